Background: an optimization exercise with open tools, aiming at small area. Do not read the settings as production practice. RTL that was checked went through simulation tests only; none was proved equivalent to the original. Order is by start time. A run may have started before the one above it ended, and the first run may already hold edits. Not every run is shown, and edits may drop behaviour that the tests do not exercise. Only the layout flow was run in runs 3 to 5; the RTL was not checked for function there.

==> design.v <==
package rt_pkg;
  localparam int unsigned RAY_HWORDS = 12;
  localparam int unsigned CNT_HWORDS = 2;
  localparam int unsigned TRI_HWORDS = 18;
  typedef enum logic [2:0] {
    StIdle0 = 3'b000,   
    StIdle1 = 3'b001,   
    StRay   = 3'b010,
    StCnt   = 3'b011,
    StDone  = 3'b100,
    StTri   = 3'b110,
    StHold  = 3'b111
  } fetch_state_e;
endpackage
module avm_read_issuer (
  input  logic        clk,
  input  logic        load_i,
  input  logic [31:0] load_addr_i,
  input  logic        active_i,
  input  logic [4:0]  rec_len_i,
  input  logic        rsp_i,
  input  logic        waitrequest_i,
  output logic        read_o,
  output logic [31:0] address_o,
  output logic        rec_done_o
);
  logic [31:0] addr_q;
  logic [4:0]  req_q;
  logic [2:0]  pend_q;
  logic        all_req, accept;
  assign all_req    = (req_q == rec_len_i);
  assign read_o     = active_i && !all_req && !pend_q[2];
  assign accept     = read_o && !waitrequest_i;
  assign rec_done_o = rsp_i && all_req && (pend_q == 3'd1);
  always_ff @(posedge clk) begin
    if (load_i) begin
      addr_q <= load_addr_i;
      req_q  <= '0;
      pend_q <= '0;
    end else begin
      if (accept) addr_q[31:1] <= addr_q[31:1] + 31'd1;
      if (rec_done_o)  req_q <= '0;
      else if (accept) req_q <= req_q + 5'd1;
      if (accept && !rsp_i)      pend_q <= pend_q + 3'd1;
      else if (!accept && rsp_i) pend_q <= pend_q - 3'd1;
    end
  end
  assign address_o = addr_q;
endmodule
module scene_fetch (
  input  logic                 clk,
  input  logic                 reset,
  input  logic                 start,
  input  logic [31:0]          base_addr,
  output logic                 avm_m0_read,
  output logic [31:0]          avm_m0_address,
  output logic [1:0]           avm_m0_byteenable,
  input  logic                 avm_m0_waitrequest,
  input  logic [15:0]          avm_m0_readdata,
  input  logic                 avm_m0_readdatavalid,
  output logic [191:0]         o_ray,
  output logic                 o_ray_valid,
  output logic [287:0]         o_tri,
  output logic [31:0]          o_tri_index,
  output logic                 o_tri_valid,
  input  logic                 i_tri_ready,
  output logic                 o_tri_last,
  output logic [31:0]          o_tri_cnt,
  output logic                 o_busy,
  output logic                 o_done
);
  rt_pkg::fetch_state_e state_q;
  logic [287:0] rec_q;
  logic [191:0] ray_q;
  logic [31:0]  cnt_q, idx_q, cnt_new;
  logic [4:0]   rec_len;
  logic         idle, fetching, hold, last_hw, is_last, load;
  assign idle     = (state_q == rt_pkg::StIdle0) || (state_q == rt_pkg::StIdle1);
  assign hold     = (state_q == rt_pkg::StHold);
  assign fetching = (state_q == rt_pkg::StRay) || (state_q == rt_pkg::StCnt) || (state_q == rt_pkg::StTri);
  assign load     = idle && start;
  assign is_last  = (idx_q == cnt_q - 32'd1);
  assign cnt_new  = {avm_m0_readdata, rec_q[287:272]};
  always_comb begin
    unique case (state_q)
      rt_pkg::StRay: rec_len = 5'(rt_pkg::RAY_HWORDS);
      rt_pkg::StCnt: rec_len = 5'(rt_pkg::CNT_HWORDS);
      default:       rec_len = 5'(rt_pkg::TRI_HWORDS);
    endcase
  end
  avm_read_issuer u_issuer (
    .clk           (clk),
    .load_i        (load),
    .load_addr_i   (base_addr),
    .active_i      (fetching),
    .rec_len_i     (rec_len),
    .rsp_i         (avm_m0_readdatavalid),
    .waitrequest_i (avm_m0_waitrequest),
    .read_o        (avm_m0_read),
    .address_o     (avm_m0_address),
    .rec_done_o    (last_hw)
  );
  always_ff @(posedge clk) begin
    if (avm_m0_readdatavalid) rec_q <= {avm_m0_readdata, rec_q[287:16]};
    if (avm_m0_readdatavalid && state_q == rt_pkg::StRay) ray_q <= {avm_m0_readdata, ray_q[191:16]};
    if (load) idx_q <= '0;
    else if (hold && i_tri_ready) idx_q <= idx_q + 32'd1;
  end
  always_ff @(posedge clk) begin
    if (!reset) begin
      state_q <= rt_pkg::StIdle0;
      cnt_q   <= '0;
    end else begin
      unique case (state_q)
        rt_pkg::StIdle0, rt_pkg::StIdle1: if (start) begin
          state_q <= rt_pkg::StRay;
          cnt_q   <= '0;
        end
        rt_pkg::StRay: if (last_hw) state_q <= rt_pkg::StCnt;
        rt_pkg::StCnt: if (last_hw) begin
          cnt_q   <= cnt_new;
          state_q <= (cnt_new == 32'd0) ? rt_pkg::StDone : rt_pkg::StTri;
        end
        rt_pkg::StTri: if (last_hw) state_q <= rt_pkg::StHold;
        rt_pkg::StHold: if (i_tri_ready) state_q <= is_last ? rt_pkg::StDone : rt_pkg::StTri;
        rt_pkg::StDone: state_q <= rt_pkg::StIdle1;
        default: state_q <= rt_pkg::StIdle0;
      endcase
    end
  end
  assign avm_m0_byteenable = 2'b11;
  assign o_ray       = ray_q;
  assign o_ray_valid = (state_q != rt_pkg::StIdle0) && (state_q != rt_pkg::StRay);
  assign o_tri       = rec_q;
  assign o_tri_index = idx_q;
  assign o_tri_valid = hold;
  assign o_tri_last  = is_last;
  assign o_tri_cnt   = cnt_q;
  assign o_busy      = !idle;
  assign o_done      = (state_q == rt_pkg::StDone);
endmodule
==> run.sh <==
#!/bin/bash
# synth_recipe.tcl (not shown) runs the flow's synth.tcl, then flattens the netlist and writes it again
# the make line also repeats each setting of config.mk as NAME=value (left out here)
make -C /OpenROAD-flow-scripts/flow DESIGN_CONFIG=/design/flow/config.mk WORK_HOME=/design/flow/orfs CLKGATE_MAP_FILE= SYNTH_SCRIPT=/design/flow/synth_recipe.tcl finish
==> config.mk <==
export PLATFORM = sky130hd
export DESIGN_NAME = scene_fetch
export DESIGN_NICKNAME = scene_fetch
export VERILOG_FILES = /design/flow/design.v
export SDC_FILE = /design/flow/constraint.sdc
export NUM_CORES = 4
export LEC_CHECK = 0
export ABC_AREA = 1
export CAP_MARGIN = 20
export CORE_MARGIN = 2
export CORE_UTILIZATION = 60
export SLEW_MARGIN = 20
==> constraint.sdc <==
create_clock -name core_clock -period 10.0 [get_ports {clk}]
set_input_delay 2.0000 -clock core_clock [delete_from_list [all_inputs] [get_ports {clk}]]
set_output_delay 2.0000 -clock core_clock [all_outputs]
set_load 0.01 [all_outputs]
==> Flow_metrics.wiki, run 1 <==
{| class="wikitable"
! Metric !! Value
|-
| Cell count after synthesis || 1,458
|-
| Via-per-instance ratio || 6.01
|-
| Number of remaining DRC errors || 0
|-
| Clock slew seen by the registers of the worst setup and hold paths || 0.07 ns
|-
| Commonest cells after routing, fill and taps aside || sky130_fd_sc_hd__clkdlybuf4s50_1, sky130_fd_sc_hd__edfxtp_1, sky130_fd_sc_hd__nand2_1
|-
| Synth cell types || 42
|-
| Final slew viol count || 0
|-
| Fmax || 174 MHz
|-
| Placement Rows || 69
|-
| Clock buffer count from CTS || 55
|-
| Fin Setup TNS || 0 ns
|-
| Area occupied by multi-input gates || 0.00398 mm²
|-
| Final ANT Viol Nets || 0
|-
| Maximum number of pins on one net before global-route repair || 193
|-
| Post-DP HPWL || 55.5 mm
|-
| Global routing usage summed across all routing layers || 0.413
|-
| CTS tree || built
|-
| Clock Skew || 0.0268 ns
|-
| Share of layout cells above drive strength 1 || 0.0660
|-
| Clk Latency, worst-skew pair || 0.63 ns
|-
| Count of buffers added by post-CTS timing repair for setup || 0
|-
| Die Span Y || 193 µm
|-
| Number of enable flip-flop cells after synthesis || 512
|-
| Critical path required time || 8.00 ns
|-
| Post-synthesis instance area || 0.0214 mm²
|-
| Class of the most critical hold timing path || reg2reg
|-
| Final critical-path required period || 5.74 ns
|-
| Number of hold-repair buffers added at the cts stage || 0
|-
| Total overflow reported by the global router || 0
|-
| Initial standard-cell utilization of the core || 0.605
|-
| Number of levels in the clock H-tree || 2
|-
| Number of global-route vias before repair || 14,938
|-
| Final worst-path cycle share || 0.574
|-
| Total length of routed wires || 79.3 mm
|-
| Number of vias after detailed routing || 15,894
|-
| Arrival time at the worst endpoint || 3.74 ns
|-
| Number of top-level pins || 638
|-
| Top_reg_cell synth || sky130_fd_sc_hd__edfxtp_1
|-
| Unrepaired setup endpoints after global routing || no
|-
| Max_cap viols || 0
|-
| Max clock buf depth || 3
|-
| Flip-flop and latch area || 0.0169 mm²
|-
| Die Span X || 193 µm
|-
| Sequential fraction of the synthesis area || 0.790
|-
| Wire length of the first global-routing pass || 107 mm
|-
| Antenna violations before repair || 0
|-
| Relative max-transition margin || 0.281
|-
| Synth Register Bits || 587
|-
| Synth async-reset ratio || 0
|-
| Worst setup slack after layout || 4.26 ns
|-
| Result of the run || no timing/DRC/antenna violations
|-
| Leading cell type in the layout, fill and taps excluded || sky130_fd_sc_hd__clkdlybuf4s50_1
|-
| Worst setup slack before clock tree synthesis || 5.07 ns
|-
| Largest fanout on the critical path || 3
|-
| Yosys warning count || 2
|-
| Die ar. || 0.0371 mm²
|-
| Number of detailed-routing iterations run before antenna repair || 9
|-
| Root Driver || sky130_fd_sc_hd__clkbuf_16
|-
| Number of failing setup endpoints in the final timing report || 0
|-
| WS Path Type || reg2out
|-
| Average cell area after synthesis || 14.6 µm²
|-
| Number of endpoints with negative hold slack in the final report || 0
|-
| Critical path launch point type || register
|-
| Net count reported at finish || 2,197
|-
| Number of port buffers || 635
|-
| Number of fillers in the final layout || 1,659
|-
| Initial detailed-routing violation count || 2,178
|-
| Average routed wire per standard cell || 30.0 µm
|-
| Total core area || 0.0353 mm²
|-
| Slew at the pin with the worst max-slew slack || 1.07 ns
|-
| Weighted congestion at the end of routability-driven global placement || 1.01
|-
| # resized after CTS || 0
|-
| Layout-stage area growth over the synthesis result || 40.8%
|-
| Number of sinks driven by the clock tree || 587
|-
| Kind of capture point of the worst setup path || output pin
|}
[Yosys cell counts (all sizes together), types with 3 or more instances]
| cell | count | area (µm²) |
|---|---|---|
| inv | 96 | 360 |
| o21ai | 46 | 230 |
| ha | 8 | 100 |
| o21bai | 4 | 30.0 |
| nor4 | 12 | 75.1 |
| nor3 | 26 | 161 |
| or2 | 4 | 25.0 |
| nand4 | 32 | 219 |
| nor3b | 4 | 30.0 |
| edfxtp | 512 | 15400 |
| dfxtp | 75 | 1500 |
| xnor2 | 23 | 201 |
| a211oi | 18 | 200 |
| nor2 | 141 | 591 |
| a31oi | 3 | 18.8 |
| xor2 | 51 | 447 |
| clkbuf | 18 | 67.6 |
| a21oi | 65 | 325 |
| nand3 | 65 | 330 |
| buf | 8 | 72.6 |
| nand2 | 236 | 916 |
[cell families (layout without fill, tap and decap cells)]
family / after synthesis / in the layout / share of synthesized area
AO/OA/AOI/OAI: 140 / 140 / 0.0393
XOR/XNOR: 74 / 74 / 0.0304
adder cells (fa/ha/maj): 8 / 8 / 0.00469
buffers and inverters: 124 / 846 / 0.0238
flip-flops: 587 / 587 / 0.790
other: 1 / 4 / 0.000176
AND/OR/NAND/NOR: 524 / 524 / 0.111
[registers in the layout (all words and copies together), names as in the netlist]
register	cells
ray_q	192
cnt_q	32
u_issuer.req_q	5
u_issuer.addr_q	32
state_q	3
idx_q	32
rec_q	288
u_issuer.pend_q	3
[per-layer routing]
layer	vias up	track usage	part of all wire	wire length [µm]
met5	-	0	0	0
met4	0	0.180	0.052	4090
met3	259	0.156	0.13	10500
met2	1283	0.657	0.48	38100
met1	7767	0.506	0.34	26600
li1	6585	-	-	-
[path summary, 6_finish.rpt]
check                                   to        from  slack (ns)  depth (start not counted)
worst min register to register  rec_q[188]  rec_q[204]        0.43                          0
worst max-delay path            o_tri_last    cnt_q[0]        4.26                         13
worst max register to register    cnt_q[3]  state_q[1]        6.66                         12
worst min-delay path            rec_q[188]  rec_q[204]        0.43                          0
[area by class of cell]
cell class	instances	area share
flip-flops and latches	587	0.561
repair buffers	645	0.215
multi-input cells	748	0.132
clock buffers	71	0.0495
well taps	461	0.0192
inverters	98	0.0122
clock inverters	32	0.00957
diodes	2	0.000166
[critical path: stages (launching register included)]
cell	delay, ns
sky130_fd_sc_hd__dfxtp_1	0.36
sky130_fd_sc_hd__inv_1	0.10
sky130_fd_sc_hd__ha_1	0.32
sky130_fd_sc_hd__nand2_1	0.08
sky130_fd_sc_hd__inv_1	0.05
sky130_fd_sc_hd__nor3_1	0.41
sky130_fd_sc_hd__o21ai_0	0.15
sky130_fd_sc_hd__a21oi_1	0.14
sky130_fd_sc_hd__nand3_1	0.10
sky130_fd_sc_hd__nor2_1	0.14
sky130_fd_sc_hd__and3_1	0.17
sky130_fd_sc_hd__nand4_1	0.11
sky130_fd_sc_hd__nor2_1	0.37
sky130_fd_sc_hd__clkdlybuf4s50_1	0.63
[through the flow]
stage / hold slack, ns / area (µm²) / cells / util
2_1_floorplan: 0.453 / 21400 / 1459 / -
3_3_place_gp: 0.427 / 28200 / 2537 / 0.800
3_5_place_dp: 0.430 / 28300 / 2538 / 0.800
4_1_cts: 0.440 / 30000 / 2641 / 0.850
5_1_grt: 0.448 / 30100 / 2642 / 0.851
6_report: 0.434 / 30100 / 2644 / 0.851
Power of run 1 is not shown: the default activity estimate is doubtful for this run.
==> run 2: changes to the inputs <==
--- a/design.v
+++ b/design.v
@@ -72,14 +72,15 @@
   rt_pkg::fetch_state_e state_q;
   logic [287:0] rec_q;
   logic [191:0] ray_q;
-  logic [31:0]  cnt_q, idx_q, cnt_new;
+  logic [31:0]  cnt_q, idx_q, idx_inc, cnt_new;
   logic [4:0]   rec_len;
   logic         idle, fetching, hold, last_hw, is_last, load;
   assign idle     = (state_q == rt_pkg::StIdle0) || (state_q == rt_pkg::StIdle1);
   assign hold     = (state_q == rt_pkg::StHold);
   assign fetching = (state_q == rt_pkg::StRay) || (state_q == rt_pkg::StCnt) || (state_q == rt_pkg::StTri);
   assign load     = idle && start;
-  assign is_last  = (idx_q == cnt_q - 32'd1);
+  assign idx_inc  = idx_q + 32'd1;
+  assign is_last  = (idx_inc == cnt_q);
   assign cnt_new  = {avm_m0_readdata, rec_q[287:272]};
   always_comb begin
     unique case (state_q)
@@ -104,7 +105,7 @@
     if (avm_m0_readdatavalid) rec_q <= {avm_m0_readdata, rec_q[287:16]};
     if (avm_m0_readdatavalid && state_q == rt_pkg::StRay) ray_q <= {avm_m0_readdata, ray_q[191:16]};
     if (load) idx_q <= '0;
-    else if (hold && i_tri_ready) idx_q <= idx_q + 32'd1;
+    else if (hold && i_tri_ready) idx_q <= idx_inc;
   end
   always_ff @(posedge clk) begin
     if (!reset) begin
==> flow/run.sh (new file) <==
#!/bin/bash
# The standard layout (standard.sh, standard synthesis unchanged) with two changes:
# ports get the smallest buffer (buf_1) instead of the one buffer_ports picks by default,
# and CTS inserts no dummy loads.
set -eo pipefail
cfg="${FLOW_CONFIG:-config.mk}"
cat >> "$cfg" <<'EOF'
export BUFFER_PORTS_ARGS = -buffer_cell sky130_fd_sc_hd__buf_1
export CTS_ARGS = -sink_clustering_enable -repair_clock_nets -dont_use_dummy_load
EOF
bash standard.sh > standard.log 2>&1
==> standard.sh (new file) <==
#!/bin/bash
# synth_recipe.tcl (not shown) runs the flow's synth.tcl, then flattens the netlist and writes it again
# the make line also repeats each setting of config.mk as NAME=value (left out here)
make -C /OpenROAD-flow-scripts/flow DESIGN_CONFIG=/design/flow/config.mk WORK_HOME=/design/flow/orfs CLKGATE_MAP_FILE= SYNTH_SCRIPT=/design/flow/synth_recipe.tcl "${@:-finish}"
--- a/config.mk
+++ b/config.mk
@@ -5,8 +5,9 @@
 export SDC_FILE = /design/flow/constraint.sdc
 export NUM_CORES = 4
 export LEC_CHECK = 0
-export ABC_AREA = 1
 export CAP_MARGIN = 20
 export CORE_MARGIN = 2
 export CORE_UTILIZATION = 60
 export SLEW_MARGIN = 20
+export BUFFER_PORTS_ARGS = -buffer_cell sky130_fd_sc_hd__buf_1
+export CTS_ARGS = -sink_clustering_enable -repair_clock_nets -dont_use_dummy_load
removed: run.sh
==> run 2 against run 1 <==
Still clean on timing, DRC and antenna. Fmax fell by 0.90%. Clock skew up 0.025 ns. Register-to-register slack got worse by 0.18 ns. Design area is 17% lower. Largest cell class unchanged. Flip-flop and latch count stayed put. Worst setup slack worse by 0.052 ns. Synthesized area decreased by 3.4%.
==> Flow_metrics.wiki, run 2 <==
{| class="wikitable"
! Metric !! Value
|-
| Result of the run || no timing/DRC/antenna violations
|-
| Unrepaired setup endpoints after global routing || no
|-
| Maximum number of pins on one net before global-route repair || 95 (-51%)
|-
| Number of non-filler instances in the completed layout || 2,330 (-12%)
|-
| Root Driver || sky130_fd_sc_hd__clkbuf_16
|-
| Post-DP HPWL || 47.8 mm (-14%)
|-
| # placed instances || 2,273 (-10%)
|-
| Wire length of the first global-routing pass || 89.2 mm (-17%)
|-
| Net count reported at finish || 1,943 (-12%)
|-
| Beginning of the critical path || idx_q[0]
|-
| Max clock buf depth || 3 (unchanged)
|-
| Hold Path Origin || rec_q[76]
|-
| Total core area || 0.0337 mm² (-4.6%)
|-
| Largest registers || rec_q x288, ray_q x192
|-
| Initial detailed-routing violation count || 1,209 (-44%)
|-
| Clock Skew || 0.0517 ns (+0.0249 ns)
|-
| Global routing usage summed across all routing layers || 0.352 (-0.0602)
|-
| Synth cell types || 59 (+40%)
|-
| Initial standard-cell utilization of the core || 0.612 (+0.00721)
|-
| Leading cell type in the layout, fill and taps excluded || sky130_fd_sc_hd__buf_1
|-
| Die Span Y || 189 µm (-1.7%)
|-
| Final worst-path cycle share || 0.580 (+0.00524)
|-
| Most repeated cell in the gate-level netlist after synthesis || sky130_fd_sc_hd__edfxtp_1
|-
| Average routed wire per standard cell || 27.7 µm (-7.6%)
|-
| Fmax || 173 MHz (-0.90%)
|-
| Biggest register || rec_q
|-
| Crit path cell chain || ha_1 -> nand3_1 -> nor4_2 -> o21ai_0 -> a221oi_1 -> nand4_1 -> nor2_1 -> buf_1
|-
| Number of levels in the clock H-tree || 2 (unchanged)
|-
| CP max stage delay || 0.76 ns (+0.13 ns)
|-
| Layout-stage area growth over the synthesis result || 20.5%
|-
| Family with the most delay on the worst path || simple AND/OR/NAND/NOR gates
|-
| Fin Setup TNS || 0 ns (unchanged)
|-
| Count of buffers added by post-CTS timing repair for setup || 0 (unchanged)
|-
| Startpoint of the lowest-slack register-to-register path || idx_q[0]
|-
| Slew at the pin with the worst max-slew slack || 1.06 ns (-0.0117 ns)
|-
| Number of fillers in the final layout || 2,143 (+29%)
|-
| Number of enable flip-flop cells after synthesis || 512 (unchanged)
|-
| Clk Latency, worst-skew pair || 0.60 ns (-0.03 ns)
|-
| Sequential fraction of the synthesis area || 0.818 (+0.0280)
|-
| Number of detailed-routing iterations run before antenna repair || 5 (-4)
|-
| Critical-path top delay cell || sky130_fd_sc_hd__nor4_2
|-
| Number of sinks driven by the clock tree || 587 (unchanged)
|-
| Number of global-route vias before repair || 12,634 (-15%)
|-
| Worst setup slack after layout || 4.20 ns (-0.0524 ns)
|-
| Number of vias after detailed routing || 13,666 (-14%)
|-
| # resized after CTS || 0 (unchanged)
|-
| Top_reg_cell synth || sky130_fd_sc_hd__edfxtp_1
|-
| Die Span X || 189 µm (-1.7%)
|-
| Final ANT Viol Nets || 0 (unchanged)
|-
| Post-synthesis instance area || 0.0206 mm² (-3.4%)
|-
| Number of failing setup endpoints in the final timing report || 0 (unchanged)
|-
| Number of endpoints with negative hold slack in the final report || 0 (unchanged)
|-
| CTS tree || built
|-
| Yosys warning count || 2 (unchanged)
|-
| Max_cap viols || 0 (unchanged)
|-
| Antenna violations before repair || 5 (+5)
|-
| Largest fanout on the critical path || 11 (+8)
|-
| Placement Rows || 67 (-2.9%)
|-
| Cell count after synthesis || 1,224 (-16%)
|-
| Final slew viol count || 0 (unchanged)
|-
| Number of top-level pins || 638 (unchanged)
|-
| Flip-flop count of the largest register after layout || 288 (unchanged)
|-
| Via-per-instance ratio || 5.87 (-2.4%)
|-
| Buffer and inverter count on the worst path || 1 (-2)
|-
| Final standard cell utilization of the core || 0.738 (-0.114)
|-
| WS Path Type || reg2out
|-
| Critical path required time || 8.00 ns (about the same)
|-
| Number of remaining DRC errors || 0 (unchanged)
|-
| Total overflow reported by the global router || 0 (unchanged)
|-
| Commonest cells after routing, fill and taps aside || sky130_fd_sc_hd__buf_1, sky130_fd_sc_hd__edfxtp_1, sky130_fd_sc_hd__nand2_1
|-
| Arrival time at the worst endpoint || 3.80 ns (+0.06 ns)
|-
| Weighted congestion at the end of routability-driven global placement || 0.958 (-4.7%)
|-
| Top-area cell type share of the netlist area || 0.746 (+0.0255)
|-
| Kind of capture point of the worst setup path || output pin
|-
| Total length of routed wires || 64.6 mm (-19%)
|-
| Critical path launch point type || register
|-
| Die ar. || 0.0359 mm² (-3.4%)
|-
| Ranking of synthesized cells by area || sky130_fd_sc_hd__edfxtp_1, sky130_fd_sc_hd__dfxtp_1, sky130_fd_sc_hd__xnor2_1, sky130_fd_sc_hd__nand2_1, sky130_fd_sc_hd__xor2_1
|-
| Synth async-reset ratio || 0 (unchanged)
|-
| Number of port buffers || 635 (unchanged)
|-
| Worst setup slack before clock tree synthesis || 4.86 ns (-0.212 ns)
|-
| Synth Register Bits || 587 (unchanged)
|-
| Relative max-transition margin || 0.292 (+0.0104)
|-
| Share of layout cells above drive strength 1 || 0.0441 (-0.0219)
|-
| Clock slew seen by the registers of the worst setup and hold paths || 0.06 ns (about the same)
|-
| Clock buffer count from CTS || 55 (unchanged)
|-
| Class of the most critical hold timing path || reg2reg
|-
| Number of hold-repair buffers added at the cts stage || 0 (unchanged)
|-
| Final critical-path required period || 5.80 ns (+0.0524 ns)
|-
| Average cell area after synthesis || 16.8 µm² (+15%)
|-
| Top cells by count, synth || sky130_fd_sc_hd__edfxtp_1, sky130_fd_sc_hd__nand2_1, sky130_fd_sc_hd__dfxtp_1
|-
| Post-synthesis cell type with the largest combined area || sky130_fd_sc_hd__edfxtp_1
|}
==> run 2: changes by cell type in the layout (fill, tap and decap cells not counted), sizes merged, moves of 25 or more <==
cell	delta
nor2	-95
a21oi	-37
buf	+633
clkinv	-27
a21boi	+32
nand2	-129
inv	-83
clkdlybuf4s50	-634
xnor2	+25
==> run 2: path summary, 6_finish.rpt <==
check | endpoint | slack, ns | cells past startpoint
setup / recovery | o_tri_last | 4.20 | 8
hold / removal | rec_q[60] | 0.41 | 0
setup reg to reg | state_q[1] | 6.48 | 8
hold reg to reg | rec_q[60] | 0.41 | 0
==> run 2: area by class of cell <==
type	count	area, µm²	share of cell area
clock buffer	55	1380	0.0554
sequential	587	16900	0.679
multi-input combinational	579	3510	0.141
tap	448	561	0.0226
inverter	14	52.6	0.00211
timing repair buffer	645	2470	0.0994
antenna	2	5.00	0.000201
==> run 2: stage by stage <==
step	area, µm²	hold WS (ns)
6_report	24900	0.411
3_5_place_dp	23500	0.431
2_1_floorplan	20600	0.466
5_1_grt	24900	0.412
3_3_place_gp	23500	0.427
4_1_cts	24800	0.408
==> run 2: logic make-up after synthesis <==
logic type,share of synthesized area
xor+xnor,0.0395
fa+ha+maj,0.00425
buf+inv,0.0117
simple gates,0.0816
mux,0.00194
compound gates,0.0425
other cells,0.000182
flops,0.818
==> run 2: routing by layer <==
metal / global-route usage / routed length [µm] / up-vias
met4: 0.110 / 2200 / 4
met3: 0.141 / 8390 / 120
li1: - / - / 5863
met2: 0.581 / 32000 / 842
met1: 0.430 / 22000 / 6837
met5: 0 / 20 / -
Power of run 2 is not shown: the default activity estimate is doubtful for this run.
==> run 3: changes to the inputs <==
--- a/design.v
+++ b/design.v
@@ -28,6 +28,11 @@
   logic [4:0]  req_q;
   logic [2:0]  pend_q;
   logic        all_req, accept;
+  logic [31:1] addr_c;
+  always_comb begin
+    addr_c[1] = 1'b1;
+    for (int i = 2; i < 32; i++) addr_c[i] = addr_c[i-1] & addr_q[i-1];
+  end
   assign all_req    = (req_q == rec_len_i);
   assign read_o     = active_i && !all_req && !pend_q[2];
   assign accept     = read_o && !waitrequest_i;
@@ -38,7 +43,7 @@
       req_q  <= '0;
       pend_q <= '0;
     end else begin
-      if (accept) addr_q[31:1] <= addr_q[31:1] + 31'd1;
+      if (accept) addr_q[31:1] <= addr_q[31:1] ^ addr_c;
       if (rec_done_o)  req_q <= '0;
       else if (accept) req_q <= req_q + 5'd1;
       if (accept && !rsp_i)      pend_q <= pend_q + 3'd1;
@@ -79,7 +84,12 @@
   assign hold     = (state_q == rt_pkg::StHold);
   assign fetching = (state_q == rt_pkg::StRay) || (state_q == rt_pkg::StCnt) || (state_q == rt_pkg::StTri);
   assign load     = idle && start;
-  assign idx_inc  = idx_q + 32'd1;
+  logic [31:0] idx_c;
+  always_comb begin
+    idx_c[0] = 1'b1;
+    for (int i = 1; i < 32; i++) idx_c[i] = idx_c[i-1] & idx_q[i-1];
+  end
+  assign idx_inc  = idx_q ^ idx_c;
   assign is_last  = (idx_inc == cnt_q);
   assign cnt_new  = {avm_m0_readdata, rec_q[287:272]};
   always_comb begin
==> flow/run.sh (replaced) <==
#!/bin/bash
# The standard layout (standard.sh) with these changes:
# - synthesis maps logic with an area-oriented ABC script (flow/area.abc); the rest of the
#   synthesis, and so every register, is the standard one;
# - ports get the smallest buffer (buf_1) instead of the one buffer_ports picks by default;
# - CTS uses smaller clock buffers, larger sink clusters and no dummy loads.
set -eo pipefail
here=$(pwd)
cfg="${FLOW_CONFIG:-config.mk}"
cat >> "$cfg" <<'EOF'
export BUFFER_PORTS_ARGS = -buffer_cell sky130_fd_sc_hd__buf_1
export CTS_ARGS = -sink_clustering_enable -repair_clock_nets -dont_use_dummy_load -buf_list sky130_fd_sc_hd__clkbuf_8
EOF
export AREA_ABC_SCRIPT="$here/flow/area.abc"
{ head -n 1 synth_recipe.tcl; cat flow/abc_override.tcl; tail -n +2 synth_recipe.tcl; } > flow_synth.tcl
sed "s#SYNTH_SCRIPT=[^ ]*#SYNTH_SCRIPT=$here/flow_synth.tcl#" standard.sh > flow_standard.sh
grep -q "SYNTH_SCRIPT=$here/flow_synth.tcl" flow_standard.sh
bash flow_standard.sh > standard.log 2>&1
==> flow/abc_override.tcl (new file) <==
# Technology mapping with an area-oriented ABC script (flow/area.abc) instead of ORFS's
# speed script; everything else in the synthesis is the standard one.
proc abc {args} {
  set out {}
  for {set i 0} {$i < [llength $args]} {incr i} {
    set a [lindex $args $i]
    if {$a eq "-script"} { incr i; lappend out -script $::env(AREA_ABC_SCRIPT); continue }
    if {$a eq "-D"} { incr i; continue }
    lappend out $a
  }
  yosys abc {*}$out
}
==> flow/area.abc (new file) <==
strash
dch -f
amap
topo
--- a/config.mk
+++ b/config.mk
@@ -10,4 +10,4 @@
 export CORE_UTILIZATION = 60
 export SLEW_MARGIN = 20
 export BUFFER_PORTS_ARGS = -buffer_cell sky130_fd_sc_hd__buf_1
-export CTS_ARGS = -sink_clustering_enable -repair_clock_nets -dont_use_dummy_load
+export CTS_ARGS = -sink_clustering_enable -repair_clock_nets -dont_use_dummy_load -buf_list sky130_fd_sc_hd__clkbuf_8
==> run 3 against run 2 <==
Synthesized cell count down 18%. Fmax decreased by 40%. Flip-flop and latch count stayed put. Die area shrank 4.9%. Critical path depth grew 28. Wire length down 17%. Synthesized area shrank 5.0%. Final cell count shrank 6.1%. Critical endpoint unchanged. Register-to-register slack worse by 4.1 ns. Worst setup slack got worse by 3.9 ns.
==> Flow_metrics.wiki, run 3 <==
{| class="wikitable"
! Metric !! Value
|-
| Commonest cells after routing, fill and taps aside || sky130_fd_sc_hd__buf_1, sky130_fd_sc_hd__edfxtp_1, sky130_fd_sc_hd__nor2_1
|-
| Root Driver || sky130_fd_sc_hd__clkbuf_8
|-
| Worst hold stages || 0 (unchanged)
|-
| Arrival time at the worst endpoint || 7.72 ns (+3.92 ns)
|-
| Top_reg_cell synth || sky130_fd_sc_hd__edfxtp_1
|-
| Critical-path top delay cell || sky130_fd_sc_hd__or4_1
|-
| Kind of capture point of the worst setup path || output pin
|-
| Number of global-route vias before repair || 11,388 (-9.9%)
|-
| Post-synthesis cell type with the largest combined area || sky130_fd_sc_hd__edfxtp_1
|-
| Clock Skew || 0.0346 ns (-0.0171 ns)
|-
| Number of top-level pins || 638 (unchanged)
|-
| Post-synthesis instance area || 0.0196 mm² (-5.0%)
|-
| Die Span X || 185 µm (-2.5%)
|-
| Share of layout cells above drive strength 1 || 0.0790 (+0.0349)
|-
| Number of enable flip-flop cells after synthesis || 512 (unchanged)
|-
| Fmax || 103 MHz (-40%)
|-
| Clk Latency, worst-skew pair || 0.63 ns (+0.03 ns)
|-
| Via-per-instance ratio || 5.54 (-5.6%)
|-
| Top cells by count, synth || sky130_fd_sc_hd__edfxtp_1, sky130_fd_sc_hd__nor2_1, sky130_fd_sc_hd__dfxtp_1
|-
| Ranking of synthesized cells by area || sky130_fd_sc_hd__edfxtp_1, sky130_fd_sc_hd__dfxtp_1, sky130_fd_sc_hd__ha_1, sky130_fd_sc_hd__nor2_1, sky130_fd_sc_hd__o22a_1
|-
| Largest fanout on the critical path || 3 (-8)
|-
| Yosys warning count || 2 (unchanged)
|-
| Final Instance Area || 0.0240 mm² (-3.3%)
|-
| Class of the most critical hold timing path || reg2reg
|-
| Number of levels in the clock H-tree || 3 (+1)
|-
| Final ANT Viol Nets || 0 (unchanged)
|-
| Average routed wire per standard cell || 24.5 µm (-12%)
|-
| Most numerous cell on the critical path || sky130_fd_sc_hd__ha_2
|-
| Antenna violations before repair || 1 (-4)
|-
| Placement Rows || 66 (-1.5%)
|-
| Initial standard-cell utilization of the core || 0.605 (-0.00669)
|-
| Cell count after synthesis || 1,008 (-18%)
|-
| Total overflow reported by the global router || 0 (unchanged)
|-
| Largest registers || rec_q x288, ray_q x192
|-
| Total core area || 0.0324 mm² (-3.9%)
|-
| Family with the most delay on the worst path || adder cells
|-
| Clock buffer count from CTS || 90 (+64%)
|-
| Initial detailed-routing violation count || 977 (-19%)
|-
| Number of vias after detailed routing || 12,120 (-11%)
|-
| Average cell area after synthesis || 19.4 µm² (+15%)
|-
| Buffer and inverter count on the worst path || 2 (+1)
|-
| Total length of routed wires || 53.6 mm (-17%)
|-
| CP max stage delay || 0.52 ns (-0.24 ns)
|-
| Fin Setup TNS || 0 ns (unchanged)
|-
| Post-detailed-placement cell area || 0.0226 mm² (-3.6%)
|-
| Die ar. || 0.0341 mm² (-4.9%)
|-
| Synth cell types || 27 (-54%)
|-
| Number of detailed-routing iterations run before antenna repair || 5 (unchanged)
|-
| Reg2Reg Depth || 40 (+32)
|-
| Most repeated cell in the gate-level netlist after synthesis || sky130_fd_sc_hd__edfxtp_1
|-
| Wire length of the first global-routing pass || 73.2 mm (-18%)
|-
| Relative max-transition margin || 0.274 (-0.0174)
|-
| Flip-flop count of the largest register after layout || 288 (unchanged)
|-
| Layout-stage area growth over the synthesis result || 22.7%
|-
| Max_cap viols || 0 (unchanged)
|-
| Number of sinks driven by the clock tree || 587 (unchanged)
|-
| WP depth || 36 (+28)
|-
| Final critical-path required period || 9.72 ns (+3.93 ns)
|-
| Result of the run || no timing/DRC/antenna violations
|-
| Number of fillers in the final layout || 2,153 (+0.47%)
|-
| Number of hold-repair buffers added at the cts stage || 0 (unchanged)
|-
| Number of port buffers || 635 (unchanged)
|-
| Leading cell type in the layout, fill and taps excluded || sky130_fd_sc_hd__buf_1
|-
| CTS tree || built
|-
| Synth Register Bits || 587 (unchanged)
|-
| Final slew viol count || 0 (unchanged)
|-
| Maximum number of pins on one net before global-route repair || 89 (-6.3%)
|-
| WS Path Type || reg2out
|-
| Sequential fraction of the synthesis area || 0.861 (+0.0430)
|-
| Final worst-path cycle share || 0.972 (+0.393)
|-
| Weighted congestion at the end of routability-driven global placement || 0.892 (-6.9%)
|-
| Critical path launch point type || register
|-
| Biggest register || rec_q
|-
| Number of remaining DRC errors || 0 (unchanged)
|-
| Top-area cell type share of the netlist area || 0.785 (+0.0392)
|-
| Die Span Y || 185 µm (-2.5%)
|-
| Post-DP HPWL || 39.5 mm (-17%)
|-
| Max clock buf depth || 3 (unchanged)
|-
| Net count reported at finish || 1,866 (-4.0%)
|-
| Global routing usage summed across all routing layers || 0.304 (-0.0482)
|-
| Unrepaired setup endpoints after global routing || no
|-
| Clock slew seen by the registers of the worst setup and hold paths || 0.06 ns (about the same)
|-
| Number of endpoints with negative hold slack in the final report || 0 (unchanged)
|-
| Slew at the pin with the worst max-slew slack || 1.09 ns (+0.0262 ns)
|-
| Critical path required time || 8.00 ns (about the same)
|-
| Synth async-reset ratio || 0 (unchanged)
|-
| Number of failing setup endpoints in the final timing report || 0 (unchanged)
|}
## run 3: path summary, 6_finish.rpt
check	slack [ns]	to	startpoint
setup / recovery	0.28	o_tri_last	idx_q[0]
setup reg to reg	2.36	state_q[1]	idx_q[0]
hold reg to reg	0.42	ray_q[134]	ray_q[150]
hold / removal	0.42	ray_q[134]	ray_q[150]
## run 3: cell families (layout without fill, tap and decap cells)
family / Yosys count / in the layout / share of synthesized area
other: 1 / 3 / 0.000191
buffers and inverters: 40 / 777 / 0.00805
AOI/OAI and AO/OA: 149 / 149 / 0.0538
adders and majority gates: 64 / 64 / 0.0409
DFF: 587 / 587 / 0.861
and+or+nand+nor: 167 / 167 / 0.0357
## run 3: metal layers
metal,GRT usage,part of all wire,vias up
li1,-,-,5396
met1,0.364,0.35,5942
met2,0.491,0.49,665
met3,0.117,0.12,117
met4,0.143,0.042,0
met5,0,0,-
## run 3: cell type report
type	instances	area, µm²	area share
tap	442	553	0.0230
inverter	38	143	0.00593
antenna	1	2.50	0.000104
sequential	587	16900	0.702
timing repair buffer	649	2510	0.104
clock buffer	90	1240	0.0515
multi-input combinational	382	2710	0.113
## run 3: through the flow
stage,worst slack [ns],hold WS (ns),utilization,std cells
6_report,0.276,0.418,0.743,2189
3_3_place_gp,0.404,0.426,0.699,2094
3_5_place_dp,0.315,0.430,0.699,2094
2_1_floorplan,0.704,0.451,-,1009
5_1_grt,0.00253,0.436,0.743,2188
4_1_cts,0.00741,0.412,0.741,2186
## run 3: timing repair
item	CTS	global route
pin swaps	4	4
setup buffers	2	1
resized for setup	29	6
endpoints found under the setup margin	1	1
Power of run 3 is not shown: the default activity estimate is doubtful for this run.
==> run 4: changes to the inputs <==
--- a/flow/run.sh
+++ b/flow/run.sh
@@ -9,7 +9,7 @@
 cfg="${FLOW_CONFIG:-config.mk}"
 cat >> "$cfg" <<'EOF'
 export BUFFER_PORTS_ARGS = -buffer_cell sky130_fd_sc_hd__buf_1
-export CTS_ARGS = -sink_clustering_enable -repair_clock_nets -dont_use_dummy_load -buf_list sky130_fd_sc_hd__clkbuf_8
+export CTS_ARGS = -sink_clustering_enable -repair_clock_nets -dont_use_dummy_load -buf_list sky130_fd_sc_hd__clkbuf_16 -sink_clustering_size 30 -sink_clustering_max_diameter 60
 EOF
 export AREA_ABC_SCRIPT="$here/flow/area.abc"
 { head -n 1 synth_recipe.tcl; cat flow/abc_override.tcl; tail -n +2 synth_recipe.tcl; } > flow_synth.tcl
--- a/config.mk
+++ b/config.mk
@@ -10,4 +10,4 @@
 export CORE_UTILIZATION = 60
 export SLEW_MARGIN = 20
 export BUFFER_PORTS_ARGS = -buffer_cell sky130_fd_sc_hd__buf_1
-export CTS_ARGS = -sink_clustering_enable -repair_clock_nets -dont_use_dummy_load -buf_list sky130_fd_sc_hd__clkbuf_8
+export CTS_ARGS = -sink_clustering_enable -repair_clock_nets -dont_use_dummy_load -buf_list sky130_fd_sc_hd__clkbuf_16 -sink_clustering_size 30 -sink_clustering_max_diameter 60
==> run 4 against run 3 <==
Clock-buffer cell count fell by 53. First-iteration DRC count fell by 1.8%. Final cell count fell by 2.4%. Clock skew rose by 0.0044 ns. Worst setup slack got worse by 0.046 ns. Die area did not move. Critical path depth rose by 1. Synthesized cell count did not move. Largest cell class unchanged. Non-clock buffer count did not move. Hold slack improved by 0.0038 ns. Wire length fell by 1.6%.
==> Flow_metrics.wiki, run 4 <==
{| class="wikitable"
! Metric !! Value
|-
| Most repeated cell in the gate-level netlist after synthesis || sky130_fd_sc_hd__edfxtp_1
|-
| Share of layout cells above drive strength 1 || 0.0473 (-0.0318)
|-
| Antenna violations before repair || 1 (unchanged)
|-
| Total core area || 0.0324 mm² (unchanged)
|-
| Ranking of synthesized cells by area || sky130_fd_sc_hd__edfxtp_1, sky130_fd_sc_hd__dfxtp_1, sky130_fd_sc_hd__ha_1, sky130_fd_sc_hd__nor2_1, sky130_fd_sc_hd__o22a_1
|-
| CTS tree || built
|-
| Class of the most critical hold timing path || reg2reg
|-
| Critical path required time || 8.00 ns (about the same)
|-
| Synth cell types || 27 (unchanged)
|-
| Number of failing setup endpoints in the final timing report || 0 (unchanged)
|-
| Die Span X || 185 µm (unchanged)
|-
| Relative max-transition margin || 0.266 (-0.00801)
|-
| Beginning of the critical path || idx_q[0]
|-
| Top cells by count, synth || sky130_fd_sc_hd__edfxtp_1, sky130_fd_sc_hd__nor2_1, sky130_fd_sc_hd__dfxtp_1
|-
| Die Span Y || 185 µm (unchanged)
|-
| Total overflow reported by the global router || 0 (unchanged)
|-
| Clock Skew || 0.0390 ns (+0.00436 ns)
|-
| Synth async-reset ratio || 0 (unchanged)
|-
| Flip-flop count of the largest register after layout || 288 (unchanged)
|-
| Largest registers || rec_q x288, ray_q x192
|-
| Number of vias after detailed routing || 11,811 (-2.5%)
|-
| Sequential fraction of the synthesis area || 0.861 (unchanged)
|-
| Total length of routed wires || 52.8 mm (-1.6%)
|-
| Number of hold-repair buffers added at the cts stage || 0 (unchanged)
|-
| Cell count after synthesis || 1,008 (unchanged)
|-
| Net count reported at finish || 1,813 (-2.8%)
|-
| Global routing usage summed across all routing layers || 0.297 (-0.00741)
|-
| Final slew viol count || 0 (unchanged)
|-
| Max clock buf depth || 3 (unchanged)
|-
| Number of port buffers || 635 (unchanged)
|-
| Clock slew seen by the registers of the worst setup and hold paths || 0.09 ns (+0.03 ns)
|-
| Via-per-instance ratio || 5.53 (-0.13%)
|-
| Number of detailed-routing iterations run before antenna repair || 6 (+1)
|-
| Post-synthesis cell type with the largest combined area || sky130_fd_sc_hd__edfxtp_1
|-
| Number of endpoints with negative hold slack in the final report || 0 (unchanged)
|-
| Top-area cell type share of the netlist area || 0.785 (unchanged)
|-
| Number of enable flip-flop cells after synthesis || 512 (unchanged)
|-
| CP max stage delay || 0.50 ns (-0.02 ns)
|-
| Number of global-route vias before repair || 10,963 (-3.7%)
|-
| Synth Register Bits || 587 (unchanged)
|-
| Initial standard-cell utilization of the core || 0.605 (unchanged)
|-
| Biggest register || rec_q
|-
| Critical path launch point type || register
|-
| Result of the run || no timing/DRC/antenna violations
|-
| Worst setup slack before clock tree synthesis || 0.315 ns (unchanged)
|-
| Number of fillers in the final layout || 2,170 (+0.79%)
|-
| Number of sinks driven by the clock tree || 587 (unchanged)
|-
| Final worst-path cycle share || 0.977 (+0.00460)
|-
| Kind of capture point of the worst setup path || output pin
|-
| Final Instance Area || 0.0237 mm² (-1.4%)
|-
| Final standard cell utilization of the core || 0.732 (-0.0104)
|-
| Startpoint of the lowest-slack register-to-register path || idx_q[0]
|-
| Worst setup slack after layout || 0.230 ns (-0.0460 ns)
|-
| Number of levels in the clock H-tree || 2 (-1)
|-
| Initial detailed-routing violation count || 959 (-1.8%)
|-
| Number of top-level pins || 638 (unchanged)
|-
| Critical-path top delay cell || sky130_fd_sc_hd__or4_1
|-
| Die ar. || 0.0341 mm² (unchanged)
|-
| Max_cap viols || 0 (unchanged)
|-
| Wire length of the first global-routing pass || 72.0 mm (-1.6%)
|-
| Largest fanout on the critical path || 3 (unchanged)
|-
| Slew at the pin with the worst max-slew slack || 1.10 ns (+0.0120 ns)
|-
| Post-detailed-placement cell area || 0.0226 mm² (unchanged)
|-
| Commonest cells after routing, fill and taps aside || sky130_fd_sc_hd__buf_1, sky130_fd_sc_hd__edfxtp_1, sky130_fd_sc_hd__nor2_1
|-
| Post-DP HPWL || 39.5 mm (unchanged)
|-
| Final ANT Viol Nets || 0 (unchanged)
|-
| Clk Latency, worst-skew pair || 0.53 ns (-0.10 ns)
|-
| Weighted congestion at the end of routability-driven global placement || 0.892 (unchanged)
|-
| Yosys warning count || 2 (unchanged)
|-
| Final critical-path required period || 9.77 ns (+0.0460 ns)
|-
| Maximum number of pins on one net before global-route repair || 89 (unchanged)
|-
| Root Driver || sky130_fd_sc_hd__clkbuf_16
|-
| Hold Path Origin || rec_q[91]
|-
| Average cell area after synthesis || 19.4 µm² (unchanged)
|-
| Average routed wire per standard cell || 24.7 µm (+0.83%)
|-
| Arrival time at the worst endpoint || 7.77 ns (+0.05 ns)
|-
| Clock buffer count from CTS || 37 (-59%)
|-
| Post-synthesis instance area || 0.0196 mm² (unchanged)
|-
| Fin Setup TNS || 0 ns (unchanged)
|-
| Number of remaining DRC errors || 0 (unchanged)
|-
| Leading cell type in the layout, fill and taps excluded || sky130_fd_sc_hd__buf_1
|-
| Most numerous cell on the critical path || sky130_fd_sc_hd__ha_2
|-
| Layout-stage area growth over the synthesis result || 21.0%
|-
| WS Path Type || reg2out
|-
| Fmax || 102 MHz (-0.47%)
|-
| Placement Rows || 66 (unchanged)
|-
| Top_reg_cell synth || sky130_fd_sc_hd__edfxtp_1
|}
## run 4: cell count changes in the layout (fill, tap and decap cells not counted), sizes merged
cell / change
clkbuf: -53
## run 4: layout make-up
cell class / instances / area, µm² / area share
timing repair buffer: 649 / 2510 / 0.106
tap: 442 / 553 / 0.0233
antenna: 1 / 2.50 / 0.000106
multi-input combinational: 382 / 2690 / 0.114
sequential: 587 / 16900 / 0.712
clock buffer: 37 / 926 / 0.0391
inverter: 38 / 143 / 0.00602
## run 4: metrics by stage
stage,instances,hold slack [ns]
global placement,2094,0.426
floorplan,1009,0.451
finish,2136,0.422
detailed placement,2094,0.430
global route,2135,0.425
CTS,2133,0.415
## run 4: logic make-up after synthesis
kind of cell	Yosys count	share of synthesized area
compound gates	149	0.0538
simple gates	167	0.0357
flops	587	0.861
other cells	1	0.000191
fa+ha+maj	64	0.0409
buf+inv	40	0.00805
## run 4: path summary, 6_finish.rpt
path         cells past startpoint  slack (ns)    endpoint
max                             37        0.23  o_tri_last
min                              0        0.42   rec_q[75]
max reg2reg                     41        2.22  state_q[1]
min reg2reg                      0        0.42   rec_q[75]
## run 4: layer usage
layer	global-route usage	up-vias	share of wire
li1	-	5303	-
met1	0.369	5812	0.36
met2	0.491	599	0.50
met3	0.0992	97	0.11
met4	0.105	0	0.036
met5	0	-	0
## run 4: worst max-delay path, delay by kind of cell (launching register included)
family                   cells  cell delay, ns
AO/OA/AOI/OAI                1            0.04
adder cells (fa/ha/maj)     29            5.04
buffers and inverters        2            0.26
AND/OR/NAND/NOR              5            1.56
flip-flops                   1            0.34
## run 4: timing repair
item	4_1_cts	5_1_grt
cloned	0	0
endpoints found under the setup margin	1	1
setup buffers	2	1
pin swaps	3	3
resized for setup	21	8
Power of run 4 is not shown: the default activity estimate is doubtful for this run.
==> run 5: changes to the inputs <==
--- a/flow/run.sh
+++ b/flow/run.sh
@@ -9,7 +9,7 @@
 cfg="${FLOW_CONFIG:-config.mk}"
 cat >> "$cfg" <<'EOF'
 export BUFFER_PORTS_ARGS = -buffer_cell sky130_fd_sc_hd__buf_1
-export CTS_ARGS = -sink_clustering_enable -repair_clock_nets -dont_use_dummy_load -buf_list sky130_fd_sc_hd__clkbuf_16 -sink_clustering_size 30 -sink_clustering_max_diameter 60
+export CTS_ARGS = -sink_clustering_enable -repair_clock_nets -dont_use_dummy_load -root_buf sky130_fd_sc_hd__clkbuf_16 -buf_list sky130_fd_sc_hd__clkbuf_8 -sink_clustering_size 20 -sink_clustering_max_diameter 50
 EOF
 export AREA_ABC_SCRIPT="$here/flow/area.abc"
 { head -n 1 synth_recipe.tcl; cat flow/abc_override.tcl; tail -n +2 synth_recipe.tcl; } > flow_synth.tcl
--- a/config.mk
+++ b/config.mk
@@ -10,4 +10,4 @@
 export CORE_UTILIZATION = 60
 export SLEW_MARGIN = 20
 export BUFFER_PORTS_ARGS = -buffer_cell sky130_fd_sc_hd__buf_1
-export CTS_ARGS = -sink_clustering_enable -repair_clock_nets -dont_use_dummy_load -buf_list sky130_fd_sc_hd__clkbuf_16 -sink_clustering_size 30 -sink_clustering_max_diameter 60
+export CTS_ARGS = -sink_clustering_enable -repair_clock_nets -dont_use_dummy_load -root_buf sky130_fd_sc_hd__clkbuf_16 -buf_list sky130_fd_sc_hd__clkbuf_8 -sink_clustering_size 20 -sink_clustering_max_diameter 50
==> run 5 against run 4 <==
Still clean. Non-clock buffer count unchanged. Critical path depth down 1. Final cell count up 0.33%. Utilization down 0.80 points. Synthesized area unchanged. Wire length down 0.46%. Via count up 0.54%. First-iteration DRC count down 1.5%. Design area down 1.1%. Synthesized cell count unchanged. Worst setup slack better by 0.045 ns.
==> Flow_metrics.wiki, run 5 <==
{| class="wikitable"
! Metric !! Value
|-
| Number of top-level pins || 638 (unchanged)
|-
| Layout-stage area growth over the synthesis result || 19.7%
|-
| Die Span X || 185 µm (unchanged)
|-
| Max clock buf depth || 3 (unchanged)
|-
| Critical path launch point type || register
|-
| Flip-flop count of the largest register after layout || 288 (unchanged)
|-
| Number of levels in the clock H-tree || 2 (unchanged)
|-
| Maximum number of pins on one net before global-route repair || 89 (unchanged)
|-
| Met1 layer usage reported by global route || 0.364 (-0.00533)
|-
| Final Instance Area || 0.0235 mm² (-1.1%)
|-
| Largest fanout on the critical path || 3 (unchanged)
|-
| Final worst-path cycle share || 0.972 (-0.00454)
|-
| Max_cap viols || 0 (unchanged)
|-
| Clk Latency, worst-skew pair || 0.55 ns (+0.02 ns)
|-
| Number of hold-repair buffers added at the cts stage || 0 (unchanged)
|-
| # placed instances || 2,094 (unchanged)
|-
| Beginning of the critical path || idx_q[0]
|-
| Commonest cells after routing, fill and taps aside || sky130_fd_sc_hd__buf_1, sky130_fd_sc_hd__edfxtp_1, sky130_fd_sc_hd__nor2_1
|-
| Number of endpoints with negative hold slack in the final report || 0 (unchanged)
|-
| Final ANT Viol Nets || 0 (unchanged)
|-
| Relative max-transition margin || 0.278 (+0.0119)
|-
| Class of the most critical hold timing path || reg2reg
|-
| Cell count after synthesis || 1,008 (unchanged)
|-
| Post-detailed-placement cell area || 0.0226 mm² (unchanged)
|-
| Largest registers || rec_q x288, ray_q x192
|-
| Yosys warning count || 2 (unchanged)
|-
| Arrival time at the worst endpoint || 7.72 ns (-0.05 ns)
|-
| Number of enable flip-flop cells after synthesis || 512 (unchanged)
|-
| Weighted congestion at the end of routability-driven global placement || 0.892 (unchanged)
|-
| Fmax || 103 MHz (+0.47%)
|-
| Ranking of synthesized cells by area || sky130_fd_sc_hd__edfxtp_1, sky130_fd_sc_hd__dfxtp_1, sky130_fd_sc_hd__ha_1, sky130_fd_sc_hd__nor2_1, sky130_fd_sc_hd__o22a_1
|-
| Synth Register Bits || 587 (unchanged)
|-
| Clock buffer count from CTS || 44 (+19%)
|-
| Global routing usage summed across all routing layers || 0.296 (-0.000911)
|-
| Global-route track usage on met3 || 0.104 (+0.00454)
|-
| Synth cell types || 27 (unchanged)
|-
| Via-per-instance ratio || 5.54 (+0.21%)
|-
| Kind of capture point of the worst setup path || output pin
|-
| Die Span Y || 185 µm (unchanged)
|-
| Fraction of met2 tracks used by global routing || 0.483 (-0.00737)
|-
| Final slew viol count || 0 (unchanged)
|-
| Number of port buffers || 635 (unchanged)
|-
| Die ar. || 0.0341 mm² (unchanged)
|-
| Top_reg_cell synth || sky130_fd_sc_hd__edfxtp_1
|-
| Initial standard-cell utilization of the core || 0.605 (unchanged)
|-
| Leading cell type in the layout, fill and taps excluded || sky130_fd_sc_hd__buf_1
|-
| Net count reported at finish || 1,820 (+0.39%)
|-
| Number of failing setup endpoints in the final timing report || 0 (unchanged)
|-
| Root Driver || sky130_fd_sc_hd__clkbuf_16
|-
| Total core area || 0.0324 mm² (unchanged)
|-
| Startpoint of the lowest-slack register-to-register path || idx_q[0]
|-
| Routing layer with the top usage in global route || met2
|-
| Number of sinks driven by the clock tree || 587 (unchanged)
|-
| Number of remaining DRC errors || 0 (unchanged)
|-
| Average cell area after synthesis || 19.4 µm² (unchanged)
|-
| Post-DP HPWL || 39.5 mm (unchanged)
|-
| Clock Skew || 0.0645 ns (+0.0255 ns)
|-
| Average routed wire per standard cell || 24.5 µm (-0.78%)
|-
| WS Path Type || reg2out
|-
| Post-synthesis instance area || 0.0196 mm² (unchanged)
|-
| Number of vias after detailed routing || 11,875 (+0.54%)
|-
| CP max stage delay || 0.51 ns (about the same)
|-
| Number of global-route vias before repair || 10,972 (+0.082%)
|-
| Number of non-filler instances in the completed layout || 2,143 (+0.33%)
|-
| Hold Path Origin || rec_q[264]
|-
| Top-area cell type share of the netlist area || 0.785 (unchanged)
|-
| Share of layout cells above drive strength 1 || 0.0529 (+0.00569)
|-
| Total length of routed wires || 52.5 mm (-0.46%)
|-
| Most numerous cell on the critical path || sky130_fd_sc_hd__ha_2
|-
| Final standard cell utilization of the core || 0.724 (-0.00796)
|-
| Synth async-reset ratio || 0 (unchanged)
|-
| Result of the run || no timing/DRC/antenna violations
|-
| Critical-path top delay cell || sky130_fd_sc_hd__or4_1
|-
| Placement Rows || 66 (unchanged)
|-
| Antenna violations before repair || 1 (unchanged)
|-
| Total overflow reported by the global router || 0 (unchanged)
|-
| Clock slew seen by the registers of the worst setup and hold paths || 0.11 ns (+0.02 ns)
|-
| Top cells by count, synth || sky130_fd_sc_hd__edfxtp_1, sky130_fd_sc_hd__nor2_1, sky130_fd_sc_hd__dfxtp_1
|-
| Number of detailed-routing iterations run before antenna repair || 6 (unchanged)
|-
| Critical path required time || 8.00 ns (about the same)
|-
| Wire length of the first global-routing pass || 71.5 mm (-0.64%)
|-
| Initial detailed-routing violation count || 945 (-1.5%)
|-
| Slew at the pin with the worst max-slew slack || 1.08 ns (-0.0179 ns)
|-
| Biggest register || rec_q
|-
| CTS tree || built
|-
| Sequential fraction of the synthesis area || 0.861 (unchanged)
|-
| Final critical-path required period || 9.72 ns (-0.0454 ns)
|-
| Post-synthesis cell type with the largest combined area || sky130_fd_sc_hd__edfxtp_1
|-
| Most repeated cell in the gate-level netlist after synthesis || sky130_fd_sc_hd__edfxtp_1
|}
run 5: cell counts after synthesis:
Identical to the previous run, type by type.
run 5: repair_timing:
item	CTS	global route
pin swaps	3	3
setup buffers	2	1
hold endpoints to repair	0	0
gates resized for setup	25	6
setup endpoints to repair	1	1
run 5: cell type report:
| cell class | count | area [µm²] |
|---|---|---|
| Fill cell | 2206 | 8920 |
| Sequential cell | 587 | 16900 |
| Antenna cell | 1 | 2.50 |
| Timing Repair Buffer | 649 | 2510 |
| Clock buffer | 44 | 662 |
| Multi-Input combinational cell | 382 | 2700 |
| Inverter | 38 | 143 |
| Tap cell | 442 | 553 |
run 5: worst paths after layout:
path,to,slack (ns),depth (start not counted)
min reg2reg,rec_q[248],0.42,0
min,rec_q[248],0.42,0
max,o_tri_last,0.28,36
max reg2reg,state_q[1],2.31,40
run 5: logic make-up (layout without fill, tap and decap cells):
logic type | after synthesis | after routing | synth area share
compound gates | 149 | 149 | 0.0538
fa+ha+maj | 64 | 64 | 0.0409
buf+inv | 40 | 731 | 0.00805
flops | 587 | 587 | 0.861
other cells | 1 | 3 | 0.000191
simple gates | 167 | 167 | 0.0357
run 5: per-layer routing:
layer	routed length (µm)	share of wire
met4	2170	0.041
met2	25900	0.49
met1	18500	0.35
met5	0	0
met3	5940	0.11
run 5: stage by stage:
stage	setup TNS (ns)	setup WS [ns]	hold slack (ns)
2_1_floorplan	0	0.704	0.451
3_3_place_gp	0	0.404	0.426
3_5_place_dp	0	0.315	0.430
4_1_cts	0	0.0228	0.415
5_1_grt	-0.0153	-0.0153	0.418
6_report	0	0.276	0.416
run 5: critical path, delay by kind of cell, from the launching register on:
| family | cells | cell delay (ns) |
|---|---|---|
| AOI/OAI and AO/OA | 1 | 0.09 |
| adders and majority gates | 28 | 4.83 |
| buffers and inverters | 2 | 0.26 |
| DFF | 1 | 0.36 |
| and+or+nand+nor | 5 | 1.64 |
Power of run 5 is not shown: the default activity estimate is doubtful for this run.
==> run 6: changes to the inputs <==
--- a/design.v
+++ b/design.v
@@ -79,7 +79,7 @@
   logic [191:0] ray_q;
   logic [31:0]  cnt_q, idx_q, idx_inc, cnt_new;
   logic [4:0]   rec_len;
-  logic         idle, fetching, hold, last_hw, is_last, load;
+  logic         idle, fetching, hold, last_hw, is_last, last_q, load;
   assign idle     = (state_q == rt_pkg::StIdle0) || (state_q == rt_pkg::StIdle1);
   assign hold     = (state_q == rt_pkg::StHold);
   assign fetching = (state_q == rt_pkg::StRay) || (state_q == rt_pkg::StCnt) || (state_q == rt_pkg::StTri);
@@ -112,6 +112,7 @@
     .rec_done_o    (last_hw)
   );
   always_ff @(posedge clk) begin
+    last_q <= is_last;
     if (avm_m0_readdatavalid) rec_q <= {avm_m0_readdata, rec_q[287:16]};
     if (avm_m0_readdatavalid && state_q == rt_pkg::StRay) ray_q <= {avm_m0_readdata, ray_q[191:16]};
     if (load) idx_q <= '0;
@@ -133,7 +134,7 @@
           state_q <= (cnt_new == 32'd0) ? rt_pkg::StDone : rt_pkg::StTri;
         end
         rt_pkg::StTri: if (last_hw) state_q <= rt_pkg::StHold;
-        rt_pkg::StHold: if (i_tri_ready) state_q <= is_last ? rt_pkg::StDone : rt_pkg::StTri;
+        rt_pkg::StHold: if (i_tri_ready) state_q <= last_q ? rt_pkg::StDone : rt_pkg::StTri;
         rt_pkg::StDone: state_q <= rt_pkg::StIdle1;
         default: state_q <= rt_pkg::StIdle0;
       endcase
@@ -145,7 +146,7 @@
   assign o_tri       = rec_q;
   assign o_tri_index = idx_q;
   assign o_tri_valid = hold;
-  assign o_tri_last  = is_last;
+  assign o_tri_last  = last_q;
   assign o_tri_cnt   = cnt_q;
   assign o_busy      = !idle;
   assign o_done      = (state_q == rt_pkg::StDone);
==> run 6 against run 5 <==
Via count up 0.56%. Still clean on timing, DRC and antenna. Synthesized area up 0.17%. First-iteration DRC count up 14%.
==> Flow_metrics.wiki, run 6 <==
{| class="wikitable"
! Metric !! Value
|-
| Result of the run || no timing/DRC/antenna violations
|-
| Number of remaining DRC errors || 0 (unchanged)
|-
| Die ar. || 0.0342 mm² (+0.17%)
|-
| Worst hold stages || 0 (unchanged)
|-
| Slew at the pin with the worst max-slew slack || 1.10 ns (+0.0214 ns)
|-
| Average routed wire per standard cell || 25.5 µm (+4.0%)
|-
| Fin Setup TNS || 0 ns (unchanged)
|-
| Relative max-transition margin || 0.264 (-0.0143)
|-
| Layout-stage area growth over the synthesis result || 18.9%
|-
| Global routing usage summed across all routing layers || 0.311 (+0.0149)
|-
| Clock Skew || 0.0663 ns (+0.00181 ns)
|-
| Number of endpoints with negative hold slack in the final report || 0 (unchanged)
|-
| Number of non-filler instances in the completed layout || 2,146 (+0.14%)
|-
| Clock slew seen by the registers of the worst setup and hold paths || 0.11 ns (about the same)
|-
| # resized after CTS || 0 (-100%)
|-
| Post-DP HPWL || 41.8 mm (+5.8%)
|-
| Top cells by count, synth || sky130_fd_sc_hd__edfxtp_1, sky130_fd_sc_hd__nor2_1, sky130_fd_sc_hd__dfxtp_1
|-
| Number of levels in the clock H-tree || 2 (unchanged)
|-
| Post-synthesis instance area || 0.0196 mm² (+0.17%)
|-
| Biggest register || rec_q
|-
| Net count reported at finish || 1,822 (+0.11%)
|-
| Leading cell type in the layout, fill and taps excluded || sky130_fd_sc_hd__buf_1
|-
| Met1 layer usage reported by global route || 0.373 (+0.00949)
|-
| Synth cell types || 30 (+11%)
|-
| Critical path required time || 10.40 ns (+2.40 ns)
|-
| Most repeated cell in the gate-level netlist after synthesis || sky130_fd_sc_hd__edfxtp_1
|-
| Class of the most critical hold timing path || reg2reg
|-
| Maximum number of pins on one net before global-route repair || 202 (+130%)
|-
| Die Span X || 185 µm (about the same)
|-
| Ranking of synthesized cells by area || sky130_fd_sc_hd__edfxtp_1, sky130_fd_sc_hd__dfxtp_1, sky130_fd_sc_hd__ha_1, sky130_fd_sc_hd__nor2_1, sky130_fd_sc_hd__o22a_1
|-
| Number of enable flip-flop cells after synthesis || 512 (unchanged)
|-
| Fmax || 137 MHz (+33%)
|-
| Largest registers || rec_q x288, ray_q x192
|-
| Number of failing setup endpoints in the final timing report || 0 (unchanged)
|-
| Count of buffers added by post-CTS timing repair for setup || 0 (-2)
|-
| Final hold slack || 0.405 ns (-0.0112 ns)
|-
| Most numerous cell on the critical path || sky130_fd_sc_hd__ha_1
|-
| Top_reg_cell synth || sky130_fd_sc_hd__edfxtp_1
|-
| Final critical-path required period || 7.29 ns (-2.43 ns)
|-
| Number of detailed-routing iterations run before antenna repair || 5 (-1)
|-
| Critical-path top delay cell || sky130_fd_sc_hd__or4_1
|-
| Number of global-route vias before repair || 11,160 (+1.7%)
|-
| Synth async-reset ratio || 0 (unchanged)
|-
| Number of hold-repair buffers added at the cts stage || 0 (unchanged)
|-
| Placement Rows || 66 (unchanged)
|-
| Max clock buf depth || 3 (unchanged)
|-
| Post-synthesis cell type with the largest combined area || sky130_fd_sc_hd__edfxtp_1
|-
| Final slew viol count || 0 (unchanged)
|-
| Critical path launch point type || register
|-
| Root Driver || sky130_fd_sc_hd__clkbuf_16
|-
| Global-route track usage on met3 || 0.134 (+0.0300)
|-
| Weighted congestion at the end of routability-driven global placement || 0.890 (-0.27%)
|-
| Antenna violations before repair || 2 (+1)
|-
| Unrepaired setup endpoints after global routing || no
|-
| Setup slack on the worst flop-to-flop path || 2.71 ns (+0.40 ns)
|-
| Clock buffer count from CTS || 46 (+4.5%)
|-
| Top-area cell type share of the netlist area || 0.783 (-0.00135)
|-
| WS Path Type || reg2reg
|-
| Total core area || 0.0324 mm² (unchanged)
|-
| Synth Register Bits || 588 (+0.17%)
|-
| Max_cap viols || 0 (unchanged)
|-
| Number of port buffers || 635 (unchanged)
|-
| Number of vias after detailed routing || 11,942 (+0.56%)
|-
| CTS tree || built
|-
| Total length of routed wires || 54.7 mm (+4.2%)
|-
| Wire length of the first global-routing pass || 74.6 mm (+4.2%)
|-
| Fraction of met2 tracks used by global routing || 0.495 (+0.0120)
|-
| Share of layout cells above drive strength 1 || 0.0341 (-0.0189)
|-
| Total overflow reported by the global router || 0 (unchanged)
|-
| Largest fanout on the critical path || 5 (+2)
|-
| Initial detailed-routing violation count || 1,073 (+14%)
|-
| Number of fillers in the final layout || 2,185 (-0.95%)
|-
| Initial standard-cell utilization of the core || 0.606 (+0.00104)
|-
| Final worst-path cycle share || 0.729 (-0.243)
|-
| Reg2Reg Depth || 34 (-15%)
|-
| Final ANT Viol Nets || 0 (unchanged)
|-
| Commonest cells after routing, fill and taps aside || sky130_fd_sc_hd__buf_1, sky130_fd_sc_hd__edfxtp_1, sky130_fd_sc_hd__nor2_1
|-
| Arrival time at the worst endpoint || 7.69 ns (-0.03 ns)
|-
| Number of sinks driven by the clock tree || 588 (+0.17%)
|-
| Kind of capture point of the worst setup path || register
|-
| Cell count after synthesis || 1,014 (+0.60%)
|-
| Routing layer with the top usage in global route || met2
|-
| Average cell area after synthesis || 19.4 µm² (-0.42%)
|-
| Via-per-instance ratio || 5.56 (+0.42%)
|-
| Clk Latency, worst-skew pair || 0.53 ns (-0.02 ns)
|-
| Number of top-level pins || 638 (unchanged)
|-
| Yosys warning count || 2 (unchanged)
|-
| CP max stage delay || 0.51 ns (about the same)
|-
| Die Span Y || 185 µm (about the same)
|-
| # placed instances || 2,098 (+0.19%)
|-
| Sequential fraction of the synthesis area || 0.861 (about the same)
|-
| Flip-flop count of the largest register after layout || 288 (unchanged)
|}
==> run 6: cell count changes after synthesis, moves of 3 or more <==
cell,delta
sky130_fd_sc_hd__nand2_1,+4
sky130_fd_sc_hd__a32oi_1,-4
sky130_fd_sc_hd__o21ai_0,+7
sky130_fd_sc_hd__a211oi_1,-3
==> run 6: routing by layer <==
metal | part of all wire | vias to the layer above
met5 | 0 | -
met4 | 0.047 | 0
met3 | 0.13 | 132
met2 | 0.48 | 652
met1 | 0.35 | 5860
li1 | - | 5298
==> run 6: worst paths after layout <==
kind,start,endpoint
setup / recovery,idx_q[0],last_q
hold / removal,rec_q[213],rec_q[197]
setup reg to reg,idx_q[0],last_q
hold reg to reg,rec_q[213],rec_q[197]
==> run 6: cells by family after synthesis <==
group                      count (synthesis)  share of synthesized area
AOI/OAI and AO/OA                        150                     0.0532
adders and majority gates                 64                     0.0408
buffers and inverters                     41                    0.00822
DFF                                      588                      0.861
other                                      1                   0.000191
and+or+nand+nor                          170                     0.0367
==> run 6: final cells by class <==
type / count / area [µm²] / area share
inverters: 39 / 146 / 0.00627
flip-flops and latches: 588 / 16900 / 0.724
well taps: 442 / 553 / 0.0237
repair buffers: 643 / 2470 / 0.106
multi-input cells: 386 / 2580 / 0.111
diodes: 2 / 5.00 / 0.000214
clock buffers: 46 / 689 / 0.0295
==> run 6: worst max-delay path: cells and delay by family, from the launching register on <==
| family | cells | cell delay [ns] |
|---|---|---|
| flip-flops | 1 | 0.38 |
| AND/OR/NAND/NOR | 4 | 1.25 |
| adder cells (fa/ha/maj) | 29 | 5.48 |
| AO/OA/AOI/OAI | 1 | 0.09 |
==> run 6: per-stage QoR <==
| stage | setup slack, ns | area [µm²] | utilization |
|---|---|---|---|
| 6_report | 2.71 | 23300 | 0.721 |
| 5_1_grt | 2.46 | 23300 | 0.721 |
| 4_1_cts | 2.70 | 23300 | 0.721 |
| 3_5_place_dp | 2.70 | 22600 | 0.700 |
| 3_3_place_gp | 2.91 | 22600 | 0.700 |
| 2_1_floorplan | 2.43 | 19600 | - |
Power of run 6 is not shown: the default activity estimate is doubtful for this run.
==> run 7: changes to the inputs <==
--- a/flow/run.sh
+++ b/flow/run.sh
@@ -9,7 +9,7 @@
 cfg="${FLOW_CONFIG:-config.mk}"
 cat >> "$cfg" <<'EOF'
 export BUFFER_PORTS_ARGS = -buffer_cell sky130_fd_sc_hd__buf_1
-export CTS_ARGS = -sink_clustering_enable -repair_clock_nets -dont_use_dummy_load -root_buf sky130_fd_sc_hd__clkbuf_16 -buf_list sky130_fd_sc_hd__clkbuf_8 -sink_clustering_size 20 -sink_clustering_max_diameter 50
+export CTS_ARGS = -sink_clustering_enable -repair_clock_nets -dont_use_dummy_load -root_buf sky130_fd_sc_hd__clkbuf_16 -buf_list sky130_fd_sc_hd__clkbuf_8 -sink_clustering_size 24 -sink_clustering_max_diameter 70
 EOF
 export AREA_ABC_SCRIPT="$here/flow/area.abc"
 { head -n 1 synth_recipe.tcl; cat flow/abc_override.tcl; tail -n +2 synth_recipe.tcl; } > flow_synth.tcl
==> config.mk (replaced) <==
export PLATFORM = sky130hd
export DESIGN_NAME = scene_fetch
export DESIGN_NICKNAME = scene_fetch
export VERILOG_FILES = /design/flow/design.v
export SDC_FILE = /design/flow/constraint.sdc
export NUM_CORES = 4
export LEC_CHECK = 0
export CAP_MARGIN = 20
export CORE_MARGIN = 2
export CORE_UTILIZATION = 70
export SLEW_MARGIN = 20
export BUFFER_PORTS_ARGS = -buffer_cell sky130_fd_sc_hd__buf_1
export CTS_ARGS = -sink_clustering_enable -repair_clock_nets -dont_use_dummy_load -root_buf sky130_fd_sc_hd__clkbuf_16 -buf_list sky130_fd_sc_hd__clkbuf_8 -sink_clustering_size 24 -sink_clustering_max_diameter 70
==> run 7 against run 6 <==
The flow now stops in I/O pin placement. Synthesized area stayed put. Synthesized cell count did not move.
==> Flow_metrics.wiki, run 7 <==
{| class="wikitable"
! Metric !! Value
|-
| Placement Rows || 61 (-7.6%)
|-
| Log Error || [ERROR PPL-0024] Number of IO pins (638) exceeds maximum number of available positions (614). Increase the die perimeter from 685.78um to 867.68um.
|-
| Average cell area after synthesis || 19.4 µm² (unchanged)
|-
| Post-synthesis cell type with the largest combined area || sky130_fd_sc_hd__edfxtp_1
|-
| Initial standard-cell utilization of the core || 0.708 (+0.102)
|-
| Yosys warning count || 2 (unchanged)
|-
| Synth cell types || 30 (unchanged)
|-
| Die Span X || 171 µm (-7.3%)
|-
| Top-area cell type share of the netlist area || 0.783 (unchanged)
|-
| Number of enable flip-flop cells after synthesis || 512 (unchanged)
|-
| Sequential fraction of the synthesis area || 0.861 (unchanged)
|-
| Post-synthesis instance area || 0.0196 mm² (unchanged)
|-
| Stage at which the flow ended || I/O pin placement
|-
| Synth async-reset ratio || 0 (unchanged)
|-
| Top cells by count, synth || sky130_fd_sc_hd__edfxtp_1, sky130_fd_sc_hd__nor2_1, sky130_fd_sc_hd__dfxtp_1
|-
| Top_reg_cell synth || sky130_fd_sc_hd__edfxtp_1
|-
| Synth Register Bits || 588 (unchanged)
|-
| Cell count after synthesis || 1,014 (unchanged)
|-
| Ranking of synthesized cells by area || sky130_fd_sc_hd__edfxtp_1, sky130_fd_sc_hd__dfxtp_1, sky130_fd_sc_hd__ha_1, sky130_fd_sc_hd__nor2_1, sky130_fd_sc_hd__o22a_1
|-
| Result of the run || did not finish
|-
| Most repeated cell in the gate-level netlist after synthesis || sky130_fd_sc_hd__edfxtp_1
|-
| Die Span Y || 171 µm (-7.3%)
|}
## run 7: cell counts after synthesis
No cell type changed its count.
## run 7: kinds of logic after synthesis
group	synth area share
flip-flops	0.861
AND/OR/NAND/NOR	0.0367
AO/OA/AOI/OAI	0.0532
adder cells (fa/ha/maj)	0.0408
buffers and inverters	0.00822
other	0.000191
==> run 8: changes to the inputs <==
--- a/flow/run.sh
+++ b/flow/run.sh
@@ -9,7 +9,7 @@
 cfg="${FLOW_CONFIG:-config.mk}"
 cat >> "$cfg" <<'EOF'
 export BUFFER_PORTS_ARGS = -buffer_cell sky130_fd_sc_hd__buf_1
-export CTS_ARGS = -sink_clustering_enable -repair_clock_nets -dont_use_dummy_load -root_buf sky130_fd_sc_hd__clkbuf_16 -buf_list sky130_fd_sc_hd__clkbuf_8 -sink_clustering_size 24 -sink_clustering_max_diameter 70
+export CTS_ARGS = -sink_clustering_enable -repair_clock_nets -dont_use_dummy_load -root_buf sky130_fd_sc_hd__clkbuf_16 -buf_list sky130_fd_sc_hd__clkbuf_16 -sink_clustering_size 40 -sink_clustering_max_diameter 45
 EOF
 export AREA_ABC_SCRIPT="$here/flow/area.abc"
 { head -n 1 synth_recipe.tcl; cat flow/abc_override.tcl; tail -n +2 synth_recipe.tcl; } > flow_synth.tcl
==> config.mk (replaced) <==
export PLATFORM = sky130hd
export DESIGN_NAME = scene_fetch
export DESIGN_NICKNAME = scene_fetch
export VERILOG_FILES = /design/flow/design.v
export SDC_FILE = /design/flow/constraint.sdc
export NUM_CORES = 4
export LEC_CHECK = 0
export CAP_MARGIN = 20
export CORE_MARGIN = 2
export CORE_UTILIZATION = 60
export PLACE_DENSITY = 0.9
export SLEW_MARGIN = 20
export BUFFER_PORTS_ARGS = -buffer_cell sky130_fd_sc_hd__buf_1
export CTS_ARGS = -sink_clustering_enable -repair_clock_nets -dont_use_dummy_load -root_buf sky130_fd_sc_hd__clkbuf_16 -buf_list sky130_fd_sc_hd__clkbuf_16 -sink_clustering_size 40 -sink_clustering_max_diameter 45
==> run 8 against run 7 <==
The run now finishes clean. Synthesized area did not move. Synthesized cell count unchanged.
==> Flow_metrics.wiki, run 8 <==
{| class="wikitable"
! Metric !! Value
|-
| Initial standard-cell utilization of the core || 0.606 (-0.102)
|-
| Share of layout cells above drive strength 1 || 0.0341
|-
| Number of remaining DRC errors || 0
|-
| Clock Skew || 0.0540 ns
|-
| Number of hold-repair buffers added at the cts stage || 0
|-
| Total overflow reported by the global router || 0
|-
| Maximum number of pins on one net before global-route repair || 166
|-
| Final critical-path required period || 7.30 ns
|-
| Number of sinks driven by the clock tree || 588
|-
| Average routed wire per standard cell || 25.6 µm
|-
| Flip-flop and latch area || 0.0169 mm²
|-
| Slew at the pin with the worst max-slew slack || 1.02 ns
|-
| WS Path Type || reg2reg
|-
| Sequential fraction of the synthesis area || 0.861 (unchanged)
|-
| Initial detailed-routing violation count || 1,405
|-
| Number of antenna repair diodes || 0
|-
| Biggest register || rec_q
|-
| Flip-flop count of the largest register after layout || 288
|-
| Post-DP HPWL || 39.9 mm
|-
| Via-per-instance ratio || 5.85
|-
| Relative max-transition margin || 0.314
|-
| CP max stage delay || 0.49 ns
|-
| Clock slew seen by the registers of the worst setup and hold paths || 0.07 ns
|-
| Largest fanout on the critical path || 5
|-
| Placement Rows || 66 (+8.2%)
|-
| Arrival time at the worst endpoint || 7.73 ns
|-
| Result of the run || no timing/DRC/antenna violations
|-
| Number of top-level pins || 638
|-
| Layout-stage area growth over the synthesis result || 21.3%
|-
| Average cell area after synthesis || 19.4 µm² (unchanged)
|-
| Final worst-path cycle share || 0.730
|-
| Die ar. || 0.0342 mm²
|-
| Most numerous cell on the critical path || sky130_fd_sc_hd__ha_1
|-
| CTS tree || built
|-
| Number of global-route vias before repair || 12,198
|-
| Leading cell type in the layout, fill and taps excluded || sky130_fd_sc_hd__buf_1
|-
| Fin Setup TNS || 0 ns
|-
| Total length of routed wires || 54.9 mm
|-
| # resized after CTS || 0
|-
| Clock buffer count from CTS || 47
|-
| Ranking of synthesized cells by area || sky130_fd_sc_hd__edfxtp_1, sky130_fd_sc_hd__dfxtp_1, sky130_fd_sc_hd__ha_1, sky130_fd_sc_hd__nor2_1, sky130_fd_sc_hd__o22a_1
|-
| Kind of capture point of the worst setup path || register
|-
| Max_cap viols || 0
|-
| Weighted congestion at the end of routability-driven global placement || 0.929
|-
| Synth Register Bits || 588 (unchanged)
|-
| Final ANT Viol Nets || 0
|-
| Critical path launch point type || register
|-
| Top-area cell type share of the netlist area || 0.783 (unchanged)
|-
| Number of port buffers || 635
|-
| Total core area || 0.0324 mm²
|-
| Number of vias after detailed routing || 12,558
|-
| Cell count after synthesis || 1,014 (unchanged)
|-
| Number of detailed-routing iterations run before antenna repair || 6
|-
| Largest registers || rec_q x288, ray_q x192
|-
| Wire length of the first global-routing pass || 77.3 mm
|-
| Class of the most critical hold timing path || reg2reg
|-
| Clk Latency, worst-skew pair || 0.55 ns
|-
| Critical-path top delay cell || sky130_fd_sc_hd__or4_1
|-
| Number of enable flip-flop cells after synthesis || 512 (unchanged)
|-
| Most repeated cell in the gate-level netlist after synthesis || sky130_fd_sc_hd__edfxtp_1
|-
| Top_reg_cell synth || sky130_fd_sc_hd__edfxtp_1
|-
| Number of fillers in the final layout || 1,846
|-
| Number of levels in the clock H-tree || 2
|-
| Root Driver || sky130_fd_sc_hd__clkbuf_16
|-
| Synth cell types || 30 (unchanged)
|-
| Die Span X || 185 µm (+7.8%)
|-
| Max clock buf depth || 3
|-
| Commonest cells after routing, fill and taps aside || sky130_fd_sc_hd__buf_1, sky130_fd_sc_hd__edfxtp_1, sky130_fd_sc_hd__nor2_1
|-
| Fmax || 137 MHz
|-
| Count of buffers added by post-CTS timing repair for setup || 0
|-
| Top cells by count, synth || sky130_fd_sc_hd__edfxtp_1, sky130_fd_sc_hd__nor2_1, sky130_fd_sc_hd__dfxtp_1
|-
| Net count reported at finish || 1,823
|-
| Area occupied by multi-input gates || 0.00258 mm²
|-
| Yosys warning count || 2 (unchanged)
|-
| Post-synthesis cell type with the largest combined area || sky130_fd_sc_hd__edfxtp_1
|-
| Unrepaired setup endpoints after global routing || no
|-
| Final slew viol count || 0
|-
| Number of failing setup endpoints in the final timing report || 0
|-
| Post-synthesis instance area || 0.0196 mm² (unchanged)
|-
| Synth async-reset ratio || 0 (unchanged)
|-
| Global routing usage summed across all routing layers || 0.311
|-
| Die Span Y || 185 µm (+7.8%)
|-
| Antenna violations before repair || 1
|-
| Critical path required time || 10.43 ns
|-
| Number of endpoints with negative hold slack in the final report || 0
|}
-- run 8: cell counts after synthesis --
No cell type changed its count.
-- run 8: path summary, 6_finish.rpt --
| path | start | end | slack (ns) | cells after the start |
|---|---|---|---|---|
| setup / recovery | idx_q[0] | last_q | 2.70 | 34 |
| hold / removal | ray_q[40] | ray_q[24] | 0.43 | 0 |
| setup reg to reg | idx_q[0] | last_q | 2.70 | 34 |
| hold reg to reg | ray_q[40] | ray_q[24] | 0.43 | 0 |
-- run 8: critical path, delay by kind of cell, from the launching register on --
family | cells | cell delay, ns
flops | 1 | 0.34
fa+ha+maj | 29 | 5.57
simple gates | 4 | 1.22
compound gates | 1 | 0.06
-- run 8: cell type report --
class,count,share of cell area
well taps,442,0.0232
clock buffers,47,0.0494
inverters,39,0.00615
multi-input cells,386,0.108
repair buffers,643,0.103
flip-flops and latches,588,0.710
-- run 8: cell families (layout without fill, tap and decap cells) --
kind of cell,after synthesis,in the layout,synth area share
flip-flops,588,588,0.861
AO/OA/AOI/OAI,150,150,0.0532
adder cells (fa/ha/maj),64,64,0.0408
AND/OR/NAND/NOR,170,170,0.0367
buffers and inverters,41,729,0.00822
other,1,2,0.000191
-- run 8: per-stage QoR --
step,hold WS [ns],instances,util,instance area [µm²],worst slack [ns]
detailed placement,0.430,2098,0.699,22600,2.76
CTS,0.432,2145,0.736,23800,2.74
finish,0.431,2145,0.736,23800,2.70
global route,0.439,2145,0.736,23800,2.40
global placement,0.427,2098,0.699,22600,2.96
floorplan,0.452,1015,-,19600,2.43
-- run 8: layer usage --
layer	track usage	share of wire	up-vias	routed length, µm
met3	0.0954	0.11	198	6290
met5	0	0.00022	-	12
li1	-	-	5305	-
met4	0.182	0.066	2	3600
met1	0.345	0.31	6130	17300
met2	0.532	0.50	923	27700
Power of run 8 is not shown: the default activity estimate is doubtful for this run.
==> run 9: changes to the inputs <==
--- a/flow/run.sh
+++ b/flow/run.sh
@@ -9,7 +9,7 @@
 cfg="${FLOW_CONFIG:-config.mk}"
 cat >> "$cfg" <<'EOF'
 export BUFFER_PORTS_ARGS = -buffer_cell sky130_fd_sc_hd__buf_1
-export CTS_ARGS = -sink_clustering_enable -repair_clock_nets -dont_use_dummy_load -root_buf sky130_fd_sc_hd__clkbuf_16 -buf_list sky130_fd_sc_hd__clkbuf_16 -sink_clustering_size 40 -sink_clustering_max_diameter 45
+export CTS_ARGS = -sink_clustering_enable -repair_clock_nets -dont_use_dummy_load -root_buf sky130_fd_sc_hd__clkbuf_16 -buf_list sky130_fd_sc_hd__clkbuf_8 -sink_clustering_size 25 -sink_clustering_max_diameter 45
 EOF
 export AREA_ABC_SCRIPT="$here/flow/area.abc"
 { head -n 1 synth_recipe.tcl; cat flow/abc_override.tcl; tail -n +2 synth_recipe.tcl; } > flow_synth.tcl
--- a/config.mk
+++ b/config.mk
@@ -11,4 +11,4 @@
 export PLACE_DENSITY = 0.9
 export SLEW_MARGIN = 20
 export BUFFER_PORTS_ARGS = -buffer_cell sky130_fd_sc_hd__buf_1
-export CTS_ARGS = -sink_clustering_enable -repair_clock_nets -dont_use_dummy_load -root_buf sky130_fd_sc_hd__clkbuf_16 -buf_list sky130_fd_sc_hd__clkbuf_16 -sink_clustering_size 40 -sink_clustering_max_diameter 45
+export CTS_ARGS = -sink_clustering_enable -repair_clock_nets -dont_use_dummy_load -root_buf sky130_fd_sc_hd__clkbuf_16 -buf_list sky130_fd_sc_hd__clkbuf_8 -sink_clustering_size 25 -sink_clustering_max_diameter 45
==> run 9 against run 8 <==
Wire length shrank 3.5%. Critical endpoint unchanged. Still clean on timing, DRC and antenna. Fmax is 0.18% higher. Register-to-register slack about the same. Die area unchanged.
==> Flow_metrics.wiki, run 9 <==
{| class="wikitable"
! Metric !! Value
|-
| Class of the most critical hold timing path || reg2reg
|-
| Critical path launch point type || register
|-
| Clk Latency, worst-skew pair || 0.54 ns (about the same)
|-
| Number of enable flip-flop cells after synthesis || 512 (unchanged)
|-
| Clock Skew || 0.0731 ns (+0.0191 ns)
|-
| Post-synthesis cell type with the largest combined area || sky130_fd_sc_hd__edfxtp_1
|-
| Post-detailed-placement cell area || 0.0226 mm² (unchanged)
|-
| Maximum number of pins on one net before global-route repair || 166 (unchanged)
|-
| Top-area cell type share of the netlist area || 0.783 (unchanged)
|-
| Number of global-route vias before repair || 11,897 (-2.5%)
|-
| Top cells by count, synth || sky130_fd_sc_hd__edfxtp_1, sky130_fd_sc_hd__nor2_1, sky130_fd_sc_hd__dfxtp_1
|-
| Number of fillers in the final layout || 1,949 (+5.6%)
|-
| Number of vias after detailed routing || 12,322 (-1.9%)
|-
| Most repeated cell in the gate-level netlist after synthesis || sky130_fd_sc_hd__edfxtp_1
|-
| Unrepaired setup endpoints after global routing || no
|-
| Total core area || 0.0324 mm² (unchanged)
|-
| Count of buffers added by post-CTS timing repair for setup || 0 (unchanged)
|-
| Number of hold-repair buffers added at the cts stage || 0 (unchanged)
|-
| Largest registers || rec_q x288, ray_q x192
|-
| Kind of capture point of the worst setup path || register
|-
| Root Driver || sky130_fd_sc_hd__clkbuf_16
|-
| Final Instance Area || 0.0233 mm² (-2.0%)
|-
| Number of remaining DRC errors || 0 (unchanged)
|-
| Layout-stage area growth over the synthesis result || 18.9%
|-
| Placement Rows || 66 (unchanged)
|-
| Number of detailed-routing iterations run before antenna repair || 5 (-1)
|-
| Sequential fraction of the synthesis area || 0.861 (unchanged)
|-
| Post-synthesis instance area || 0.0196 mm² (unchanged)
|-
| Antenna violations before repair || 0 (-1)
|-
| Critical path required time || 10.40 ns (-0.03 ns)
|-
| Flip-flop count of the largest register after layout || 288 (unchanged)
|-
| Leading cell type in the layout, fill and taps excluded || sky130_fd_sc_hd__buf_1
|-
| Die ar. || 0.0342 mm² (unchanged)
|-
| Commonest cells after routing, fill and taps aside || sky130_fd_sc_hd__buf_1, sky130_fd_sc_hd__edfxtp_1, sky130_fd_sc_hd__nor2_1
|-
| Clock buffer count from CTS || 47 (unchanged)
|-
| Relative max-transition margin || 0.302 (-0.0122)
|-
| Final worst-path cycle share || 0.729 (-0.00132)
|-
| Arrival time at the worst endpoint || 7.69 ns (-0.04 ns)
|-
| Cell count after synthesis || 1,014 (unchanged)
|-
| # resized after CTS || 0 (unchanged)
|-
| Number of antenna repair diodes || 0 (unchanged)
|-
| Fin Setup TNS || 0 ns (unchanged)
|-
| Share of layout cells above drive strength 1 || 0.0341 (unchanged)
|-
| Critical-path top delay cell || sky130_fd_sc_hd__or4_1
|-
| Number of port buffers || 635 (unchanged)
|-
| Number of top-level pins || 638 (unchanged)
|-
| Max clock buf depth || 3 (unchanged)
|-
| Max_cap viols || 0 (unchanged)
|-
| Yosys warning count || 2 (unchanged)
|-
| CTS tree || built
|-
| Weighted congestion at the end of routability-driven global placement || 0.929 (unchanged)
|-
| Clock slew seen by the registers of the worst setup and hold paths || 0.12 ns (+0.05 ns)
|-
| Wire length of the first global-routing pass || 74.1 mm (-4.1%)
|-
| Top_reg_cell synth || sky130_fd_sc_hd__edfxtp_1
|-
| Final critical-path required period || 7.29 ns (-0.0132 ns)
|-
| Total length of routed wires || 53.0 mm (-3.5%)
|-
| Result of the run || no timing/DRC/antenna violations
|-
| Via-per-instance ratio || 5.74 (-1.9%)
|-
| Number of sinks driven by the clock tree || 588 (unchanged)
|-
| Synth cell types || 30 (unchanged)
|-
| Die Span X || 185 µm (unchanged)
|-
| Largest fanout on the critical path || 5 (unchanged)
|-
| Slew at the pin with the worst max-slew slack || 1.04 ns (+0.0182 ns)
|-
| CP max stage delay || 0.49 ns (about the same)
|-
| Synth async-reset ratio || 0 (unchanged)
|-
| Average cell area after synthesis || 19.4 µm² (unchanged)
|-
| Average routed wire per standard cell || 24.7 µm (-3.5%)
|-
| Number of levels in the clock H-tree || 2 (unchanged)
|-
| Die Span Y || 185 µm (unchanged)
|-
| WS Path Type || reg2reg
|-
| Total overflow reported by the global router || 0 (unchanged)
|-
| Synth Register Bits || 588 (unchanged)
|-
| Final ANT Viol Nets || 0 (unchanged)
|-
| Ranking of synthesized cells by area || sky130_fd_sc_hd__edfxtp_1, sky130_fd_sc_hd__dfxtp_1, sky130_fd_sc_hd__ha_1, sky130_fd_sc_hd__nor2_1, sky130_fd_sc_hd__o22a_1
|-
| Net count reported at finish || 1,823 (unchanged)
|-
| Initial detailed-routing violation count || 1,257 (-11%)
|-
| Post-DP HPWL || 39.9 mm (unchanged)
|-
| Number of failing setup endpoints in the final timing report || 0 (unchanged)
|-
| Initial standard-cell utilization of the core || 0.606 (unchanged)
|-
| Number of endpoints with negative hold slack in the final report || 0 (unchanged)
|-
| Global routing usage summed across all routing layers || 0.299 (-0.0125)
|-
| Final standard cell utilization of the core || 0.721 (-0.0146)
|-
| Most numerous cell on the critical path || sky130_fd_sc_hd__ha_1
|-
| Final slew viol count || 0 (unchanged)
|-
| Biggest register || rec_q
|-
| Fmax || 137 MHz (+0.18%)
|}
[run 9: cell families after synthesis]
group,after synthesis,synth area share
buf+inv,41,0.00822
fa+ha+maj,64,0.0408
simple gates,170,0.0367
other cells,1,0.000191
compound gates,150,0.0532
flops,588,0.861
[run 9: worst max-delay path: cells and delay by family, from the launching register on]
family	cells	cell delay (ns)
fa+ha+maj	29	5.54
simple gates	4	1.24
flops	1	0.35
compound gates	1	0.06
[run 9: layout make-up]
| class | instances | area, µm² | share of cell area |
|---|---|---|---|
| multi-input cells | 386 | 2580 | 0.111 |
| inverters | 39 | 146 | 0.00627 |
| flip-flops and latches | 588 | 16900 | 0.724 |
| well taps | 442 | 553 | 0.0237 |
| repair buffers | 643 | 2460 | 0.105 |
| clock buffers | 47 | 703 | 0.0301 |
[run 9: final timing paths]
path | start | end | slack [ns] | cells after the start
setup / recovery | idx_q[0] | last_q | 2.71 | 34
hold / removal | rec_q[96] | rec_q[80] | 0.42 | 0
setup reg to reg | idx_q[0] | last_q | 2.71 | 34
hold reg to reg | rec_q[96] | rec_q[80] | 0.42 | 0
[run 9: stage by stage]
step | hold WS (ns) | instances | setup slack, ns
floorplan | 0.452 | 1015 | 2.43
global placement | 0.427 | 2098 | 2.96
detailed placement | 0.430 | 2098 | 2.76
CTS | 0.432 | 2145 | 2.74
global route | 0.429 | 2145 | 2.40
finish | 0.423 | 2145 | 2.71
[run 9: layer usage]
layer | vias up | track usage | part of all wire
met1 | 6007 | 0.340 | 0.33
met5 | - | 0 | 0
li1 | 5309 | - | -
met3 | 144 | 0.0775 | 0.11
met4 | 0 | 0.143 | 0.049
met2 | 862 | 0.528 | 0.52
Power of run 9 is not shown: the default activity estimate is doubtful for this run.
==> run 10: changes to the inputs <==
--- a/flow/run.sh
+++ b/flow/run.sh
@@ -9,7 +9,7 @@
 cfg="${FLOW_CONFIG:-config.mk}"
 cat >> "$cfg" <<'EOF'
 export BUFFER_PORTS_ARGS = -buffer_cell sky130_fd_sc_hd__buf_1
-export CTS_ARGS = -sink_clustering_enable -repair_clock_nets -dont_use_dummy_load -root_buf sky130_fd_sc_hd__clkbuf_16 -buf_list sky130_fd_sc_hd__clkbuf_8 -sink_clustering_size 25 -sink_clustering_max_diameter 45
+export CTS_ARGS = -sink_clustering_enable -repair_clock_nets -dont_use_dummy_load -root_buf sky130_fd_sc_hd__clkbuf_16 -buf_list sky130_fd_sc_hd__clkbuf_4 -sink_clustering_size 12 -sink_clustering_max_diameter 35
 EOF
 export AREA_ABC_SCRIPT="$here/flow/area.abc"
 { head -n 1 synth_recipe.tcl; cat flow/abc_override.tcl; tail -n +2 synth_recipe.tcl; } > flow_synth.tcl
==> config.mk (replaced) <==
export PLATFORM = sky130hd
export DESIGN_NAME = scene_fetch
export DESIGN_NICKNAME = scene_fetch
export VERILOG_FILES = /design/flow/design.v
export SDC_FILE = /design/flow/constraint.sdc
export NUM_CORES = 4
export LEC_CHECK = 0
export CAP_MARGIN = 20
export CORE_MARGIN = 2
export CORE_UTILIZATION = 60
export SLEW_MARGIN = 20
export BUFFER_PORTS_ARGS = -buffer_cell sky130_fd_sc_hd__buf_1
export CTS_ARGS = -sink_clustering_enable -repair_clock_nets -dont_use_dummy_load -root_buf sky130_fd_sc_hd__clkbuf_16 -buf_list sky130_fd_sc_hd__clkbuf_4 -sink_clustering_size 12 -sink_clustering_max_diameter 35
==> run 10 against run 9 <==
Fmax up 0.26%. Non-clock buffer count up 1. Final cell count up 1.9%. Hold slack worse by 0.024 ns. Still clean on timing, DRC and antenna. Via count down 0.99%. Register-to-register slack better by 0.02 ns. Clock skew up 0.012 ns. Wire length up 4.8%. Clock-buffer cell count up 38. Sequential share of layout area down 0.41 points.
==> Flow_metrics.wiki, run 10 <==
{| class="wikitable"
! Metric !! Value
|-
| Startpoint of the lowest-slack register-to-register path || idx_q[0]
|-
| Number of sinks driven by the clock tree || 588 (unchanged)
|-
| Max_cap viols || 0 (unchanged)
|-
| Number of levels in the clock H-tree || 3 (+1)
|-
| Worst R2R End || last_q
|-
| Total overflow reported by the global router || 0 (unchanged)
|-
| Worst setup slack after layout || 2.73 ns (+0.0190 ns)
|-
| Mux share of post-synthesis cell area || 0 (unchanged)
|-
| Biggest register || rec_q
|-
| Synth async-reset ratio || 0 (unchanged)
|-
| Placement Rows || 66 (unchanged)
|-
| Die Span X || 185 µm (unchanged)
|-
| Post-DP HPWL || 41.8 mm (+4.8%)
|-
| Yosys warning count || 2 (unchanged)
|-
| Reg2Reg Depth || 34 (unchanged)
|-
| Clock buffer count from CTS || 85 (+81%)
|-
| Kind of capture point of the worst setup path || register
|-
| Adder and majority cell fraction of the synthesized area || 0.0408 (unchanged)
|-
| Final slew viol count || 0 (unchanged)
|-
| Flip-flop count of the largest register after layout || 288 (unchanged)
|-
| Weighted congestion at the end of routability-driven global placement || 0.890 (-4.3%)
|-
| Global routing usage summed across all routing layers || 0.318 (+0.0188)
|-
| Met1 layer usage reported by global route || 0.379 (+0.0390)
|-
| Fraction of met2 tracks used by global routing || 0.495 (-0.0325)
|-
| Maximum number of pins on one net before global-route repair || 202 (+22%)
|-
| Cell count after synthesis || 1,014 (unchanged)
|-
| Count of buffers added by post-CTS timing repair for setup || 0 (unchanged)
|-
| Critical path launch point type || register
|-
| Via-per-instance ratio || 5.58 (-2.8%)
|-
| Total length of routed wires || 55.5 mm (+4.8%)
|-
| Max clock buf depth || 3 (unchanged)
|-
| Relative max-transition margin || 0.247 (-0.0551)
|-
| Setup slack on the worst flop-to-flop path || 2.73 ns (+0.02 ns)
|-
| Beginning of the critical path || idx_q[0]
|-
| Fmax || 138 MHz (+0.26%)
|-
| Fin Setup TNS || 0 ns (unchanged)
|-
| Area share of xor/xnor cells in the synthesized design || 0 (unchanged)
|-
| Number of endpoints with negative hold slack in the final report || 0 (unchanged)
|-
| Average cell area after synthesis || 19.4 µm² (unchanged)
|-
| Initial detailed-routing violation count || 1,005 (-20%)
|-
| Final ANT Viol Nets || 0 (unchanged)
|-
| Largest registers || rec_q x288, ray_q x192
|-
| Number of global-route vias before repair || 11,531 (-3.1%)
|-
| Number of port buffers || 635 (unchanged)
|-
| WS Path Type || reg2reg
|-
| Slew at the pin with the worst max-slew slack || 1.13 ns (+0.0891 ns)
|-
| Number of enable flip-flop cells after synthesis || 512 (unchanged)
|-
| Global-route track usage on met3 || 0.145 (+0.0678)
|-
| Clock Skew || 0.0852 ns (+0.0121 ns)
|-
| Number of detailed-routing iterations run before antenna repair || 5 (unchanged)
|-
| Critical-path top delay cell || sky130_fd_sc_hd__or4_1
|-
| Total core area || 0.0324 mm² (unchanged)
|-
| Number of hold-repair buffers added at the cts stage || 0 (unchanged)
|-
| Clock slew seen by the registers of the worst setup and hold paths || 0.11 ns (about the same)
|-
| CP max stage delay || 0.51 ns (+0.02 ns)
|-
| CTS tree || built
|-
| Number of vias after detailed routing || 12,200 (-0.99%)
|-
| Post-synthesis instance area || 0.0196 mm² (unchanged)
|-
| Critical path required time || 10.47 ns (+0.07 ns)
|-
| # resized after CTS || 0 (unchanged)
|-
| Initial standard-cell utilization of the core || 0.606 (unchanged)
|-
| Final standard cell utilization of the core || 0.725 (+0.00410)
|-
| Unrepaired setup endpoints after global routing || no
|-
| Final worst-path cycle share || 0.727 (-0.00190)
|-
| Worst hold stages || 0 (unchanged)
|-
| Class of the most critical hold timing path || reg2reg
|-
| Most numerous cell on the critical path || sky130_fd_sc_hd__ha_1
|-
| Average routed wire per standard cell || 25.4 µm (+2.9%)
|-
| Arrival time at the worst endpoint || 7.74 ns (+0.05 ns)
|-
| Number of failing setup endpoints in the final timing report || 0 (unchanged)
|-
| Worst setup slack before clock tree synthesis || 2.70 ns (-0.0573 ns)
|-
| Sequential fraction of the synthesis area || 0.861 (unchanged)
|-
| Most repeated cell in the gate-level netlist after synthesis || sky130_fd_sc_hd__edfxtp_1
|-
| Synth Register Bits || 588 (unchanged)
|-
| Leading cell type in the layout, fill and taps excluded || sky130_fd_sc_hd__buf_1
|-
| Largest family of logic cells by synthesized area || compound AO/OA/AOI/OAI gates
|-
| Largest fanout on the critical path || 5 (unchanged)
|-
| Top-area cell type share of the netlist area || 0.783 (unchanged)
|-
| Final critical-path required period || 7.27 ns (-0.0190 ns)
|-
| Number of top-level pins || 638 (unchanged)
|-
| Synth cell types || 30 (unchanged)
|-
| Fraction of the mapped netlist area in compound gates || 0.0532 (unchanged)
|-
| Die Span Y || 185 µm (unchanged)
|-
| Synthesized-area fraction occupied by and/or/nand/nor cells || 0.0367 (unchanged)
|-
| Wire length of the first global-routing pass || 76.0 mm (+2.5%)
|-
| Antenna violations before repair || 2 (+2)
|-
| Ranking of synthesized cells by area || sky130_fd_sc_hd__edfxtp_1, sky130_fd_sc_hd__dfxtp_1, sky130_fd_sc_hd__ha_1, sky130_fd_sc_hd__nor2_1, sky130_fd_sc_hd__o22a_1
|-
| Share of layout cells above drive strength 1 || 0.0563 (+0.0222)
|-
| Capture point of the worst path || last_q
|-
| Result of the run || no timing/DRC/antenna violations
|-
| Number of remaining DRC errors || 0 (unchanged)
|-
| Routing layer with the top usage in global route || met2
|-
| Top_reg_cell synth || sky130_fd_sc_hd__edfxtp_1
|-
| Die ar. || 0.0342 mm² (unchanged)
|-
| Clk Latency, worst-skew pair || 0.58 ns (+0.04 ns)
|-
| Layout-stage area growth over the synthesis result || 19.6%
|-
| Post-synthesis cell type with the largest combined area || sky130_fd_sc_hd__edfxtp_1
|-
| Top cells by count, synth || sky130_fd_sc_hd__edfxtp_1, sky130_fd_sc_hd__nor2_1, sky130_fd_sc_hd__dfxtp_1
|-
| Net count reported at finish || 1,862 (+2.1%)
|-
| Root Driver || sky130_fd_sc_hd__clkbuf_16
|-
| Commonest cells after routing, fill and taps aside || sky130_fd_sc_hd__buf_1, sky130_fd_sc_hd__edfxtp_1, sky130_fd_sc_hd__nor2_1
|}
run 10: cell counts after synthesis:
Identical to the previous run, type by type.
run 10: kinds of logic (layout without fill, tap and decap cells):
group	after synthesis	in the layout
fa+ha+maj	64	64
flops	588	588
simple gates	170	170
buf+inv	41	768
compound gates	150	150
other cells	1	3
run 10: per-stage QoR:
step / hold slack, ns / std cells / area (µm²)
after floorplan: 0.452 / 1015 / 19600
after global placement: 0.427 / 2098 / 22600
after detailed placement: 0.430 / 2098 / 22600
after CTS: 0.396 / 2183 / 23400
after global routing: 0.396 / 2184 / 23500
final: 0.400 / 2185 / 23500
run 10: routing by layer:
metal / vias up / wire length, µm
met3: 134 / 7000
li1: 5407 / -
met4: 0 / 2660
met1: 5979 / 19600
met5: - / 0
met2: 680 / 26300
run 10: final cells by class:
cell class,count,area (µm²)
Multi-Input combinational cell,386,2580
Clock buffer,85,796
Timing Repair Buffer,644,2500
Sequential cell,588,16900
Antenna cell,1,2.50
Fill cell,2197,8900
Inverter,39,146
Tap cell,442,553
run 10: worst min-delay path by stage:
stage / startpoint / to / slack (ns)
after floorplan: u_issuer.req_q[0] / u_issuer.req_q[0] / 0.45
after global placement: rec_q[46] / rec_q[30] / 0.43
after detailed placement: rec_q[187] / rec_q[171] / 0.43
after CTS: rec_q[26] / rec_q[10] / 0.40
after global routing: rec_q[26] / rec_q[10] / 0.40
final: rec_q[26] / rec_q[10] / 0.40
run 10: worst max-delay path: cells and delay by family, from the launching register on:
kind,cells,cell delay (ns)
AOI/OAI and AO/OA,1,0.08
adders and majority gates,29,5.48
DFF,1,0.38
and+or+nand+nor,4,1.25
Power of run 10 is not shown: the default activity estimate is doubtful for this run.
==> run 11: changes to the inputs <==
--- a/flow/run.sh
+++ b/flow/run.sh
@@ -9,7 +9,7 @@
 cfg="${FLOW_CONFIG:-config.mk}"
 cat >> "$cfg" <<'EOF'
 export BUFFER_PORTS_ARGS = -buffer_cell sky130_fd_sc_hd__buf_1
-export CTS_ARGS = -sink_clustering_enable -repair_clock_nets -dont_use_dummy_load -root_buf sky130_fd_sc_hd__clkbuf_16 -buf_list sky130_fd_sc_hd__clkbuf_4 -sink_clustering_size 12 -sink_clustering_max_diameter 35
+export CTS_ARGS = -sink_clustering_enable -repair_clock_nets -dont_use_dummy_load -root_buf sky130_fd_sc_hd__clkbuf_16 -buf_list {sky130_fd_sc_hd__clkbuf_4 sky130_fd_sc_hd__clkbuf_8} -sink_clustering_size 20 -sink_clustering_max_diameter 45
 EOF
 export AREA_ABC_SCRIPT="$here/flow/area.abc"
 { head -n 1 synth_recipe.tcl; cat flow/abc_override.tcl; tail -n +2 synth_recipe.tcl; } > flow_synth.tcl
--- a/config.mk
+++ b/config.mk
@@ -10,4 +10,4 @@
 export CORE_UTILIZATION = 60
 export SLEW_MARGIN = 20
 export BUFFER_PORTS_ARGS = -buffer_cell sky130_fd_sc_hd__buf_1
-export CTS_ARGS = -sink_clustering_enable -repair_clock_nets -dont_use_dummy_load -root_buf sky130_fd_sc_hd__clkbuf_16 -buf_list sky130_fd_sc_hd__clkbuf_4 -sink_clustering_size 12 -sink_clustering_max_diameter 35
+export CTS_ARGS = -sink_clustering_enable -repair_clock_nets -dont_use_dummy_load -root_buf sky130_fd_sc_hd__clkbuf_16 -buf_list {sky130_fd_sc_hd__clkbuf_4 sky130_fd_sc_hd__clkbuf_8} -sink_clustering_size 20 -sink_clustering_max_diameter 45
==> run 11 against run 10 <==
Design area down 0.51%. Clock-buffer cell count down 38. Critical path depth unchanged. Die area unchanged. First-iteration DRC count up 11%. Clock skew down 0.023 ns. Wire length down 0.90%. Synthesized cell count unchanged. Critical path type unchanged.
==> Flow_metrics.wiki, run 11 <==
{| class="wikitable"
! Metric !! Value
|-
| Number of top-level pins || 638 (unchanged)
|-
| CTS tree || built
|-
| Largest registers || rec_q x288, ray_q x192
|-
| Number of failing setup endpoints in the final timing report || 0 (unchanged)
|-
| Largest fanout on the critical path || 5 (unchanged)
|-
| Die ar. || 0.0342 mm² (unchanged)
|-
| Net count reported at finish || 1,823 (-2.1%)
|-
| Critical-path top delay cell || sky130_fd_sc_hd__or4_1
|-
| Number of hold-repair buffers added at the cts stage || 0 (unchanged)
|-
| Reg2Reg Depth || 34 (unchanged)
|-
| Yosys warning count || 2 (unchanged)
|-
| Layout-stage area growth over the synthesis result || 19.0%
|-
| WS Path Type || reg2reg
|-
| Beginning of the critical path || idx_q[0]
|-
| Post-synthesis cell type with the largest combined area || sky130_fd_sc_hd__edfxtp_1
|-
| Leading cell type in the layout, fill and taps excluded || sky130_fd_sc_hd__buf_1
|-
| Top_reg_cell synth || sky130_fd_sc_hd__edfxtp_1
|-
| Count of buffers added by post-CTS timing repair for setup || 0 (unchanged)
|-
| Global routing usage summed across all routing layers || 0.313 (-0.00457)
|-
| Number of sinks driven by the clock tree || 588 (unchanged)
|-
| Uppermost metal layer occupied by signal nets || met4
|-
| Die Span X || 185 µm (unchanged)
|-
| Class of the most critical hold timing path || reg2reg
|-
| Die Span Y || 185 µm (unchanged)
|-
| Weighted congestion at the end of routability-driven global placement || 0.890 (unchanged)
|-
| Number of levels in the clock H-tree || 2 (-1)
|-
| Synth Register Bits || 588 (unchanged)
|-
| Unrepaired setup endpoints after global routing || no
|-
| Setup slack on the worst flop-to-flop path || 2.71 ns (-0.02 ns)
|-
| Arrival time at the worst endpoint || 7.73 ns (about the same)
|-
| Number of detailed-routing iterations run before antenna repair || 7 (+2)
|-
| Biggest register || rec_q
|-
| Number of enable flip-flop cells after synthesis || 512 (unchanged)
|-
| Post-synthesis instance area || 0.0196 mm² (unchanged)
|-
| Placement Rows || 66 (unchanged)
|-
| Initial detailed-routing violation count || 1,117 (+11%)
|-
| Synth cell types || 30 (unchanged)
|-
| Met3 WL || 6.96 mm (-0.63%)
|-
| Number of endpoints with negative hold slack in the final report || 0 (unchanged)
|-
| Antenna violations before repair || 2 (unchanged)
|-
| Area share of xor/xnor cells in the synthesized design || 0 (unchanged)
|-
| Final critical-path required period || 7.29 ns (+0.0237 ns)
|-
| Wire length of the first global-routing pass || 74.9 mm (-1.3%)
|-
| # resized after CTS || 0 (unchanged)
|-
| Final ANT Viol Nets || 0 (unchanged)
|-
| Clk Latency, worst-skew pair || 0.55 ns (-0.03 ns)
|-
| Worst R2R End || last_q
|-
| Average cell area after synthesis || 19.4 µm² (unchanged)
|-
| Critical path required time || 10.43 ns (-0.04 ns)
|-
| Synthesized-area fraction occupied by and/or/nand/nor cells || 0.0367 (unchanged)
|-
| Critical path launch point type || register
|-
| Initial standard-cell utilization of the core || 0.606 (unchanged)
|-
| Number of fillers in the final layout || 2,186 (-0.50%)
|-
| Number of port buffers || 635 (unchanged)
|-
| Slew at the pin with the worst max-slew slack || 1.11 ns (-0.0221 ns)
|-
| Kind of capture point of the worst setup path || register
|-
| Share of layout cells above drive strength 1 || 0.0346 (-0.0216)
|-
| Clock buffer count from CTS || 47 (-45%)
|-
| Commonest cells after routing, fill and taps aside || sky130_fd_sc_hd__buf_1, sky130_fd_sc_hd__edfxtp_1, sky130_fd_sc_hd__nor2_1
|-
| Cell count after synthesis || 1,014 (unchanged)
|-
| Clock Skew || 0.0626 ns (-0.0226 ns)
|-
| Number of global-route vias before repair || 11,174 (-3.1%)
|-
| Largest family of logic cells by synthesized area || compound AO/OA/AOI/OAI gates
|-
| Total overflow reported by the global router || 0 (unchanged)
|-
| Relative max-transition margin || 0.262 (+0.0147)
|-
| Top cells by count, synth || sky130_fd_sc_hd__edfxtp_1, sky130_fd_sc_hd__nor2_1, sky130_fd_sc_hd__dfxtp_1
|-
| Hold Path Origin || rec_q[258]
|-
| Fmax || 137 MHz (-0.32%)
|-
| Fraction of the mapped netlist area in compound gates || 0.0532 (unchanged)
|-
| Wire length on met2 || 26.2 mm (-0.38%)
|-
| Ranking of synthesized cells by area || sky130_fd_sc_hd__edfxtp_1, sky130_fd_sc_hd__dfxtp_1, sky130_fd_sc_hd__ha_1, sky130_fd_sc_hd__nor2_1, sky130_fd_sc_hd__o22a_1
|-
| Max_cap viols || 0 (unchanged)
|-
| Final worst-path cycle share || 0.729 (+0.00237)
|-
| Routed metal-1 wire length || 19.3 mm (-1.3%)
|-
| Startpoint of the lowest-slack register-to-register path || idx_q[0]
|-
| Fin Setup TNS || 0 ns (unchanged)
|-
| Clock slew seen by the registers of the worst setup and hold paths || 0.12 ns (about the same)
|-
| Synth async-reset ratio || 0 (unchanged)
|-
| Post-DP HPWL || 41.8 mm (unchanged)
|-
| Total core area || 0.0324 mm² (unchanged)
|-
| Final slew viol count || 0 (unchanged)
|-
| Result of the run || no timing/DRC/antenna violations
|-
| Average routed wire per standard cell || 25.6 µm (+0.90%)
|-
| CP max stage delay || 0.51 ns (about the same)
|-
| Via-per-instance ratio || 5.57 (-0.27%)
|-
| Most numerous cell on the critical path || sky130_fd_sc_hd__ha_1
|-
| Adder and majority cell fraction of the synthesized area || 0.0408 (unchanged)
|-
| Capture point of the worst path || last_q
|-
| Flip-flop count of the largest register after layout || 288 (unchanged)
|-
| Number of vias after detailed routing || 11,950 (-2.0%)
|-
| Mux share of post-synthesis cell area || 0 (unchanged)
|-
| Number of remaining DRC errors || 0 (unchanged)
|-
| Total length of routed wires || 55.0 mm (-0.90%)
|-
| Top-area cell type share of the netlist area || 0.783 (unchanged)
|-
| Maximum number of pins on one net before global-route repair || 202 (unchanged)
|-
| Max clock buf depth || 3 (unchanged)
|-
| Most repeated cell in the gate-level netlist after synthesis || sky130_fd_sc_hd__edfxtp_1
|-
| Root Driver || sky130_fd_sc_hd__clkbuf_16
|-
| Sequential fraction of the synthesis area || 0.861 (unchanged)
|}
## run 11: critical path, delay by kind of cell, from the launching register on
family / cells / cell delay, ns
fa+ha+maj: 29 / 5.49
compound gates: 1 / 0.08
flops: 1 / 0.37
simple gates: 4 / 1.25
## run 11: cell families (layout without fill, tap and decap cells)
kind of cell	after synthesis	count (layout)
fa+ha+maj	64	64
buf+inv	41	729
compound gates	150	150
simple gates	170	170
flops	588	588
other cells	1	3
## run 11: worst min path at each step
| stage | to | slack (ns) | depth (start not counted) |
|---|---|---|---|
| 3_3_place_gp | rec_q[30] | 0.43 | 0 |
| 3_5_place_dp | rec_q[171] | 0.43 | 0 |
| 4_1_cts | rec_q[197] | 0.42 | 0 |
| 6_report | rec_q[242] | 0.43 | 0 |
| 5_1_grt | rec_q[197] | 0.42 | 0 |
| 2_1_floorplan | u_issuer.req_q[0] | 0.45 | 2 |
## run 11: layout make-up
class,count,area (µm²),area share
Tap cell,442,553,0.0237
Inverter,39,146,0.00627
Clock buffer,47,703,0.0301
Multi-Input combinational cell,386,2580,0.110
Sequential cell,588,16900,0.723
Antenna cell,1,2.50,0.000107
Timing Repair Buffer,643,2470,0.106
## run 11: layer usage
metal,up-vias,global-route usage
met5,-,0
met4,0,0.137
met3,127,0.142
met2,632,0.494
met1,5875,0.374
li1,5316,-
## run 11: metrics by stage
step	hold slack [ns]	cell area, µm²	util	std cells	setup WS (ns)
2_1_floorplan	0.452	19600	-	1015	2.43
3_3_place_gp	0.427	22600	0.700	2098	2.91
3_5_place_dp	0.430	22600	0.700	2098	2.70
4_1_cts	0.418	23400	0.721	2145	2.69
5_1_grt	0.425	23400	0.721	2145	2.47
6_report	0.425	23400	0.721	2146	2.71
Power of run 11 is not shown: the default activity estimate is doubtful for this run.
==> run 12: changes to the inputs <==
--- a/design.v
+++ b/design.v
@@ -30,7 +30,7 @@
   logic        all_req, accept;
   logic [31:1] addr_c;
   always_comb begin
-    addr_c[1] = 1'b1;
+    addr_c[1] = accept;
     for (int i = 2; i < 32; i++) addr_c[i] = addr_c[i-1] & addr_q[i-1];
   end
   assign all_req    = (req_q == rec_len_i);
@@ -43,11 +43,10 @@
       req_q  <= '0;
       pend_q <= '0;
     end else begin
-      if (accept) addr_q[31:1] <= addr_q[31:1] ^ addr_c;
-      if (rec_done_o)  req_q <= '0;
-      else if (accept) req_q <= req_q + 5'd1;
-      if (accept && !rsp_i)      pend_q <= pend_q + 3'd1;
-      else if (!accept && rsp_i) pend_q <= pend_q - 3'd1;
+      addr_q[31:1] <= addr_q[31:1] ^ addr_c;
+      if (rec_done_o) req_q <= '0;
+      else req_q <= req_q ^ {&req_q[3:0] & accept, &req_q[2:0] & accept, &req_q[1:0] & accept, req_q[0] & accept, accept};
+      pend_q <= pend_q + {{2{!accept && rsp_i}}, accept ^ rsp_i};
     end
   end
   assign address_o = addr_q;
--- a/flow/run.sh
+++ b/flow/run.sh
@@ -9,7 +9,7 @@
 cfg="${FLOW_CONFIG:-config.mk}"
 cat >> "$cfg" <<'EOF'
 export BUFFER_PORTS_ARGS = -buffer_cell sky130_fd_sc_hd__buf_1
-export CTS_ARGS = -sink_clustering_enable -repair_clock_nets -dont_use_dummy_load -root_buf sky130_fd_sc_hd__clkbuf_16 -buf_list {sky130_fd_sc_hd__clkbuf_4 sky130_fd_sc_hd__clkbuf_8} -sink_clustering_size 20 -sink_clustering_max_diameter 45
+export CTS_ARGS = -sink_clustering_enable -repair_clock_nets -dont_use_dummy_load -root_buf sky130_fd_sc_hd__clkbuf_16 -buf_list sky130_fd_sc_hd__clkbuf_8 -sink_clustering_size 20 -sink_clustering_max_diameter 50
 EOF
 export AREA_ABC_SCRIPT="$here/flow/area.abc"
 { head -n 1 synth_recipe.tcl; cat flow/abc_override.tcl; tail -n +2 synth_recipe.tcl; } > flow_synth.tcl
==> config.mk (replaced) <==
export PLATFORM = sky130hd
export DESIGN_NAME = scene_fetch
export DESIGN_NICKNAME = scene_fetch
export VERILOG_FILES = /design/flow/design.v
export SDC_FILE = /design/flow/constraint.sdc
export NUM_CORES = 4
export LEC_CHECK = 0
export CAP_MARGIN = 20
export CORE_MARGIN = 2
export CORE_UTILIZATION = 60
export SLEW_MARGIN = 20
export BUFFER_PORTS_ARGS = -buffer_cell sky130_fd_sc_hd__buf_1
export CTS_ARGS = -sink_clustering_enable -repair_clock_nets -dont_use_dummy_load -root_buf sky130_fd_sc_hd__clkbuf_16 -buf_list sky130_fd_sc_hd__clkbuf_8 -sink_clustering_size 20 -sink_clustering_max_diameter 50
==> run 12 against run 11 <==
Global-route usage decreased by 0.62 points. Hold slack got worse by 0.019 ns. Clock skew shrank 0.018 ns. Synthesized cell count shrank 3.7%. Flip-flop and latch count did not move. Fmax down 3.2%. Largest cell class unchanged. Critical path type unchanged. Register-to-register slack got worse by 0.24 ns. Critical path depth rose by 5. First-iteration DRC count decreased by 15%. Sequential share of layout area is essentially flat. Die area shrank 1.8%. Design area shrank 1.9%.
==> Flow_metrics.wiki, run 12 <==
{| class="wikitable"
! Metric !! Value
|-
| Critical path required time || 10.39 ns (-0.04 ns)
|-
| Most numerous cell on the critical path || sky130_fd_sc_hd__ha_1
|-
| Number of top-level pins || 638 (unchanged)
|-
| Ranking of synthesized cells by area || sky130_fd_sc_hd__edfxtp_1, sky130_fd_sc_hd__dfxtp_1, sky130_fd_sc_hd__ha_1, sky130_fd_sc_hd__nor2_1, sky130_fd_sc_hd__a32oi_1
|-
| Final worst-path cycle share || 0.753 (+0.0240)
|-
| Number of failing setup endpoints in the final timing report || 0 (unchanged)
|-
| Worst R2R End || u_issuer.addr_q[30]
|-
| Max clock buf depth || 3 (unchanged)
|-
| Buffer and inverter count on the worst path || 1 (+1)
|-
| Total length of routed wires || 52.8 mm (-4.0%)
|-
| Top cells by count, synth || sky130_fd_sc_hd__edfxtp_1, sky130_fd_sc_hd__dfxtp_1, sky130_fd_sc_hd__nor2_1
|-
| Initial standard-cell utilization of the core || 0.611 (+0.00433)
|-
| Clock buffer count from CTS || 42 (-11%)
|-
| Startpoint of the lowest-slack register-to-register path || state_q[1]
|-
| Yosys warning count || 2 (unchanged)
|-
| Leading cell type in the layout, fill and taps excluded || sky130_fd_sc_hd__buf_1
|-
| Max_cap viols || 0 (unchanged)
|-
| Number of fillers in the final layout || 2,108 (-3.6%)
|-
| Setup slack on the worst flop-to-flop path || 2.47 ns (-0.24 ns)
|-
| Post-synthesis instance area || 0.0193 mm² (-1.8%)
|-
| Most repeated cell in the gate-level netlist after synthesis || sky130_fd_sc_hd__edfxtp_1
|-
| Class of the most critical hold timing path || reg2reg
|-
| Final ANT Viol Nets || 0 (unchanged)
|-
| Number of antenna repair diodes || 0 (-1)
|-
| Synth Register Bits || 588 (unchanged)
|-
| Clk Latency, worst-skew pair || 0.52 ns (-0.03 ns)
|-
| Number of port buffers || 635 (unchanged)
|-
| # resized after CTS || 0 (unchanged)
|-
| Clock slew seen by the registers of the worst setup and hold paths || 0.11 ns (about the same)
|-
| Number of remaining DRC errors || 0 (unchanged)
|-
| Synth cell types || 31 (+3.3%)
|-
| Number of sinks driven by the clock tree || 588 (unchanged)
|-
| Fin Setup TNS || 0 ns (unchanged)
|-
| Total core area || 0.0316 mm² (-2.5%)
|-
| End of the worst hold path || rec_q[229]
|-
| Kind of capture point of the worst setup path || register
|-
| Number of enable flip-flop cells after synthesis || 481 (-6.1%)
|-
| Result of the run || no timing/DRC/antenna violations
|-
| Final critical-path required period || 7.53 ns (+0.240 ns)
|-
| Relative max-transition margin || 0.282 (+0.0207)
|-
| Largest fanout on the critical path || 34 (+29)
|-
| Largest registers || rec_q x288, ray_q x192
|-
| Cell count after synthesis || 976 (-3.7%)
|-
| Family with the most delay on the worst path || adder cells
|-
| Critical path launch point type || register
|-
| Top-area cell type share of the netlist area || 0.750 (-0.0338)
|-
| Number of detailed-routing iterations run before antenna repair || 6 (-1)
|-
| Weighted congestion at the end of routability-driven global placement || 0.928 (+4.4%)
|-
| Clock Skew || 0.0451 ns (-0.0175 ns)
|-
| Worst hold stages || 0 (unchanged)
|-
| Unrepaired setup endpoints after global routing || no
|-
| Top_reg_cell synth || sky130_fd_sc_hd__edfxtp_1
|-
| Total overflow reported by the global router || 0 (unchanged)
|-
| Synth async-reset ratio || 0 (unchanged)
|-
| Post-DP HPWL || 40.1 mm (-4.0%)
|-
| Hold Path Origin || rec_q[245]
|-
| Average cell area after synthesis || 19.7 µm² (+2.0%)
|-
| Placement Rows || 65 (-1.5%)
|-
| Die Span Y || 183 µm (-0.90%)
|-
| Die ar. || 0.0336 mm² (-1.8%)
|-
| Number of levels in the clock H-tree || 2 (unchanged)
|-
| Number of hold-repair buffers added at the cts stage || 0 (unchanged)
|-
| Slew at the pin with the worst max-slew slack || 1.07 ns (-0.0337 ns)
|-
| WS Path Type || reg2reg
|-
| Commonest cells after routing, fill and taps aside || sky130_fd_sc_hd__buf_1, sky130_fd_sc_hd__edfxtp_1, sky130_fd_sc_hd__dfxtp_1
|-
| Via-per-instance ratio || 5.71 (+2.5%)
|-
| Number of vias after detailed routing || 11,774 (-1.5%)
|-
| Arrival time at the worst endpoint || 7.93 ns (+0.20 ns)
|-
| Initial detailed-routing violation count || 952 (-15%)
|-
| Average routed wire per standard cell || 25.6 µm (-0.12%)
|-
| Critical-path top delay cell || sky130_fd_sc_hd__dfxtp_1
|-
| Wire length of the first global-routing pass || 74.2 mm (-0.93%)
|-
| Die Span X || 183 µm (-0.90%)
|-
| Root Driver || sky130_fd_sc_hd__clkbuf_16
|-
| Antenna violations before repair || 1 (-1)
|-
| Number of global-route vias before repair || 11,024 (-1.3%)
|-
| Flip-flop count of the largest register after layout || 288 (unchanged)
|-
| Biggest register || rec_q
|-
| CP max stage delay || 0.42 ns (-0.09 ns)
|-
| WP depth || 39 (+15%)
|-
| Post-synthesis cell type with the largest combined area || sky130_fd_sc_hd__edfxtp_1
|-
| Count of buffers added by post-CTS timing repair for setup || 0 (unchanged)
|-
| Global routing usage summed across all routing layers || 0.307 (-0.00618)
|-
| Final slew viol count || 0 (unchanged)
|-
| Reg2Reg Depth || 39 (+15%)
|-
| Net count reported at finish || 1,781 (-2.3%)
|-
| Layout-stage area growth over the synthesis result || 18.9% (about the same)
|-
| Maximum number of pins on one net before global-route repair || 203 (+0.50%)
|-
| Sequential fraction of the synthesis area || 0.861 (about the same)
|-
| CTS tree || built
|-
| Share of layout cells above drive strength 1 || 0.0337 (-0.000930)
|-
| Number of endpoints with negative hold slack in the final report || 0 (unchanged)
|-
| Fmax || 133 MHz (-3.2%)
|}
==> run 12: changes by cell type after synthesis, moves of 3 or more <==
cell,delta
sky130_fd_sc_hd__a21oi_1,-18
sky130_fd_sc_hd__a32oi_1,+16
sky130_fd_sc_hd__clkinv_1,-10
sky130_fd_sc_hd__dfxtp_1,+31
sky130_fd_sc_hd__edfxtp_1,-31
sky130_fd_sc_hd__nand2_1,-11
sky130_fd_sc_hd__nand4_1,-3
sky130_fd_sc_hd__nor2_1,-15
sky130_fd_sc_hd__nor3_1,+7
sky130_fd_sc_hd__nor4_1,-7
sky130_fd_sc_hd__o21ai_0,-14
sky130_fd_sc_hd__or4_1,+7
sky130_fd_sc_hd__xor2_1,+8
==> run 12: worst max-delay path by stage <==
stage	endpoint	from	slack, ns
final	u_issuer.addr_q[30]	state_q[1]	2.47
after global routing	u_issuer.addr_q[31]	state_q[0]	2.01
after CTS	u_issuer.addr_q[30]	state_q[1]	2.46
after detailed placement	u_issuer.addr_q[30]	avm_m0_waitrequest	1.94
after global placement	u_issuer.addr_q[30]	avm_m0_waitrequest	2.10
after floorplan	u_issuer.addr_q[30]	state_q[1]	2.37
==> run 12: kinds of logic (layout without fill, tap and decap cells) <==
logic type,Yosys count,in the layout,synth area share
compound gates,132,132,0.0522
xor+xnor,9,9,0.00409
fa+ha+maj,64,64,0.0419
buf+inv,31,715,0.00643
flops,588,588,0.861
other cells,1,2,0.000195
simple gates,151,151,0.0344
==> run 12: metrics by stage <==
stage	area, µm²	setup WS, ns	cells	util	hold WS (ns)
after global routing	22900	2.01	2063	0.726	0.424
after detailed placement	22300	1.94	2021	0.706	0.430
after CTS	22900	2.46	2063	0.726	0.408
final	22900	2.47	2063	0.726	0.406
after global placement	22200	2.10	2020	0.705	0.427
after floorplan	19300	2.37	977	-	0.472
==> run 12: layout make-up <==
cell class	count	area [µm²]	share of cell area
inverter	29	109	0.00475
timing repair buffer	644	2500	0.109
multi-input combinational	358	2580	0.113
clock buffer	42	634	0.0277
sequential	588	16600	0.724
tap	402	503	0.0220
==> run 12: metal layers <==
metal  vias up  GRT usage  part of all wire  wire length (µm)
li1       5181          -                 -                 -
met1      5868      0.391              0.36             19100
met2       640      0.520              0.50             26600
met3        85     0.0963              0.11              5660
met4         0     0.0755             0.027              1440
met5         -          0                 0                 0
Power of run 12 is not shown: the default activity estimate is doubtful for this run.
==> run 13: changes to the inputs <==
--- a/flow/run.sh
+++ b/flow/run.sh
@@ -9,7 +9,7 @@
 cfg="${FLOW_CONFIG:-config.mk}"
 cat >> "$cfg" <<'EOF'
 export BUFFER_PORTS_ARGS = -buffer_cell sky130_fd_sc_hd__buf_1
-export CTS_ARGS = -sink_clustering_enable -repair_clock_nets -dont_use_dummy_load -root_buf sky130_fd_sc_hd__clkbuf_16 -buf_list sky130_fd_sc_hd__clkbuf_8 -sink_clustering_size 20 -sink_clustering_max_diameter 50
+export CTS_ARGS = -sink_clustering_enable -repair_clock_nets -dont_use_dummy_load -buf_list sky130_fd_sc_hd__clkbuf_8 -sink_clustering_size 20 -sink_clustering_max_diameter 50
 EOF
 export AREA_ABC_SCRIPT="$here/flow/area.abc"
 { head -n 1 synth_recipe.tcl; cat flow/abc_override.tcl; tail -n +2 synth_recipe.tcl; } > flow_synth.tcl
--- a/config.mk
+++ b/config.mk
@@ -10,4 +10,4 @@
 export CORE_UTILIZATION = 60
 export SLEW_MARGIN = 20
 export BUFFER_PORTS_ARGS = -buffer_cell sky130_fd_sc_hd__buf_1
-export CTS_ARGS = -sink_clustering_enable -repair_clock_nets -dont_use_dummy_load -root_buf sky130_fd_sc_hd__clkbuf_16 -buf_list sky130_fd_sc_hd__clkbuf_8 -sink_clustering_size 20 -sink_clustering_max_diameter 50
+export CTS_ARGS = -sink_clustering_enable -repair_clock_nets -dont_use_dummy_load -buf_list sky130_fd_sc_hd__clkbuf_8 -sink_clustering_size 20 -sink_clustering_max_diameter 50
==> run 13 against run 12 <==
Sequential share of layout area grew 0.18 points. Global-route usage is essentially flat. Critical path depth is the same. Synthesized area is the same. Hold slack is essentially flat. Clock skew is essentially flat. Register-to-register slack is essentially flat.
==> Flow_metrics.wiki, run 13 <==
{| class="wikitable"
! Metric !! Value
|-
| Number of global-route vias before repair || 10,996 (-0.25%)
|-
| Via-per-instance ratio || 5.68 (-0.44%)
|-
| # placed instances || 2,021 (unchanged)
|-
| Max_cap viols || 0 (unchanged)
|-
| Total overflow reported by the global router || 0 (unchanged)
|-
| Root Driver || sky130_fd_sc_hd__clkbuf_8
|-
| Final critical-path required period || 7.55 ns (+0.0123 ns)
|-
| Startpoint of the lowest-slack register-to-register path || state_q[1]
|-
| Yosys warning count || 2 (unchanged)
|-
| Fmax || 132 MHz (-0.16%)
|-
| Number of detailed-routing iterations run before antenna repair || 7 (+1)
|-
| Clock Skew || 0.0454 ns (+0.000252 ns)
|-
| Most repeated cell in the gate-level netlist after synthesis || sky130_fd_sc_hd__edfxtp_1
|-
| Maximum number of pins on one net before global-route repair || 203 (unchanged)
|-
| Critical path required time || 10.45 ns (+0.06 ns)
|-
| Synth Register Bits || 588 (unchanged)
|-
| Worst R2R End || u_issuer.addr_q[30]
|-
| Biggest register || rec_q
|-
| Class of the most critical hold timing path || reg2reg
|-
| Number of enable flip-flop cells after synthesis || 481 (unchanged)
|-
| Number of sinks driven by the clock tree || 588 (unchanged)
|-
| Average routed wire per standard cell || 25.6 µm (about the same)
|-
| Number of levels in the clock H-tree || 2 (unchanged)
|-
| Synth cell types || 31 (unchanged)
|-
| Post-synthesis cell type with the largest combined area || sky130_fd_sc_hd__edfxtp_1
|-
| Post-synthesis instance area || 0.0193 mm² (unchanged)
|-
| Most numerous cell on the critical path || sky130_fd_sc_hd__ha_1
|-
| Relative max-transition margin || 0.270 (-0.0122)
|-
| Clock slew seen by the registers of the worst setup and hold paths || 0.11 ns (about the same)
|-
| Arrival time at the worst endpoint || 7.99 ns (+0.06 ns)
|-
| Largest registers || rec_q x288, ray_q x192
|-
| Unrepaired setup endpoints after global routing || no
|-
| Number of antenna repair diodes || 0 (unchanged)
|-
| Slew at the pin with the worst max-slew slack || 1.09 ns (+0.0209 ns)
|-
| Final slew viol count || 0 (unchanged)
|-
| Hold Path Origin || rec_q[245]
|-
| Post-DP HPWL || 40.1 mm (unchanged)
|-
| Average cell area after synthesis || 19.7 µm² (unchanged)
|-
| Ranking of synthesized cells by area || sky130_fd_sc_hd__edfxtp_1, sky130_fd_sc_hd__dfxtp_1, sky130_fd_sc_hd__ha_1, sky130_fd_sc_hd__nor2_1, sky130_fd_sc_hd__a32oi_1
|-
| Die Span Y || 183 µm (unchanged)
|-
| Antenna violations before repair || 1 (unchanged)
|-
| Clk Latency, worst-skew pair || 0.58 ns (+0.06 ns)
|-
| Commonest cells after routing, fill and taps aside || sky130_fd_sc_hd__buf_1, sky130_fd_sc_hd__edfxtp_1, sky130_fd_sc_hd__dfxtp_1
|-
| Flip-flop count of the largest register after layout || 288 (unchanged)
|-
| Setup slack on the worst flop-to-flop path || 2.45 ns (about the same)
|-
| Sequential fraction of the synthesis area || 0.861 (unchanged)
|-
| Reg2Reg Depth || 39 (unchanged)
|-
| Total core area || 0.0316 mm² (unchanged)
|-
| Layout-stage area growth over the synthesis result || 18.6%
|-
| End of the worst hold path || rec_q[229]
|-
| WS Path Type || reg2reg
|-
| Total length of routed wires || 52.9 mm (about the same)
|-
| # resized after CTS || 0 (unchanged)
|-
| Number of vias after detailed routing || 11,722 (-0.44%)
|-
| Synth async-reset ratio || 0 (unchanged)
|-
| Weighted congestion at the end of routability-driven global placement || 0.928 (unchanged)
|-
| Placement Rows || 65 (unchanged)
|-
| Global routing usage summed across all routing layers || 0.307 (about the same)
|-
| CTS tree || built
|-
| Number of hold-repair buffers added at the cts stage || 0 (unchanged)
|-
| Die Span X || 183 µm (unchanged)
|-
| Leading cell type in the layout, fill and taps excluded || sky130_fd_sc_hd__buf_1
|-
| Initial standard-cell utilization of the core || 0.611 (unchanged)
|-
| Number of failing setup endpoints in the final timing report || 0 (unchanged)
|-
| CP max stage delay || 0.42 ns (about the same)
|-
| Top-area cell type share of the netlist area || 0.750 (unchanged)
|-
| Fin Setup TNS || 0 ns (unchanged)
|-
| Top_reg_cell synth || sky130_fd_sc_hd__edfxtp_1
|-
| Top cells by count, synth || sky130_fd_sc_hd__edfxtp_1, sky130_fd_sc_hd__dfxtp_1, sky130_fd_sc_hd__nor2_1
|-
| Number of endpoints with negative hold slack in the final report || 0 (unchanged)
|-
| Die ar. || 0.0336 mm² (unchanged)
|-
| Final ANT Viol Nets || 0 (unchanged)
|-
| Wire length of the first global-routing pass || 74.1 mm (-0.14%)
|-
| Clock buffer count from CTS || 42 (unchanged)
|-
| Max clock buf depth || 3 (unchanged)
|-
| Largest fanout on the critical path || 34 (unchanged)
|-
| Cell count after synthesis || 976 (unchanged)
|-
| Number of remaining DRC errors || 0 (unchanged)
|-
| Number of non-filler instances in the completed layout || 2,063 (unchanged)
|-
| Kind of capture point of the worst setup path || register
|-
| Critical-path top delay cell || sky130_fd_sc_hd__dfxtp_1
|-
| Count of buffers added by post-CTS timing repair for setup || 0 (unchanged)
|-
| Final worst-path cycle share || 0.755 (+0.00123)
|-
| Critical path launch point type || register
|-
| Net count reported at finish || 1,781 (unchanged)
|-
| Initial detailed-routing violation count || 1,055 (+11%)
|-
| Share of layout cells above drive strength 1 || 0.0337 (unchanged)
|-
| Number of port buffers || 635 (unchanged)
|-
| Result of the run || no timing/DRC/antenna violations
|-
| Worst hold stages || 0 (unchanged)
|-
| Number of top-level pins || 638 (unchanged)
|}
==> run 13: layout make-up <==
type / instances / area, µm²
tap: 402 / 503
timing repair buffer: 644 / 2500
inverter: 29 / 109
sequential: 588 / 16600
multi-input combinational: 358 / 2580
fill: 2120 / 8700
clock buffer: 42 / 578
==> run 13: worst max-delay path by stage <==
stage	from	endpoint	cells after the start	slack, ns
6_report	state_q[1]	u_issuer.addr_q[30]	39	2.45
5_1_grt	state_q[0]	u_issuer.addr_q[31]	41	2.00
4_1_cts	state_q[1]	u_issuer.addr_q[30]	39	2.46
3_5_place_dp	avm_m0_waitrequest	u_issuer.addr_q[30]	33	1.94
3_3_place_gp	avm_m0_waitrequest	u_issuer.addr_q[30]	33	2.10
2_1_floorplan	state_q[1]	u_issuer.addr_q[30]	38	2.37
==> run 13: logic make-up after synthesis <==
kind of cell / synth area share
AO/OA/AOI/OAI: 0.0522
XOR/XNOR: 0.00409
adder cells (fa/ha/maj): 0.0419
AND/OR/NAND/NOR: 0.0344
buffers and inverters: 0.00643
flip-flops: 0.861
other: 0.000195
==> run 13: per-layer routing <==
layer,wire length (µm),track usage,vias to the layer above
li1,-,-,5173
met1,19300,0.392,5880
met2,26900,0.521,595
met3,5330,0.0963,74
met4,1260,0.0714,0
met5,0,0,-
==> run 13: critical path: cells and delay by family, from the launching register on <==
kind | cells | cell delay [ns]
AOI/OAI and AO/OA | 3 | 0.54
DFF | 1 | 0.42
buffers and inverters | 1 | 0.38
adders and majority gates | 30 | 5.52
and+or+nand+nor | 5 | 0.60
==> run 13: through the flow <==
| step | hold slack [ns] | worst slack (ns) | area, µm² | util |
|---|---|---|---|---|
| after floorplan | 0.472 | 2.37 | 19300 | - |
| after detailed placement | 0.430 | 1.94 | 22300 | 0.706 |
| after CTS | 0.408 | 2.46 | 22900 | 0.724 |
| after global placement | 0.427 | 2.10 | 22200 | 0.705 |
| final | 0.407 | 2.45 | 22900 | 0.724 |
| after global routing | 0.424 | 2.00 | 22900 | 0.724 |
Power of run 13 is not shown: the default activity estimate is doubtful for this run.
==> run 14: changes to the inputs <==
--- a/flow/run.sh
+++ b/flow/run.sh
@@ -9,7 +9,7 @@
 cfg="${FLOW_CONFIG:-config.mk}"
 cat >> "$cfg" <<'EOF'
 export BUFFER_PORTS_ARGS = -buffer_cell sky130_fd_sc_hd__buf_1
-export CTS_ARGS = -sink_clustering_enable -repair_clock_nets -dont_use_dummy_load -buf_list sky130_fd_sc_hd__clkbuf_8 -sink_clustering_size 20 -sink_clustering_max_diameter 50
+export CTS_ARGS = -sink_clustering_enable -repair_clock_nets -dont_use_dummy_load -buf_list sky130_fd_sc_hd__clkbuf_8 -sink_clustering_size 14 -sink_clustering_max_diameter 40
 EOF
 export AREA_ABC_SCRIPT="$here/flow/area.abc"
 { head -n 1 synth_recipe.tcl; cat flow/abc_override.tcl; tail -n +2 synth_recipe.tcl; } > flow_synth.tcl
--- a/config.mk
+++ b/config.mk
@@ -10,4 +10,4 @@
 export CORE_UTILIZATION = 60
 export SLEW_MARGIN = 20
 export BUFFER_PORTS_ARGS = -buffer_cell sky130_fd_sc_hd__buf_1
-export CTS_ARGS = -sink_clustering_enable -repair_clock_nets -dont_use_dummy_load -buf_list sky130_fd_sc_hd__clkbuf_8 -sink_clustering_size 20 -sink_clustering_max_diameter 50
+export CTS_ARGS = -sink_clustering_enable -repair_clock_nets -dont_use_dummy_load -buf_list sky130_fd_sc_hd__clkbuf_8 -sink_clustering_size 14 -sink_clustering_max_diameter 40
==> run 14 against run 13 <==
Still clean on timing, DRC and antenna. Wire length rose by 0.60%. Non-clock buffer count did not move. Clock skew fell by 0.011 ns. Worst setup slack improved by 0.0067 ns. Synthesized area did not move. Design area rose by 0.90%. Clock-buffer cell count rose by 15. Critical path depth did not move.
==> Flow_metrics.wiki, run 14 <==
{| class="wikitable"
! Metric !! Value
|-
| Largest fanout on the critical path || 34 (unchanged)
|-
| Number of hold-repair buffers added at the cts stage || 0 (unchanged)
|-
| Clock slew seen by the registers of the worst setup and hold paths || 0.09 ns (-0.02 ns)
|-
| Total core area || 0.0316 mm² (unchanged)
|-
| Critical path required time || 10.46 ns (about the same)
|-
| Synth cell types || 31 (unchanged)
|-
| Fraction of the mapped netlist area in compound gates || 0.0522 (unchanged)
|-
| Number of vias after detailed routing || 11,815 (+0.79%)
|-
| Synth Register Bits || 588 (unchanged)
|-
| Number of failing setup endpoints in the final timing report || 0 (unchanged)
|-
| Fmax || 133 MHz (about the same)
|-
| Count of buffers added by post-CTS timing repair for setup || 0 (unchanged)
|-
| Cell count after synthesis || 976 (unchanged)
|-
| Number of endpoints with negative hold slack in the final report || 0 (unchanged)
|-
| Slew at the pin with the worst max-slew slack || 1.14 ns (+0.0479 ns)
|-
| Number of detailed-routing iterations run before antenna repair || 5 (-2)
|-
| Maximum number of pins on one net before global-route repair || 203 (unchanged)
|-
| Adder and majority cell fraction of the synthesized area || 0.0419 (unchanged)
|-
| Final slew viol count || 0 (unchanged)
|-
| Arrival time at the worst endpoint || 8.00 ns (about the same)
|-
| Die ar. || 0.0336 mm² (unchanged)
|-
| Leading cell type in the layout, fill and taps excluded || sky130_fd_sc_hd__buf_1
|-
| Wire length of the first global-routing pass || 74.3 mm (+0.29%)
|-
| Via-per-instance ratio || 5.69 (about the same)
|-
| Net count reported at finish || 1,796 (+0.84%)
|-
| Max clock buf depth || 3 (unchanged)
|-
| Die Span X || 183 µm (unchanged)
|-
| Number of antenna repair diodes || 0 (unchanged)
|-
| Average cell area after synthesis || 19.7 µm² (unchanged)
|-
| Reg2Reg Depth || 39 (unchanged)
|-
| Post-DP HPWL || 40.1 mm (unchanged)
|-
| Most numerous cell on the critical path || sky130_fd_sc_hd__ha_1
|-
| Top cells by count, synth || sky130_fd_sc_hd__edfxtp_1, sky130_fd_sc_hd__dfxtp_1, sky130_fd_sc_hd__nor2_1
|-
| Kind of capture point of the worst setup path || register
|-
| Share of layout cells above drive strength 1 || 0.0424 (+0.00865)
|-
| Number of remaining DRC errors || 0 (unchanged)
|-
| Yosys warning count || 2 (unchanged)
|-
| Post-synthesis cell type with the largest combined area || sky130_fd_sc_hd__edfxtp_1
|-
| Weighted congestion at the end of routability-driven global placement || 0.928 (unchanged)
|-
| Initial standard-cell utilization of the core || 0.611 (unchanged)
|-
| Max_cap viols || 0 (unchanged)
|-
| Average routed wire per standard cell || 25.6 µm (-0.13%)
|-
| Most repeated cell in the gate-level netlist after synthesis || sky130_fd_sc_hd__edfxtp_1
|-
| Synth async-reset ratio || 0 (unchanged)
|-
| Total length of routed wires || 53.2 mm (+0.60%)
|-
| Clock Skew || 0.0339 ns (-0.0115 ns)
|-
| Area share of xor/xnor cells in the synthesized design || 0.00409 (unchanged)
|-
| Synthesized-area fraction occupied by and/or/nand/nor cells || 0.0344 (unchanged)
|-
| Mux share of post-synthesis cell area || 0 (unchanged)
|-
| CTS tree || built
|-
| Biggest register || rec_q
|-
| Class of the most critical hold timing path || reg2reg
|-
| WS Path Type || reg2reg
|-
| Commonest cells after routing, fill and taps aside || sky130_fd_sc_hd__buf_1, sky130_fd_sc_hd__edfxtp_1, sky130_fd_sc_hd__dfxtp_1
|-
| Global routing usage summed across all routing layers || 0.308 (+0.000964)
|-
| Total overflow reported by the global router || 0 (unchanged)
|-
| Final worst-path cycle share || 0.754 (about the same)
|-
| Final critical-path required period || 7.54 ns (-0.00666 ns)
|-
| Final ANT Viol Nets || 0 (unchanged)
|-
| Unrepaired setup endpoints after global routing || no
|-
| Number of levels in the clock H-tree || 2 (unchanged)
|-
| # resized after CTS || 0 (unchanged)
|-
| Antenna violations before repair || 1 (unchanged)
|-
| Initial detailed-routing violation count || 1,022 (-3.1%)
|-
| Clock buffer count from CTS || 57 (+36%)
|-
| Top-area cell type share of the netlist area || 0.750 (unchanged)
|-
| Number of top-level pins || 638 (unchanged)
|-
| Largest family of logic cells by synthesized area || compound AO/OA/AOI/OAI gates
|-
| Placement Rows || 65 (unchanged)
|-
| Layout-stage area growth over the synthesis result || 19.7%
|-
| Result of the run || no timing/DRC/antenna violations
|-
| Number of sinks driven by the clock tree || 588 (unchanged)
|-
| Die Span Y || 183 µm (unchanged)
|-
| Number of enable flip-flop cells after synthesis || 481 (unchanged)
|-
| Root Driver || sky130_fd_sc_hd__clkbuf_8
|-
| Number of port buffers || 635 (unchanged)
|-
| Post-synthesis instance area || 0.0193 mm² (unchanged)
|-
| Number of global-route vias before repair || 11,114 (+1.1%)
|-
| Clk Latency, worst-skew pair || 0.59 ns (about the same)
|-
| Relative max-transition margin || 0.238 (-0.0319)
|-
| CP max stage delay || 0.41 ns (about the same)
|-
| Top_reg_cell synth || sky130_fd_sc_hd__edfxtp_1
|-
| Critical path launch point type || register
|-
| Critical-path top delay cell || sky130_fd_sc_hd__dfxtp_1
|-
| Largest registers || rec_q x288, ray_q x192
|-
| Worst hold stages || 0 (unchanged)
|-
| Fin Setup TNS || 0 ns (unchanged)
|-
| Flip-flop count of the largest register after layout || 288 (unchanged)
|-
| Sequential fraction of the synthesis area || 0.861 (unchanged)
|-
| Ranking of synthesized cells by area || sky130_fd_sc_hd__edfxtp_1, sky130_fd_sc_hd__dfxtp_1, sky130_fd_sc_hd__ha_1, sky130_fd_sc_hd__nor2_1, sky130_fd_sc_hd__a32oi_1
|}
==> run 14: cell type report <==
cell class                 count  area (µm²)
tap                          402         503
timing repair buffer         644        2500
fill                        2088        8490
sequential                   588       16600
multi-input combinational    358        2580
inverter                      29         109
clock buffer                  57         785
==> run 14: cells by family after synthesis <==
kind of cell / count (synthesis)
AOI/OAI and AO/OA: 132
xor gates and xnor gates: 9
adders and majority gates: 64
buffers and inverters: 31
DFF: 588
other: 1
and+or+nand+nor: 151
==> run 14: per-stage QoR <==
step	setup slack [ns]	hold WS, ns	instances	util	instance area, µm²
after floorplan	2.37	0.472	977	-	19300
after global placement	2.10	0.427	2020	0.705	22200
after detailed placement	1.94	0.430	2021	0.706	22300
after CTS	2.45	0.429	2078	0.731	23100
after global routing	2.02	0.444	2078	0.731	23100
final	2.46	0.427	2078	0.731	23100
==> run 14: critical path: cells and delay by family, from the launching register on <==
family | cells | cell delay (ns)
buf+inv | 1 | 0.37
simple gates | 5 | 0.60
compound gates | 3 | 0.54
flops | 1 | 0.41
fa+ha+maj | 30 | 5.53
==> run 14: path summary, 6_finish.rpt <==
path | startpoint | to | slack (ns)
worst max register to register | state_q[1] | u_issuer.addr_q[30] | 2.46
worst min-delay path | rec_q[215] | rec_q[199] | 0.43
worst max-delay path | state_q[1] | u_issuer.addr_q[30] | 2.46
worst min register to register | rec_q[215] | rec_q[199] | 0.43
==> run 14: layer usage <==
metal / GRT usage / wire length [µm] / vias to the layer above
met5: 0 / 0 / -
met4: 0.0768 / 1320 / 0
met3: 0.0951 / 5920 / 85
met2: 0.521 / 26900 / 666
met1: 0.393 / 19100 / 5866
li1: - / - / 5198
Power of run 14 is not shown: the default activity estimate is doubtful for this run.
==> run 15: changes to the inputs <==
==> run.sh (new file) <==
#!/bin/bash
# synth_recipe.tcl (not shown) runs the flow's synth.tcl, then flattens the netlist and writes it again
# the make line also repeats each setting of config.mk as NAME=value (left out here)
make -C /OpenROAD-flow-scripts/flow DESIGN_CONFIG=/design/flow/config.mk WORK_HOME=/design/flow/orfs CLKGATE_MAP_FILE= SYNTH_SCRIPT=/design/flow/synth_recipe.tcl finish
==> config.mk (replaced) <==
export PLATFORM = sky130hd
export DESIGN_NAME = scene_fetch
export DESIGN_NICKNAME = scene_fetch
export VERILOG_FILES = /design/flow/design.v
export SDC_FILE = /design/flow/constraint.sdc
export NUM_CORES = 4
export LEC_CHECK = 0
export CAP_MARGIN = 20
export CORE_MARGIN = 2
export CORE_UTILIZATION = 60
export CTS_BUF_LIST = sky130_fd_sc_hd__clkbuf_8
export CTS_CLUSTER_DIAMETER = 40
export CTS_CLUSTER_SIZE = 14
export SLEW_MARGIN = 20
removed: flow/run.sh
removed: flow/abc_override.tcl
removed: flow/area.abc
removed: standard.sh
==> run 15 against run 14 <==
Still clean. Design area up 21%. Register-to-register slack lost 0.099 ns. Final cell count grew 5.4%. Clock-buffer cell count rose by 5. Non-clock buffer count unchanged. First-iteration DRC count rose by 13%. Worst setup slack lost 0.47 ns. Critical path depth shrank 5. Synthesized area increased by 2.4%. Synthesized cell count is 5.5% higher. Critical path type is now in2reg. Highest routed layer unchanged.
==> Flow_metrics.wiki, run 15 <==
{| class="wikitable"
! Metric !! Value
|-
| Number of sinks driven by the clock tree || 588 (unchanged)
|-
| Largest registers || rec_q x288, ray_q x192
|-
| Max_cap viols || 0 (unchanged)
|-
| Number of remaining DRC errors || 0 (unchanged)
|-
| Unrepaired setup endpoints after global routing || no
|-
| Area occupied by multi-input gates || 0.00293 mm² (+14%)
|-
| Synth Register Bits || 588 (unchanged)
|-
| Fin Setup TNS || 0 ns (unchanged)
|-
| Antenna violations before repair || 2 (+1)
|-
| Flip-flop count of the largest register after layout || 288 (unchanged)
|-
| Total overflow reported by the global router || 0 (unchanged)
|-
| Yosys warning count || 2 (unchanged)
|-
| Relative max-transition margin || 0.330 (+0.0916)
|-
| Weighted congestion at the end of routability-driven global placement || 0.909 (-2.1%)
|-
| Number of fillers in the final layout || 1,507 (-28%)
|-
| Most numerous cell on the critical path || sky130_fd_sc_hd__ha_1
|-
| Die Span Y || 185 µm (+1.2%)
|-
| Biggest register || rec_q
|-
| Critical-path top delay cell || sky130_fd_sc_hd__clkdlybuf4s50_1
|-
| Number of top-level pins || 638 (unchanged)
|-
| Critical path required time || 10.53 ns (+0.07 ns)
|-
| Die ar. || 0.0343 mm² (+2.3%)
|-
| Number of vias after detailed routing || 11,902 (+0.74%)
|-
| Via-per-instance ratio || 5.43 (-4.4%)
|-
| Root Driver || sky130_fd_sc_hd__clkbuf_8
|-
| Synth async-reset ratio || 0 (unchanged)
|-
| Clock buffer count from CTS || 58 (+1.8%)
|-
| Top-area cell type share of the netlist area || 0.732 (-0.0174)
|-
| Clk Latency, worst-skew pair || 0.64 ns (+0.05 ns)
|-
| CP max stage delay || 0.49 ns (+0.08 ns)
|-
| Average routed wire per standard cell || 27.7 µm (+8.4%)
|-
| Post-synthesis instance area || 0.0197 mm² (+2.4%)
|-
| Max clock buf depth || 3 (unchanged)
|-
| Critical path launch point type || primary input
|-
| Most repeated cell in the gate-level netlist after synthesis || sky130_fd_sc_hd__edfxtp_1
|-
| Layout-stage area growth over the synthesis result || 41.0%
|-
| Result of the run || no timing/DRC/antenna violations
|-
| Top cells by count, synth || sky130_fd_sc_hd__edfxtp_1, sky130_fd_sc_hd__nand2_1, sky130_fd_sc_hd__dfxtp_1
|-
| Die Span X || 185 µm (+1.2%)
|-
| Post-synthesis cell type with the largest combined area || sky130_fd_sc_hd__edfxtp_1
|-
| Ranking of synthesized cells by area || sky130_fd_sc_hd__edfxtp_1, sky130_fd_sc_hd__dfxtp_1, sky130_fd_sc_hd__ha_1, sky130_fd_sc_hd__nand2_1, sky130_fd_sc_hd__mux2_2
|-
| Number of enable flip-flop cells after synthesis || 481 (unchanged)
|-
| Average cell area after synthesis || 19.2 µm² (-3.0%)
|-
| Initial detailed-routing violation count || 1,158 (+13%)
|-
| Arrival time at the worst endpoint || 8.54 ns (+0.54 ns)
|-
| Largest fanout on the critical path || 2 (-94%)
|-
| Final ANT Viol Nets || 0 (unchanged)
|-
| Number of port buffers || 635 (unchanged)
|-
| Number of endpoints with negative hold slack in the final report || 0 (unchanged)
|-
| Number of global-route vias before repair || 11,652 (+4.8%)
|-
| Setup slack on the worst flop-to-flop path || 2.36 ns (-0.10 ns)
|-
| Leading cell type in the layout, fill and taps excluded || sky130_fd_sc_hd__clkdlybuf4s50_1
|-
| Class of the most critical hold timing path || reg2reg
|-
| Number of failing setup endpoints in the final timing report || 0 (unchanged)
|-
| Global routing usage summed across all routing layers || 0.346 (+0.0379)
|-
| Final slew viol count || 0 (unchanged)
|-
| CTS tree || built
|-
| Placement Rows || 66 (+1.5%)
|-
| # placed instances || 2,084 (+3.1%)
|-
| Commonest cells after routing, fill and taps aside || sky130_fd_sc_hd__clkdlybuf4s50_1, sky130_fd_sc_hd__edfxtp_1, sky130_fd_sc_hd__nand2_1
|-
| Slew at the pin with the worst max-slew slack || 1.01 ns (-0.137 ns)
|-
| Clock Skew || 0.0332 ns (-0.000647 ns)
|-
| Wire length of the first global-routing pass || 81.9 mm (+10%)
|-
| Count of buffers added by post-CTS timing repair for setup || 0 (unchanged)
|-
| Share of layout cells above drive strength 1 || 0.0756 (+0.0332)
|-
| Sequential fraction of the synthesis area || 0.841 (-0.0199)
|-
| Cell count after synthesis || 1,030 (+5.5%)
|-
| Final worst-path cycle share || 0.801 (+0.0472)
|-
| Post-DP HPWL || 45.6 mm (+14%)
|-
| Number of non-filler instances in the completed layout || 2,190 (+5.4%)
|-
| Number of levels in the clock H-tree || 2 (unchanged)
|-
| WS Path Type || in2reg
|-
| Kind of capture point of the worst setup path || register
|-
| Net count reported at finish || 1,822 (+1.4%)
|-
| Top_reg_cell synth || sky130_fd_sc_hd__edfxtp_1
|-
| Fmax || 125 MHz (-5.9%)
|-
| Total core area || 0.0325 mm² (+2.8%)
|-
| # resized after CTS || 0 (unchanged)
|-
| Number of hold-repair buffers added at the cts stage || 0 (unchanged)
|-
| Total length of routed wires || 60.8 mm (+14%)
|-
| Final critical-path required period || 8.01 ns (+0.472 ns)
|-
| Clock slew seen by the registers of the worst setup and hold paths || 0.09 ns (about the same)
|-
| Flip-flop and latch area || 0.0166 mm² (unchanged)
|-
| Number of detailed-routing iterations run before antenna repair || 5 (unchanged)
|-
| Synth cell types || 43 (+39%)
|-
| Initial standard-cell utilization of the core || 0.608 (-0.00283)
|-
| Maximum number of pins on one net before global-route repair || 129 (-36%)
|}
[run 15: cell types whose count changed after synthesis, sizes merged, moves of 31 or more]
cell and change:
a22oi -31, a32oi -31, mux2i +33, nand2 +123, nor2 -91
[run 15: cell families after synthesis]
| kind of cell | after synthesis | share of synthesized area |
|---|---|---|
| buffers and inverters | 40 | 0.0110 |
| other | 1 | 0.000190 |
| flip-flops | 588 | 0.841 |
| AO/OA/AOI/OAI | 39 | 0.0108 |
| adder cells (fa/ha/maj) | 64 | 0.0410 |
| XOR/XNOR | 43 | 0.0191 |
| multiplexers | 63 | 0.0339 |
| AND/OR/NAND/NOR | 192 | 0.0432 |
[run 15: worst paths after layout]
check | from | end | cells after the start
max reg2reg | state_q[1] | u_issuer.addr_q[30] | 36
max | avm_m0_waitrequest | u_issuer.addr_q[30] | 34
min | rec_q[75] | rec_q[59] | 0
min reg2reg | rec_q[75] | rec_q[59] | 0
[run 15: through the flow]
stage          hold slack, ns  instance area [µm²]  setup WS, ns  utilization
5_1_grt                 0.458                27800          1.70        0.857
4_1_cts                 0.449                27800          2.01        0.855
6_report                0.451                27800          1.99        0.857
3_5_place_dp            0.431                26500          1.37        0.817
2_1_floorplan           0.496                19700          2.26            -
3_3_place_gp            0.427                26500          1.51        0.817
[run 15: critical path, delay by kind of cell]
kind                     cells  cell delay, ns
adder cells (fa/ha/maj)     30            5.58
buffers and inverters        2            0.56
multiplexers                 1            0.25
AND/OR/NAND/NOR              1            0.14
[run 15: per-layer routing]
layer	up-vias	GRT usage	share of wire
met4	0	0.146	0.043
met1	5964	0.408	0.34
met2	628	0.575	0.50
met3	134	0.126	0.12
li1	5176	-	-
met5	-	0	0
[run 15: cell type report]
cell class,instances,area share
diodes,2,0.000180
well taps,442,0.0199
clock inverters,40,0.0139
multi-input cells,403,0.105
inverters,9,0.00121
flip-flops and latches,588,0.596
repair buffers,644,0.232
clock buffers,62,0.0307
Power of run 15 is not shown: the default activity estimate is doubtful for this run.
==> run 16: changes to the inputs <==
==> flow/run.sh (new file) <==
#!/bin/bash
# The standard layout (standard.sh) with these changes:
# - synthesis maps logic with an area-oriented ABC script (flow/area.abc); the rest of the
#   synthesis, and so every register, is the standard one;
# - ports get the smallest buffer (buf_1) instead of the one buffer_ports picks by default;
# - CTS uses smaller clock buffers, larger sink clusters and no dummy loads.
set -eo pipefail
here=$(pwd)
cfg="${FLOW_CONFIG:-config.mk}"
cat >> "$cfg" <<'EOF'
export BUFFER_PORTS_ARGS = -buffer_cell sky130_fd_sc_hd__buf_1
export CTS_ARGS = -sink_clustering_enable -repair_clock_nets -dont_use_dummy_load -buf_list sky130_fd_sc_hd__clkbuf_8 -sink_clustering_size 20 -sink_clustering_max_diameter 50
EOF
export AREA_ABC_SCRIPT="$here/flow/area.abc"
{ head -n 1 synth_recipe.tcl; cat flow/abc_override.tcl; tail -n +2 synth_recipe.tcl; } > flow_synth.tcl
sed "s#SYNTH_SCRIPT=[^ ]*#SYNTH_SCRIPT=$here/flow_synth.tcl#" standard.sh > flow_standard.sh
grep -q "SYNTH_SCRIPT=$here/flow_synth.tcl" flow_standard.sh
bash flow_standard.sh > standard.log 2>&1
==> flow/abc_override.tcl (new file) <==
# Technology mapping with an area-oriented ABC script (flow/area.abc) instead of ORFS's
# speed script; everything else in the synthesis is the standard one.
proc abc {args} {
  set out {}
  for {set i 0} {$i < [llength $args]} {incr i} {
    set a [lindex $args $i]
    if {$a eq "-script"} { incr i; lappend out -script $::env(AREA_ABC_SCRIPT); continue }
    if {$a eq "-D"} { incr i; continue }
    lappend out $a
  }
  yosys abc {*}$out
}
==> flow/area.abc (new file) <==
strash
dch -f
amap
topo
==> standard.sh (new file) <==
#!/bin/bash
# synth_recipe.tcl (not shown) runs the flow's synth.tcl, then flattens the netlist and writes it again
# the make line also repeats each setting of config.mk as NAME=value (left out here)
make -C /OpenROAD-flow-scripts/flow DESIGN_CONFIG=/design/flow/config.mk WORK_HOME=/design/flow/orfs CLKGATE_MAP_FILE= SYNTH_SCRIPT=/design/flow/synth_recipe.tcl "${@:-finish}"
--- a/config.mk
+++ b/config.mk
@@ -8,7 +8,7 @@
 export CAP_MARGIN = 20
 export CORE_MARGIN = 2
 export CORE_UTILIZATION = 60
-export CTS_BUF_LIST = sky130_fd_sc_hd__clkbuf_8
-export CTS_CLUSTER_DIAMETER = 40
-export CTS_CLUSTER_SIZE = 14
+export GPL_TIMING_DRIVEN = 0
 export SLEW_MARGIN = 20
+export BUFFER_PORTS_ARGS = -buffer_cell sky130_fd_sc_hd__buf_1
+export CTS_ARGS = -sink_clustering_enable -repair_clock_nets -dont_use_dummy_load -buf_list sky130_fd_sc_hd__clkbuf_8 -sink_clustering_size 20 -sink_clustering_max_diameter 50
removed: run.sh
==> run 16 against run 15 <==
Hold slack worse by 0.056 ns. Design area is 16% lower. Register-to-register slack worse by 0.02 ns. Critical endpoint is now u_issuer.addr_q[31]. Synthesized area is 2.3% lower. Fmax is 4.6% higher. Largest cell class unchanged. Flip-flop and latch count stayed put. Synthesized cell count is 5.2% lower. Clock skew is 0.038 ns higher. Non-clock buffer count is 16 higher. Clock-buffer cell count is 18 lower.
==> Flow_metrics.wiki, run 16 <==
{| class="wikitable"
! Metric !! Value
|-
| Die ar. || 0.0336 mm² (-2.3%)
|-
| Reg2Reg Depth || 39 (+8.3%)
|-
| Leading cell type in the layout, fill and taps excluded || sky130_fd_sc_hd__buf_1
|-
| Hold Path Origin || ray_q[174]
|-
| Post-DP HPWL || 40.9 mm (-10%)
|-
| Maximum number of pins on one net before global-route repair || 40 (-69%)
|-
| Synth Register Bits || 588 (unchanged)
|-
| Count of buffers added by post-CTS timing repair for setup || 0 (unchanged)
|-
| Number of enable flip-flop cells after synthesis || 481 (unchanged)
|-
| Number of hold-repair buffers added at the cts stage || 0 (unchanged)
|-
| Placement Rows || 65 (-1.5%)
|-
| Final critical-path required period || 7.66 ns (-0.353 ns)
|-
| Unrepaired setup endpoints after global routing || no
|-
| Total length of routed wires || 52.4 mm (-14%)
|-
| Class of the most critical hold timing path || reg2reg
|-
| Number of endpoints with negative hold slack in the final report || 0 (unchanged)
|-
| Share of layout cells above drive strength 1 || 0.0459 (-0.0297)
|-
| Total overflow reported by the global router || 0 (unchanged)
|-
| Number of levels in the clock H-tree || 2 (unchanged)
|-
| Top-area cell type share of the netlist area || 0.750 (+0.0174)
|-
| Synth async-reset ratio || 0 (unchanged)
|-
| Worst R2R End || u_issuer.addr_q[31]
|-
| Commonest cells after routing, fill and taps aside || sky130_fd_sc_hd__buf_1, sky130_fd_sc_hd__edfxtp_1, sky130_fd_sc_hd__dfxtp_1
|-
| Worst setup slack before clock tree synthesis || 1.85 ns (+0.485 ns)
|-
| Synth cell types || 31 (-28%)
|-
| Layout-stage area growth over the synthesis result || 20.8%
|-
| Die Span X || 183 µm (-1.1%)
|-
| Yosys warning count || 2 (unchanged)
|-
| CP max stage delay || 0.42 ns (-0.07 ns)
|-
| Final ANT Viol Nets || 0 (unchanged)
|-
| WS Path Type || reg2reg
|-
| Setup slack on the worst flop-to-flop path || 2.34 ns (-0.02 ns)
|-
| Post-synthesis cell type with the largest combined area || sky130_fd_sc_hd__edfxtp_1
|-
| Number of vias after detailed routing || 11,688 (-1.8%)
|-
| Global routing usage summed across all routing layers || 0.303 (-0.0430)
|-
| Critical path launch point type || register
|-
| Cell count after synthesis || 976 (-5.2%)
|-
| Average cell area after synthesis || 19.7 µm² (+3.1%)
|-
| Final slew viol count || 0 (unchanged)
|-
| Net count reported at finish || 1,799 (-1.3%)
|-
| Post-synthesis instance area || 0.0193 mm² (-2.3%)
|-
| Top_reg_cell synth || sky130_fd_sc_hd__edfxtp_1
|-
| Initial standard-cell utilization of the core || 0.611 (+0.00283)
|-
| Worst setup slack after layout || 2.34 ns (+0.353 ns)
|-
| Number of remaining DRC errors || 0 (unchanged)
|-
| Number of top-level pins || 638 (unchanged)
|-
| # resized after CTS || 0 (unchanged)
|-
| Die Span Y || 183 µm (-1.1%)
|-
| Flip-flop count of the largest register after layout || 288 (unchanged)
|-
| Via-per-instance ratio || 5.61 (+3.3%)
|-
| Fmax || 131 MHz (+4.6%)
|-
| Wire length of the first global-routing pass || 72.7 mm (-11%)
|-
| Critical-path top delay cell || sky130_fd_sc_hd__dfxtp_1
|-
| Largest registers || rec_q x288, ray_q x192
|-
| Largest fanout on the critical path || 11 (+9)
|-
| Total core area || 0.0316 mm² (-2.8%)
|-
| Max clock buf depth || 3 (unchanged)
|-
| Arrival time at the worst endpoint || 8.13 ns (-0.41 ns)
|-
| Weighted congestion at the end of routability-driven global placement || 0.905 (-0.48%)
|-
| End of the worst hold path || ray_q[158]
|-
| Clock Skew || 0.0715 ns (+0.0383 ns)
|-
| Number of sinks driven by the clock tree || 588 (unchanged)
|-
| Slew at the pin with the worst max-slew slack || 1.07 ns (+0.0642 ns)
|-
| Startpoint of the lowest-slack register-to-register path || state_q[1]
|-
| Final worst-path cycle share || 0.766 (-0.0353)
|-
| Antenna violations before repair || 3 (+1)
|-
| Number of global-route vias before repair || 11,031 (-5.3%)
|-
| Sequential fraction of the synthesis area || 0.861 (+0.0199)
|-
| Critical path required time || 10.47 ns (-0.06 ns)
|-
| Most repeated cell in the gate-level netlist after synthesis || sky130_fd_sc_hd__edfxtp_1
|-
| CTS tree || built
|-
| Average routed wire per standard cell || 25.2 µm (-9.2%)
|-
| Number of detailed-routing iterations run before antenna repair || 5 (unchanged)
|-
| Biggest register || rec_q
|-
| Number of failing setup endpoints in the final timing report || 0 (unchanged)
|-
| Top cells by count, synth || sky130_fd_sc_hd__edfxtp_1, sky130_fd_sc_hd__dfxtp_1, sky130_fd_sc_hd__nor2_1
|-
| Clock slew seen by the registers of the worst setup and hold paths || 0.11 ns (+0.02 ns)
|-
| Root Driver || sky130_fd_sc_hd__clkbuf_8
|-
| Ranking of synthesized cells by area || sky130_fd_sc_hd__edfxtp_1, sky130_fd_sc_hd__dfxtp_1, sky130_fd_sc_hd__ha_1, sky130_fd_sc_hd__nor2_1, sky130_fd_sc_hd__a32oi_1
|-
| Clock buffer count from CTS || 44 (-24%)
|-
| Kind of capture point of the worst setup path || register
|-
| Number of port buffers || 635 (unchanged)
|-
| Clk Latency, worst-skew pair || 0.59 ns (-0.05 ns)
|-
| Max_cap viols || 0 (unchanged)
|-
| Initial detailed-routing violation count || 936 (-19%)
|-
| Relative max-transition margin || 0.283 (-0.0472)
|-
| Most numerous cell on the critical path || sky130_fd_sc_hd__ha_1
|-
| Result of the run || no timing/DRC/antenna violations
|-
| Worst hold stages || 0 (unchanged)
|}
==> run 16: cell types whose count changed in the layout (fill, tap and decap cells not counted), moves of 31 or more <==
cell                              delta
sky130_fd_sc_hd__a22oi_1            +31
sky130_fd_sc_hd__a32oi_1            +31
sky130_fd_sc_hd__buf_1             +634
sky130_fd_sc_hd__clkdlybuf4s50_1   -634
sky130_fd_sc_hd__mux2i_1            -33
sky130_fd_sc_hd__nand2_1           -125
sky130_fd_sc_hd__nor2_1             +89
==> run 16: per-stage QoR <==
stage / setup TNS (ns) / area, µm² / util / hold slack (ns) / std cells
floorplan: 0 / 19300 / - / 0.472 / 977
CTS: 0 / 23300 / 0.737 / 0.397 / 2081
global route: 0 / 23300 / 0.738 / 0.412 / 2081
global placement: -3896.35 / 22200 / 0.702 / 0.427 / 2014
finish: 0 / 23300 / 0.738 / 0.395 / 2082
detailed placement: 0 / 22700 / 0.718 / 0.430 / 2037
==> run 16: layout make-up <==
type	count	area, µm²
Antenna cell	1	2.50
Buffer	2	15.0
Clock buffer	44	606
Fill cell	2120	8280
Inverter	29	110
Multi-Input combinational cell	358	2590
Sequential cell	588	16600
Tap cell	402	503
Timing Repair Buffer	658	2870
==> run 16: worst max path at each step <==
stage                          from                  end
2_1_floorplan            state_q[1]  u_issuer.addr_q[30]
3_3_place_gp   avm_m0_readdatavalid            cnt_q[19]
3_5_place_dp     avm_m0_waitrequest  u_issuer.addr_q[30]
4_1_cts                  state_q[0]  u_issuer.addr_q[31]
5_1_grt                  state_q[1]  u_issuer.addr_q[31]
6_report                 state_q[1]  u_issuer.addr_q[31]
==> run 16: logic make-up after synthesis <==
logic type      synth area share
flops                      0.861
simple gates              0.0344
compound gates            0.0522
fa+ha+maj                 0.0419
buf+inv                  0.00643
xor+xnor                 0.00409
other cells             0.000195
==> run 16: critical path, delay by kind of cell (launching register included) <==
kind                       cells  cell delay [ns]
AOI/OAI and AO/OA              4             0.67
DFF                            1             0.42
adders and majority gates     30             5.52
and+or+nand+nor                5             0.97
==> run 16: per-layer routing <==
| metal | vias up | wire length, µm | share of wire | track usage |
|---|---|---|---|---|
| met5 | - | 28 | 0.00053 | 0 |
| met4 | 4 | 2490 | 0.047 | 0.135 |
| met3 | 126 | 6000 | 0.11 | 0.121 |
| met2 | 591 | 25500 | 0.49 | 0.491 |
| met1 | 5749 | 18400 | 0.35 | 0.361 |
| li1 | 5218 | - | - | - |
Power of run 16 is not shown: the default activity estimate is doubtful for this run.
==> run 17: changes to the inputs <==
--- a/config.mk
+++ b/config.mk
@@ -8,6 +8,7 @@
 export CAP_MARGIN = 20
 export CORE_MARGIN = 2
 export CORE_UTILIZATION = 60
+export GPL_ROUTABILITY_DRIVEN = 0
 export GPL_TIMING_DRIVEN = 0
 export SLEW_MARGIN = 20
 export BUFFER_PORTS_ARGS = -buffer_cell sky130_fd_sc_hd__buf_1
==> run 17 against run 16 <==
Sequential share of layout area is essentially flat. Global-route usage grew 0.061 points. Die area is the same. Wire length grew 0.50%. Critical path type unchanged. Critical endpoint is now u_issuer.addr_q[30]. Highest routed layer is now met4.
==> Flow_metrics.wiki, run 17 <==
{| class="wikitable"
! Metric !! Value
|-
| Reg2Reg Depth || 38 (-2.6%)
|-
| Clock buffer count from CTS || 43 (-2.3%)
|-
| Startpoint of the lowest-slack register-to-register path || state_q[1]
|-
| Clk Latency, worst-skew pair || 0.59 ns (about the same)
|-
| Synth Register Bits || 588 (unchanged)
|-
| Post-synthesis instance area || 0.0193 mm² (unchanged)
|-
| Final ANT Viol Nets || 0 (unchanged)
|-
| Antenna violations before repair || 1 (-2)
|-
| Initial standard-cell utilization of the core || 0.611 (unchanged)
|-
| Number of fillers in the final layout || 2,071 (-2.3%)
|-
| Commonest cells after routing, fill and taps aside || sky130_fd_sc_hd__buf_1, sky130_fd_sc_hd__edfxtp_1, sky130_fd_sc_hd__dfxtp_1
|-
| CTS tree || built
|-
| Final Instance Area || 0.0233 mm² (about the same)
|-
| Number of top-level pins || 638 (unchanged)
|-
| WS Path Type || reg2reg
|-
| Setup slack on the worst flop-to-flop path || 2.06 ns (-0.29 ns)
|-
| Critical path launch point type || register
|-
| Total core area || 0.0316 mm² (unchanged)
|-
| Critical path required time || 10.47 ns (about the same)
|-
| Ranking of synthesized cells by area || sky130_fd_sc_hd__edfxtp_1, sky130_fd_sc_hd__dfxtp_1, sky130_fd_sc_hd__ha_1, sky130_fd_sc_hd__nor2_1, sky130_fd_sc_hd__a32oi_1
|-
| Relative max-transition margin || 0.317 (+0.0343)
|-
| Maximum number of pins on one net before global-route repair || 46 (+15%)
|-
| Max clock buf depth || 3 (unchanged)
|-
| Number of levels in the clock H-tree || 2 (unchanged)
|-
| Count of buffers added by post-CTS timing repair for setup || 0 (unchanged)
|-
| Number of enable flip-flop cells after synthesis || 481 (unchanged)
|-
| Biggest register || rec_q
|-
| Beginning of the critical path || state_q[1]
|-
| Total overflow reported by the global router || 0 (unchanged)
|-
| Number of vias after detailed routing || 11,763 (+0.64%)
|-
| Number of failing setup endpoints in the final timing report || 0 (unchanged)
|-
| Post-synthesis cell type with the largest combined area || sky130_fd_sc_hd__edfxtp_1
|-
| CP max stage delay || 0.45 ns (+0.03 ns)
|-
| Final worst-path cycle share || 0.794 (+0.0285)
|-
| Placement Rows || 65 (unchanged)
|-
| Root Driver || sky130_fd_sc_hd__clkbuf_8
|-
| Result of the run || no timing/DRC/antenna violations
|-
| Leading cell type in the layout, fill and taps excluded || sky130_fd_sc_hd__buf_1
|-
| Die ar. || 0.0336 mm² (unchanged)
|-
| Via-per-instance ratio || 5.65 (+0.64%)
|-
| Average cell area after synthesis || 19.7 µm² (unchanged)
|-
| Average routed wire per standard cell || 25.3 µm (+0.50%)
|-
| Slew at the pin with the worst max-slew slack || 1.02 ns (-0.0512 ns)
|-
| Clock Skew || 0.0474 ns (-0.0241 ns)
|-
| Flip-flop and latch area || 0.0166 mm² (unchanged)
|-
| Number of detailed-routing iterations run before antenna repair || 5 (unchanged)
|-
| Post-DP HPWL || 40.8 mm (-0.31%)
|-
| Area occupied by multi-input gates || 0.00259 mm² (unchanged)
|-
| Number of hold-repair buffers added at the cts stage || 0 (unchanged)
|-
| Class of the most critical hold timing path || reg2reg
|-
| Kind of capture point of the worst setup path || register
|-
| Final critical-path required period || 7.94 ns (+0.285 ns)
|-
| Flip-flop count of the largest register after layout || 288 (unchanged)
|-
| Synth cell types || 31 (unchanged)
|-
| Capture point of the worst path || u_issuer.addr_q[30]
|-
| Largest registers || rec_q x288, ray_q x192
|-
| Max_cap viols || 0 (unchanged)
|-
| Final slew viol count || 0 (unchanged)
|-
| Top-area cell type share of the netlist area || 0.750 (unchanged)
|-
| Number of global-route vias before repair || 11,006 (-0.23%)
|-
| Global routing usage summed across all routing layers || 0.304 (+0.000611)
|-
| Yosys warning count || 2 (unchanged)
|-
| Sequential fraction of the synthesis area || 0.861 (unchanged)
|-
| Post-detailed-placement cell area || 0.0227 mm² (about the same)
|-
| Fmax || 126 MHz (-3.6%)
|-
| Number of remaining DRC errors || 0 (unchanged)
|-
| Net count reported at finish || 1,799 (unchanged)
|-
| Total length of routed wires || 52.7 mm (+0.50%)
|-
| Top cells by count, synth || sky130_fd_sc_hd__edfxtp_1, sky130_fd_sc_hd__dfxtp_1, sky130_fd_sc_hd__nor2_1
|-
| Wire length of the first global-routing pass || 73.5 mm (+1.1%)
|-
| Largest fanout on the critical path || 18 (+7)
|-
| Most repeated cell in the gate-level netlist after synthesis || sky130_fd_sc_hd__edfxtp_1
|-
| Initial detailed-routing violation count || 836 (-11%)
|-
| Synth async-reset ratio || 0 (unchanged)
|-
| Number of port buffers || 635 (unchanged)
|-
| Worst R2R End || u_issuer.addr_q[30]
|-
| Number of sinks driven by the clock tree || 588 (unchanged)
|-
| Die Span X || 183 µm (unchanged)
|-
| Critical-path top delay cell || sky130_fd_sc_hd__nor2_4
|-
| Cell count after synthesis || 976 (unchanged)
|-
| Layout-stage area growth over the synthesis result || 20.8% (about the same)
|-
| # resized after CTS || 0 (unchanged)
|-
| Die Span Y || 183 µm (unchanged)
|-
| Unrepaired setup endpoints after global routing || no
|-
| Clock slew seen by the registers of the worst setup and hold paths || 0.11 ns (about the same)
|-
| Arrival time at the worst endpoint || 8.41 ns (+0.28 ns)
|-
| Most numerous cell on the critical path || sky130_fd_sc_hd__ha_1
|-
| Share of layout cells above drive strength 1 || 0.0459 (unchanged)
|-
| Number of endpoints with negative hold slack in the final report || 0 (unchanged)
|-
| Top_reg_cell synth || sky130_fd_sc_hd__edfxtp_1
|}
## run 17: layer usage
metal	track usage	up-vias	routed length (µm)	share of wire
met1	0.384	5886	19300	0.37
met3	0.0925	85	5410	0.10
met2	0.514	576	26600	0.50
met4	0.0848	0	1430	0.027
met5	0	-	0	0
li1	-	5216	-	-
## run 17: logic make-up after synthesis
kind of cell,Yosys count,share of synthesized area
AO/OA/AOI/OAI,132,0.0522
XOR/XNOR,9,0.00409
adder cells (fa/ha/maj),64,0.0419
buffers and inverters,31,0.00643
flip-flops,588,0.861
other,1,0.000195
AND/OR/NAND/NOR,151,0.0344
## run 17: area by class of cell
type                    instances  share of cell area
diodes                          1            0.000108
well taps                     402              0.0216
clock buffers                  43              0.0254
flip-flops and latches        588               0.713
plain buffers                   2            0.000645
repair buffers                659               0.124
multi-input cells             358               0.111
inverters                      29             0.00473
## run 17: worst min path at each step
stage | cells after the start | start | to | slack (ns)
CTS | 0 | ray_q[164] | ray_q[148] | 0.41
floorplan | 2 | u_issuer.req_q[2] | u_issuer.req_q[2] | 0.47
finish | 0 | ray_q[164] | ray_q[148] | 0.41
global placement | 0 | rec_q[38] | rec_q[22] | 0.43
global route | 0 | ray_q[164] | ray_q[148] | 0.42
detailed placement | 0 | ray_q[87] | ray_q[71] | 0.43
## run 17: metrics by stage
stage          instances  utilization  setup TNS, ns  worst slack, ns  hold WS, ns
4_1_cts             2080        0.737              0             2.10        0.414
3_3_place_gp        2014        0.702       -3897.23           -12.98        0.427
3_5_place_dp        2037        0.718              0             1.79        0.430
5_1_grt             2081        0.738              0             1.65        0.422
6_report            2082        0.738              0             2.06        0.407
2_1_floorplan        977            -              0             2.37        0.472
## run 17: critical path: cells and delay by family, from the launching register on
kind	cells	cell delay (ns)
AOI/OAI and AO/OA	3	0.61
DFF	1	0.44
and+or+nand+nor	5	1.15
adders and majority gates	30	5.63
Power of run 17 is not shown: the default activity estimate is doubtful for this run.

separate check: timing with driven ports:
The flow's constraints put no driver on any port. The routed layouts listed below were extracted and timed again, unchanged, in two steps.
Step 1 assumes that a clkbuf_16 drives the clock port and a buf_2 every other input.
Step 2 times the ports against the registers' clock, not the clock port: input delays grow and output delays shrink by t, the midpoint of the rising clock arrivals with the driver on.
Slacks: no drivers / after step 1 / after step 2; pairs: no drivers / after step 1.
| run | t, ns | setup slack, ns | clock arrival spread, ns | cell pins on the clock port's net |
|---|---|---|---|---|
| run 1 | 0.672 | 4.256 / 4.198 / 4.871 | 0.031 / 0.031 | 1 |
| run 2 | 0.623 | 4.203 / 4.149 / 4.772 | 0.068 / 0.068 | 1 |
| run 3 | 0.661 | 0.276 / 0.224 / 0.886 | 0.039 / 0.039 | 1 |
| run 4 | 0.570 | 0.230 / 0.179 / 0.748 | 0.047 / 0.047 | 1 |
| run 5 | 0.566 | 0.276 / 0.221 / 0.787 | 0.073 / 0.074 | 1 |
| run 6 | 0.553 | 2.709 / 2.709 / 2.709 | 0.067 / 0.068 | 1 |
| run 8 | 0.581 | 2.697 / 2.697 / 2.697 | 0.062 / 0.061 | 1 |
| run 9 | 0.562 | 2.710 / 2.710 / 2.710 | 0.082 / 0.082 | 1 |
| run 10 | 0.591 | 2.729 / 2.729 / 2.729 | 0.085 / 0.085 | 1 |
| run 11 | 0.575 | 2.705 / 2.705 / 2.705 | 0.063 / 0.064 | 1 |
| run 12 | 0.549 | 2.465 / 2.465 / 1.985 | 0.048 / 0.048 | 1 |
| run 13 | 0.607 | 2.453 / 2.453 / 1.971 | 0.047 / 0.047 | 1 |
| run 14 | 0.629 | 2.459 / 2.459 / 1.960 | 0.041 / 0.041 | 1 |
| run 15 | 0.669 | 1.988 / 1.995 / 1.326 | 0.039 / 0.039 | 1 |
| run 16 | 0.611 | 2.341 / 2.341 / 1.923 | 0.072 / 0.072 | 1 |
| run 17 | 0.613 | 2.056 / 2.056 / 1.822 | 0.052 / 0.052 | 1 |
After both steps every run listed still meets setup and hold. The setup slack of run 15, which loses most, moves by +0.007 ns with the drivers and by -0.662 ns with both steps.
